Source: an optimization exercise on an open RTL-to-GDS flow (aim: small area, a short achievable clock period and few clock cycles). Production flows keep margins and buffers that such runs may drop.
Only simulation tests tie the RTL to the original design; equivalence was not proved.
Order is by start time. A run may have started before the one above it ended, and the first run may already hold edits.
The series may have gaps, and a smaller design here may also do less where the tests do not look.
Power figures rest on the tool's default switching activity, not on a simulated workload.

===== flow/config.mk =====
export PLATFORM = sky130hd
export DESIGN_NAME = matrix_multiply_accumulate_top
export DESIGN_NICKNAME = matrix_multiply_accumulate_top
export VERILOG_FILES = /design/flow/design.v
export SDC_FILE = /design/flow/constraint.sdc
export NUM_CORES = 4
export LEC_CHECK = 0
export CAP_MARGIN = 20
export CORE_MARGIN = 2
export CORE_UTILIZATION = 40
export SLEW_MARGIN = 20

===== flow/constraint.sdc =====
create_clock -name core_clock -period 8.0 [get_ports {clk}]
set_input_delay 1.6000 -clock core_clock [delete_from_list [all_inputs] [get_ports {clk}]]
set_output_delay 1.6000 -clock core_clock [all_outputs]
set_load 0.01 [all_outputs]

===== flow/design.v =====
package mma_pkg;
	localparam int REQ_W       = 2;
	localparam int IDX_W       = 6;
	localparam int DATA_W      = 32;
	localparam int MSIZE_W     = 4;
	localparam logic [MSIZE_W-1:0] MSIZE_RESET = 4'd8;
	typedef enum logic [1:0] {
		REQ_LOAD  = 2'd0,
		REQ_ACC   = 2'd1,
		REQ_READ  = 2'd2,
		REQ_CLEAR = 2'd3
	} mma_req_t;
	typedef enum logic [1:0] {
		ST_IDLE,
		ST_MAC,
		ST_DRAIN,
		ST_READ
	} mma_state_t;
	typedef struct packed {
		logic valid;
		logic first;
		logic last;
	} mma_ctl_t;
endpackage
module mma_ram #(
	parameter int WIDTH = 32,
	parameter int DEPTH = 64,
	parameter int AW    = (DEPTH > 1) ? $clog2(DEPTH) : 1
) (
	input  logic                  clk,
	input  logic                  we,
	input  logic [AW-1:0]         waddr,
	input  logic [WIDTH-1:0]      wdata,
	input  logic                  re,
	input  logic [AW-1:0]         raddr,
	output logic [WIDTH-1:0]      rdata
);
	logic [WIDTH-1:0] mem_q [DEPTH];
	always_ff @(posedge clk) begin
		if (we) begin
			mem_q[waddr] <= wdata;
		end
		if (re) begin
			rdata <= mem_q[raddr];
		end
	end
endmodule
import mma_pkg::*;
module mma_mac (
	input  logic              clk,
	input  logic              arst_n,
	input  mma_pkg::mma_ctl_t          ctl_s1,
	input  logic [DATA_W-1:0] a_s1,
	input  logic [DATA_W-1:0] b_s1,
	input  logic [DATA_W-1:0] c_old_s1,
	output logic              busy,
	output logic              wr_en,
	output logic [DATA_W-1:0] wr_data
);
	mma_pkg::mma_ctl_t          ctl_s2;
	logic [DATA_W-1:0] prod_s2;
	logic [DATA_W-1:0] c_old_s2;
	logic [DATA_W-1:0] sum_q;
	logic [DATA_W-1:0] acc;
	always_ff @(posedge clk or negedge arst_n) begin
		if (!arst_n) begin
			ctl_s2 <= '0;
		end else begin
			ctl_s2 <= ctl_s1;
		end
	end
	always_ff @(posedge clk) begin
		prod_s2  <= DATA_W'(a_s1 * b_s1);
		c_old_s2 <= c_old_s1;
		if (ctl_s2.valid) begin
			sum_q <= acc;
		end
	end
	assign acc     = (ctl_s2.first ? c_old_s2 : sum_q) + prod_s2;
	assign wr_en   = ctl_s2.valid && ctl_s2.last;
	assign wr_data = acc;
	assign busy    = ctl_s2.valid;
endmodule
import mma_pkg::*;
module matrix_multiply_accumulate_top #(
	parameter int MAX_N = 8
) (
	input  logic               clk,
	input  logic               arst_n,
	input  logic               cfg_wr_en,
	input  logic [MSIZE_W-1:0] cfg_wr_data,
	input  logic               req_valid,
	output logic               req_ready,
	input  logic [REQ_W-1:0]   req_type,
	input  logic [IDX_W-1:0]   req_index,
	input  logic [DATA_W-1:0]  req_a_value,
	input  logic [DATA_W-1:0]  req_b_value,
	output logic               rsp_valid,
	input  logic               rsp_ready,
	output logic [DATA_W-1:0]  rsp_c_value
);
	localparam int DEPTH = MAX_N * MAX_N;
	localparam int AW    = (DEPTH > 1) ? $clog2(DEPTH) : 1;
	localparam int NW    = $clog2(MAX_N + 1);
	localparam int CW    = 2 * NW;
	localparam int XW    = CW + IDX_W;
	mma_pkg::mma_state_t         state_q, state_d;
	logic [MSIZE_W-1:0] msize_q;
	logic [NW-1:0]      n_use;
	logic [NW-1:0]      n_acc_q;
	logic [CW-1:0]      cells;
	logic               in_range;
	logic               accept;
	logic               start;
	logic               mac_end;
	logic               out_load;
	logic [NW-1:0]      r_q, c_q, k_q;
	logic               r_last, c_last, k_last;
	logic [AW-1:0]      a_addr_q, b_addr_q, c_addr_q, row_base_q;
	logic [AW-1:0]      idx_addr;
	mma_pkg::mma_ctl_t           ctl_s1;
	logic [AW-1:0]      caddr_s1, caddr_s2;
	logic               cval_s1;
	logic [DEPTH-1:0]   cval_q;
	logic               ab_we;
	logic               c_re;
	logic [AW-1:0]      c_raddr;
	logic [DATA_W-1:0]  a_rd, b_rd, c_rd;
	logic               mac_busy;
	logic               c_we;
	logic [DATA_W-1:0]  c_wdata;
	logic               rd_ok_q;
	logic               out_v_q;
	logic [DATA_W-1:0]  out_q;
	always_comb begin
		if (msize_q == '0) begin
			n_use = NW'(1);
		end else if ({1'b0, msize_q} > (MSIZE_W + 1)'(MAX_N)) begin
			n_use = NW'(MAX_N);
		end else begin
			n_use = NW'(msize_q);
		end
	end
	assign cells    = CW'(n_use) * CW'(n_use);
	assign in_range = XW'(req_index) < XW'(cells);
	assign idx_addr = AW'(req_index);
	assign accept   = req_valid && req_ready;
	assign start    = accept && (req_type == REQ_ACC);
	assign k_last   = k_q == n_acc_q - NW'(1);
	assign c_last   = c_q == n_acc_q - NW'(1);
	assign r_last   = r_q == n_acc_q - NW'(1);
	assign mac_end  = k_last && c_last && r_last;
	assign out_load = !out_v_q || rsp_ready;
	assign ab_we    = accept && (req_type == REQ_LOAD) && in_range;
	assign c_re     = (state_q == ST_MAC) || (accept && (req_type == REQ_READ));
	assign c_raddr  = (state_q == ST_MAC) ? c_addr_q : idx_addr;
	always_ff @(posedge clk or negedge arst_n) begin
		if (!arst_n) begin
			state_q <= ST_IDLE;
		end else begin
			state_q <= state_d;
		end
	end
	always_comb begin
		state_d   = state_q;
		req_ready = 1'b0;
		unique case (state_q)
			ST_IDLE: begin
				req_ready = 1'b1;
				if (accept) begin
					case (req_type)
						REQ_ACC:  state_d = ST_MAC;
						REQ_READ: state_d = ST_READ;
						default:  state_d = ST_IDLE;
					endcase
				end
			end
			ST_MAC: begin
				if (mac_end) begin
					state_d = ST_DRAIN;
				end
			end
			ST_DRAIN: begin
				if (!ctl_s1.valid && !mac_busy) begin
					state_d = ST_IDLE;
				end
			end
			ST_READ: begin
				if (out_load) begin
					state_d = ST_IDLE;
				end
			end
			default: state_d = ST_IDLE;
		endcase
	end
	always_ff @(posedge clk or negedge arst_n) begin
		if (!arst_n) begin
			msize_q <= MSIZE_RESET;
			ctl_s1  <= '0;
			cval_q  <= '0;
			out_v_q <= 1'b0;
		end else begin
			if (cfg_wr_en) begin
				msize_q <= cfg_wr_data;
			end
			ctl_s1.valid <= state_q == ST_MAC;
			ctl_s1.first <= k_q == '0;
			ctl_s1.last  <= k_last;
			if (accept && (req_type == REQ_CLEAR)) begin
				cval_q <= '0;
			end else if (c_we) begin
				cval_q[caddr_s2] <= 1'b1;
			end
			if (state_q == ST_READ && out_load) begin
				out_v_q <= 1'b1;
			end else if (rsp_ready) begin
				out_v_q <= 1'b0;
			end
		end
	end
	always_ff @(posedge clk) begin
		if (start) begin
			n_acc_q    <= n_use;
			r_q        <= '0;
			c_q        <= '0;
			k_q        <= '0;
			a_addr_q   <= '0;
			b_addr_q   <= '0;
			c_addr_q   <= '0;
			row_base_q <= '0;
		end else if (state_q == ST_MAC) begin
			if (!k_last) begin
				k_q      <= k_q + NW'(1);
				a_addr_q <= a_addr_q + AW'(1);
				b_addr_q <= b_addr_q + AW'(n_acc_q);
			end else begin
				k_q      <= '0;
				c_addr_q <= c_addr_q + AW'(1);
				if (!c_last) begin
					c_q      <= c_q + NW'(1);
					a_addr_q <= row_base_q;
					b_addr_q <= AW'(c_q) + AW'(1);
				end else begin
					c_q        <= '0;
					r_q        <= r_q + NW'(1);
					a_addr_q   <= a_addr_q + AW'(1);
					row_base_q <= a_addr_q + AW'(1);
					b_addr_q   <= '0;
				end
			end
		end
		caddr_s1 <= c_addr_q;
		caddr_s2 <= caddr_s1;
		if (c_re) begin
			cval_s1 <= cval_q[c_raddr];
		end
		if (accept && (req_type == REQ_READ)) begin
			rd_ok_q <= in_range && cval_q[idx_addr];
		end
		if (state_q == ST_READ && out_load) begin
			out_q <= rd_ok_q ? c_rd : '0;
		end
	end
	mma_ram #(.WIDTH(DATA_W), .DEPTH(DEPTH)) u_ram_a (
		.clk   (clk),
		.we    (ab_we),
		.waddr (idx_addr),
		.wdata (DATA_W'(req_a_value)),
		.re    (state_q == ST_MAC),
		.raddr (a_addr_q),
		.rdata (a_rd)
	);
	mma_ram #(.WIDTH(DATA_W), .DEPTH(DEPTH)) u_ram_b (
		.clk   (clk),
		.we    (ab_we),
		.waddr (idx_addr),
		.wdata (DATA_W'(req_b_value)),
		.re    (state_q == ST_MAC),
		.raddr (b_addr_q),
		.rdata (b_rd)
	);
	mma_ram #(.WIDTH(DATA_W), .DEPTH(DEPTH)) u_ram_c (
		.clk   (clk),
		.we    (c_we),
		.waddr (caddr_s2),
		.wdata (c_wdata),
		.re    (c_re),
		.raddr (c_raddr),
		.rdata (c_rd)
	);
	mma_mac u_mac (
		.clk      (clk),
		.arst_n   (arst_n),
		.ctl_s1   (ctl_s1),
		.a_s1     (a_rd),
		.b_s1     (b_rd),
		.c_old_s1 (cval_s1 ? c_rd : '0),
		.busy     (mac_busy),
		.wr_en    (c_we),
		.wr_data  (c_wdata)
	);
	assign rsp_valid   = out_v_q;
	assign rsp_c_value = out_q;
endmodule

===== flow/run.sh =====
#!/bin/bash
# synth_recipe.tcl (not shown) runs the flow's synth.tcl, then flattens the netlist and writes it again
# the make line also repeats each setting of config.mk as NAME=value (left out here)
make -C /OpenROAD-flow-scripts/flow DESIGN_CONFIG=/design/flow/config.mk WORK_HOME=/design/flow/orfs CLKGATE_MAP_FILE= SYNTH_SCRIPT=/design/flow/synth_recipe.tcl finish

==> summary.md, run 1 <==
| Metric | Value |
|---|---|
| First drt pass iteration count | 6 |
| WL per Instance | roughly 32 um |
| Die width | between 800 and 900 um |
| Max Cap Violations | 0 |
| Crit start category | register |
| Largest net degree at the start of global routing | between 100 and 150 |
| Final worst path period need | 7.481 ns |
| Relative slew margins | 0.2063 |
| Fraction of layout cells with a size suffix above 1 | 0.2624 |
| IO buf count | approximately 110 |
| H-tree depth | 6 |
| GRT overflow | 0 |
| Hpwl dp | approximately 400 mm |
| Wirelength, routed | between 700 and 800 mm |
| CP dominant cell by count | fa_1 |
| Kind of critical path | register to register |
| Most frequent cells in the layout | edfxtp_1 (6310), mux4_2 (1870), clkbuf_16 (658) |
| Starting density of the core | 0.4006 |
| CP cell instances | buf_4 -> and2_1 -> fa_1 -> fa_1 -> inv_1 -> fa_1 -> fa_1 -> inv_1 -> ha_1 -> ha_1 -> fa_1 -> fa_1 -> ha_1 -> a21oi_1 -> o21a_1 -> a2bb2oi_1 -> a211oi_1 -> o41ai_1 -> o21ai_0 -> o41ai_1 -> xnor2_1 |
| WP data required | 8.91 ns |
| Worst skew pair latency | between 1 and 1.5 ns |
| Core Box Area | 0.6618 mm2 |
| Met3 wire len | roughly 59 mm |
| Layout Skew | 0.1117 ns |
| Number of flops mapped to enable cells by yosys | between 6k and 7k |
| Highest routed layer | met5 |
| Setup_tns | 0 ns |
| DRT met1 WL | between 200 and 300 mm |
| Placer Congestion | 0.8153 |
| Fin Hold WS | 0.3188 ns |
| Clk sinks | between 6k and 7k |
| Syn-to-layout area delta | 13.73% |
| Cell chosen for the clock root | clkbuf_16 |
| Worst slew pin tran | 1.178 ns |
| Die height | just over 800 um |
| Max Freq | between 100 and 150 MHz |
| Layout Nets | roughly 14k |
| Commonest non-fill, non-tap cell in the layout | edfxtp_1 |
| Critical path's slowest cell | edfxtp_1 |
| Io pins | approximately 120 |
| Total CTS buffers | 650 |
| Crit path DAT | between 8 and 9 ns |
| Crit. End Element | register |
| Die Area | ~0.67 mm2 |
| Post-synth top flop | edfxtp_1 |
| Starting DRT DRC Count | around 17k |
| Period Utilization, post-route | 0.9352 |
| Reg2Reg Setup Slack | approximately 0.52 ns |
| Post-synthesis async set-or-reset flop share | 0.01185 |
| # DRC | 0 |
| Outcome | timing/DRC/antenna clean |
| All-layer global routing usage | 0.2110 |
| Row cnt | between 200 and 300 |
| Critical-path maximum fanout | 15 |
| RSZ-0062 raised after global routing | no |
| ANT nets after route | 0 |
| Setup Buffers After CTS | 0 |
| Post_cts resized | 0 |
| Synth warn | 3 |
| Post-layout util | 0.4556 |
| Via count | 129.8k |
| Count of state elements after synthesis | 6499 |
| Bufs and invs on worst path | 3 |
| Antenna violations before repair | 73 |
| Critical path's top delay family | adder cells |
| Max incr delay on CP | approximately 0.73 ns |
| Endpoints failing setup | 0 |
| Cts hold-fix bufs | 0 |
| Hold Fails Final Rpt | 0 |
| CTS tree | done |
| Seq/Total Area, Yosys | 0.7305 |
| Vias in the first global route | 130.0k |
| CTS Buffer Depth | 4 |
| Met2 WL post-DR | between 300 and 400 mm |
| Via density | just under 6 |
| Fill count | around 55k |
| Global-route wire length before repair | about 1000 mm |
| Clock-pin slew on the worst setup and hold paths | ~0.070 ns |
| Synthesized area | 0.2651 mm2 |
| Netlist cell types | just under 80 |
| Syn Area/Cell | around 21 um2 |
| Gate Count Post-Synth | roughly 13k |
| Final Max Tran Viols | 0 |
| Hold WC Path Type | register to register |
[layer usage]
layer,vias up,track usage
met3,1031,0.03704
met2,5736,0.3356
met5,-,0
li1,52040,-
met1,71010,0.3039
met4,28,0.05504
[per-stage QoR]
stage,instance area [um2],setup WS [ns],std cells
6_report,301500,0.5188,22380
5_1_grt,301500,0.1691,22360
4_1_cts,301200,0.5869,22340
3_5_place_dp,280500,0.6739,21160
3_3_place_gp,280400,0.6619,21160
2_1_floorplan,265100,1.213,12520
[cells by family (layout without fill, tap and decap cells)]
logic type,Yosys count,count (layout),synth area share
flops,6499,6499,0.7305
buf+inv,1111,2208,0.01779
fa+ha+maj,591,591,0.03953
xor+xnor,144,144,0.004861
other cells,1,33,0.00001415
compound gates,702,702,0.01750
mux,1950,1950,0.1622
simple gates,1519,1519,0.02758
[final timing paths]
check                           depth (start not counted)                end             start
worst max-delay path                                   21  u_mac.prod_s2[31]  u_ram_a.rdata[6]
worst min-delay path                                    0        caddr_s2[3]       caddr_s1[3]
worst max register to register                         21  u_mac.prod_s2[31]  u_ram_a.rdata[6]
worst min register to register                          0        caddr_s2[3]       caddr_s1[3]
max in group asynchronous                               2    u_mac.ctl_s2[1]            arst_n
min in group asynchronous                               1         cval_q[54]            arst_n
[worst reg2reg max path: stages (launching register included)]
cell       delay, ns
edfxtp_1        0.73
buf_4           0.33
and2_1          0.18
fa_1            0.45
fa_1            0.52
inv_1           0.05
fa_1            0.43
fa_1            0.51
inv_1           0.04
ha_1            0.26
ha_1            0.30
fa_1            0.50
fa_1            0.41
ha_1            0.34
a21oi_1         0.21
o21a_1          0.20
a2bb2oi_1       0.36
a211oi_1        0.26
o41ai_1         0.54
o21ai_0         0.22
o41ai_1         0.35
xnor2_1         0.11
[layout make-up]
type                       instances  area (um2)  share of cell area
inverter                         434        1632            0.005412
clock buffer                     809       17070             0.05663
clock inverter                   365        3615             0.01199
timing repair buffer             600        6384             0.02117
tap                             8729       10920             0.03623
multi-input combinational       4908       68090              0.2259
antenna                           31       77.57           0.0002573
sequential                      6499      193700              0.6425
[state kept, by name (all words and copies together), names as in the netlist, 6 cells and up]
signal and cells:
a_addr_q 6, b_addr_q 6, out_q 32, u_ram_c.mem_q 2048, u_ram_c.rdata 32, u_mac.prod_s2 32
cval_q 64, c_addr_q 6, u_ram_a.rdata 32, row_base_q 6, u_mac.c_old_s2 32, caddr_s2 6
u_ram_b.rdata 32, u_ram_a.mem_q 2048, caddr_s1 6, u_ram_b.mem_q 2048, u_mac.sum_q 32
[synth_stat cells, drive strengths merged (5+ instances only)]
cell,n,area [um2]
o21bai,9,67.56
and2,494,3090
clkbuf,440,1653
a21boi,5,37.54
a311oi,66,578.1
dfxtp,112,2242
ha,180,2252
nand2b,24,157.6
nand4,17,106.4
a21o,28,210.2
fa,411,8228
a21oi,208,1041
nor2,277,1040
and3,15,93.84
edfxtp,6310,189500
a31oi,72,450.4
xor2,40,350.3
nand3,25,125.1
o21ai,64,320.3
nand2,597,2241
inv,434,1629
nor2b,16,100.1
or2,5,31.28
xnor2,102,893.4
mux2,49,551.8
a211o,5,43.79
mux4,1870,42120
or3,8,50.05
a211oi,185,1389
dfrtp,76,1902
nor3,18,100.1
nand3b,9,67.56
o211ai,6,45.04
mux2i,31,335.3
o21a,14,105.1
buf,237,1434
Testbench counts, summed over its fixed seeds: cycles 75,173.
Power of run 1 is not shown: default switching activity piles up to over one toggle a cycle in this logic, so the estimate is an artifact.
## Run 2: large edit since run 1, in outline
flow/design.v: 304 -> 2583 lines; modules unchanged: 0
  mma_ram: edited, 23 -> 23 lines
  mma_lane: new, 2206 lines, shown in part
  matrix_multiply_accumulate_top: edited, 220 -> 333 lines
  removed: mma_mac
  code outside the modules changed too, not shown
==> module mma_ram as of run 2 <==
module mma_ram #(
	parameter int WIDTH = 32,
	parameter int DEPTH = 64,
	parameter int NRD   = 1,
	parameter int AW    = (DEPTH > 1) ? $clog2(DEPTH) : 1
) (
	input  logic                  clk,
	input  logic                  we,
	input  logic [AW-1:0]         waddr,
	input  logic [WIDTH-1:0]      wdata,
	input  logic [NRD*AW-1:0]     raddr,
	output logic [NRD*WIDTH-1:0]  rdata
);
	logic [WIDTH-1:0] mem_q [DEPTH];
	always_ff @(posedge clk) begin
		if (we) begin
			mem_q[waddr] <= wdata;
		end
	end
	for (genvar i = 0; i < NRD; i++) begin : g_rd
		assign rdata[i*WIDTH +: WIDTH] = mem_q[raddr[i*AW +: AW]];
	end
endmodule
==> module mma_lane as of run 2, first 115 of 2206 lines <==
module mma_lane (
	input  logic        clk,
	input  logic [15:0] one,
	input  logic [15:0] two,
	input  logic [15:0] neg,
	input  logic [31:0] b,
	input  logic        first,
	output logic [31:0] acc_s_nxt,
	output logic [31:0] acc_c_nxt
);
	logic [31:0] acc_s_q, acc_c_q;
	logic pp0_0;
	logic pp0_1;
	logic pp0_2;
	logic pp0_3;
	logic pp0_4;
	logic pp0_5;
	logic pp0_6;
	logic pp0_7;
	logic pp0_8;
	logic pp0_9;
	logic pp0_10;
	logic pp0_11;
	logic pp0_12;
	logic pp0_13;
	logic pp0_14;
	logic pp0_15;
	logic pp0_16;
	logic pp0_17;
	logic pp0_18;
	logic pp0_19;
	logic pp0_20;
	logic pp0_21;
	logic pp0_22;
	logic pp0_23;
	logic pp0_24;
	logic pp0_25;
	logic pp0_26;
	logic pp0_27;
	logic pp0_28;
	logic pp0_29;
	logic pp0_30;
	logic pp0_31;
	logic pp1_0;
	logic pp1_1;
	logic pp1_2;
	logic pp1_3;
	logic pp1_4;
	logic pp1_5;
	logic pp1_6;
	logic pp1_7;
	logic pp1_8;
	logic pp1_9;
	logic pp1_10;
	logic pp1_11;
	logic pp1_12;
	logic pp1_13;
	logic pp1_14;
	logic pp1_15;
	logic pp1_16;
	logic pp1_17;
	logic pp1_18;
	logic pp1_19;
	logic pp1_20;
	logic pp1_21;
	logic pp1_22;
	logic pp1_23;
	logic pp1_24;
	logic pp1_25;
	logic pp1_26;
	logic pp1_27;
	logic pp1_28;
	logic pp1_29;
	logic pp2_0;
	logic pp2_1;
	logic pp2_2;
	logic pp2_3;
	logic pp2_4;
	logic pp2_5;
	logic pp2_6;
	logic pp2_7;
	logic pp2_8;
	logic pp2_9;
	logic pp2_10;
	logic pp2_11;
	logic pp2_12;
	logic pp2_13;
	logic pp2_14;
	logic pp2_15;
	logic pp2_16;
	logic pp2_17;
	logic pp2_18;
	logic pp2_19;
	logic pp2_20;
	logic pp2_21;
	logic pp2_22;
	logic pp2_23;
	logic pp2_24;
	logic pp2_25;
	logic pp2_26;
	logic pp2_27;
	logic pp3_0;
	logic pp3_1;
	logic pp3_2;
	logic pp3_3;
	logic pp3_4;
	logic pp3_5;
	logic pp3_6;
	logic pp3_7;
	logic pp3_8;
	logic pp3_9;
	logic pp3_10;
	logic pp3_11;
	logic pp3_12;
	logic pp3_13;
==> module matrix_multiply_accumulate_top as of run 2 <==
module matrix_multiply_accumulate_top (
	input  logic               clk,
	input  logic               arst_n,
	input  logic               cfg_wr_en,
	input  logic [MSIZE_W-1:0] cfg_wr_data,
	input  logic               req_valid,
	output logic               req_ready,
	input  logic [REQ_W-1:0]   req_type,
	input  logic [IDX_W-1:0]   req_index,
	input  logic [DATA_W-1:0]  req_a_value,
	input  logic [DATA_W-1:0]  req_b_value,
	output logic               rsp_valid,
	input  logic               rsp_ready,
	output logic [DATA_W-1:0]  rsp_c_value
);
	localparam int NL = 8;
	function automatic logic [6:0] sq(input logic [3:0] n);
		logic [6:0] r;
		case (n)
			4'd1:    r = 7'd1;
			4'd2:    r = 7'd4;
			4'd3:    r = 7'd9;
			4'd4:    r = 7'd16;
			4'd5:    r = 7'd25;
			4'd6:    r = 7'd36;
			4'd7:    r = 7'd49;
			default: r = 7'd64;
		endcase
		sq = r;
	endfunction
	logic [MSIZE_W-1:0] msize_q;
	logic [3:0]         n_use;
	always_comb begin
		if (msize_q == '0) begin
			n_use = 4'd1;
		end else if (msize_q > 4'd8) begin
			n_use = 4'd8;
		end else begin
			n_use = msize_q;
		end
	end
	mma_pkg::mma_item_t q0, q1, in_item;
	logic               q0_v, q1_v;
	logic               take;
	logic               pop;
	assign in_item   = {req_type, req_index, req_a_value, req_b_value, n_use};
	assign req_ready = !q1_v;
	assign take      = req_valid && !q1_v;
	logic        issue_q;           
	logic        busy_q;            
	logic [3:0]  nacc_q;
	logic [6:0]  nsq_acc_q;
	logic [5:0]  a_addr_q;
	logic [2:0]  k_q;
	logic [5:0]  base_q;
	logic [6:0]  wb_done_q;
	logic              f0_v, f1_v;
	logic [DATA_W-1:0] f0_d, f1_d;
	logic              rsp_pop;
	logic       h_in_range;
	logic       can;
	logic       h_load, h_acc, h_read, h_clear;
	logic [DATA_W-1:0] c_rd_read;
	logic [63:0]       cval_q;
	logic [DATA_W-1:0] read_val;
	assign h_in_range = {1'b0, q0.idx} < sq(q0.n);
	always_comb begin
		unique case (q0.kind)
			REQ_LOAD:  can = !issue_q;
			REQ_ACC:   can = !busy_q;
			REQ_READ:  can = !f1_v && (!busy_q || ({1'b0, q0.idx} >= nsq_acc_q)
			                            || ({1'b0, q0.idx} < wb_done_q));
			default:   can = !busy_q;
		endcase
	end
	assign pop     = q0_v && can;
	assign h_load  = pop && (q0.kind == REQ_LOAD);
	assign h_acc   = pop && (q0.kind == REQ_ACC);
	assign h_read  = pop && (q0.kind == REQ_READ);
	assign h_clear = pop && (q0.kind == REQ_CLEAR);
	assign read_val = (h_in_range && cval_q[q0.idx]) ? c_rd_read : '0;
	always_ff @(posedge clk or negedge arst_n) begin
		if (!arst_n) begin
			msize_q <= MSIZE_RESET;
			q0_v    <= 1'b0;
			q1_v    <= 1'b0;
		end else begin
			if (cfg_wr_en) begin
				msize_q <= cfg_wr_data;
			end
			if (pop) begin
				q0_v <= q1_v || take;
				q1_v <= 1'b0;
			end else if (!q0_v) begin
				q0_v <= take;
			end else if (!q1_v) begin
				q1_v <= take;
			end
		end
	end
	always_ff @(posedge clk) begin
		if (!q1_v) begin
			q1 <= in_item;
		end
		if (pop) begin
			q0 <= q1_v ? q1 : in_item;
		end else if (!q0_v) begin
			q0 <= in_item;
		end
	end
	logic [DATA_W-1:0] a_rd;
	logic [DATA_W-1:0] b_bank [NL];
	logic [2:0]        brow_q [NL];
	logic [2:0]        brot_q;
	logic              ab_we;
	assign ab_we = h_load && h_in_range;
	mma_ram #(.WIDTH(DATA_W), .DEPTH(64), .NRD(1)) u_ram_a (
		.clk   (clk),
		.we    (ab_we),
		.waddr (q0.idx),
		.wdata (q0.a),
		.raddr (a_addr_q),
		.rdata (a_rd)
	);
	for (genvar j = 0; j < NL; j++) begin : g_bbank
		mma_ram #(.WIDTH(DATA_W), .DEPTH(8), .NRD(1)) u_ram_b (
			.clk   (clk),
			.we    (ab_we && (q0.idx[2:0] == j[2:0])),
			.waddr (q0.idx[5:3]),
			.wdata (q0.b),
			.raddr (brow_q[j]),
			.rdata (b_bank[j])
		);
	end
	logic [5:0] base_nxt;
	logic       k_last;
	assign k_last = ({1'b0, k_q} == nacc_q - 4'd1);
	always_comb begin
		if (h_acc || k_last) begin
			base_nxt = '0;
		end else begin
			base_nxt = base_q + {2'b00, nacc_q};
		end
	end
	always_ff @(posedge clk or negedge arst_n) begin
		if (!arst_n) begin
			issue_q <= 1'b0;
		end else begin
			if (h_acc) begin
				issue_q <= 1'b1;
			end else if (issue_q && ({1'b0, a_addr_q} == nsq_acc_q - 7'd1)) begin
				issue_q <= 1'b0;
			end
		end
	end
	always_ff @(posedge clk) begin
		if (h_acc) begin
			nacc_q    <= q0.n;
			nsq_acc_q <= sq(q0.n);
			a_addr_q  <= '0;
			k_q       <= '0;
		end else if (issue_q) begin
			a_addr_q <= a_addr_q + 6'd1;
			k_q      <= k_last ? 3'd0 : k_q + 3'd1;
		end
		if (h_acc || issue_q) begin
			base_q <= base_nxt;
			brot_q <= base_nxt[2:0];
			for (int j = 0; j < NL; j++) begin
				brow_q[j] <= base_nxt[5:3] + ((j[2:0] < base_nxt[2:0]) ? 3'd1 : 3'd0);
			end
		end
	end
	logic [DATA_W-1:0] rot1 [NL];
	logic [DATA_W-1:0] rot2 [NL];
	logic [DATA_W-1:0] rot4 [NL];
	logic [15:0]       one_d, two_d, neg_d;
	logic [15:0]       one1_q, two1_q, neg1_q;
	logic [DATA_W-1:0] b1_q [NL];
	logic              v1_q, first1_q, last1_q;
	always_comb begin
		for (int c = 0; c < NL; c++) begin
			rot1[c] = brot_q[0] ? b_bank[(c + 1) % NL] : b_bank[c];
		end
		for (int c = 0; c < NL; c++) begin
			rot2[c] = brot_q[1] ? rot1[(c + 2) % NL] : rot1[c];
		end
		for (int c = 0; c < NL; c++) begin
			rot4[c] = brot_q[2] ? rot2[(c + 4) % NL] : rot2[c];
		end
	end
	always_comb begin
		for (int j = 0; j < 16; j++) begin
			logic am1, a0, a1;
			am1 = (j == 0) ? 1'b0 : a_rd[2*j-1];
			a0  = a_rd[2*j];
			a1  = a_rd[2*j+1];
			one_d[j] = a0 ^ am1;
			two_d[j] = (a1 & !a0 & !am1) | (!a1 & a0 & am1);
			neg_d[j] = a1;
		end
	end
	always_ff @(posedge clk) begin
		one1_q   <= one_d;
		two1_q   <= two_d;
		neg1_q   <= neg_d;
		first1_q <= (k_q == 3'd0);
		last1_q  <= k_last;
		for (int c = 0; c < NL; c++) begin
			b1_q[c] <= rot4[c];
		end
	end
	logic              v2_q, first2_q, last2_q;
	logic [DATA_W-1:0] acc_s [NL];
	logic [DATA_W-1:0] acc_c [NL];
	for (genvar c = 0; c < NL; c++) begin : g_lane
		mma_lane u_lane (
			.clk       (clk),
			.one       (one1_q),
			.two       (two1_q),
			.neg       (neg1_q),
			.b         (b1_q[c]),
			.first     (first2_q),
			.acc_s_nxt (acc_s[c]),
			.acc_c_nxt (acc_c[c])
		);
	end
	always_ff @(posedge clk) begin
		first2_q <= first1_q;
		last2_q  <= last1_q;
	end
	logic [DATA_W-1:0] w_s_q [NL];
	logic [DATA_W-1:0] w_c_q [NL];
	logic [3:0]        wb_cnt_q;
	logic [5:0]        wb_ptr_q;
	logic              wb1_v_q, wb2_v_q;
	logic [5:0]        wb1_addr_q, wb2_addr_q;
	logic [DATA_W-1:0] wb1_s_q, wb1_c_q, wb1_old_q;
	logic [DATA_W-1:0] wb2_sum_q;
	logic [DATA_W-1:0] c_rd_wb;
	logic              wb_load;
	assign wb_load = v2_q && last2_q;
	always_ff @(posedge clk or negedge arst_n) begin
		if (!arst_n) begin
			v1_q     <= 1'b0;
			v2_q     <= 1'b0;
			wb_cnt_q <= '0;
			wb1_v_q  <= 1'b0;
			wb2_v_q  <= 1'b0;
			busy_q   <= 1'b0;
			cval_q   <= '0;
		end else begin
			v1_q    <= issue_q;
			v2_q    <= v1_q;
			wb1_v_q <= wb_cnt_q != '0;
			wb2_v_q <= wb1_v_q;
			if (wb_load) begin
				wb_cnt_q <= nacc_q;
			end else if (wb_cnt_q != '0) begin
				wb_cnt_q <= wb_cnt_q - 4'd1;
			end
			if (h_acc) begin
				busy_q <= 1'b1;
			end else if (wb2_v_q && (wb_done_q == nsq_acc_q - 7'd1)) begin
				busy_q <= 1'b0;
			end
			if (h_clear) begin
				cval_q <= '0;
			end else if (wb2_v_q) begin
				cval_q[wb2_addr_q] <= 1'b1;
			end
		end
	end
	always_ff @(posedge clk) begin
		for (int c = 0; c < NL; c++) begin
			w_s_q[c] <= wb_load ? acc_s[c] : ((c + 1 < NL) ? w_s_q[(c + 1) % NL] : '0);
			w_c_q[c] <= wb_load ? acc_c[c] : ((c + 1 < NL) ? w_c_q[(c + 1) % NL] : '0);
		end
		if (h_acc) begin
			wb_ptr_q  <= '0;
			wb_done_q <= '0;
		end else begin
			if (wb_cnt_q != '0) begin
				wb_ptr_q <= wb_ptr_q + 6'd1;
			end
			if (wb2_v_q) begin
				wb_done_q <= wb_done_q + 7'd1;
			end
		end
		wb1_addr_q <= wb_ptr_q;
		wb1_s_q    <= w_s_q[0];
		wb1_c_q    <= w_c_q[0];
		wb1_old_q  <= cval_q[wb_ptr_q] ? c_rd_wb : '0;
		wb2_addr_q <= wb1_addr_q;
		wb2_sum_q  <= wb1_old_q + wb1_s_q + wb1_c_q;
	end
	mma_ram #(.WIDTH(DATA_W), .DEPTH(64), .NRD(2)) u_ram_c (
		.clk   (clk),
		.we    (wb2_v_q),
		.waddr (wb2_addr_q),
		.wdata (wb2_sum_q),
		.raddr ({wb_ptr_q, q0.idx}),
		.rdata ({c_rd_wb, c_rd_read})
	);
	assign rsp_pop = f0_v && rsp_ready;
	always_ff @(posedge clk or negedge arst_n) begin
		if (!arst_n) begin
			f0_v <= 1'b0;
			f1_v <= 1'b0;
		end else begin
			if (rsp_pop) begin
				f0_v <= f1_v || h_read;
				f1_v <= 1'b0;
			end else if (!f0_v) begin
				f0_v <= h_read;
			end else if (!f1_v) begin
				f1_v <= h_read;
			end
		end
	end
	always_ff @(posedge clk) begin
		if (!f1_v) begin
			f1_d <= read_val;
		end
		if (rsp_pop) begin
			f0_d <= f1_v ? f1_d : read_val;
		end else if (!f0_v) begin
			f0_d <= read_val;
		end
	end
	assign rsp_valid   = f0_v;
	assign rsp_c_value = f0_d;
endmodule
==> run 2 against run 1 <==
  * Clock-buffer cell count up 401
  * Register-to-register slack better by 2.0 ns
  * Critical path depth down 10
  * Highest routed layer unchanged
  * Global-route usage up 3.6 points
  * Non-clock buffer count up 149
  * Die area up 59%
  * Worst hold slack worse by 0.014 ns
  * Critical endpoint is now g_bbank[2].u_ram_b.mem_q[7][13]
  * Wire length up 86%
==> summary.md, run 2 <==
| Metric | Value |
|---|---|
| Outcome | timing/DRC/antenna clean |
| Xor-xnor portion of the synthesized cell area | 0.05014 (+0.04528) |
| Largest net degree at the start of global routing | 181 (+45%) |
| Total CTS buffers | 902 (+39%) |
| Adder-cell area share of the yosys netlist | 0.1047 (+0.06520) |
| H-tree depth | 6 (unchanged) |
| CP cell instances | nand2b_1 -> or2_2 -> ha_1 -> a21oi_1 -> nor2b_1 -> o21ai_0 -> a21oi_1 -> nor3b_1 -> nand3_2 -> buf_4 -> nor2_4 |
| WP data required | 8.71 ns (-0.20 ns) |
| Max incr delay on CP | 0.93 ns (+0.20 ns) |
| Seq/Total Area, Yosys | 0.5715 (-0.1590) |
| Clk sinks | 8926 (+37%) |
| Post_cts resized | 0 (unchanged) |
| Final Max Tran Viols | 0 (unchanged) |
| WL per Instance | 32.49 um (+0.98%) |
| Synth warn | 22 (+19) |
| Most frequent cell after synthesis | edfxtp_1 |
| Global-route wire length before repair | 1893 mm (+87%) |
| Kind of critical path | register to register |
| First drt pass iteration count | 8 (+2) |
| Post-synth top flop | edfxtp_1 |
| Wirelength, routed | 1338 mm (+86%) |
| Die width | 1.033 mm (+26%) |
| Crit path DAT | 6.20 ns (-2.19 ns) |
| Max Cap Violations | 0 (unchanged) |
| Top cell type's share of synthesized area | 0.4459 (-0.2689) |
| Netlist cell types | 68 (-13%) |
| Crit. End Element | register |
| Worst skew pair latency | 1.15 ns (about the same) |
| Multiplexer share of the synthesized area | 0.1622 (about the same) |
| Io pins | 115 (unchanged) |
| Layout Skew | 0.1082 ns (-0.003532 ns) |
| Antenna violations before repair | 80 (+9.6%) |
| Via count | 244.0k (+88%) |
| Cts hold-fix bufs | 0 (unchanged) |
| Hold Fails Final Rpt | 0 (unchanged) |
| Setup_tns | 0 ns (unchanged) |
| Critical path's slowest cell | nor2_4 |
| Gate Count Post-Synth | 26.68k (+110%) |
| Starting DRT DRC Count | 33.15k (+100%) |
| Placer Congestion | 0.9212 (+13%) |
| Worst slew pin tran | 1.230 ns (+0.05238 ns) |
| Fill count | 91.73k (+67%) |
| Die height | 1.033 mm (+26%) |
| Largest family of logic cells by synthesized area | multiplexers |
| IO buf count | 114 (unchanged) |
| Core Box Area | 1.058 mm2 (+60%) |
| Fraction of layout cells with a size suffix above 1 | 0.2035 (-0.05895) |
| Endpoints failing setup | 0 (unchanged) |
| RSZ-0062 raised after global routing | no |
| CP dominant cell by count | a21oi_1 |
| Count of state elements after synthesis | 8926 (+37%) |
| Syn Area/Cell | 15.88 um2 (-25%) |
| Area leader, netlist | edfxtp_1 |
| Post-synthesis async set-or-reset flop share | 0.009187 (-0.002661) |
| GRT overflow | 0 (unchanged) |
| Crit start category | register |
| Synth top area cells | edfxtp_1 (45%), mux4_2 (15%), dfxtp_1 (12%) |
| Starting density of the core | 0.4005 (about the same) |
| Vias in the first global route | 251.1k (+93%) |
| Hpwl dp | 812.4 mm (+100%) |
| Simple-gate share of the synthesized area | 0.03136 (+0.003780) |
| Cell chosen for the clock root | clkbuf_16 |
| Number of flops mapped to enable cells by yosys | 6289 (-0.33%) |
| Largest registers | g_bbank.u_ram_b.mem_q: 2048 flops, u_ram_a.mem_q: 2048 flops, u_ram_c.mem_q: 2048 flops |
| Most frequent cells in the layout | edfxtp_1 (6289), mux4_2 (2811), dfxtp_1 (2413) |
| Setup Buffers After CTS | 0 (unchanged) |
| Max Freq | 181.9 MHz (+36%) |
| CTS tree | done |
| Hold WC Path Type | register to register |
| Commonest non-fill, non-tap cell in the layout | edfxtp_1 |
| Die Area | 1.067 mm2 (+59%) |
| Layout Nets | 28.68k (+110%) |
| Row cnt | 378 (+26%) |
| All-layer global routing usage | 0.2471 (+0.03605) |
| ANT nets after route | 0 (unchanged) |
| Syn-to-layout area delta | 11.67% |
| Relative slew margins | 0.1562 (-0.05008) |
| CTS Buffer Depth | 5 (+1) |
| Via density | 5.928 (+2.2%) |
| Period Utilization, post-route | 0.6871 (-0.2481) |
| Critical-path maximum fanout | 32 (+17) |
| Final worst path period need | 5.497 ns (-1.985 ns) |
| Compound-Gate Fraction of Synth Area | 0.04373 (+0.02624) |
| Synthesized area | 0.4236 mm2 (+60%) |
| # DRC | 0 (unchanged) |
| Clock-pin slew on the worst setup and hold paths | 0.06 ns (about the same) |
| Synth top cells by count | edfxtp_1 (6289), mux4_2 (2811), dfxtp_1 (2555) |
run 2: changes by cell type after synthesis, moves of 300 or more:
cell	change
and2_1	-487
nand2b_1	+418
xnor2_1	+1151
clkbuf_1	+1082
xor2_1	+1132
fa_1	+1598
buf_1	+311
nand2_1	+1102
inv_1	+1518
a22oi_1	+2047
nor2_1	+300
mux4_2	+941
dfxtp_1	+2443
run 2: kinds of logic (layout without fill, tap and decap cells):
group                      Yosys count  after routing
muxes                             3307           3307
and+or+nand+nor                   3033           3033
xor gates and xnor gates          2425           2425
other                                0            105
adders and majority gates         2340           2340
buffers and inverters             4027           4349
DFF                               8926           8926
AOI/OAI and AO/OA                 2620           2620
run 2: worst paths after layout:
| kind | start | end | slack (ns) | depth (start not counted) |
|---|---|---|---|---|
| max in group asynchronous | arst_n | f1_v | 6.56 | 2 |
| hold / removal | w_c_q[0][3] | wb1_c_q[3] | 0.31 | 0 |
| min in group asynchronous | arst_n | q0_v | 0.35 | 1 |
| setup / recovery | q0[0] | g_bbank[2].u_ram_b.mem_q[7][13] | 2.50 | 11 |
| setup reg to reg | q0[0] | g_bbank[2].u_ram_b.mem_q[7][13] | 2.50 | 11 |
| hold reg to reg | w_c_q[0][3] | wb1_c_q[3] | 0.31 | 0 |
run 2: final cells by class:
class / instances / area, um2 / area share
flip-flops and latches: 8926 / 242400 / 0.5126
multi-input cells: 13730 / 167700 / 0.3546
clock buffers: 1210 / 25000 / 0.05286
well taps: 14060 / 17590 / 0.03719
repair buffers: 749 / 7782 / 0.01645
inverters: 1953 / 7338 / 0.01551
clock inverters: 437 / 4873 / 0.01030
diodes: 105 / 262.8 / 0.0005555
run 2: per-stage QoR:
| step | worst slack, ns | std cells | cell area [um2] | hold WS [ns] | util |
|---|---|---|---|---|---|
| global placement | 2.352 | 39340 | 441300 | 0.3111 | 0.4173 |
| CTS | 2.558 | 41040 | 472300 | 0.2510 | 0.4466 |
| floorplan | 3.754 | 26680 | 423600 | 0.3096 | - |
| global route | 2.350 | 41120 | 472900 | 0.3042 | 0.4472 |
| finish | 2.503 | 41170 | 473000 | 0.3053 | 0.4473 |
| detailed placement | 2.620 | 39400 | 442400 | 0.3118 | 0.4184 |
run 2: per-layer routing:
metal	wire [um]	part of all wire	GRT usage
met3	137300	0.10	0.05571
met5	288	0.00022	0.001956
met4	68300	0.051	0.1061
met1	519200	0.39	0.3357
met2	612600	0.46	0.3841
run 2: critical path, delay by kind of cell, from the launching register on:
family	cells	cell delay (ns)
compound gates	3	0.60
buf+inv	1	0.57
simple gates	6	3.07
flops	1	0.44
fa+ha+maj	1	0.30
Testbench counts for the RTL of run 2, summed over its fixed seeds: cycles 16,581.
Power of run 2 is left out for the same reason.
==> inputs of run 3 (changes only) <==
--- a/flow/config.mk
+++ b/flow/config.mk
@@ -7,2 +7,3 @@
 export LEC_CHECK = 0
+export ABC_CLOCK_PERIOD_IN_PS = 3500
 export CAP_MARGIN = 20
@@ -10,2 +11,3 @@
 export CORE_UTILIZATION = 40
+export SETUP_SLACK_MARGIN = 4.5
 export SLEW_MARGIN = 20
==> run 3 against run 2 <==
  * Non-clock buffer count increased by 680
  * Maximum frequency increased by 40%
  * Die area unchanged
  * Synthesized cell count unchanged
  * Clock-buffer cell count decreased by 25
  * Area after synthesis unchanged
  * Register-to-register slack improved by 1.7 ns
  * Setup slack improved by 1.6 ns
  * Critical path type is now register to primary output
  * Critical endpoint is now rsp_c_value[17]
==> summary.md, run 3 <==
| Metric | Value |
|---|---|
| Outcome | timing/DRC/antenna clean |
| Most frequent cell after synthesis | edfxtp_1 |
| Kind of critical path | register to primary output |
| RSZ-0062 raised after global routing | yes |
| Placer Congestion | 0.9091 (-1.3%) |
| Via density | 6.009 (+1.4%) |
| Largest net degree at the start of global routing | 157 (-13%) |
| Layout Skew | 0.08576 ns (-0.02241 ns) |
| Cts hold-fix bufs | 0 (unchanged) |
| Endpoints failing setup | 0 (unchanged) |
| Antenna violations before repair | 104 (+30%) |
| Via count | 252.1k (+3.3%) |
| Syn-to-layout area delta | 15.07% |
| Critical path's slowest cell | edfxtp_1 |
| ANT nets after route | 0 (unchanged) |
| CTS Buffer Depth | 5 (unchanged) |
| Max incr delay on CP | 0.87 ns (-0.06 ns) |
| Area leader, netlist | edfxtp_1 |
| Layout Nets | 29.44k (+2.7%) |
| Die height | 1.033 mm (unchanged) |
| Relative slew margins | 0.1623 (+0.006093) |
| Reg2Reg Setup Slack | 4.24 ns (+1.74 ns) |
| Die Area | 1.067 mm2 (unchanged) |
| Cell chosen for the clock root | clkbuf_16 |
| Post-synth top flop | edfxtp_1 |
| WP data required | 6.40 ns (-2.31 ns) |
| Worst slew pin tran | 1.257 ns (+0.02606 ns) |
| Crit. End Element | primary output |
| Non-filler instance count after layout | 41.96k (+1.9%) |
| Syn Area/Cell | 15.88 um2 (unchanged) |
| Synth top cells by count | edfxtp_1 (6289), mux4_2 (2811), dfxtp_1 (2555) |
| Synthesized area | 0.4236 mm2 (unchanged) |
| Largest registers | g_bbank.u_ram_b.mem_q: 2048 flops, u_ram_a.mem_q: 2048 flops, u_ram_c.mem_q: 2048 flops |
| Synth top area cells | edfxtp_1 (45%), mux4_2 (15%), dfxtp_1 (12%) |
| Final Max Tran Viols | 0 (unchanged) |
| Starting density of the core | 0.4005 (unchanged) |
| Vias in the first global route | 255.6k (+1.8%) |
| Top cell type's share of synthesized area | 0.4459 (unchanged) |
| Final worst path period need | 3.928 ns (-1.568 ns) |
| H-tree depth | 6 (unchanged) |
| Hold Fails Final Rpt | 0 (unchanged) |
| Setup_tns | 0 ns (unchanged) |
| Hpwl dp | 819.5 mm (+0.87%) |
| Io pins | 115 (unchanged) |
| GRT overflow | 0 (unchanged) |
| Wirelength, routed | 1439 mm (+7.6%) |
| Fin Hold WS | 0.3065 ns (+0.001225 ns) |
| All-layer global routing usage | 0.2638 (+0.01669) |
| Period Utilization, post-route | 0.4910 (-0.1960) |
| Crit start category | register |
| Max Freq | 254.6 MHz (+40%) |
| IO buf count | 114 (unchanged) |
| Synth warn | 22 (unchanged) |
| Total CTS buffers | 903 (+0.11%) |
| Crit path DAT | 2.33 ns (-3.87 ns) |
| Post-synthesis async set-or-reset flop share | 0.009187 (unchanged) |
| Max Cap Violations | 0 (unchanged) |
| Number of flops mapped to enable cells by yosys | 6289 (unchanged) |
| Commonest non-fill, non-tap cell in the layout | edfxtp_1 |
| Placed cells | 39.40k (+0.0051%) |
| Fraction of layout cells with a size suffix above 1 | 0.2384 (+0.03487) |
| Most frequent cells in the layout | edfxtp_1 (6289), mux4_2 (2811), dfxtp_1 (2364) |
| # DRC | 0 (unchanged) |
| Global-route wire length before repair | 1995 mm (+5.4%) |
| Bufs and invs on worst path | 1 (unchanged) |
| Gate Count Post-Synth | 26.68k (unchanged) |
| Die width | 1.033 mm (unchanged) |
| Starting DRT DRC Count | 36.24k (+9.3%) |
| Netlist cell types | 68 (unchanged) |
| Clock-pin slew on the worst setup and hold paths | 0.06 ns (about the same) |
| Critical-path maximum fanout | 5 (-84%) |
| CP cell instances | buf_2 |
| CTS tree | done |
| Seq/Total Area, Yosys | 0.5715 (unchanged) |
| Core Box Area | 1.058 mm2 (unchanged) |
| Worst skew pair latency | 1.15 ns (about the same) |
| Row cnt | 378 (unchanged) |
| Hold WC Path Type | register to register |
| Count of state elements after synthesis | 8926 (unchanged) |
| Clk sinks | 8926 (unchanged) |
| WL per Instance | 34.29 um (+5.5%) |
| First drt pass iteration count | 7 (-1) |
| Critical path's top delay family | flip-flops |
[run 3: what timing repair did]
item / 4_1_cts / 5_1_grt
endpoints found under the setup margin: 5616 / 2430
gates resized for setup: 749 / 291
gates cloned: 154 / 27
setup buffers: 446 / 143
pin swaps: 229 / 146
[run 3: metal layers]
metal,routed length (um),global-route usage,vias to the layer above,part of all wire
li1,-,-,98870,-
met1,537400,0.3466,133300,0.37
met2,647200,0.4031,16400,0.45
met3,161100,0.07053,3519,0.11
met4,92600,0.1381,38,0.064
met5,554,0.003645,-,0.00039
[run 3: path summary, 6_finish.rpt]
check,start,endpoint,depth (start not counted)
worst max-delay path,f0_d[17],rsp_c_value[17],1
worst min-delay path,w_c_q[0][28],wb1_c_q[28],0
worst max register to register,wb1_old_q[0],wb2_sum_q[11],23
worst min register to register,w_c_q[0][28],wb1_c_q[28],0
max in group asynchronous,arst_n,v2_q,2
min in group asynchronous,arst_n,msize_q[1],1
[run 3: logic make-up after synthesis]
logic type                 Yosys count  synth area share
AOI/OAI and AO/OA                 2620           0.04373
xor gates and xnor gates          2425           0.05014
adders and majority gates         2340            0.1047
buffers and inverters             4027           0.03637
DFF                               8926            0.5715
muxes                             3307            0.1622
and+or+nand+nor                   3033           0.03136
[run 3: per-stage QoR]
step                      setup WS, ns  instance area (um2)    util
final                            4.072               487400  0.4609
after global routing             4.090               487300  0.4608
after CTS                        4.061               483800  0.4575
after detailed placement         3.258               442200  0.4182
after global placement           3.053               441600  0.4176
after floorplan                  3.759               423800       -
[run 3: cell type report]
| cell class | count | area (um2) |
|---|---|---|
| Inverter | 1953 | 7353 |
| Clock inverter | 498 | 5877 |
| Clock buffer | 1185 | 24780 |
| Antenna cell | 106 | 265.3 |
| Sequential cell | 8926 | 242500 |
| Tap cell | 14060 | 17590 |
| Fill cell | 90390 | 570100 |
| Timing Repair Buffer | 1429 | 19340 |
| Multi-Input combinational cell | 13800 | 169700 |
Power of run 3 is left out for the same reason.
==> inputs of run 4 (changes only) <==
--- a/flow/design.v
+++ b/flow/design.v
@@ -2312,5 +2312,11 @@
 	logic       h_load, h_acc, h_read, h_clear;
-	logic [DATA_W-1:0] c_rd_read;
+	logic [DATA_W-1:0] c_rd;
 	logic [63:0]       cval_q;
 	logic [DATA_W-1:0] read_val;
+	logic              rd_byp;
+	logic              rd_port;
+	logic [3:0]        wb_cnt_q;
+	logic              wb2_v_q;
+	logic [5:0]        wb2_addr_q;
+	logic [DATA_W-1:0] wb2_sum_q;
 	assign h_in_range = {1'b0, q0.idx} < sq(q0.n);
@@ -2320,4 +2326,3 @@
 			REQ_ACC:   can = !busy_q;
-			REQ_READ:  can = !f1_v && (!busy_q || ({1'b0, q0.idx} >= nsq_acc_q)
-			                            || ({1'b0, q0.idx} < wb_done_q));
+			REQ_READ:  can = !f1_v && (rd_byp || rd_port);
 			default:   can = !busy_q;
@@ -2330,3 +2335,8 @@
 	assign h_clear = pop && (q0.kind == REQ_CLEAR);
-	assign read_val = (h_in_range && cval_q[q0.idx]) ? c_rd_read : '0;
+	assign rd_byp   = wb2_v_q && (wb2_addr_q == q0.idx);
+	assign rd_port  = (wb_cnt_q == '0) && (!busy_q || ({1'b0, q0.idx} >= nsq_acc_q)
+	                                       || ({1'b0, q0.idx} < wb_done_q));
+	assign read_val = !h_in_range ? '0 :
+	                  rd_byp      ? wb2_sum_q :
+	                  cval_q[q0.idx] ? c_rd : '0;
 	always_ff @(posedge clk or negedge arst_n) begin
@@ -2365,8 +2375,23 @@
 	logic              ab_we;
+	logic              wr_v_q;
+	logic [5:0]        wr_idx_q;
+	logic [DATA_W-1:0] wr_a_q, wr_b_q;
 	assign ab_we = h_load && h_in_range;
+	always_ff @(posedge clk or negedge arst_n) begin
+		if (!arst_n) begin
+			wr_v_q <= 1'b0;
+		end else begin
+			wr_v_q <= ab_we;
+		end
+	end
+	always_ff @(posedge clk) begin
+		wr_idx_q <= q0.idx;
+		wr_a_q   <= q0.a;
+		wr_b_q   <= q0.b;
+	end
 	mma_ram #(.WIDTH(DATA_W), .DEPTH(64), .NRD(1)) u_ram_a (
 		.clk   (clk),
-		.we    (ab_we),
-		.waddr (q0.idx),
-		.wdata (q0.a),
+		.we    (wr_v_q),
+		.waddr (wr_idx_q),
+		.wdata (wr_a_q),
 		.raddr (a_addr_q),
@@ -2377,5 +2402,5 @@
 			.clk   (clk),
-			.we    (ab_we && (q0.idx[2:0] == j[2:0])),
-			.waddr (q0.idx[5:3]),
-			.wdata (q0.b),
+			.we    (wr_v_q && (wr_idx_q[2:0] == j[2:0])),
+			.waddr (wr_idx_q[5:3]),
+			.wdata (wr_b_q),
 			.raddr (brow_q[j]),
@@ -2427,3 +2452,5 @@
 	logic [15:0]       one_d, two_d, neg_d;
-	logic [15:0]       one1_q, two1_q, neg1_q;
+	logic [15:0]       one1_q [NL/2];
+	logic [15:0]       two1_q [NL/2];
+	logic [15:0]       neg1_q [NL/2];
 	logic [DATA_W-1:0] b1_q [NL];
@@ -2453,5 +2480,7 @@
 	always_ff @(posedge clk) begin
-		one1_q   <= one_d;
-		two1_q   <= two_d;
-		neg1_q   <= neg_d;
+		for (int p = 0; p < NL / 2; p++) begin
+			one1_q[p] <= one_d;
+			two1_q[p] <= two_d;
+			neg1_q[p] <= neg_d;
+		end
 		first1_q <= (k_q == 3'd0);
@@ -2468,5 +2497,5 @@
 			.clk       (clk),
-			.one       (one1_q),
-			.two       (two1_q),
-			.neg       (neg1_q),
+			.one       (one1_q[c / 2]),
+			.two       (two1_q[c / 2]),
+			.neg       (neg1_q[c / 2]),
 			.b         (b1_q[c]),
@@ -2483,9 +2512,6 @@
 	logic [DATA_W-1:0] w_c_q [NL];
-	logic [3:0]        wb_cnt_q;
 	logic [5:0]        wb_ptr_q;
-	logic              wb1_v_q, wb2_v_q;
-	logic [5:0]        wb1_addr_q, wb2_addr_q;
+	logic              wb1_v_q;
+	logic [5:0]        wb1_addr_q;
 	logic [DATA_W-1:0] wb1_s_q, wb1_c_q, wb1_old_q;
-	logic [DATA_W-1:0] wb2_sum_q;
-	logic [DATA_W-1:0] c_rd_wb;
 	logic              wb_load;
@@ -2542,3 +2568,3 @@
 		wb1_c_q    <= w_c_q[0];
-		wb1_old_q  <= cval_q[wb_ptr_q] ? c_rd_wb : '0;
+		wb1_old_q  <= cval_q[wb_ptr_q] ? c_rd : '0;
 		wb2_addr_q <= wb1_addr_q;
@@ -2546,3 +2572,3 @@
 	end
-	mma_ram #(.WIDTH(DATA_W), .DEPTH(64), .NRD(2)) u_ram_c (
+	mma_ram #(.WIDTH(DATA_W), .DEPTH(64), .NRD(1)) u_ram_c (
 		.clk   (clk),
@@ -2551,4 +2577,4 @@
 		.wdata (wb2_sum_q),
-		.raddr ({wb_ptr_q, q0.idx}),
-		.rdata ({c_rd_wb, c_rd_read})
+		.raddr ((wb_cnt_q != '0) ? wb_ptr_q : q0.idx),
+		.rdata (c_rd)
 	);
--- a/flow/config.mk
+++ b/flow/config.mk
@@ -7,7 +7,6 @@
 export LEC_CHECK = 0
-export ABC_CLOCK_PERIOD_IN_PS = 3500
 export CAP_MARGIN = 20
 export CORE_MARGIN = 2
-export CORE_UTILIZATION = 40
-export SETUP_SLACK_MARGIN = 4.5
+export CORE_UTILIZATION = 55
+export SETUP_SLACK_MARGIN = 4.6
 export SLEW_MARGIN = 20
==> run 4 against run 3 <==
  * Final area is 2.1% lower
  * Non-clock buffer count rose by 262
  * Synthesized cell count is 3.0% higher
  * Cell count fell by 7.7%
  * Register-to-register slack worse by 0.23 ns
  * Clock skew rose by 0.026 ns
  * Clock-buffer cell count up 62
  * Critical path depth rose by 18
==> summary.md, run 4 <==
| Metric | Value |
|---|---|
| Outcome | timing/DRC/antenna clean |
| Count of state elements after synthesis | 8991 (+0.73%) |
| Reg area | 0.2439 mm2 (+0.60%) |
| WL per Instance | 36.33 um (+5.9%) |
| Crit start category | register |
| Vias in the first global route | 250.6k (-2.0%) |
| WP data required | 9.10 ns (+2.70 ns) |
| Die Area | 0.7536 mm2 (-29%) |
| Simple-gate share of the synthesized area | 0.04157 (+0.01020) |
| Via density | 6.505 (+8.3%) |
| Synth warn | 27 (+23%) |
| Hold Fails Final Rpt | 0 (unchanged) |
| Hpwl dp | 749.1 mm (-8.6%) |
| Endpoints failing setup | 0 (unchanged) |
| Seq/Total Area, Yosys | 0.5926 (+0.02108) |
| Final worst slack | 4.013 ns (-0.05833 ns) |
| Max Freq | 250.8 MHz (-1.5%) |
| Post-synth top flop | edfxtp_1 |
| Most frequent cell after synthesis | edfxtp_1 |
| Final worst path period need | 3.987 ns (+0.05833 ns) |
| Syn-to-layout area delta | 16.17% |
| Synth top area cells | edfxtp_1 (46%), dfxtp_1 (13%), fa_1 (9.8%) |
| Area leader, netlist | edfxtp_1 |
| H-tree depth | 6 (unchanged) |
| Synthesized area | 0.4107 mm2 (-3.0%) |
| ANT nets after route | 0 (unchanged) |
| Compound-Gate Fraction of Synth Area | 0.05566 (+0.01193) |
| Kind of critical path | register to register |
| Die height | 868.1 um (-16%) |
| Cts hold-fix bufs | 0 (unchanged) |
| Critical path's top delay family | buffers and inverters |
| Cell chosen for the clock root | clkbuf_16 |
| Fraction of layout cells with a size suffix above 1 | 0.2294 (-0.008921) |
| Clock-pin slew on the worst setup and hold paths | 0.07 ns (about the same) |
| Crit path DAT | 5.09 ns (+2.76 ns) |
| Placed Area | 0.4238 mm2 (-4.2%) |
| Top cell type's share of synthesized area | 0.4598 (+0.01396) |
| First drt pass iteration count | 9 (+2) |
| Row cnt | 317 (-16%) |
| Multi-input logic area | 0.1593 mm2 (-6.1%) |
| Final Max Tran Viols | 0 (unchanged) |
| Die width | 868.1 um (-16%) |
| Fill count | 53.52k (-41%) |
| Total CTS buffers | 898 (-0.55%) |
| # DRC | 0 (unchanged) |
| Core Box Area | 0.7445 mm2 (-30%) |
| Max Cap Violations | 0 (unchanged) |
| Post-layout util | 0.6409 (+0.1800) |
| CP cell instances | inv_2 -> ha_4 -> nor3b_4 -> bufinv_16 -> a21oi_4 -> buf_12 -> buf_12 -> buf_6 -> buf_16 -> buf_6 -> buf_8 -> buf_16 -> nand2_4 -> a32oi_2 -> a31oi_2 -> nor4_4 -> mux2i_2 -> a2bb2oi_2 -> a211oi_2 |
| Layout Nets | 30.43k (+3.4%) |
| RSZ-0062 raised after global routing | yes |
| Starting DRT DRC Count | 37.08k (+2.3%) |
| Starting density of the core | 0.5517 (+0.1511) |
| Worst slew pin tran | 1.292 ns (+0.03506 ns) |
| Critical path's slowest cell | nor4_4 |
| Placer Congestion | 0.9288 (+2.2%) |
| Largest family of logic cells by synthesized area | multiplexers |
| Via count | 252.0k (-0.061%) |
| Clk sinks | 8991 (+0.73%) |
| Largest net degree at the start of global routing | 257 (+64%) |
| Max incr delay on CP | 0.69 ns (-0.18 ns) |
| Bufs and invs on worst path | 9 (+8) |
| Critical-path maximum fanout | 6 (+1) |
| Placement Setup Slack | 2.997 ns (-0.2607 ns) |
| Post-synthesis async set-or-reset flop share | 0.009231 (+0.00004481) |
| Layout Skew | 0.1119 ns (+0.02618 ns) |
| CTS tree | done |
| IO buf count | 114 (unchanged) |
| Syn Area/Cell | 14.94 um2 (-5.9%) |
| Number of flops mapped to enable cells by yosys | 6289 (unchanged) |
| Global-route wire length before repair | 1931 mm (-3.2%) |
| Netlist cell types | 72 (+5.9%) |
| Gate Count Post-Synth | 27.49k (+3.0%) |
| All-layer global routing usage | 0.3636 (+0.09985) |
| Worst skew pair latency | 1.27 ns (+0.12 ns) |
| Adder-cell area share of the yosys netlist | 0.1080 (+0.003250) |
| Synth top cells by count | edfxtp_1 (6289), dfxtp_1 (2619), a22oi_1 (2048) |
| GRT overflow | 0 (unchanged) |
| Design area | 0.4771 mm2 (-2.1%) |
| Relative slew margins | 0.1389 (-0.02338) |
| Antenna violations before repair | 86 (-17%) |
| Crit. End Element | register |
| Xor-xnor portion of the synthesized cell area | 0.05180 (+0.001656) |
| Setup_tns | 0 ns (unchanged) |
| CTS Buffer Depth | 4 (-1) |
| Io pins | 115 (unchanged) |
| Multiplexer share of the synthesized area | 0.1126 (-0.04959) |
| Most frequent cells in the layout | edfxtp_1 (6289), dfxtp_1 (2335), fa_1 (1947) |
| Wirelength, routed | 1407 mm (-2.2%) |
| Largest registers | g_bbank.u_ram_b.mem_q: 2048 flops, u_ram_a.mem_q: 2048 flops, u_ram_c.mem_q: 2048 flops |
| Period Utilization, post-route | 0.4983 (+0.007291) |
| Commonest non-fill, non-tap cell in the layout | edfxtp_1 |
| Hold WC Path Type | register to register |
run 4: changes by cell type after synthesis, sizes merged, moves of 251 or more:
cell / delta
mux4: -1342
nand3: +528
mux2: +436
mux2i: +286
a32oi: +257
a31oi: +251
run 4: area by class of cell:
cell class,count,share of cell area
antenna,54,0.0002832
clock buffer,1247,0.05271
clock inverter,441,0.009409
inverter,1953,0.01549
multi-input combinational,14470,0.3340
sequential,8991,0.5113
tap,9889,0.02593
timing repair buffer,1691,0.05090
timing repair inverter,1,0.00001836
run 4: kinds of logic (layout without fill, tap and decap cells):
group                      count (synthesis)  count (layout)
buffers and inverters                   4037            5333
adders and majority gates               2339            2339
AOI/OAI and AO/OA                       3188            3190
xor gates and xnor gates                2429            2429
muxes                                   2687            2687
and+or+nand+nor                         3817            3824
DFF                                     8991            8991
other                                      0              54
run 4: worst paths after layout:
path / from / endpoint / slack, ns / cells past startpoint
max: wb_cnt_q[1] / f0_d[2] / 4.01 / 19
min: wb1_addr_q[3] / wb2_addr_q[3] / 0.29 / 0
max reg2reg: wb_cnt_q[1] / f0_d[2] / 4.01 / 19
min reg2reg: wb1_addr_q[3] / wb2_addr_q[3] / 0.29 / 0
max in group asynchronous: arst_n / q1_v / 6.42 / 2
min in group asynchronous: arst_n / cval_q[34] / 0.34 / 1
run 4: what timing repair did:
item | 4_1_cts | 5_1_grt
pin swaps | 349 | 428
endpoints found under the setup margin | 2168 | 788
setup buffers | 470 | 211
cloned | 177 | 60
gates resized for setup | 1417 | 824
run 4: metal layers:
metal | global-route usage | share of wire | routed length, um
met2 | 0.5397 | 0.44 | 615600
met3 | 0.1068 | 0.13 | 177000
met4 | 0.1681 | 0.061 | 85910
met5 | 0.003747 | 0.00049 | 696
met1 | 0.4992 | 0.38 | 527900
run 4: metrics by stage:
step	hold slack (ns)	instances
finish	0.2869	38740
global route	0.3190	38690
CTS	0.3219	38410
detailed placement	0.3121	36070
global placement	0.3107	36070
floorplan	0.3096	27490
Testbench counts for the RTL of run 4, summed over its fixed seeds: cycles 16,453.
Power of run 4 is left out for the same reason.
==> inputs of run 5 (changes only) <==
--- a/flow/design.v
+++ b/flow/design.v
@@ -2291,4 +2291,5 @@
 	end
-	mma_pkg::mma_item_t q0, q1, in_item;
+	mma_pkg::mma_item_t q0, q1, in_item, q0_d;
 	logic               q0_v, q1_v;
+	logic               q1_free_q;        
 	logic               take;
@@ -2296,4 +2297,4 @@
 	assign in_item   = {req_type, req_index, req_a_value, req_b_value, n_use};
-	assign req_ready = !q1_v;
-	assign take      = req_valid && !q1_v;
+	assign req_ready = q1_free_q;
+	assign take      = req_valid && q1_free_q;
 	logic        issue_q;           
@@ -2317,3 +2318,5 @@
 	logic              rd_port;
-	logic [3:0]        wb_cnt_q;
+	logic [3:0]        wb_cnt_q, wb_cnt_d;
+	logic [5:0]        wb_ptr_q, wb_ptr_d;
+	logic [5:0]        c_raddr_q;
 	logic              wb2_v_q;
@@ -2344,4 +2347,5 @@
 			msize_q <= MSIZE_RESET;
-			q0_v    <= 1'b0;
-			q1_v    <= 1'b0;
+			q0_v      <= 1'b0;
+			q1_v      <= 1'b0;
+			q1_free_q <= 1'b1;
 		end else begin
@@ -2351,4 +2355,5 @@
 			if (pop) begin
-				q0_v <= q1_v || take;
-				q1_v <= 1'b0;
+				q0_v      <= q1_v || take;
+				q1_v      <= 1'b0;
+				q1_free_q <= 1'b1;
 			end else if (!q0_v) begin
@@ -2356,3 +2361,4 @@
 			end else if (!q1_v) begin
-				q1_v <= take;
+				q1_v      <= take;
+				q1_free_q <= !take;
 			end
@@ -2364,6 +2370,11 @@
 		end
+		q0 <= q0_d;
+	end
+	always_comb begin
 		if (pop) begin
-			q0 <= q1_v ? q1 : in_item;
+			q0_d = q1_v ? q1 : in_item;
 		end else if (!q0_v) begin
-			q0 <= in_item;
+			q0_d = in_item;
+		end else begin
+			q0_d = q0;
 		end
@@ -2512,3 +2523,2 @@
 	logic [DATA_W-1:0] w_c_q [NL];
-	logic [5:0]        wb_ptr_q;
 	logic              wb1_v_q;
@@ -2518,2 +2528,18 @@
 	assign wb_load = v2_q && last2_q;
+	always_comb begin
+		if (wb_load) begin
+			wb_cnt_d = nacc_q;
+		end else if (wb_cnt_q != '0) begin
+			wb_cnt_d = wb_cnt_q - 4'd1;
+		end else begin
+			wb_cnt_d = wb_cnt_q;
+		end
+		if (h_acc) begin
+			wb_ptr_d = '0;
+		end else if (wb_cnt_q != '0) begin
+			wb_ptr_d = wb_ptr_q + 6'd1;
+		end else begin
+			wb_ptr_d = wb_ptr_q;
+		end
+	end
 	always_ff @(posedge clk or negedge arst_n) begin
@@ -2532,7 +2558,3 @@
 			wb2_v_q <= wb1_v_q;
-			if (wb_load) begin
-				wb_cnt_q <= nacc_q;
-			end else if (wb_cnt_q != '0) begin
-				wb_cnt_q <= wb_cnt_q - 4'd1;
-			end
+			wb_cnt_q <= wb_cnt_d;
 			if (h_acc) begin
@@ -2554,9 +2576,7 @@
 		end
+		wb_ptr_q  <= wb_ptr_d;
+		c_raddr_q <= (wb_cnt_d != '0) ? wb_ptr_d : q0_d.idx;
 		if (h_acc) begin
-			wb_ptr_q  <= '0;
 			wb_done_q <= '0;
 		end else begin
-			if (wb_cnt_q != '0) begin
-				wb_ptr_q <= wb_ptr_q + 6'd1;
-			end
 			if (wb2_v_q) begin
@@ -2577,3 +2597,3 @@
 		.wdata (wb2_sum_q),
-		.raddr ((wb_cnt_q != '0) ? wb_ptr_q : q0.idx),
+		.raddr (c_raddr_q),
 		.rdata (c_rd)
--- a/flow/config.mk
+++ b/flow/config.mk
@@ -10,2 +10,5 @@
 export CORE_UTILIZATION = 55
+export CTS_BUF_LIST = sky130_fd_sc_hd__clkbuf_16
+export CTS_CLUSTER_DIAMETER = 80
+export CTS_CLUSTER_SIZE = 30
 export SETUP_SLACK_MARGIN = 4.6
==> run 5 against run 4 <==
  * Flip-flop and latch count rose by 7
  * Sequential share of layout area rose by 2.7 points
  * Via count fell by 5.7%
  * Critical path depth fell by 18
  * Clock-buffer cell count fell by 770
  * Maximum frequency rose by 11%
  * Setup slack improved by 0.41 ns
  * Synthesized cell count fell by 4.6%
  * Register-to-register slack improved by 0.44 ns
  * First-iteration DRC count fell by 10%
  * Core utilization fell by 3.2 points
  * Non-clock buffer count fell by 414
==> summary.md, run 5 <==
| Metric | Value |
|---|---|
| Outcome | timing/DRC/antenna clean |
| Crit start category | register |
| Hold WC Path Type | register to register |
| Crit path DAT | 1.98 ns (-3.11 ns) |
| Syn Area/Cell | 15.66 um2 (+4.8%) |
| Crit. End Element | primary output |
| Leakage | about 170 nW |
| Relative slew margins | 0.1454 (+0.006476) |
| Hold Path Depth | 0 (unchanged) |
| Cell chosen for the clock root | clkbuf_16 |
| Largest registers | g_bbank.u_ram_b.mem_q: 2048 flops, u_ram_a.mem_q: 2048 flops, u_ram_c.mem_q: 2048 flops |
| Core Box Area | 0.7445 mm2 (unchanged) |
| Most frequent cells in the layout | edfxtp_1 (6283), dfxtp_1 (2339), mux4_2 (2089) |
| Reg2Reg Setup Slack | 4.45 ns (+0.44 ns) |
| Worst R2R Path Depth | 11 (-8) |
| Max incr delay on CP | 0.62 ns (-0.07 ns) |
| Commonest non-fill, non-tap cell in the layout | edfxtp_1 |
| Period Utilization, post-route | 0.4476 (-0.05075) |
| Layout Skew | 0.1093 ns (-0.002611 ns) |
| CTS Buffer Depth | 4 (unchanged) |
| H-tree depth | 5 (-1) |
| Power Density | around 180 mW/mm2 |
| Max Freq | 279.3 MHz (+11%) |
| Via count | 237.6k (-5.7%) |
| Syn-to-layout area delta | 10.42% |
| Die Area | 0.7532 mm2 (about the same) |
| Critical path's slowest cell | edfxtp_1 |
| Synthesized area | 0.4104 mm2 (about the same) |
| Cts hold-fix bufs | 0 (unchanged) |
| Bufs and invs on worst path | 1 (-8) |
| Critical path's top delay family | flip-flops |
| Hpwl dp | 749.7 mm (about the same) |
| Max rail drop VDD | between 200 and 300 uV |
| Top cell type's share of synthesized area | 0.4597 (about the same) |
| Kind of critical path | register to primary output |
| CP cell instances | buf_6 |
| Count of state elements after synthesis | 8998 (+0.078%) |
| Worst skew pair latency | 1.19 ns (-0.08 ns) |
| ANT nets after route | 0 (unchanged) |
| Netlist cell types | 80 (+11%) |
| Seq/Total Area, Yosys | 0.5931 (about the same) |
| Wirelength, routed | 1330 mm (-5.5%) |
| Final worst path period need | 3.581 ns (-0.4060 ns) |
| Die width | 867.9 um (about the same) |
| Max Cap Violations | 0 (unchanged) |
| Io pins | 115 (unchanged) |
| RSZ-0062 raised after global routing | yes |
| Row cnt | 317 (unchanged) |
| Synth top cells by count | edfxtp_1 (6283), dfxtp_1 (2631), mux4_2 (2089) |
| Fill count | 55.23k (+3.2%) |
| WL per Instance | 36.59 um (+0.73%) |
| Global-route wire length before repair | 1824 mm (-5.5%) |
| Via density | 6.537 (+0.50%) |
| All-layer global routing usage | 0.3435 (-0.02011) |
| Total CTS buffers | 467 (-48%) |
| Clock-pin slew on the worst setup and hold paths | 0.10 ns (+0.03 ns) |
| First drt pass iteration count | 8 (-1) |
| IO buf count | 114 (unchanged) |
| Final Max Tran Viols | 0 (unchanged) |
| Fin Hold WS | 0.3274 ns (+0.04047 ns) |
| Worst slew pin tran | 1.279 ns (-0.01243 ns) |
| Gate Count Post-Synth | 26.21k (-4.6%) |
| Post-synthesis async set-or-reset flop share | 0.009335 (+0.0001040) |
| Hold Fails Final Rpt | 0 (unchanged) |
| R2r endpoint | f0_d[18] |
| Number of flops mapped to enable cells by yosys | 6283 (-0.095%) |
| Worst Hold Launch | w_c_q[0][1] |
| Hold Path Sink | wb1_c_q[1] |
| Endpoints failing setup | 0 (unchanged) |
| Critical-path maximum fanout | 1 (-5) |
| Setup_tns | 0 ns (unchanged) |
| Die height | 867.9 um (about the same) |
| Synth warn | 27 (unchanged) |
| Layout Nets | 28.42k (-6.6%) |
| GRT overflow | 0 (unchanged) |
| Synth top area cells | edfxtp_1 (46%), dfxtp_1 (13%), mux4_2 (11%) |
| WP data required | 6.40 ns (-2.70 ns) |
| Clk sinks | 8998 (+0.078%) |
| Starting DRT DRC Count | 33.20k (-10%) |
| # DRC | 0 (unchanged) |
| Placer Congestion | 0.9334 (+0.50%) |
| Overall power | 0.08060 W |
| Largest net degree at the start of global routing | 183 (-29%) |
| Post-synth top flop | edfxtp_1 |
| Fraction of layout cells with a size suffix above 1 | 0.1979 (-0.03149) |
| Vias in the first global route | 236.6k (-5.6%) |
| CTS tree | done |
| Starting density of the core | 0.5513 (about the same) |
| Most frequent cell after synthesis | edfxtp_1 |
| Area leader, netlist | edfxtp_1 |
| Antenna violations before repair | 94 (+9.3%) |
==> run 5: cell types whose count changed in the layout (fill, tap and decap cells not counted), sizes merged, moves of 256 or more <==
cell	delta
mux2i	-264
clkbuf	-756
nand3	-513
mux2	-533
a32oi	-256
mux4	+621
buf	-405
==> run 5: how the worst max path moves through the flow <==
stage                             from                  endpoint  slack, ns  cells after the start
after CTS                     f0_d[30]           rsp_c_value[30]       4.30                      1
after global routing          f0_d[30]           rsp_c_value[30]       4.39                      1
after detailed placement      register                   f0_d[6]       3.44                      8
final                         f0_d[30]           rsp_c_value[30]       4.42                      1
after global placement        register                   f0_d[6]       3.46                      8
after floorplan           neg1_q[3][8]  g_lane[1].u_lane.m_q30_0       4.59                      9
==> run 5: where the power goes <==
group / leakage (nW) / internal, W / switching (W)
Combinational: 73.1 / 0.000361 / 0.000707
Clock: 8.28 / 0.0128 / 0.0170
Sequential: 85.2 / 0.0495 / 0.000179
==> run 5: metal layers <==
metal	GRT usage	share of wire	up-vias	routed length, um
met5	0.002413	0.00019	-	252
met4	0.1445	0.056	28	74000
met3	0.08293	0.11	2929	149700
met2	0.5201	0.45	14530	594300
met1	0.4823	0.38	125800	511800
li1	-	-	94330	-
==> run 5: cell families after synthesis <==
group	after synthesis	synth area share
XOR/XNOR	2430	0.05185
flip-flops	8998	0.5931
AO/OA/AOI/OAI	2829	0.05041
AND/OR/NAND/NOR	3176	0.03416
multiplexers	2510	0.1256
buffers and inverters	3930	0.03676
adder cells (fa/ha/maj)	2339	0.1081
==> run 5: what timing repair did <==
action                                   CTS  global route
setup buffers                            232           125
cloned                                    60            87
gates resized for setup                  631           399
pin swaps                                  7           141
endpoints found under the setup margin  1793           591
==> run 5: cell type report <==
cell class / count / area, um2 / share of cell area
Inverter: 1965 / 7386 / 0.01630
Timing Repair Buffer: 1277 / 16700 / 0.03685
Tap cell: 9889 / 12370 / 0.02730
Clock inverter: 403 / 5156 / 0.01138
Antenna cell: 52 / 130.1 / 0.0002871
Multi-Input combinational cell: 13290 / 155500 / 0.3430
Clock buffer: 477 / 11940 / 0.02634
Sequential cell: 8998 / 244100 / 0.5385
==> run 5: per-stage QoR <==
step                      setup slack (ns)    util  instance area, um2  std cells
after floorplan                      4.591       -              410800      26210
after global placement               3.462  0.5694              423900      34910
after detailed placement             3.440  0.5695              424000      34910
after CTS                            4.300  0.6017              447900      36080
after global routing                 4.387  0.6086              453100      36310
final                                4.419  0.6088              453200      36350
Testbench counts for the RTL of run 5, summed over its fixed seeds: cycles 16,453.
==> inputs of run 6 (changes only) <==
--- a/flow/design.v
+++ b/flow/design.v
@@ -18,2 +18,3 @@
 		logic [3:0]        n;
+		logic              inr;
 	} mma_item_t;
@@ -590,102 +591,2 @@
 	logic xc264;
-	logic xs265;
-	logic xc266;
-	logic xs267;
-	logic xc268;
-	logic xs269;
-	logic xc270;
-	logic xs271;
-	logic xc272;
-	logic xs273;
-	logic xc274;
-	logic xs275;
-	logic xc276;
-	logic xs277;
-	logic xc278;
-	logic xs279;
-	logic xc280;
-	logic xs281;
-	logic xc282;
-	logic xs283;
-	logic xc284;
-	logic xs285;
-	logic xc286;
-	logic xs287;
-	logic xc288;
-	logic xs289;
-	logic xc290;
-	logic xs291;
-	logic xc292;
-	logic xs293;
-	logic xc294;
-	logic xs295;
-	logic xc296;
-	logic xs297;
-	logic xc298;
-	logic xs299;
-	logic xc300;
-	logic xs301;
-	logic xc302;
-	logic xs303;
-	logic xc304;
-	logic xs305;
-	logic xc306;
-	logic xs307;
-	logic xc308;
-	logic xs309;
-	logic xc310;
-	logic xs311;
-	logic xc312;
-	logic xs313;
-	logic xc314;
-	logic xs315;
-	logic xc316;
-	logic xs317;
-	logic xc318;
-	logic xs319;
-	logic xc320;
-	logic xs321;
-	logic xc322;
-	logic xs323;
-	logic xc324;
-	logic xs325;
-	logic xc326;
-	logic xs327;
-	logic xc328;
-	logic xs329;
-	logic xc330;
-	logic xs331;
-	logic xc332;
-	logic xs333;
-	logic xc334;
-	logic xs335;
-	logic xc336;
-	logic xs337;
-	logic xc338;
-	logic xs339;
-	logic xc340;
-	logic xs341;
-	logic xc342;
-	logic xs343;
-	logic xc344;
-	logic xs345;
-	logic xc346;
-	logic xs347;
-	logic xc348;
-	logic xs349;
-	logic xc350;
-	logic xs351;
-	logic xc352;
-	logic xs353;
-	logic xc354;
-	logic xs355;
-	logic xc356;
-	logic xs357;
-	logic xc358;
-	logic xs359;
-	logic xc360;
-	logic xs361;
-	logic xc362;
-	logic xs363;
-	logic xc364;
 	logic ga_s0;
@@ -754,2 +655,102 @@
 	logic ga_c31;
+	logic ys265;
+	logic yc266;
+	logic ys267;
+	logic yc268;
+	logic ys269;
+	logic yc270;
+	logic ys271;
+	logic yc272;
+	logic ys273;
+	logic yc274;
+	logic ys275;
+	logic yc276;
+	logic ys277;
+	logic yc278;
+	logic ys279;
+	logic yc280;
+	logic ys281;
+	logic yc282;
+	logic ys283;
+	logic yc284;
+	logic ys285;
+	logic yc286;
+	logic ys287;
+	logic yc288;
+	logic ys289;
+	logic yc290;
+	logic ys291;
+	logic yc292;
+	logic ys293;
+	logic yc294;
+	logic ys295;
+	logic yc296;
+	logic ys297;
+	logic yc298;
+	logic ys299;
+	logic yc300;
+	logic ys301;
+	logic yc302;
+	logic ys303;
+	logic yc304;
+	logic ys305;
+	logic yc306;
+	logic ys307;
+	logic yc308;
+	logic ys309;
+	logic yc310;
+	logic ys311;
+	logic yc312;
+	logic ys313;
+	logic yc314;
+	logic ys315;
+	logic yc316;
+	logic ys317;
+	logic yc318;
+	logic ys319;
+	logic yc320;
+	logic ys321;
+	logic yc322;
+	logic ys323;
+	logic yc324;
+	logic ys325;
+	logic yc326;
+	logic ys327;
+	logic yc328;
+	logic ys329;
+	logic yc330;
+	logic ys331;
+	logic yc332;
+	logic ys333;
+	logic yc334;
+	logic ys335;
+	logic yc336;
+	logic ys337;
+	logic yc338;
+	logic ys339;
+	logic yc340;
+	logic ys341;
+	logic yc342;
+	logic ys343;
+	logic yc344;
+	logic ys345;
+	logic yc346;
+	logic ys347;
+	logic yc348;
+	logic ys349;
+	logic yc350;
+	logic ys351;
+	logic yc352;
+	logic ys353;
+	logic yc354;
+	logic ys355;
+	logic yc356;
+	logic ys357;
+	logic yc358;
+	logic ys359;
+	logic yc360;
+	logic ys361;
+	logic yc362;
+	logic ys363;
+	logic yc364;
 	logic ys365;
@@ -1017,2 +1018,3 @@
 	logic m_q6_3;
+	logic m_q6_4;
 	logic m_q7_0;
@@ -1025,2 +1027,4 @@
 	logic m_q8_3;
+	logic m_q8_4;
+	logic m_q8_5;
 	logic m_q9_0;
@@ -1029,2 +1033,3 @@
 	logic m_q9_3;
+	logic m_q9_4;
 	logic m_q10_0;
@@ -1033,2 +1038,4 @@
 	logic m_q10_3;
+	logic m_q10_4;
+	logic m_q10_5;
 	logic m_q11_0;
@@ -1037,2 +1044,4 @@
 	logic m_q11_3;
+	logic m_q11_4;
+	logic m_q11_5;
 	logic m_q12_0;
@@ -1041,2 +1050,4 @@
 	logic m_q12_3;
+	logic m_q12_4;
+	logic m_q12_5;
 	logic m_q13_0;
@@ -1045,2 +1056,4 @@
 	logic m_q13_3;
+	logic m_q13_4;
+	logic m_q13_5;
 	logic m_q14_0;
@@ -1049,2 +1062,4 @@
 	logic m_q14_3;
+	logic m_q14_4;
+	logic m_q14_5;
 	logic m_q15_0;
@@ -1053,2 +1068,4 @@
 	logic m_q15_3;
+	logic m_q15_4;
+	logic m_q15_5;
 	logic m_q16_0;
@@ -1057,2 +1074,4 @@
 	logic m_q16_3;
+	logic m_q16_4;
+	logic m_q16_5;
 	logic m_q17_0;
@@ -1061,2 +1080,4 @@
 	logic m_q17_3;
+	logic m_q17_4;
+	logic m_q17_5;
 	logic m_q18_0;
@@ -1065,2 +1086,4 @@
 	logic m_q18_3;
+	logic m_q18_4;
+	logic m_q18_5;
 	logic m_q19_0;
@@ -1069,2 +1092,4 @@
 	logic m_q19_3;
+	logic m_q19_4;
+	logic m_q19_5;
 	logic m_q20_0;
@@ -1073,2 +1098,4 @@
 	logic m_q20_3;
+	logic m_q20_4;
+	logic m_q20_5;
 	logic m_q21_0;
@@ -1077,2 +1104,4 @@
 	logic m_q21_3;
+	logic m_q21_4;
+	logic m_q21_5;
 	logic m_q22_0;
@@ -1081,2 +1110,4 @@
 	logic m_q22_3;
+	logic m_q22_4;
+	logic m_q22_5;
 	logic m_q23_0;
@@ -1085,2 +1116,4 @@
 	logic m_q23_3;
+	logic m_q23_4;
+	logic m_q23_5;
 	logic m_q24_0;
@@ -1089,2 +1122,4 @@
 	logic m_q24_3;
+	logic m_q24_4;
+	logic m_q24_5;
 	logic m_q25_0;
@@ -1093,2 +1128,4 @@
 	logic m_q25_3;
+	logic m_q25_4;
+	logic m_q25_5;
 	logic m_q26_0;
@@ -1097,2 +1134,4 @@
 	logic m_q26_3;
+	logic m_q26_4;
+	logic m_q26_5;
 	logic m_q27_0;
@@ -1101,2 +1140,4 @@
 	logic m_q27_3;
+	logic m_q27_4;
+	logic m_q27_5;
 	logic m_q28_0;
@@ -1105,2 +1146,4 @@
 	logic m_q28_3;
+	logic m_q28_4;
+	logic m_q28_5;
 	logic m_q29_0;
@@ -1109,2 +1152,4 @@
 	logic m_q29_3;
+	logic m_q29_4;
+	logic m_q29_5;
 	logic m_q30_0;
@@ -1113,2 +1158,4 @@
 	logic m_q30_3;
+	logic m_q30_4;
+	logic m_q30_5;
 	logic m_q31_0;
@@ -1117,2 +1164,4 @@
 	logic m_q31_3;
+	logic m_q31_4;
+	logic m_q31_5;
 	assign pp0_0 = ((one[0] & b[0]) | (two[0] & 1'b0)) ^ neg[0];
@@ -1653,102 +1702,2 @@
 	assign xc264 = (xc132 & xc134) | (xc132 & xc136) | (xc134 & xc136);
-	assign xs265 = pp0_6 ^ pp1_4;
-	assign xc266 = pp0_6 & pp1_4;
-	assign xs267 = pp0_7 ^ pp1_5;
-	assign xc268 = pp0_7 & pp1_5;
-	assign xs269 = pp0_8 ^ pp1_6 ^ pp2_4;
-	assign xc270 = (pp0_8 & pp1_6) | (pp0_8 & pp2_4) | (pp1_6 & pp2_4);
-	assign xs271 = pp3_2 ^ pp4_0;
-	assign xc272 = pp3_2 & pp4_0;
-	assign xs273 = pp0_9 ^ pp1_7 ^ pp2_5;
-	assign xc274 = (pp0_9 & pp1_7) | (pp0_9 & pp2_5) | (pp1_7 & pp2_5);
-	assign xs275 = pp3_3 ^ pp4_1;
-	assign xc276 = pp3_3 & pp4_1;
-	assign xs277 = pp2_6 ^ pp3_4 ^ pp4_2;
-	assign xc278 = (pp2_6 & pp3_4) | (pp2_6 & pp4_2) | (pp3_4 & pp4_2);
-	assign xs279 = pp5_0 ^ neg[5] ^ xs145;
-	assign xc280 = (pp5_0 & neg[5]) | (pp5_0 & xs145) | (neg[5] & xs145);
-	assign xs281 = pp2_7 ^ pp3_5 ^ pp4_3;
-	assign xc282 = (pp2_7 & pp3_5) | (pp2_7 & pp4_3) | (pp3_5 & pp4_3);
-	assign xs283 = pp5_1 ^ xs147 ^ xc146;
-	assign xc284 = (pp5_1 & xs147) | (pp5_1 & xc146) | (xs147 & xc146);
-	assign xs285 = pp5_2 ^ pp6_0 ^ neg[6];
-	assign xc286 = (pp5_2 & pp6_0) | (pp5_2 & neg[6]) | (pp6_0 & neg[6]);
-	assign xs287 = xs149 ^ xs151 ^ xc148;
-	assign xc288 = (xs149 & xs151) | (xs149 & xc148) | (xs151 & xc148);
-	assign xs289 = pp5_3 ^ pp6_1 ^ xs153;
-	assign xc290 = (pp5_3 & pp6_1) | (pp5_3 & xs153) | (pp6_1 & xs153);
-	assign xs291 = xs155 ^ xc150 ^ xc152;
-	assign xc292 = (xs155 & xc150) | (xs155 & xc152) | (xc150 & xc152);
-	assign xs293 = neg[7] ^ xs157 ^ xs159;
-	assign xc294 = (neg[7] & xs157) | (neg[7] & xs159) | (xs157 & xs159);
-	assign xs295 = xs161 ^ xc154 ^ xc156;
-	assign xc296 = (xs161 & xc154) | (xs161 & xc156) | (xc154 & xc156);
-	assign xs297 = xs163 ^ xs165 ^ xs167;
-	assign xc298 = (xs163 & xs165) | (xs163 & xs167) | (xs165 & xs167);
-	assign xs299 = xc158 ^ xc160 ^ xc162;
-	assign xc300 = (xc158 & xc160) | (xc158 & xc162) | (xc160 & xc162);
-	assign xs301 = xs169 ^ xs171 ^ xs173;
-	assign xc302 = (xs169 & xs171) | (xs169 & xs173) | (xs171 & xs173);
-	assign xs303 = xc164 ^ xc166 ^ xc168;
-	assign xc304 = (xc164 & xc166) | (xc164 & xc168) | (xc166 & xc168);
-	assign xs305 = xs175 ^ xs177 ^ xs179;
-	assign xc306 = (xs175 & xs177) | (xs175 & xs179) | (xs177 & xs179);
-	assign xs307 = xc170 ^ xc172 ^ xc174;
-	assign xc308 = (xc170 & xc172) | (xc170 & xc174) | (xc172 & xc174);
-	assign xs309 = xs181 ^ xs183 ^ xs185;
-	assign xc310 = (xs181 & xs183) | (xs181 & xs185) | (xs183 & xs185);
-	assign xs311 = xc176 ^ xc178 ^ xc180;
-	assign xc312 = (xc176 & xc178) | (xc176 & xc180) | (xc178 & xc180);
-	assign xs313 = xs187 ^ xs189 ^ xs191;
-	assign xc314 = (xs187 & xs189) | (xs187 & xs191) | (xs189 & xs191);
-	assign xs315 = xc182 ^ xc184 ^ xc186;
-	assign xc316 = (xc182 & xc184) | (xc182 & xc186) | (xc184 & xc186);
-	assign xs317 = xs193 ^ xs195 ^ xs197;
-	assign xc318 = (xs193 & xs195) | (xs193 & xs197) | (xs195 & xs197);
-	assign xs319 = xc188 ^ xc190 ^ xc192;
-	assign xc320 = (xc188 & xc190) | (xc188 & xc192) | (xc190 & xc192);
-	assign xs321 = xs199 ^ xs201 ^ xs203;
-	assign xc322 = (xs199 & xs201) | (xs199 & xs203) | (xs201 & xs203);
-	assign xs323 = xc194 ^ xc196 ^ xc198;
-	assign xc324 = (xc194 & xc196) | (xc194 & xc198) | (xc196 & xc198);
-	assign xs325 = xs205 ^ xs207 ^ xs209;
-	assign xc326 = (xs205 & xs207) | (xs205 & xs209) | (xs207 & xs209);
-	assign xs327 = xc200 ^ xc202 ^ xc204;
-	assign xc328 = (xc200 & xc202) | (xc200 & xc204) | (xc202 & xc204);
-	assign xs329 = xs211 ^ xs213 ^ xs215;
-	assign xc330 = (xs211 & xs213) | (xs211 & xs215) | (xs213 & xs215);
-	assign xs331 = xc206 ^ xc208 ^ xc210;
-	assign xc332 = (xc206 & xc208) | (xc206 & xc210) | (xc208 & xc210);
-	assign xs333 = xs217 ^ xs219 ^ xs221;
-	assign xc334 = (xs217 & xs219) | (xs217 & xs221) | (xs219 & xs221);
-	assign xs335 = xc212 ^ xc214 ^ xc216;
-	assign xc336 = (xc212 & xc214) | (xc212 & xc216) | (xc214 & xc216);
-	assign xs337 = xs223 ^ xs225 ^ xs227;
-	assign xc338 = (xs223 & xs225) | (xs223 & xs227) | (xs225 & xs227);
-	assign xs339 = xc218 ^ xc220 ^ xc222;
-	assign xc340 = (xc218 & xc220) | (xc218 & xc222) | (xc220 & xc222);
-	assign xs341 = xs229 ^ xs231 ^ xs233;
-	assign xc342 = (xs229 & xs231) | (xs229 & xs233) | (xs231 & xs233);
-	assign xs343 = xc224 ^ xc226 ^ xc228;
-	assign xc344 = (xc224 & xc226) | (xc224 & xc228) | (xc226 & xc228);
-	assign xs345 = xs235 ^ xs237 ^ xs239;
-	assign xc346 = (xs235 & xs237) | (xs235 & xs239) | (xs237 & xs239);
-	assign xs347 = xc230 ^ xc232 ^ xc234;
-	assign xc348 = (xc230 & xc232) | (xc230 & xc234) | (xc232 & xc234);
-	assign xs349 = xs241 ^ xs243 ^ xs245;
-	assign xc350 = (xs241 & xs243) | (xs241 & xs245) | (xs243 & xs245);
-	assign xs351 = xc236 ^ xc238 ^ xc240;
-	assign xc352 = (xc236 & xc238) | (xc236 & xc240) | (xc238 & xc240);
-	assign xs353 = xs247 ^ xs249 ^ xs251;
-	assign xc354 = (xs247 & xs249) | (xs247 & xs251) | (xs249 & xs251);
-	assign xs355 = xc242 ^ xc244 ^ xc246;
-	assign xc356 = (xc242 & xc244) | (xc242 & xc246) | (xc244 & xc246);
-	assign xs357 = xs253 ^ xs255 ^ xs257;
-	assign xc358 = (xs253 & xs255) | (xs253 & xs257) | (xs255 & xs257);
-	assign xs359 = xc248 ^ xc250 ^ xc252;
-	assign xc360 = (xc248 & xc250) | (xc248 & xc252) | (xc250 & xc252);
-	assign xs361 = xs259 ^ xs261 ^ xs263;
-	assign xc362 = (xs259 & xs261) | (xs259 & xs263) | (xs261 & xs263);
-	assign xs363 = xc254 ^ xc256 ^ xc258;
-	assign xc364 = (xc254 & xc256) | (xc254 & xc258) | (xc256 & xc258);
 	always_ff @(posedge clk) begin
@@ -1769,106 +1718,154 @@
 		m_q5_2 <= pp2_1;
-		m_q6_0 <= pp2_2;
-		m_q6_1 <= pp3_0;
-		m_q6_2 <= neg[3];
-		m_q6_3 <= xs265;
-		m_q7_0 <= pp2_3;
-		m_q7_1 <= pp3_1;
-		m_q7_2 <= xs267;
-		m_q7_3 <= xc266;
-		m_q8_0 <= neg[4];
-		m_q8_1 <= xs269;
-		m_q8_2 <= xs271;
-		m_q8_3 <= xc268;
-		m_q9_0 <= xs273;
-		m_q9_1 <= xs275;
-		m_q9_2 <= xc270;
-		m_q9_3 <= xc272;
-		m_q10_0 <= xs277;
-		m_q10_1 <= xs279;
-		m_q10_2 <= xc274;
-		m_q10_3 <= xc276;
-		m_q11_0 <= xs281;
-		m_q11_1 <= xs283;
-		m_q11_2 <= xc278;
-		m_q11_3 <= xc280;
-		m_q12_0 <= xs285;
-		m_q12_1 <= xs287;
-		m_q12_2 <= xc282;
-		m_q12_3 <= xc284;
-		m_q13_0 <= xs289;
-		m_q13_1 <= xs291;
-		m_q13_2 <= xc286;
-		m_q13_3 <= xc288;
-		m_q14_0 <= xs293;
-		m_q14_1 <= xs295;
-		m_q14_2 <= xc290;
-		m_q14_3 <= xc292;
-		m_q15_0 <= xs297;
-		m_q15_1 <= xs299;
-		m_q15_2 <= xc294;
-		m_q15_3 <= xc296;
-		m_q16_0 <= xs301;
-		m_q16_1 <= xs303;
-		m_q16_2 <= xc298;
-		m_q16_3 <= xc300;
-		m_q17_0 <= xs305;
-		m_q17_1 <= xs307;
-		m_q17_2 <= xc302;
-		m_q17_3 <= xc304;
-		m_q18_0 <= xs309;
-		m_q18_1 <= xs311;
-		m_q18_2 <= xc306;
-		m_q18_3 <= xc308;
-		m_q19_0 <= xs313;
-		m_q19_1 <= xs315;
-		m_q19_2 <= xc310;
-		m_q19_3 <= xc312;
-		m_q20_0 <= xs317;
-		m_q20_1 <= xs319;
-		m_q20_2 <= xc314;
-		m_q20_3 <= xc316;
-		m_q21_0 <= xs321;
-		m_q21_1 <= xs323;
-		m_q21_2 <= xc318;
-		m_q21_3 <= xc320;
-		m_q22_0 <= xs325;
-		m_q22_1 <= xs327;
-		m_q22_2 <= xc322;
-		m_q22_3 <= xc324;
-		m_q23_0 <= xs329;
-		m_q23_1 <= xs331;
-		m_q23_2 <= xc326;
-		m_q23_3 <= xc328;
-		m_q24_0 <= xs333;
-		m_q24_1 <= xs335;
-		m_q24_2 <= xc330;
-		m_q24_3 <= xc332;
-		m_q25_0 <= xs337;
-		m_q25_1 <= xs339;
-		m_q25_2 <= xc334;
-		m_q25_3 <= xc336;
-		m_q26_0 <= xs341;
-		m_q26_1 <= xs343;
-		m_q26_2 <= xc338;
-		m_q26_3 <= xc340;
-		m_q27_0 <= xs345;
-		m_q27_1 <= xs347;
-		m_q27_2 <= xc342;
-		m_q27_3 <= xc344;
-		m_q28_0 <= xs349;
-		m_q28_1 <= xs351;
-		m_q28_2 <= xc346;
-		m_q28_3 <= xc348;
-		m_q29_0 <= xs353;
-		m_q29_1 <= xs355;
-		m_q29_2 <= xc350;
-		m_q29_3 <= xc352;
-		m_q30_0 <= xs357;
-		m_q30_1 <= xs359;
-		m_q30_2 <= xc354;
-		m_q30_3 <= xc356;
-		m_q31_0 <= xs361;
-		m_q31_1 <= xs363;
-		m_q31_2 <= xc358;
-		m_q31_3 <= xc360;
+		m_q6_0 <= pp0_6;
+		m_q6_1 <= pp1_4;
+		m_q6_2 <= pp2_2;
+		m_q6_3 <= pp3_0;
+		m_q6_4 <= neg[3];
+		m_q7_0 <= pp0_7;
+		m_q7_1 <= pp1_5;
+		m_q7_2 <= pp2_3;
+		m_q7_3 <= pp3_1;
+		m_q8_0 <= pp0_8;
+		m_q8_1 <= pp1_6;
+		m_q8_2 <= pp2_4;
+		m_q8_3 <= pp3_2;
+		m_q8_4 <= pp4_0;
+		m_q8_5 <= neg[4];
+		m_q9_0 <= pp0_9;
+		m_q9_1 <= pp1_7;
+		m_q9_2 <= pp2_5;
+		m_q9_3 <= pp3_3;
+		m_q9_4 <= pp4_1;
+		m_q10_0 <= pp2_6;
+		m_q10_1 <= pp3_4;
+		m_q10_2 <= pp4_2;
+		m_q10_3 <= pp5_0;
+		m_q10_4 <= neg[5];
+		m_q10_5 <= xs145;
+		m_q11_0 <= pp2_7;
+		m_q11_1 <= pp3_5;
+		m_q11_2 <= pp4_3;
+		m_q11_3 <= pp5_1;
+		m_q11_4 <= xs147;
+		m_q11_5 <= xc146;
+		m_q12_0 <= pp5_2;
+		m_q12_1 <= pp6_0;
+		m_q12_2 <= neg[6];
+		m_q12_3 <= xs149;
+		m_q12_4 <= xs151;
+		m_q12_5 <= xc148;
+		m_q13_0 <= pp5_3;
+		m_q13_1 <= pp6_1;
+		m_q13_2 <= xs153;
+		m_q13_3 <= xs155;
+		m_q13_4 <= xc150;
+		m_q13_5 <= xc152;
+		m_q14_0 <= neg[7];
+		m_q14_1 <= xs157;
+		m_q14_2 <= xs159;
+		m_q14_3 <= xs161;
+		m_q14_4 <= xc154;
+		m_q14_5 <= xc156;
+		m_q15_0 <= xs163;
+		m_q15_1 <= xs165;
+		m_q15_2 <= xs167;
+		m_q15_3 <= xc158;
+		m_q15_4 <= xc160;
+		m_q15_5 <= xc162;
+		m_q16_0 <= xs169;
+		m_q16_1 <= xs171;
+		m_q16_2 <= xs173;
+		m_q16_3 <= xc164;
+		m_q16_4 <= xc166;
+		m_q16_5 <= xc168;
+		m_q17_0 <= xs175;
+		m_q17_1 <= xs177;
+		m_q17_2 <= xs179;
+		m_q17_3 <= xc170;
+		m_q17_4 <= xc172;
+		m_q17_5 <= xc174;
+		m_q18_0 <= xs181;
+		m_q18_1 <= xs183;
+		m_q18_2 <= xs185;
+		m_q18_3 <= xc176;
+		m_q18_4 <= xc178;
+		m_q18_5 <= xc180;
+		m_q19_0 <= xs187;
+		m_q19_1 <= xs189;
+		m_q19_2 <= xs191;
+		m_q19_3 <= xc182;
+		m_q19_4 <= xc184;
+		m_q19_5 <= xc186;
+		m_q20_0 <= xs193;
+		m_q20_1 <= xs195;
+		m_q20_2 <= xs197;
+		m_q20_3 <= xc188;
+		m_q20_4 <= xc190;
+		m_q20_5 <= xc192;
+		m_q21_0 <= xs199;
+		m_q21_1 <= xs201;
+		m_q21_2 <= xs203;
+		m_q21_3 <= xc194;
+		m_q21_4 <= xc196;
+		m_q21_5 <= xc198;
+		m_q22_0 <= xs205;
+		m_q22_1 <= xs207;
+		m_q22_2 <= xs209;
+		m_q22_3 <= xc200;
+		m_q22_4 <= xc202;
+		m_q22_5 <= xc204;
+		m_q23_0 <= xs211;
+		m_q23_1 <= xs213;
+		m_q23_2 <= xs215;
+		m_q23_3 <= xc206;
+		m_q23_4 <= xc208;
+		m_q23_5 <= xc210;
+		m_q24_0 <= xs217;
+		m_q24_1 <= xs219;
+		m_q24_2 <= xs221;
+		m_q24_3 <= xc212;
+		m_q24_4 <= xc214;
+		m_q24_5 <= xc216;
+		m_q25_0 <= xs223;
+		m_q25_1 <= xs225;
+		m_q25_2 <= xs227;
+		m_q25_3 <= xc218;
+		m_q25_4 <= xc220;
+		m_q25_5 <= xc222;
+		m_q26_0 <= xs229;
+		m_q26_1 <= xs231;
+		m_q26_2 <= xs233;
+		m_q26_3 <= xc224;
+		m_q26_4 <= xc226;
+		m_q26_5 <= xc228;
+		m_q27_0 <= xs235;
+		m_q27_1 <= xs237;
+		m_q27_2 <= xs239;
+		m_q27_3 <= xc230;
+		m_q27_4 <= xc232;
+		m_q27_5 <= xc234;
+		m_q28_0 <= xs241;
+		m_q28_1 <= xs243;
+		m_q28_2 <= xs245;
+		m_q28_3 <= xc236;
+		m_q28_4 <= xc238;
+		m_q28_5 <= xc240;
+		m_q29_0 <= xs247;
+		m_q29_1 <= xs249;
+		m_q29_2 <= xs251;
+		m_q29_3 <= xc242;
+		m_q29_4 <= xc244;
+		m_q29_5 <= xc246;
+		m_q30_0 <= xs253;
+		m_q30_1 <= xs255;
+		m_q30_2 <= xs257;
+		m_q30_3 <= xc248;
+		m_q30_4 <= xc250;
+		m_q30_5 <= xc252;
+		m_q31_0 <= xs259;
+		m_q31_1 <= xs261;
+		m_q31_2 <= xs263;
+		m_q31_3 <= xc254;
+		m_q31_4 <= xc256;
+		m_q31_5 <= xc258;
 		acc_s_q <= acc_s_nxt;
@@ -1940,2 +1937,102 @@
 	assign ga_c31 = acc_c_q[31] & ~first;
+	assign ys265 = m_q6_0 ^ m_q6_1;
+	assign yc266 = m_q6_0 & m_q6_1;
+	assign ys267 = m_q7_0 ^ m_q7_1;
+	assign yc268 = m_q7_0 & m_q7_1;
+	assign ys269 = m_q8_0 ^ m_q8_1 ^ m_q8_2;
+	assign yc270 = (m_q8_0 & m_q8_1) | (m_q8_0 & m_q8_2) | (m_q8_1 & m_q8_2);
+	assign ys271 = m_q8_3 ^ m_q8_4;
+	assign yc272 = m_q8_3 & m_q8_4;
+	assign ys273 = m_q9_0 ^ m_q9_1 ^ m_q9_2;
+	assign yc274 = (m_q9_0 & m_q9_1) | (m_q9_0 & m_q9_2) | (m_q9_1 & m_q9_2);
+	assign ys275 = m_q9_3 ^ m_q9_4;
+	assign yc276 = m_q9_3 & m_q9_4;
+	assign ys277 = m_q10_0 ^ m_q10_1 ^ m_q10_2;
+	assign yc278 = (m_q10_0 & m_q10_1) | (m_q10_0 & m_q10_2) | (m_q10_1 & m_q10_2);
+	assign ys279 = m_q10_3 ^ m_q10_4 ^ m_q10_5;
+	assign yc280 = (m_q10_3 & m_q10_4) | (m_q10_3 & m_q10_5) | (m_q10_4 & m_q10_5);
+	assign ys281 = m_q11_0 ^ m_q11_1 ^ m_q11_2;
+	assign yc282 = (m_q11_0 & m_q11_1) | (m_q11_0 & m_q11_2) | (m_q11_1 & m_q11_2);
+	assign ys283 = m_q11_3 ^ m_q11_4 ^ m_q11_5;
+	assign yc284 = (m_q11_3 & m_q11_4) | (m_q11_3 & m_q11_5) | (m_q11_4 & m_q11_5);
+	assign ys285 = m_q12_0 ^ m_q12_1 ^ m_q12_2;
+	assign yc286 = (m_q12_0 & m_q12_1) | (m_q12_0 & m_q12_2) | (m_q12_1 & m_q12_2);
+	assign ys287 = m_q12_3 ^ m_q12_4 ^ m_q12_5;
+	assign yc288 = (m_q12_3 & m_q12_4) | (m_q12_3 & m_q12_5) | (m_q12_4 & m_q12_5);
+	assign ys289 = m_q13_0 ^ m_q13_1 ^ m_q13_2;
+	assign yc290 = (m_q13_0 & m_q13_1) | (m_q13_0 & m_q13_2) | (m_q13_1 & m_q13_2);
+	assign ys291 = m_q13_3 ^ m_q13_4 ^ m_q13_5;
+	assign yc292 = (m_q13_3 & m_q13_4) | (m_q13_3 & m_q13_5) | (m_q13_4 & m_q13_5);
+	assign ys293 = m_q14_0 ^ m_q14_1 ^ m_q14_2;
+	assign yc294 = (m_q14_0 & m_q14_1) | (m_q14_0 & m_q14_2) | (m_q14_1 & m_q14_2);
+	assign ys295 = m_q14_3 ^ m_q14_4 ^ m_q14_5;
+	assign yc296 = (m_q14_3 & m_q14_4) | (m_q14_3 & m_q14_5) | (m_q14_4 & m_q14_5);
+	assign ys297 = m_q15_0 ^ m_q15_1 ^ m_q15_2;
+	assign yc298 = (m_q15_0 & m_q15_1) | (m_q15_0 & m_q15_2) | (m_q15_1 & m_q15_2);
+	assign ys299 = m_q15_3 ^ m_q15_4 ^ m_q15_5;
+	assign yc300 = (m_q15_3 & m_q15_4) | (m_q15_3 & m_q15_5) | (m_q15_4 & m_q15_5);
+	assign ys301 = m_q16_0 ^ m_q16_1 ^ m_q16_2;
+	assign yc302 = (m_q16_0 & m_q16_1) | (m_q16_0 & m_q16_2) | (m_q16_1 & m_q16_2);
+	assign ys303 = m_q16_3 ^ m_q16_4 ^ m_q16_5;
+	assign yc304 = (m_q16_3 & m_q16_4) | (m_q16_3 & m_q16_5) | (m_q16_4 & m_q16_5);
+	assign ys305 = m_q17_0 ^ m_q17_1 ^ m_q17_2;
+	assign yc306 = (m_q17_0 & m_q17_1) | (m_q17_0 & m_q17_2) | (m_q17_1 & m_q17_2);
+	assign ys307 = m_q17_3 ^ m_q17_4 ^ m_q17_5;
+	assign yc308 = (m_q17_3 & m_q17_4) | (m_q17_3 & m_q17_5) | (m_q17_4 & m_q17_5);
+	assign ys309 = m_q18_0 ^ m_q18_1 ^ m_q18_2;
+	assign yc310 = (m_q18_0 & m_q18_1) | (m_q18_0 & m_q18_2) | (m_q18_1 & m_q18_2);
+	assign ys311 = m_q18_3 ^ m_q18_4 ^ m_q18_5;
+	assign yc312 = (m_q18_3 & m_q18_4) | (m_q18_3 & m_q18_5) | (m_q18_4 & m_q18_5);
+	assign ys313 = m_q19_0 ^ m_q19_1 ^ m_q19_2;
+	assign yc314 = (m_q19_0 & m_q19_1) | (m_q19_0 & m_q19_2) | (m_q19_1 & m_q19_2);
+	assign ys315 = m_q19_3 ^ m_q19_4 ^ m_q19_5;
+	assign yc316 = (m_q19_3 & m_q19_4) | (m_q19_3 & m_q19_5) | (m_q19_4 & m_q19_5);
+	assign ys317 = m_q20_0 ^ m_q20_1 ^ m_q20_2;
+	assign yc318 = (m_q20_0 & m_q20_1) | (m_q20_0 & m_q20_2) | (m_q20_1 & m_q20_2);
+	assign ys319 = m_q20_3 ^ m_q20_4 ^ m_q20_5;
+	assign yc320 = (m_q20_3 & m_q20_4) | (m_q20_3 & m_q20_5) | (m_q20_4 & m_q20_5);
+	assign ys321 = m_q21_0 ^ m_q21_1 ^ m_q21_2;
+	assign yc322 = (m_q21_0 & m_q21_1) | (m_q21_0 & m_q21_2) | (m_q21_1 & m_q21_2);
+	assign ys323 = m_q21_3 ^ m_q21_4 ^ m_q21_5;
+	assign yc324 = (m_q21_3 & m_q21_4) | (m_q21_3 & m_q21_5) | (m_q21_4 & m_q21_5);
+	assign ys325 = m_q22_0 ^ m_q22_1 ^ m_q22_2;
+	assign yc326 = (m_q22_0 & m_q22_1) | (m_q22_0 & m_q22_2) | (m_q22_1 & m_q22_2);
+	assign ys327 = m_q22_3 ^ m_q22_4 ^ m_q22_5;
+	assign yc328 = (m_q22_3 & m_q22_4) | (m_q22_3 & m_q22_5) | (m_q22_4 & m_q22_5);
+	assign ys329 = m_q23_0 ^ m_q23_1 ^ m_q23_2;
+	assign yc330 = (m_q23_0 & m_q23_1) | (m_q23_0 & m_q23_2) | (m_q23_1 & m_q23_2);
+	assign ys331 = m_q23_3 ^ m_q23_4 ^ m_q23_5;
+	assign yc332 = (m_q23_3 & m_q23_4) | (m_q23_3 & m_q23_5) | (m_q23_4 & m_q23_5);
+	assign ys333 = m_q24_0 ^ m_q24_1 ^ m_q24_2;
+	assign yc334 = (m_q24_0 & m_q24_1) | (m_q24_0 & m_q24_2) | (m_q24_1 & m_q24_2);
+	assign ys335 = m_q24_3 ^ m_q24_4 ^ m_q24_5;
+	assign yc336 = (m_q24_3 & m_q24_4) | (m_q24_3 & m_q24_5) | (m_q24_4 & m_q24_5);
+	assign ys337 = m_q25_0 ^ m_q25_1 ^ m_q25_2;
+	assign yc338 = (m_q25_0 & m_q25_1) | (m_q25_0 & m_q25_2) | (m_q25_1 & m_q25_2);
+	assign ys339 = m_q25_3 ^ m_q25_4 ^ m_q25_5;
+	assign yc340 = (m_q25_3 & m_q25_4) | (m_q25_3 & m_q25_5) | (m_q25_4 & m_q25_5);
+	assign ys341 = m_q26_0 ^ m_q26_1 ^ m_q26_2;
+	assign yc342 = (m_q26_0 & m_q26_1) | (m_q26_0 & m_q26_2) | (m_q26_1 & m_q26_2);
+	assign ys343 = m_q26_3 ^ m_q26_4 ^ m_q26_5;
+	assign yc344 = (m_q26_3 & m_q26_4) | (m_q26_3 & m_q26_5) | (m_q26_4 & m_q26_5);
+	assign ys345 = m_q27_0 ^ m_q27_1 ^ m_q27_2;
+	assign yc346 = (m_q27_0 & m_q27_1) | (m_q27_0 & m_q27_2) | (m_q27_1 & m_q27_2);
+	assign ys347 = m_q27_3 ^ m_q27_4 ^ m_q27_5;
+	assign yc348 = (m_q27_3 & m_q27_4) | (m_q27_3 & m_q27_5) | (m_q27_4 & m_q27_5);
+	assign ys349 = m_q28_0 ^ m_q28_1 ^ m_q28_2;
+	assign yc350 = (m_q28_0 & m_q28_1) | (m_q28_0 & m_q28_2) | (m_q28_1 & m_q28_2);
+	assign ys351 = m_q28_3 ^ m_q28_4 ^ m_q28_5;
+	assign yc352 = (m_q28_3 & m_q28_4) | (m_q28_3 & m_q28_5) | (m_q28_4 & m_q28_5);
+	assign ys353 = m_q29_0 ^ m_q29_1 ^ m_q29_2;
+	assign yc354 = (m_q29_0 & m_q29_1) | (m_q29_0 & m_q29_2) | (m_q29_1 & m_q29_2);
+	assign ys355 = m_q29_3 ^ m_q29_4 ^ m_q29_5;
+	assign yc356 = (m_q29_3 & m_q29_4) | (m_q29_3 & m_q29_5) | (m_q29_4 & m_q29_5);
+	assign ys357 = m_q30_0 ^ m_q30_1 ^ m_q30_2;
+	assign yc358 = (m_q30_0 & m_q30_1) | (m_q30_0 & m_q30_2) | (m_q30_1 & m_q30_2);
+	assign ys359 = m_q30_3 ^ m_q30_4 ^ m_q30_5;
+	assign yc360 = (m_q30_3 & m_q30_4) | (m_q30_3 & m_q30_5) | (m_q30_4 & m_q30_5);
+	assign ys361 = m_q31_0 ^ m_q31_1 ^ m_q31_2;
+	assign yc362 = (m_q31_0 & m_q31_1) | (m_q31_0 & m_q31_2) | (m_q31_1 & m_q31_2);
+	assign ys363 = m_q31_3 ^ m_q31_4 ^ m_q31_5;
+	assign yc364 = (m_q31_3 & m_q31_4) | (m_q31_3 & m_q31_5) | (m_q31_4 & m_q31_5);
 	assign ys365 = m_q2_0 ^ m_q2_1;
@@ -1952,106 +2049,106 @@
 	assign yc376 = ga_s5 & ga_c5;
-	assign ys377 = m_q6_0 ^ m_q6_1 ^ m_q6_2;
-	assign yc378 = (m_q6_0 & m_q6_1) | (m_q6_0 & m_q6_2) | (m_q6_1 & m_q6_2);
-	assign ys379 = m_q6_3 ^ ga_s6 ^ ga_c6;
-	assign yc380 = (m_q6_3 & ga_s6) | (m_q6_3 & ga_c6) | (ga_s6 & ga_c6);
-	assign ys381 = m_q7_0 ^ m_q7_1 ^ m_q7_2;
-	assign yc382 = (m_q7_0 & m_q7_1) | (m_q7_0 & m_q7_2) | (m_q7_1 & m_q7_2);
-	assign ys383 = m_q7_3 ^ ga_s7 ^ ga_c7;
-	assign yc384 = (m_q7_3 & ga_s7) | (m_q7_3 & ga_c7) | (ga_s7 & ga_c7);
-	assign ys385 = m_q8_0 ^ m_q8_1 ^ m_q8_2;
-	assign yc386 = (m_q8_0 & m_q8_1) | (m_q8_0 & m_q8_2) | (m_q8_1 & m_q8_2);
-	assign ys387 = m_q8_3 ^ ga_s8 ^ ga_c8;
-	assign yc388 = (m_q8_3 & ga_s8) | (m_q8_3 & ga_c8) | (ga_s8 & ga_c8);
-	assign ys389 = m_q9_0 ^ m_q9_1 ^ m_q9_2;
-	assign yc390 = (m_q9_0 & m_q9_1) | (m_q9_0 & m_q9_2) | (m_q9_1 & m_q9_2);
-	assign ys391 = m_q9_3 ^ ga_s9 ^ ga_c9;
-	assign yc392 = (m_q9_3 & ga_s9) | (m_q9_3 & ga_c9) | (ga_s9 & ga_c9);
-	assign ys393 = m_q10_0 ^ m_q10_1 ^ m_q10_2;
-	assign yc394 = (m_q10_0 & m_q10_1) | (m_q10_0 & m_q10_2) | (m_q10_1 & m_q10_2);
-	assign ys395 = m_q10_3 ^ ga_s10 ^ ga_c10;
-	assign yc396 = (m_q10_3 & ga_s10) | (m_q10_3 & ga_c10) | (ga_s10 & ga_c10);
-	assign ys397 = m_q11_0 ^ m_q11_1 ^ m_q11_2;
-	assign yc398 = (m_q11_0 & m_q11_1) | (m_q11_0 & m_q11_2) | (m_q11_1 & m_q11_2);
-	assign ys399 = m_q11_3 ^ ga_s11 ^ ga_c11;
-	assign yc400 = (m_q11_3 & ga_s11) | (m_q11_3 & ga_c11) | (ga_s11 & ga_c11);
-	assign ys401 = m_q12_0 ^ m_q12_1 ^ m_q12_2;
-	assign yc402 = (m_q12_0 & m_q12_1) | (m_q12_0 & m_q12_2) | (m_q12_1 & m_q12_2);
-	assign ys403 = m_q12_3 ^ ga_s12 ^ ga_c12;
-	assign yc404 = (m_q12_3 & ga_s12) | (m_q12_3 & ga_c12) | (ga_s12 & ga_c12);
-	assign ys405 = m_q13_0 ^ m_q13_1 ^ m_q13_2;
-	assign yc406 = (m_q13_0 & m_q13_1) | (m_q13_0 & m_q13_2) | (m_q13_1 & m_q13_2);
-	assign ys407 = m_q13_3 ^ ga_s13 ^ ga_c13;
-	assign yc408 = (m_q13_3 & ga_s13) | (m_q13_3 & ga_c13) | (ga_s13 & ga_c13);
-	assign ys409 = m_q14_0 ^ m_q14_1 ^ m_q14_2;
-	assign yc410 = (m_q14_0 & m_q14_1) | (m_q14_0 & m_q14_2) | (m_q14_1 & m_q14_2);
-	assign ys411 = m_q14_3 ^ ga_s14 ^ ga_c14;
-	assign yc412 = (m_q14_3 & ga_s14) | (m_q14_3 & ga_c14) | (ga_s14 & ga_c14);
-	assign ys413 = m_q15_0 ^ m_q15_1 ^ m_q15_2;
-	assign yc414 = (m_q15_0 & m_q15_1) | (m_q15_0 & m_q15_2) | (m_q15_1 & m_q15_2);
-	assign ys415 = m_q15_3 ^ ga_s15 ^ ga_c15;
-	assign yc416 = (m_q15_3 & ga_s15) | (m_q15_3 & ga_c15) | (ga_s15 & ga_c15);
-	assign ys417 = m_q16_0 ^ m_q16_1 ^ m_q16_2;
-	assign yc418 = (m_q16_0 & m_q16_1) | (m_q16_0 & m_q16_2) | (m_q16_1 & m_q16_2);
-	assign ys419 = m_q16_3 ^ ga_s16 ^ ga_c16;
-	assign yc420 = (m_q16_3 & ga_s16) | (m_q16_3 & ga_c16) | (ga_s16 & ga_c16);
-	assign ys421 = m_q17_0 ^ m_q17_1 ^ m_q17_2;
-	assign yc422 = (m_q17_0 & m_q17_1) | (m_q17_0 & m_q17_2) | (m_q17_1 & m_q17_2);
-	assign ys423 = m_q17_3 ^ ga_s17 ^ ga_c17;
-	assign yc424 = (m_q17_3 & ga_s17) | (m_q17_3 & ga_c17) | (ga_s17 & ga_c17);
-	assign ys425 = m_q18_0 ^ m_q18_1 ^ m_q18_2;
-	assign yc426 = (m_q18_0 & m_q18_1) | (m_q18_0 & m_q18_2) | (m_q18_1 & m_q18_2);
-	assign ys427 = m_q18_3 ^ ga_s18 ^ ga_c18;
-	assign yc428 = (m_q18_3 & ga_s18) | (m_q18_3 & ga_c18) | (ga_s18 & ga_c18);
-	assign ys429 = m_q19_0 ^ m_q19_1 ^ m_q19_2;
-	assign yc430 = (m_q19_0 & m_q19_1) | (m_q19_0 & m_q19_2) | (m_q19_1 & m_q19_2);
-	assign ys431 = m_q19_3 ^ ga_s19 ^ ga_c19;
-	assign yc432 = (m_q19_3 & ga_s19) | (m_q19_3 & ga_c19) | (ga_s19 & ga_c19);
-	assign ys433 = m_q20_0 ^ m_q20_1 ^ m_q20_2;
-	assign yc434 = (m_q20_0 & m_q20_1) | (m_q20_0 & m_q20_2) | (m_q20_1 & m_q20_2);
-	assign ys435 = m_q20_3 ^ ga_s20 ^ ga_c20;
-	assign yc436 = (m_q20_3 & ga_s20) | (m_q20_3 & ga_c20) | (ga_s20 & ga_c20);
-	assign ys437 = m_q21_0 ^ m_q21_1 ^ m_q21_2;
-	assign yc438 = (m_q21_0 & m_q21_1) | (m_q21_0 & m_q21_2) | (m_q21_1 & m_q21_2);
-	assign ys439 = m_q21_3 ^ ga_s21 ^ ga_c21;
-	assign yc440 = (m_q21_3 & ga_s21) | (m_q21_3 & ga_c21) | (ga_s21 & ga_c21);
-	assign ys441 = m_q22_0 ^ m_q22_1 ^ m_q22_2;
-	assign yc442 = (m_q22_0 & m_q22_1) | (m_q22_0 & m_q22_2) | (m_q22_1 & m_q22_2);
-	assign ys443 = m_q22_3 ^ ga_s22 ^ ga_c22;
-	assign yc444 = (m_q22_3 & ga_s22) | (m_q22_3 & ga_c22) | (ga_s22 & ga_c22);
-	assign ys445 = m_q23_0 ^ m_q23_1 ^ m_q23_2;
-	assign yc446 = (m_q23_0 & m_q23_1) | (m_q23_0 & m_q23_2) | (m_q23_1 & m_q23_2);
-	assign ys447 = m_q23_3 ^ ga_s23 ^ ga_c23;
-	assign yc448 = (m_q23_3 & ga_s23) | (m_q23_3 & ga_c23) | (ga_s23 & ga_c23);
-	assign ys449 = m_q24_0 ^ m_q24_1 ^ m_q24_2;
-	assign yc450 = (m_q24_0 & m_q24_1) | (m_q24_0 & m_q24_2) | (m_q24_1 & m_q24_2);
-	assign ys451 = m_q24_3 ^ ga_s24 ^ ga_c24;
-	assign yc452 = (m_q24_3 & ga_s24) | (m_q24_3 & ga_c24) | (ga_s24 & ga_c24);
-	assign ys453 = m_q25_0 ^ m_q25_1 ^ m_q25_2;
-	assign yc454 = (m_q25_0 & m_q25_1) | (m_q25_0 & m_q25_2) | (m_q25_1 & m_q25_2);
-	assign ys455 = m_q25_3 ^ ga_s25 ^ ga_c25;
-	assign yc456 = (m_q25_3 & ga_s25) | (m_q25_3 & ga_c25) | (ga_s25 & ga_c25);
-	assign ys457 = m_q26_0 ^ m_q26_1 ^ m_q26_2;
-	assign yc458 = (m_q26_0 & m_q26_1) | (m_q26_0 & m_q26_2) | (m_q26_1 & m_q26_2);
-	assign ys459 = m_q26_3 ^ ga_s26 ^ ga_c26;
-	assign yc460 = (m_q26_3 & ga_s26) | (m_q26_3 & ga_c26) | (ga_s26 & ga_c26);
-	assign ys461 = m_q27_0 ^ m_q27_1 ^ m_q27_2;
-	assign yc462 = (m_q27_0 & m_q27_1) | (m_q27_0 & m_q27_2) | (m_q27_1 & m_q27_2);
-	assign ys463 = m_q27_3 ^ ga_s27 ^ ga_c27;
-	assign yc464 = (m_q27_3 & ga_s27) | (m_q27_3 & ga_c27) | (ga_s27 & ga_c27);
-	assign ys465 = m_q28_0 ^ m_q28_1 ^ m_q28_2;
-	assign yc466 = (m_q28_0 & m_q28_1) | (m_q28_0 & m_q28_2) | (m_q28_1 & m_q28_2);
-	assign ys467 = m_q28_3 ^ ga_s28 ^ ga_c28;
-	assign yc468 = (m_q28_3 & ga_s28) | (m_q28_3 & ga_c28) | (ga_s28 & ga_c28);
-	assign ys469 = m_q29_0 ^ m_q29_1 ^ m_q29_2;
-	assign yc470 = (m_q29_0 & m_q29_1) | (m_q29_0 & m_q29_2) | (m_q29_1 & m_q29_2);
-	assign ys471 = m_q29_3 ^ ga_s29 ^ ga_c29;
-	assign yc472 = (m_q29_3 & ga_s29) | (m_q29_3 & ga_c29) | (ga_s29 & ga_c29);
-	assign ys473 = m_q30_0 ^ m_q30_1 ^ m_q30_2;
-	assign yc474 = (m_q30_0 & m_q30_1) | (m_q30_0 & m_q30_2) | (m_q30_1 & m_q30_2);
-	assign ys475 = m_q30_3 ^ ga_s30 ^ ga_c30;
-	assign yc476 = (m_q30_3 & ga_s30) | (m_q30_3 & ga_c30) | (ga_s30 & ga_c30);
-	assign ys477 = m_q31_0 ^ m_q31_1 ^ m_q31_2;
-	assign yc478 = (m_q31_0 & m_q31_1) | (m_q31_0 & m_q31_2) | (m_q31_1 & m_q31_2);
-	assign ys479 = m_q31_3 ^ ga_s31 ^ ga_c31;
-	assign yc480 = (m_q31_3 & ga_s31) | (m_q31_3 & ga_c31) | (ga_s31 & ga_c31);
+	assign ys377 = m_q6_2 ^ m_q6_3 ^ m_q6_4;
+	assign yc378 = (m_q6_2 & m_q6_3) | (m_q6_2 & m_q6_4) | (m_q6_3 & m_q6_4);
+	assign ys379 = ga_s6 ^ ga_c6 ^ ys265;
+	assign yc380 = (ga_s6 & ga_c6) | (ga_s6 & ys265) | (ga_c6 & ys265);
+	assign ys381 = m_q7_2 ^ m_q7_3 ^ ga_s7;
+	assign yc382 = (m_q7_2 & m_q7_3) | (m_q7_2 & ga_s7) | (m_q7_3 & ga_s7);
+	assign ys383 = ga_c7 ^ ys267 ^ yc266;
+	assign yc384 = (ga_c7 & ys267) | (ga_c7 & yc266) | (ys267 & yc266);
+	assign ys385 = m_q8_5 ^ ga_s8 ^ ga_c8;
+	assign yc386 = (m_q8_5 & ga_s8) | (m_q8_5 & ga_c8) | (ga_s8 & ga_c8);
+	assign ys387 = ys269 ^ ys271 ^ yc268;
+	assign yc388 = (ys269 & ys271) | (ys269 & yc268) | (ys271 & yc268);
+	assign ys389 = ga_s9 ^ ga_c9 ^ ys273;
+	assign yc390 = (ga_s9 & ga_c9) | (ga_s9 & ys273) | (ga_c9 & ys273);
+	assign ys391 = ys275 ^ yc270 ^ yc272;
+	assign yc392 = (ys275 & yc270) | (ys275 & yc272) | (yc270 & yc272);
+	assign ys393 = ga_s10 ^ ga_c10 ^ ys277;
+	assign yc394 = (ga_s10 & ga_c10) | (ga_s10 & ys277) | (ga_c10 & ys277);
+	assign ys395 = ys279 ^ yc274 ^ yc276;
+	assign yc396 = (ys279 & yc274) | (ys279 & yc276) | (yc274 & yc276);
+	assign ys397 = ga_s11 ^ ga_c11 ^ ys281;
+	assign yc398 = (ga_s11 & ga_c11) | (ga_s11 & ys281) | (ga_c11 & ys281);
+	assign ys399 = ys283 ^ yc278 ^ yc280;
+	assign yc400 = (ys283 & yc278) | (ys283 & yc280) | (yc278 & yc280);
+	assign ys401 = ga_s12 ^ ga_c12 ^ ys285;
+	assign yc402 = (ga_s12 & ga_c12) | (ga_s12 & ys285) | (ga_c12 & ys285);
+	assign ys403 = ys287 ^ yc282 ^ yc284;
+	assign yc404 = (ys287 & yc282) | (ys287 & yc284) | (yc282 & yc284);
+	assign ys405 = ga_s13 ^ ga_c13 ^ ys289;
+	assign yc406 = (ga_s13 & ga_c13) | (ga_s13 & ys289) | (ga_c13 & ys289);
+	assign ys407 = ys291 ^ yc286 ^ yc288;
+	assign yc408 = (ys291 & yc286) | (ys291 & yc288) | (yc286 & yc288);
+	assign ys409 = ga_s14 ^ ga_c14 ^ ys293;
+	assign yc410 = (ga_s14 & ga_c14) | (ga_s14 & ys293) | (ga_c14 & ys293);
+	assign ys411 = ys295 ^ yc290 ^ yc292;
+	assign yc412 = (ys295 & yc290) | (ys295 & yc292) | (yc290 & yc292);
+	assign ys413 = ga_s15 ^ ga_c15 ^ ys297;
+	assign yc414 = (ga_s15 & ga_c15) | (ga_s15 & ys297) | (ga_c15 & ys297);
+	assign ys415 = ys299 ^ yc294 ^ yc296;
+	assign yc416 = (ys299 & yc294) | (ys299 & yc296) | (yc294 & yc296);
+	assign ys417 = ga_s16 ^ ga_c16 ^ ys301;
+	assign yc418 = (ga_s16 & ga_c16) | (ga_s16 & ys301) | (ga_c16 & ys301);
+	assign ys419 = ys303 ^ yc298 ^ yc300;
+	assign yc420 = (ys303 & yc298) | (ys303 & yc300) | (yc298 & yc300);
+	assign ys421 = ga_s17 ^ ga_c17 ^ ys305;
+	assign yc422 = (ga_s17 & ga_c17) | (ga_s17 & ys305) | (ga_c17 & ys305);
+	assign ys423 = ys307 ^ yc302 ^ yc304;
+	assign yc424 = (ys307 & yc302) | (ys307 & yc304) | (yc302 & yc304);
+	assign ys425 = ga_s18 ^ ga_c18 ^ ys309;
+	assign yc426 = (ga_s18 & ga_c18) | (ga_s18 & ys309) | (ga_c18 & ys309);
+	assign ys427 = ys311 ^ yc306 ^ yc308;
+	assign yc428 = (ys311 & yc306) | (ys311 & yc308) | (yc306 & yc308);
+	assign ys429 = ga_s19 ^ ga_c19 ^ ys313;
+	assign yc430 = (ga_s19 & ga_c19) | (ga_s19 & ys313) | (ga_c19 & ys313);
+	assign ys431 = ys315 ^ yc310 ^ yc312;
+	assign yc432 = (ys315 & yc310) | (ys315 & yc312) | (yc310 & yc312);
+	assign ys433 = ga_s20 ^ ga_c20 ^ ys317;
+	assign yc434 = (ga_s20 & ga_c20) | (ga_s20 & ys317) | (ga_c20 & ys317);
+	assign ys435 = ys319 ^ yc314 ^ yc316;
+	assign yc436 = (ys319 & yc314) | (ys319 & yc316) | (yc314 & yc316);
+	assign ys437 = ga_s21 ^ ga_c21 ^ ys321;
+	assign yc438 = (ga_s21 & ga_c21) | (ga_s21 & ys321) | (ga_c21 & ys321);
+	assign ys439 = ys323 ^ yc318 ^ yc320;
+	assign yc440 = (ys323 & yc318) | (ys323 & yc320) | (yc318 & yc320);
+	assign ys441 = ga_s22 ^ ga_c22 ^ ys325;
+	assign yc442 = (ga_s22 & ga_c22) | (ga_s22 & ys325) | (ga_c22 & ys325);
+	assign ys443 = ys327 ^ yc322 ^ yc324;
+	assign yc444 = (ys327 & yc322) | (ys327 & yc324) | (yc322 & yc324);
+	assign ys445 = ga_s23 ^ ga_c23 ^ ys329;
+	assign yc446 = (ga_s23 & ga_c23) | (ga_s23 & ys329) | (ga_c23 & ys329);
+	assign ys447 = ys331 ^ yc326 ^ yc328;
+	assign yc448 = (ys331 & yc326) | (ys331 & yc328) | (yc326 & yc328);
+	assign ys449 = ga_s24 ^ ga_c24 ^ ys333;
+	assign yc450 = (ga_s24 & ga_c24) | (ga_s24 & ys333) | (ga_c24 & ys333);
+	assign ys451 = ys335 ^ yc330 ^ yc332;
+	assign yc452 = (ys335 & yc330) | (ys335 & yc332) | (yc330 & yc332);
+	assign ys453 = ga_s25 ^ ga_c25 ^ ys337;
+	assign yc454 = (ga_s25 & ga_c25) | (ga_s25 & ys337) | (ga_c25 & ys337);
+	assign ys455 = ys339 ^ yc334 ^ yc336;
+	assign yc456 = (ys339 & yc334) | (ys339 & yc336) | (yc334 & yc336);
+	assign ys457 = ga_s26 ^ ga_c26 ^ ys341;
+	assign yc458 = (ga_s26 & ga_c26) | (ga_s26 & ys341) | (ga_c26 & ys341);
+	assign ys459 = ys343 ^ yc338 ^ yc340;
+	assign yc460 = (ys343 & yc338) | (ys343 & yc340) | (yc338 & yc340);
+	assign ys461 = ga_s27 ^ ga_c27 ^ ys345;
+	assign yc462 = (ga_s27 & ga_c27) | (ga_s27 & ys345) | (ga_c27 & ys345);
+	assign ys463 = ys347 ^ yc342 ^ yc344;
+	assign yc464 = (ys347 & yc342) | (ys347 & yc344) | (yc342 & yc344);
+	assign ys465 = ga_s28 ^ ga_c28 ^ ys349;
+	assign yc466 = (ga_s28 & ga_c28) | (ga_s28 & ys349) | (ga_c28 & ys349);
+	assign ys467 = ys351 ^ yc346 ^ yc348;
+	assign yc468 = (ys351 & yc346) | (ys351 & yc348) | (yc346 & yc348);
+	assign ys469 = ga_s29 ^ ga_c29 ^ ys353;
+	assign yc470 = (ga_s29 & ga_c29) | (ga_s29 & ys353) | (ga_c29 & ys353);
+	assign ys471 = ys355 ^ yc350 ^ yc352;
+	assign yc472 = (ys355 & yc350) | (ys355 & yc352) | (yc350 & yc352);
+	assign ys473 = ga_s30 ^ ga_c30 ^ ys357;
+	assign yc474 = (ga_s30 & ga_c30) | (ga_s30 & ys357) | (ga_c30 & ys357);
+	assign ys475 = ys359 ^ yc354 ^ yc356;
+	assign yc476 = (ys359 & yc354) | (ys359 & yc356) | (yc354 & yc356);
+	assign ys477 = ga_s31 ^ ga_c31 ^ ys361;
+	assign yc478 = (ga_s31 & ga_c31) | (ga_s31 & ys361) | (ga_c31 & ys361);
+	assign ys479 = ys363 ^ yc358 ^ yc360;
+	assign yc480 = (ys363 & yc358) | (ys363 & yc360) | (yc358 & yc360);
 	assign ys481 = m_q0_0 ^ m_q0_1;
@@ -2296,3 +2393,4 @@
 	logic               pop;
-	assign in_item   = {req_type, req_index, req_a_value, req_b_value, n_use};
+	assign in_item   = {req_type, req_index, req_a_value, req_b_value, n_use,
+	                    {1'b0, req_index} < sq(n_use)};
 	assign req_ready = q1_free_q;
@@ -2309,3 +2407,2 @@
 	logic [DATA_W-1:0] f0_d, f1_d;
-	logic              rsp_pop;
 	logic       h_in_range;
@@ -2318,2 +2415,4 @@
 	logic              rd_port;
+	logic              eq_q, ge_q, lt_q;      
+	logic              rsp_mv;
 	logic [3:0]        wb_cnt_q, wb_cnt_d;
@@ -2323,4 +2422,6 @@
 	logic [5:0]        wb2_addr_q;
+	logic              wb1_v_q;
+	logic [5:0]        wb1_addr_q;
 	logic [DATA_W-1:0] wb2_sum_q;
-	assign h_in_range = {1'b0, q0.idx} < sq(q0.n);
+	assign h_in_range = q0.inr;
 	always_comb begin
@@ -2329,3 +2430,3 @@
 			REQ_ACC:   can = !busy_q;
-			REQ_READ:  can = !f1_v && (rd_byp || rd_port);
+			REQ_READ:  can = (!f1_v || rsp_mv) && (rd_byp || rd_port);
 			default:   can = !busy_q;
@@ -2338,5 +2439,4 @@
 	assign h_clear = pop && (q0.kind == REQ_CLEAR);
-	assign rd_byp   = wb2_v_q && (wb2_addr_q == q0.idx);
-	assign rd_port  = (wb_cnt_q == '0) && (!busy_q || ({1'b0, q0.idx} >= nsq_acc_q)
-	                                       || ({1'b0, q0.idx} < wb_done_q));
+	assign rd_byp   = wb2_v_q && eq_q;
+	assign rd_port  = (wb_cnt_q == '0) && (!busy_q || ge_q || lt_q);
 	assign read_val = !h_in_range ? '0 :
@@ -2381,2 +2481,20 @@
 	end
+	logic [5:0] idx_pop, idx_hold;
+	logic [6:0] done_nx;
+	logic       is_acc;
+	assign idx_pop  = q1_v ? q1.idx : in_item.idx;
+	assign idx_hold = q0_v ? q0.idx : in_item.idx;
+	assign is_acc   = q0.kind == REQ_ACC;
+	assign done_nx  = wb_done_q + {6'd0, wb2_v_q};
+	always_ff @(posedge clk) begin
+		if (pop) begin
+			eq_q <= wb1_addr_q == idx_pop;
+			ge_q <= {1'b0, idx_pop} >= (is_acc ? sq(q0.n) : nsq_acc_q);
+			lt_q <= !is_acc && ({1'b0, idx_pop} < done_nx);
+		end else begin
+			eq_q <= wb1_addr_q == idx_hold;
+			ge_q <= {1'b0, idx_hold} >= nsq_acc_q;
+			lt_q <= {1'b0, idx_hold} < done_nx;
+		end
+	end
 	logic [DATA_W-1:0] a_rd;
@@ -2523,4 +2641,2 @@
 	logic [DATA_W-1:0] w_c_q [NL];
-	logic              wb1_v_q;
-	logic [5:0]        wb1_addr_q;
 	logic [DATA_W-1:0] wb1_s_q, wb1_c_q, wb1_old_q;
@@ -2600,3 +2716,3 @@
 	);
-	assign rsp_pop = f0_v && rsp_ready;
+	assign rsp_mv = !f0_v || rsp_ready;
 	always_ff @(posedge clk or negedge arst_n) begin
@@ -2606,9 +2722,9 @@
 		end else begin
-			if (rsp_pop) begin
-				f0_v <= f1_v || h_read;
+			if (rsp_mv) begin
+				f0_v <= f1_v;
+			end
+			if (h_read) begin
+				f1_v <= 1'b1;
+			end else if (rsp_mv) begin
 				f1_v <= 1'b0;
-			end else if (!f0_v) begin
-				f0_v <= h_read;
-			end else if (!f1_v) begin
-				f1_v <= h_read;
 			end
@@ -2617,9 +2733,7 @@
 	always_ff @(posedge clk) begin
-		if (!f1_v) begin
+		if (!f1_v || rsp_mv) begin
 			f1_d <= read_val;
 		end
-		if (rsp_pop) begin
-			f0_d <= f1_v ? f1_d : read_val;
-		end else if (!f0_v) begin
-			f0_d <= read_val;
+		if (rsp_mv) begin
+			f0_d <= f1_d;
 		end
--- a/flow/config.mk
+++ b/flow/config.mk
@@ -10,5 +10,2 @@
 export CORE_UTILIZATION = 55
-export CTS_BUF_LIST = sky130_fd_sc_hd__clkbuf_16
-export CTS_CLUSTER_DIAMETER = 80
-export CTS_CLUSTER_SIZE = 30
 export SETUP_SLACK_MARGIN = 4.6
==> run 6 against run 5 <==
  * Still clean
  * Core utilization grew 0.97 points
  * Worst hold slack lost 0.12 ns
  * Sequential share of layout area is essentially flat
  * Die area grew 1.6%
  * Non-clock buffer count shrank 297
  * Flip-flop and latch count grew 368
  * Wire length grew 3.6%
  * Critical path type is now register to register
==> summary.md, run 6 <==
| Metric | Value |
|---|---|
| Synth warn | 27 (unchanged) |
| Largest registers | g_bbank.u_ram_b.mem_q: 2048 flops, u_ram_a.mem_q: 2048 flops, u_ram_c.mem_q: 2048 flops |
| Die height | 874.9 um (+0.81%) |
| Setup_tns | 0 ns (unchanged) |
| Antenna violations before repair | 82 (-13%) |
| Total CTS buffers | 935 (+100%) |
| Starting density of the core | 0.5524 (+0.001046) |
| Most frequent cell after synthesis | edfxtp_1 |
| Core Box Area | 0.7552 mm2 (+1.4%) |
| Syn-to-layout area delta | 11.97% |
| # DRC | 0 (unchanged) |
| Seq/Total Area, Yosys | 0.6021 (+0.008955) |
| Non-filler instance count after layout | 37.27k (+2.5%) |
| Via density | 6.409 (-2.0%) |
| Relative slew margins | 0.1028 (-0.04262) |
| First drt pass iteration count | 7 (-1) |
| Final Max Tran Viols | 0 (unchanged) |
| Crit start category | register |
| Endpoints failing setup | 0 (unchanged) |
| Synth top area cells | edfxtp_1 (45%), dfxtp_1 (14%), mux4_2 (11%) |
| Placer Congestion | 0.9023 (-3.3%) |
| Row cnt | 319 (+0.63%) |
| Crit path DAT | 4.64 ns (+2.66 ns) |
| Number of flops mapped to enable cells by yosys | 6316 (+0.53%) |
| Placement Setup Slack | 3.160 ns (-0.2805 ns) |
| Most frequent cells in the layout | edfxtp_1 (6316), dfxtp_1 (2694), a22oi_1 (2160) |
| Count of state elements after synthesis | 9366 (+4.1%) |
| Io pins | 115 (unchanged) |
| WP data required | 9.12 ns (+2.72 ns) |
| Gate Count Post-Synth | 26.27k (+0.20%) |
| Syn Area/Cell | 15.88 um2 (+1.4%) |
| Outcome | timing/DRC/antenna clean |
| Crit. End Element | register |
| Final worst slack | 4.482 ns (+0.06243 ns) |
| Fin Hold WS | 0.2029 ns (-0.1245 ns) |
| Top cell type's share of synthesized area | 0.4547 (-0.004986) |
| RSZ-0062 raised after global routing | yes |
| Period Utilization, post-route | 0.4398 (-0.007804) |
| Vias in the first global route | 244.1k (+3.2%) |
| Die Area | 0.7654 mm2 (+1.6%) |
| Synth top cells by count | edfxtp_1 (6316), dfxtp_1 (2966), a22oi_1 (2223) |
| Post-synthesis async set-or-reset flop share | 0.008969 (-0.0003668) |
| Kind of critical path | register to register |
| Hpwl dp | 817.5 mm (+9.0%) |
| Layout Nets | 28.69k (+0.95%) |
| CTS Buffer Depth | 4 (unchanged) |
| Cell chosen for the clock root | clkbuf_16 |
| Starting DRT DRC Count | 31.47k (-5.2%) |
| ANT nets after route | 0 (unchanged) |
| Commonest non-fill, non-tap cell in the layout | edfxtp_1 |
| Global-route wire length before repair | 1918 mm (+5.2%) |
| Layout Skew | 0.1168 ns (+0.007501 ns) |
| Worst slew pin tran | 1.344 ns (+0.06480 ns) |
| Final worst path period need | 3.518 ns (-0.06243 ns) |
| Via count | 238.8k (+0.51%) |
| IO buf count | 114 (unchanged) |
| Worst skew pair latency | 1.25 ns (+0.06 ns) |
| All-layer global routing usage | 0.3581 (+0.01465) |
| Max Freq | 284.2 MHz (+1.8%) |
| Synthesized area | 0.4171 mm2 (+1.6%) |
| GRT overflow | 0 (unchanged) |
| Post-synth top flop | edfxtp_1 |
| Cts hold-fix bufs | 0 (unchanged) |
| Hold WC Path Type | input pin to async pin |
| Netlist cell types | 75 (-6.3%) |
| Fraction of layout cells with a size suffix above 1 | 0.1910 (-0.006932) |
| Placed cells | 35.26k (+1.0%) |
| CTS tree | done |
| Largest net degree at the start of global routing | 144 (-21%) |
| H-tree depth | 6 (+1) |
| Wirelength, routed | 1378 mm (+3.6%) |
| Critical-path maximum fanout | 48 (+47) |
| Die width | 874.9 um (+0.81%) |
| Hold Fails Final Rpt | 0 (unchanged) |
| Clock-pin slew on the worst setup and hold paths | 0.06 ns (-0.04 ns) |
| Clk sinks | 9366 (+4.1%) |
| Area leader, netlist | edfxtp_1 |
| Max Cap Violations | 0 (unchanged) |
| WL per Instance | 36.97 um (+1.0%) |
## run 6: changes by cell type after synthesis, sizes merged, moves of 114 or more
cell / change
xor2: -527
xnor2: +526
mux2i: +357
dfxtp: +335
nor2: -302
a21oi: -261
a22oi: +143
mux2: -114
## run 6: worst max-delay path: stages (launching register included)
cell and delay, ns:
dfxtp_4 0.74, buf_12 0.35, a22oi_1 0.19, xor2_1 0.35, fa_1 0.52, fa_1 0.56
inv_1 0.08, fa_1 0.45
## run 6: final timing paths
check	startpoint	to	slack [ns]	cells past startpoint
worst max-delay path	one1_q[3][0]	g_lane[1].u_lane.m_q27_1	4.48	7
worst min-delay path	arst_n	v2_q	0.20	1
worst max register to register	one1_q[3][0]	g_lane[1].u_lane.m_q27_1	4.48	7
worst min register to register	last1_q	last2_q	0.29	0
max in group asynchronous	arst_n	cval_q[7]	6.79	2
min in group core_clock	last1_q	last2_q	0.29	0
## run 6: cell type report
cell class	instances	area (um2)
fill	55670	288100
sequential	9366	251700
multi-input combinational	13090	154200
clock buffer	1242	25500
tap	10110	12650
timing repair buffer	980	10450
inverter	1863	7000
clock inverter	503	5270
antenna	108	270.3
## run 6: repair_timing
item / CTS / global route
setup buffers: 83 / 39
gates cloned: 25 / 4
gates resized for setup: 380 / 115
pin swaps: 20 / 15
endpoints found under the setup margin: 1900 / 529
## run 6: layer usage
layer | GRT usage | vias to the layer above | share of wire
li1 | - | 95390 | -
met1 | 0.4794 | 126400 | 0.38
met2 | 0.5524 | 13870 | 0.46
met3 | 0.08551 | 3161 | 0.10
met4 | 0.1843 | 40 | 0.066
met5 | 0.003969 | - | 0.00060
## run 6: logic make-up (layout without fill, tap and decap cells)
group           count (synthesis)  count (layout)  share of synthesized area
compound gates               2735            2735                    0.04883
xor+xnor                     2429            2429                    0.05100
fa+ha+maj                    2367            2367                     0.1074
buf+inv                      3809            4588                    0.03499
flops                        9366            9366                     0.6021
mux                          2681            2681                     0.1252
other cells                     0             108                          0
simple gates                 2878            2880                    0.03043
## run 6: through the flow
| step | util | cell area (um2) |
|---|---|---|
| after floorplan | - | 417300 |
| after global placement | 0.5718 | 431800 |
| after detailed placement | 0.5719 | 431900 |
| after CTS | 0.6167 | 465700 |
| after global routing | 0.6184 | 467000 |
| final | 0.6185 | 467100 |
Testbench counts for the RTL of run 6, summed over its fixed seeds: cycles 16,461.
Power of run 6 is not shown: the default activity estimate is doubtful for this run.
==> inputs of run 7 (changes only) <==
--- a/flow/design.v
+++ b/flow/design.v
@@ -2416,2 +2416,6 @@
 	logic              eq_q, ge_q, lt_q;      
+	logic              eq1_q;
+	logic              rd_byp1;
+	logic              wb_cap;
+	logic [DATA_W-1:0] wb1_sum;
 	logic              rsp_mv;
@@ -2439,5 +2443,7 @@
 	assign h_clear = pop && (q0.kind == REQ_CLEAR);
-	assign rd_byp   = wb2_v_q && eq_q;
-	assign rd_port  = (wb_cnt_q == '0) && (!busy_q || ge_q || lt_q);
+	assign rd_byp1  = wb1_v_q && eq1_q;
+	assign rd_byp   = rd_byp1 || (wb2_v_q && eq_q);
+	assign rd_port  = !wb_cap && (!busy_q || ge_q || lt_q);
 	assign read_val = !h_in_range ? '0 :
+	                  rd_byp1     ? wb1_sum :
 	                  rd_byp      ? wb2_sum_q :
@@ -2490,2 +2496,3 @@
 		if (pop) begin
+			eq1_q <= wb_ptr_q == idx_pop;
 			eq_q <= wb1_addr_q == idx_pop;
@@ -2494,2 +2501,3 @@
 		end else begin
+			eq1_q <= wb_ptr_q == idx_hold;
 			eq_q <= wb1_addr_q == idx_hold;
@@ -2643,6 +2651,8 @@
 	logic              wb_load;
+	assign wb1_sum = wb1_old_q + wb1_s_q + wb1_c_q;
 	assign wb_load = v2_q && last2_q;
+	assign wb_cap  = wb_load || (wb_cnt_q != '0);
 	always_comb begin
 		if (wb_load) begin
-			wb_cnt_d = nacc_q;
+			wb_cnt_d = nacc_q - 4'd1;
 		end else if (wb_cnt_q != '0) begin
@@ -2654,3 +2664,3 @@
 			wb_ptr_d = '0;
-		end else if (wb_cnt_q != '0) begin
+		end else if (wb_cap) begin
 			wb_ptr_d = wb_ptr_q + 6'd1;
@@ -2672,3 +2682,3 @@
 			v2_q    <= v1_q;
-			wb1_v_q <= wb_cnt_q != '0;
+			wb1_v_q <= wb_cap;
 			wb2_v_q <= wb1_v_q;
@@ -2689,7 +2699,7 @@
 		for (int c = 0; c < NL; c++) begin
-			w_s_q[c] <= wb_load ? acc_s[c] : ((c + 1 < NL) ? w_s_q[(c + 1) % NL] : '0);
-			w_c_q[c] <= wb_load ? acc_c[c] : ((c + 1 < NL) ? w_c_q[(c + 1) % NL] : '0);
+			w_s_q[c] <= (c + 1 < NL) ? (wb_load ? acc_s[(c + 1) % NL] : w_s_q[(c + 1) % NL]) : '0;
+			w_c_q[c] <= (c + 1 < NL) ? (wb_load ? acc_c[(c + 1) % NL] : w_c_q[(c + 1) % NL]) : '0;
 		end
 		wb_ptr_q  <= wb_ptr_d;
-		c_raddr_q <= (wb_cnt_d != '0) ? wb_ptr_d : q0_d.idx;
+		c_raddr_q <= ((v1_q && last1_q) || (wb_cnt_d != '0)) ? wb_ptr_d : q0_d.idx;
 		if (h_acc) begin
@@ -2702,7 +2712,7 @@
 		wb1_addr_q <= wb_ptr_q;
-		wb1_s_q    <= w_s_q[0];
-		wb1_c_q    <= w_c_q[0];
+		wb1_s_q    <= wb_load ? acc_s[0] : w_s_q[0];
+		wb1_c_q    <= wb_load ? acc_c[0] : w_c_q[0];
 		wb1_old_q  <= cval_q[wb_ptr_q] ? c_rd : '0;
 		wb2_addr_q <= wb1_addr_q;
-		wb2_sum_q  <= wb1_old_q + wb1_s_q + wb1_c_q;
+		wb2_sum_q  <= wb1_sum;
 	end
--- a/flow/config.mk
+++ b/flow/config.mk
@@ -10,2 +10,5 @@
 export CORE_UTILIZATION = 55
+export CTS_BUF_LIST = sky130_fd_sc_hd__clkbuf_16
+export CTS_CLUSTER_DIAMETER = 70
+export CTS_CLUSTER_SIZE = 25
 export SETUP_SLACK_MARGIN = 4.6
==> run 7 against run 6 <==
  * Critical endpoint is now f1_d[25]
  * Via count decreased by 0.36%
  * Still clean
  * Global-route usage down 1.4 points
  * Sequential share of layout area up 0.93 points
  * Register-to-register slack worse by 0.18 ns
==> summary.md, run 7 <==
| Metric | Value |
|---|---|
| Outcome | timing/DRC/antenna clean |
| Max Freq | 270.8 MHz (-4.7%) |
| GRT overflow | 0 (unchanged) |
| Synthesized area | 0.4170 mm2 (about the same) |
| CTS tree | done |
| Max Cap Violations | 0 (unchanged) |
| Post-synth top flop | edfxtp_1 |
| Hold WC Path Type | input pin to async pin |
| Max incr delay on CP | 0.54 ns (-0.20 ns) |
| Worst slew pin tran | 1.239 ns (-0.1053 ns) |
| Setup_tns | 0 ns (unchanged) |
| Most frequent cell after synthesis | edfxtp_1 |
| Critical path's slowest cell | fa_1 |
| Via density | 6.465 (+0.88%) |
| Clock-pin slew on the worst setup and hold paths | 0.09 ns (+0.03 ns) |
| Largest net degree at the start of global routing | 256 (+78%) |
| Kind of critical path | register to register |
| CP cell instances | fa_1 -> ha_2 -> inv_2 -> fa_2 -> nor2b_2 -> o211ai_1 -> a311oi_2 -> o21ai_2 -> buf_4 -> a21oi_4 -> buf_12 -> o31ai_4 -> o21ai_2 -> xnor2_2 -> o211a_1 |
| Power Density | 186.3 mW/mm2 |
| Number of flops mapped to enable cells by yosys | 6316 (unchanged) |
| Period Utilization, post-route | 0.4617 (+0.02191) |
| Via count | 238.0k (-0.36%) |
| Netlist cell types | 69 (-8.0%) |
| Global-route wire length before repair | 1858 mm (-3.1%) |
| Critical path's top delay family | compound AO/OA/AOI/OAI gates |
| Synth top cells by count | edfxtp_1 (6316), dfxtp_1 (2903), mux4_2 (2052) |
| Final Max Tran Viols | 0 (unchanged) |
| Fill count | 56.86k (+2.1%) |
| First drt pass iteration count | 7 (unchanged) |
| Post-synthesis async set-or-reset flop share | 0.009029 (+0.00006074) |
| Endpoints failing setup | 0 (unchanged) |
| Row cnt | 319 (unchanged) |
| Seq/Total Area, Yosys | 0.5992 (-0.002862) |
| Gate Count Post-Synth | 26.60k (+1.3%) |
| Core Box Area | 0.7552 mm2 (unchanged) |
| Starting density of the core | 0.5522 (about the same) |
| Largest registers | g_bbank.u_ram_b.mem_q: 2048 flops, u_ram_a.mem_q: 2048 flops, u_ram_c.mem_q: 2048 flops |
| WP data required | 8.92 ns (-0.20 ns) |
| RSZ-0062 raised after global routing | yes |
| Bufs and invs on worst path | 3 (+1) |
| Final worst path period need | 3.693 ns (+0.1753 ns) |
| Placed Area | 0.4312 mm2 (-0.16%) |
| Hold Fails Final Rpt | 0 (unchanged) |
| Starting DRT DRC Count | 32.83k (+4.3%) |
| Clk sinks | 9303 (-0.67%) |
| Design area | 0.4567 mm2 (-2.2%) |
| H-tree depth | 6 (unchanged) |
| Die width | 874.7 um (about the same) |
| ANT nets after route | 0 (unchanged) |
| CP dominant cell by count | o21ai_2 |
| IO buf count | 114 (unchanged) |
| Top cell type's share of synthesized area | 0.4548 (about the same) |
| Layout Nets | 28.68k (-0.021%) |
| # DRC | 0 (unchanged) |
| Cell chosen for the clock root | clkbuf_16 |
| All-layer global routing usage | 0.3444 (-0.01377) |
| Layout Skew | 0.06270 ns (-0.05414 ns) |
| WL per Instance | 36.28 um (-1.9%) |
| Io pins | 115 (unchanged) |
| CTS Buffer Depth | 4 (unchanged) |
| Area leader, netlist | edfxtp_1 |
| Placed cells | 35.50k (+0.69%) |
| Wirelength, routed | 1335 mm (-3.1%) |
| Antenna violations before repair | 76 (-7.3%) |
| Synth warn | 27 (unchanged) |
| Syn-to-layout area delta | 9.520% |
| Placer Congestion | 0.9107 (+0.93%) |
| Die Area | 0.7652 mm2 (about the same) |
| Total CTS buffers | 570 (-39%) |
| Commonest non-fill, non-tap cell in the layout | edfxtp_1 |
| Hpwl dp | 763.3 mm (-6.6%) |
| Crit. End Element | register |
| Worst skew pair latency | 1.19 ns (-0.06 ns) |
| Crit path DAT | 4.62 ns (-0.02 ns) |
| Crit start category | register |
| Die height | 874.7 um (about the same) |
| Max rail drop VDD | ~230 uV |
| Critical-path maximum fanout | 3 (-94%) |
| Vias in the first global route | 241.4k (-1.1%) |
| Syn Area/Cell | 15.68 um2 (-1.3%) |
| Count of state elements after synthesis | 9303 (-0.67%) |
| Fraction of layout cells with a size suffix above 1 | 0.1826 (-0.008423) |
| Non-filler instance count after layout | 36.81k (-1.2%) |
| Synth top area cells | edfxtp_1 (45%), dfxtp_1 (14%), mux4_2 (11%) |
| Leakage | 166.1 nW |
| Most frequent cells in the layout | edfxtp_1 (6316), dfxtp_1 (2682), mux4_2 (2052) |
| Relative slew margins | 0.1742 (+0.07141) |
==> run 7: changes by cell type after synthesis, moves of 79 or more <==
cell / before / now
a21oi_1: 110 / 432
a22oi_1: 2223 / 2048
and2_1: 16 / 95
mux2_2: 122 / 247
mux2i_1: 542 / 235
nor2_1: 343 / 630
==> run 7: cells by family (layout without fill, tap and decap cells) <==
group / Yosys count / after routing / synth area share
XOR/XNOR: 2454 / 2454 / 0.05154
buffers and inverters: 3841 / 3908 / 0.03516
flip-flops: 9303 / 9303 / 0.5992
other: 0 / 28 / 0
multiplexers: 2534 / 2534 / 0.1231
adder cells (fa/ha/maj): 2368 / 2368 / 0.1075
AND/OR/NAND/NOR: 3220 / 3224 / 0.03419
AO/OA/AOI/OAI: 2876 / 2876 / 0.04923
==> run 7: final cells by class <==
type / count / area (um2) / share of cell area
Tap cell: 10110 / 12650 / 0.02770
Clock buffer: 605 / 15140 / 0.03315
Inverter: 1870 / 7063 / 0.01547
Antenna cell: 28 / 70.07 / 0.0001534
Clock inverter: 403 / 4039 / 0.008844
Sequential cell: 9303 / 250400 / 0.5482
Multi-Input combinational cell: 13460 / 155500 / 0.3405
Timing Repair Buffer: 1030 / 11870 / 0.02599
==> run 7: path summary, 6_finish.rpt <==
| path | to | slack [ns] | depth (start not counted) | startpoint |
|---|---|---|---|---|
| max reg2reg | f1_d[25] | 4.31 | 15 | wb1_s_q[1] |
| max in group asynchronous | v2_q | 6.31 | 2 | arst_n |
| max | f1_d[25] | 4.31 | 15 | wb1_s_q[1] |
| min in group core_clock | wr_a_q[6] | 0.35 | 0 | q0[43] |
| min | q0_v | 0.31 | 1 | arst_n |
| min reg2reg | wr_a_q[6] | 0.35 | 0 | q0[43] |
==> run 7: stage by stage <==
step	power [W]	setup slack, ns	hold slack (ns)	util
after detailed placement	0.05340	3.145	0.3268	0.5710
after floorplan	0.05283	3.981	0.3096	-
after CTS	0.08550	4.297	0.2334	0.6019
final	0.08510	4.307	0.3082	0.6048
after global placement	0.05338	3.148	0.3239	0.5709
after global routing	0.08719	4.139	0.2866	0.6047
==> run 7: where the power goes <==
group | leakage [nW] | total (W) | internal, W | switching [W]
registers | 87.9 | 0.0512 | 0.0511 | 0.0000805
clock network | 9.56 | 0.0327 | 0.0153 | 0.0174
logic | 68.6 | 0.00125 | 0.000360 | 0.000893
==> run 7: routing by layer <==
metal | global-route usage | vias up | share of wire
li1 | - | 95130 | -
met1 | 0.4868 | 126300 | 0.39
met2 | 0.5299 | 13840 | 0.45
met3 | 0.07854 | 2617 | 0.11
met4 | 0.1279 | 38 | 0.051
met5 | 0.0003721 | - | 0.00020
==> run 7: timing repair <==
item | 4_1_cts | 5_1_grt
gates resized for setup | 456 | 148
setup endpoints to repair | 1866 | 326
pin swaps | 33 | 27
hold buffers | 0 | 0
setup buffers | 109 | 94
cloned | 47 | 16
Testbench counts for the RTL of run 7, summed over its fixed seeds: cycles 16,195.
==> inputs of run 8 (changes only) <==
--- a/flow/design.v
+++ b/flow/design.v
@@ -591,2 +591,102 @@
 	logic xc264;
+	logic xs265;
+	logic xc266;
+	logic xs267;
+	logic xc268;
+	logic xs269;
+	logic xc270;
+	logic xs271;
+	logic xc272;
+	logic xs273;
+	logic xc274;
+	logic xs275;
+	logic xc276;
+	logic xs277;
+	logic xc278;
+	logic xs279;
+	logic xc280;
+	logic xs281;
+	logic xc282;
+	logic xs283;
+	logic xc284;
+	logic xs285;
+	logic xc286;
+	logic xs287;
+	logic xc288;
+	logic xs289;
+	logic xc290;
+	logic xs291;
+	logic xc292;
+	logic xs293;
+	logic xc294;
+	logic xs295;
+	logic xc296;
+	logic xs297;
+	logic xc298;
+	logic xs299;
+	logic xc300;
+	logic xs301;
+	logic xc302;
+	logic xs303;
+	logic xc304;
+	logic xs305;
+	logic xc306;
+	logic xs307;
+	logic xc308;
+	logic xs309;
+	logic xc310;
+	logic xs311;
+	logic xc312;
+	logic xs313;
+	logic xc314;
+	logic xs315;
+	logic xc316;
+	logic xs317;
+	logic xc318;
+	logic xs319;
+	logic xc320;
+	logic xs321;
+	logic xc322;
+	logic xs323;
+	logic xc324;
+	logic xs325;
+	logic xc326;
+	logic xs327;
+	logic xc328;
+	logic xs329;
+	logic xc330;
+	logic xs331;
+	logic xc332;
+	logic xs333;
+	logic xc334;
+	logic xs335;
+	logic xc336;
+	logic xs337;
+	logic xc338;
+	logic xs339;
+	logic xc340;
+	logic xs341;
+	logic xc342;
+	logic xs343;
+	logic xc344;
+	logic xs345;
+	logic xc346;
+	logic xs347;
+	logic xc348;
+	logic xs349;
+	logic xc350;
+	logic xs351;
+	logic xc352;
+	logic xs353;
+	logic xc354;
+	logic xs355;
+	logic xc356;
+	logic xs357;
+	logic xc358;
+	logic xs359;
+	logic xc360;
+	logic xs361;
+	logic xc362;
+	logic xs363;
+	logic xc364;
 	logic ga_s0;
@@ -655,102 +755,2 @@
 	logic ga_c31;
-	logic ys265;
-	logic yc266;
-	logic ys267;
-	logic yc268;
-	logic ys269;
-	logic yc270;
-	logic ys271;
-	logic yc272;
-	logic ys273;
-	logic yc274;
-	logic ys275;
-	logic yc276;
-	logic ys277;
-	logic yc278;
-	logic ys279;
-	logic yc280;
-	logic ys281;
-	logic yc282;
-	logic ys283;
-	logic yc284;
-	logic ys285;
-	logic yc286;
-	logic ys287;
-	logic yc288;
-	logic ys289;
-	logic yc290;
-	logic ys291;
-	logic yc292;
-	logic ys293;
-	logic yc294;
-	logic ys295;
-	logic yc296;
-	logic ys297;
-	logic yc298;
-	logic ys299;
-	logic yc300;
-	logic ys301;
-	logic yc302;
-	logic ys303;
-	logic yc304;
-	logic ys305;
-	logic yc306;
-	logic ys307;
-	logic yc308;
-	logic ys309;
-	logic yc310;
-	logic ys311;
-	logic yc312;
-	logic ys313;
-	logic yc314;
-	logic ys315;
-	logic yc316;
-	logic ys317;
-	logic yc318;
-	logic ys319;
-	logic yc320;
-	logic ys321;
-	logic yc322;
-	logic ys323;
-	logic yc324;
-	logic ys325;
-	logic yc326;
-	logic ys327;
-	logic yc328;
-	logic ys329;
-	logic yc330;
-	logic ys331;
-	logic yc332;
-	logic ys333;
-	logic yc334;
-	logic ys335;
-	logic yc336;
-	logic ys337;
-	logic yc338;
-	logic ys339;
-	logic yc340;
-	logic ys341;
-	logic yc342;
-	logic ys343;
-	logic yc344;
-	logic ys345;
-	logic yc346;
-	logic ys347;
-	logic yc348;
-	logic ys349;
-	logic yc350;
-	logic ys351;
-	logic yc352;
-	logic ys353;
-	logic yc354;
-	logic ys355;
-	logic yc356;
-	logic ys357;
-	logic yc358;
-	logic ys359;
-	logic yc360;
-	logic ys361;
-	logic yc362;
-	logic ys363;
-	logic yc364;
 	logic ys365;
@@ -1018,3 +1018,2 @@
 	logic m_q6_3;
-	logic m_q6_4;
 	logic m_q7_0;
@@ -1027,4 +1026,2 @@
 	logic m_q8_3;
-	logic m_q8_4;
-	logic m_q8_5;
 	logic m_q9_0;
@@ -1033,3 +1030,2 @@
 	logic m_q9_3;
-	logic m_q9_4;
 	logic m_q10_0;
@@ -1038,4 +1034,2 @@
 	logic m_q10_3;
-	logic m_q10_4;
-	logic m_q10_5;
 	logic m_q11_0;
@@ -1044,4 +1038,2 @@
 	logic m_q11_3;
-	logic m_q11_4;
-	logic m_q11_5;
 	logic m_q12_0;
@@ -1050,4 +1042,2 @@
 	logic m_q12_3;
-	logic m_q12_4;
-	logic m_q12_5;
 	logic m_q13_0;
@@ -1056,4 +1046,2 @@
 	logic m_q13_3;
-	logic m_q13_4;
-	logic m_q13_5;
 	logic m_q14_0;
@@ -1062,4 +1050,2 @@
 	logic m_q14_3;
-	logic m_q14_4;
-	logic m_q14_5;
 	logic m_q15_0;
@@ -1068,4 +1054,2 @@
 	logic m_q15_3;
-	logic m_q15_4;
-	logic m_q15_5;
 	logic m_q16_0;
@@ -1074,4 +1058,2 @@
 	logic m_q16_3;
-	logic m_q16_4;
-	logic m_q16_5;
 	logic m_q17_0;
@@ -1080,4 +1062,2 @@
 	logic m_q17_3;
-	logic m_q17_4;
-	logic m_q17_5;
 	logic m_q18_0;
@@ -1086,4 +1066,2 @@
 	logic m_q18_3;
-	logic m_q18_4;
-	logic m_q18_5;
 	logic m_q19_0;
@@ -1092,4 +1070,2 @@
 	logic m_q19_3;
-	logic m_q19_4;
-	logic m_q19_5;
 	logic m_q20_0;
@@ -1098,4 +1074,2 @@
 	logic m_q20_3;
-	logic m_q20_4;
-	logic m_q20_5;
 	logic m_q21_0;
@@ -1104,4 +1078,2 @@
 	logic m_q21_3;
-	logic m_q21_4;
-	logic m_q21_5;
 	logic m_q22_0;
@@ -1110,4 +1082,2 @@
 	logic m_q22_3;
-	logic m_q22_4;
-	logic m_q22_5;
 	logic m_q23_0;
@@ -1116,4 +1086,2 @@
 	logic m_q23_3;
-	logic m_q23_4;
-	logic m_q23_5;
 	logic m_q24_0;
@@ -1122,4 +1090,2 @@
 	logic m_q24_3;
-	logic m_q24_4;
-	logic m_q24_5;
 	logic m_q25_0;
@@ -1128,4 +1094,2 @@
 	logic m_q25_3;
-	logic m_q25_4;
-	logic m_q25_5;
 	logic m_q26_0;
@@ -1134,4 +1098,2 @@
 	logic m_q26_3;
-	logic m_q26_4;
-	logic m_q26_5;
 	logic m_q27_0;
@@ -1140,4 +1102,2 @@
 	logic m_q27_3;
-	logic m_q27_4;
-	logic m_q27_5;
 	logic m_q28_0;
@@ -1146,4 +1106,2 @@
 	logic m_q28_3;
-	logic m_q28_4;
-	logic m_q28_5;
 	logic m_q29_0;
@@ -1152,4 +1110,2 @@
 	logic m_q29_3;
-	logic m_q29_4;
-	logic m_q29_5;
 	logic m_q30_0;
@@ -1158,4 +1114,2 @@
 	logic m_q30_3;
-	logic m_q30_4;
-	logic m_q30_5;
 	logic m_q31_0;
@@ -1164,4 +1118,2 @@
 	logic m_q31_3;
-	logic m_q31_4;
-	logic m_q31_5;
 	assign pp0_0 = ((one[0] & b[0]) | (two[0] & 1'b0)) ^ neg[0];
@@ -1702,2 +1654,102 @@
 	assign xc264 = (xc132 & xc134) | (xc132 & xc136) | (xc134 & xc136);
+	assign xs265 = pp0_6 ^ pp1_4;
+	assign xc266 = pp0_6 & pp1_4;
+	assign xs267 = pp0_7 ^ pp1_5;
+	assign xc268 = pp0_7 & pp1_5;
+	assign xs269 = pp0_8 ^ pp1_6 ^ pp2_4;
+	assign xc270 = (pp0_8 & pp1_6) | (pp0_8 & pp2_4) | (pp1_6 & pp2_4);
+	assign xs271 = pp3_2 ^ pp4_0;
+	assign xc272 = pp3_2 & pp4_0;
+	assign xs273 = pp0_9 ^ pp1_7 ^ pp2_5;
+	assign xc274 = (pp0_9 & pp1_7) | (pp0_9 & pp2_5) | (pp1_7 & pp2_5);
+	assign xs275 = pp3_3 ^ pp4_1;
+	assign xc276 = pp3_3 & pp4_1;
+	assign xs277 = pp2_6 ^ pp3_4 ^ pp4_2;
+	assign xc278 = (pp2_6 & pp3_4) | (pp2_6 & pp4_2) | (pp3_4 & pp4_2);
+	assign xs279 = pp5_0 ^ neg[5] ^ xs145;
+	assign xc280 = (pp5_0 & neg[5]) | (pp5_0 & xs145) | (neg[5] & xs145);
+	assign xs281 = pp2_7 ^ pp3_5 ^ pp4_3;
+	assign xc282 = (pp2_7 & pp3_5) | (pp2_7 & pp4_3) | (pp3_5 & pp4_3);
+	assign xs283 = pp5_1 ^ xs147 ^ xc146;
+	assign xc284 = (pp5_1 & xs147) | (pp5_1 & xc146) | (xs147 & xc146);
+	assign xs285 = pp5_2 ^ pp6_0 ^ neg[6];
+	assign xc286 = (pp5_2 & pp6_0) | (pp5_2 & neg[6]) | (pp6_0 & neg[6]);
+	assign xs287 = xs149 ^ xs151 ^ xc148;
+	assign xc288 = (xs149 & xs151) | (xs149 & xc148) | (xs151 & xc148);
+	assign xs289 = pp5_3 ^ pp6_1 ^ xs153;
+	assign xc290 = (pp5_3 & pp6_1) | (pp5_3 & xs153) | (pp6_1 & xs153);
+	assign xs291 = xs155 ^ xc150 ^ xc152;
+	assign xc292 = (xs155 & xc150) | (xs155 & xc152) | (xc150 & xc152);
+	assign xs293 = neg[7] ^ xs157 ^ xs159;
+	assign xc294 = (neg[7] & xs157) | (neg[7] & xs159) | (xs157 & xs159);
+	assign xs295 = xs161 ^ xc154 ^ xc156;
+	assign xc296 = (xs161 & xc154) | (xs161 & xc156) | (xc154 & xc156);
+	assign xs297 = xs163 ^ xs165 ^ xs167;
+	assign xc298 = (xs163 & xs165) | (xs163 & xs167) | (xs165 & xs167);
+	assign xs299 = xc158 ^ xc160 ^ xc162;
+	assign xc300 = (xc158 & xc160) | (xc158 & xc162) | (xc160 & xc162);
+	assign xs301 = xs169 ^ xs171 ^ xs173;
+	assign xc302 = (xs169 & xs171) | (xs169 & xs173) | (xs171 & xs173);
+	assign xs303 = xc164 ^ xc166 ^ xc168;
+	assign xc304 = (xc164 & xc166) | (xc164 & xc168) | (xc166 & xc168);
+	assign xs305 = xs175 ^ xs177 ^ xs179;
+	assign xc306 = (xs175 & xs177) | (xs175 & xs179) | (xs177 & xs179);
+	assign xs307 = xc170 ^ xc172 ^ xc174;
+	assign xc308 = (xc170 & xc172) | (xc170 & xc174) | (xc172 & xc174);
+	assign xs309 = xs181 ^ xs183 ^ xs185;
+	assign xc310 = (xs181 & xs183) | (xs181 & xs185) | (xs183 & xs185);
+	assign xs311 = xc176 ^ xc178 ^ xc180;
+	assign xc312 = (xc176 & xc178) | (xc176 & xc180) | (xc178 & xc180);
+	assign xs313 = xs187 ^ xs189 ^ xs191;
+	assign xc314 = (xs187 & xs189) | (xs187 & xs191) | (xs189 & xs191);
+	assign xs315 = xc182 ^ xc184 ^ xc186;
+	assign xc316 = (xc182 & xc184) | (xc182 & xc186) | (xc184 & xc186);
+	assign xs317 = xs193 ^ xs195 ^ xs197;
+	assign xc318 = (xs193 & xs195) | (xs193 & xs197) | (xs195 & xs197);
+	assign xs319 = xc188 ^ xc190 ^ xc192;
+	assign xc320 = (xc188 & xc190) | (xc188 & xc192) | (xc190 & xc192);
+	assign xs321 = xs199 ^ xs201 ^ xs203;
+	assign xc322 = (xs199 & xs201) | (xs199 & xs203) | (xs201 & xs203);
+	assign xs323 = xc194 ^ xc196 ^ xc198;
+	assign xc324 = (xc194 & xc196) | (xc194 & xc198) | (xc196 & xc198);
+	assign xs325 = xs205 ^ xs207 ^ xs209;
+	assign xc326 = (xs205 & xs207) | (xs205 & xs209) | (xs207 & xs209);
+	assign xs327 = xc200 ^ xc202 ^ xc204;
+	assign xc328 = (xc200 & xc202) | (xc200 & xc204) | (xc202 & xc204);
+	assign xs329 = xs211 ^ xs213 ^ xs215;
+	assign xc330 = (xs211 & xs213) | (xs211 & xs215) | (xs213 & xs215);
+	assign xs331 = xc206 ^ xc208 ^ xc210;
+	assign xc332 = (xc206 & xc208) | (xc206 & xc210) | (xc208 & xc210);
+	assign xs333 = xs217 ^ xs219 ^ xs221;
+	assign xc334 = (xs217 & xs219) | (xs217 & xs221) | (xs219 & xs221);
+	assign xs335 = xc212 ^ xc214 ^ xc216;
+	assign xc336 = (xc212 & xc214) | (xc212 & xc216) | (xc214 & xc216);
+	assign xs337 = xs223 ^ xs225 ^ xs227;
+	assign xc338 = (xs223 & xs225) | (xs223 & xs227) | (xs225 & xs227);
+	assign xs339 = xc218 ^ xc220 ^ xc222;
+	assign xc340 = (xc218 & xc220) | (xc218 & xc222) | (xc220 & xc222);
+	assign xs341 = xs229 ^ xs231 ^ xs233;
+	assign xc342 = (xs229 & xs231) | (xs229 & xs233) | (xs231 & xs233);
+	assign xs343 = xc224 ^ xc226 ^ xc228;
+	assign xc344 = (xc224 & xc226) | (xc224 & xc228) | (xc226 & xc228);
+	assign xs345 = xs235 ^ xs237 ^ xs239;
+	assign xc346 = (xs235 & xs237) | (xs235 & xs239) | (xs237 & xs239);
+	assign xs347 = xc230 ^ xc232 ^ xc234;
+	assign xc348 = (xc230 & xc232) | (xc230 & xc234) | (xc232 & xc234);
+	assign xs349 = xs241 ^ xs243 ^ xs245;
+	assign xc350 = (xs241 & xs243) | (xs241 & xs245) | (xs243 & xs245);
+	assign xs351 = xc236 ^ xc238 ^ xc240;
+	assign xc352 = (xc236 & xc238) | (xc236 & xc240) | (xc238 & xc240);
+	assign xs353 = xs247 ^ xs249 ^ xs251;
+	assign xc354 = (xs247 & xs249) | (xs247 & xs251) | (xs249 & xs251);
+	assign xs355 = xc242 ^ xc244 ^ xc246;
+	assign xc356 = (xc242 & xc244) | (xc242 & xc246) | (xc244 & xc246);
+	assign xs357 = xs253 ^ xs255 ^ xs257;
+	assign xc358 = (xs253 & xs255) | (xs253 & xs257) | (xs255 & xs257);
+	assign xs359 = xc248 ^ xc250 ^ xc252;
+	assign xc360 = (xc248 & xc250) | (xc248 & xc252) | (xc250 & xc252);
+	assign xs361 = xs259 ^ xs261 ^ xs263;
+	assign xc362 = (xs259 & xs261) | (xs259 & xs263) | (xs261 & xs263);
+	assign xs363 = xc254 ^ xc256 ^ xc258;
+	assign xc364 = (xc254 & xc256) | (xc254 & xc258) | (xc256 & xc258);
 	always_ff @(posedge clk) begin
@@ -1718,154 +1770,106 @@
 		m_q5_2 <= pp2_1;
-		m_q6_0 <= pp0_6;
-		m_q6_1 <= pp1_4;
-		m_q6_2 <= pp2_2;
-		m_q6_3 <= pp3_0;
-		m_q6_4 <= neg[3];
-		m_q7_0 <= pp0_7;
-		m_q7_1 <= pp1_5;
-		m_q7_2 <= pp2_3;
-		m_q7_3 <= pp3_1;
-		m_q8_0 <= pp0_8;
-		m_q8_1 <= pp1_6;
-		m_q8_2 <= pp2_4;
-		m_q8_3 <= pp3_2;
-		m_q8_4 <= pp4_0;
-		m_q8_5 <= neg[4];
-		m_q9_0 <= pp0_9;
-		m_q9_1 <= pp1_7;
-		m_q9_2 <= pp2_5;
-		m_q9_3 <= pp3_3;
-		m_q9_4 <= pp4_1;
-		m_q10_0 <= pp2_6;
-		m_q10_1 <= pp3_4;
-		m_q10_2 <= pp4_2;
-		m_q10_3 <= pp5_0;
-		m_q10_4 <= neg[5];
-		m_q10_5 <= xs145;
-		m_q11_0 <= pp2_7;
-		m_q11_1 <= pp3_5;
-		m_q11_2 <= pp4_3;
-		m_q11_3 <= pp5_1;
-		m_q11_4 <= xs147;
-		m_q11_5 <= xc146;
-		m_q12_0 <= pp5_2;
-		m_q12_1 <= pp6_0;
-		m_q12_2 <= neg[6];
-		m_q12_3 <= xs149;
-		m_q12_4 <= xs151;
-		m_q12_5 <= xc148;
-		m_q13_0 <= pp5_3;
-		m_q13_1 <= pp6_1;
-		m_q13_2 <= xs153;
-		m_q13_3 <= xs155;
-		m_q13_4 <= xc150;
-		m_q13_5 <= xc152;
-		m_q14_0 <= neg[7];
-		m_q14_1 <= xs157;
-		m_q14_2 <= xs159;
-		m_q14_3 <= xs161;
-		m_q14_4 <= xc154;
-		m_q14_5 <= xc156;
-		m_q15_0 <= xs163;
-		m_q15_1 <= xs165;
-		m_q15_2 <= xs167;
-		m_q15_3 <= xc158;
-		m_q15_4 <= xc160;
-		m_q15_5 <= xc162;
-		m_q16_0 <= xs169;
-		m_q16_1 <= xs171;
-		m_q16_2 <= xs173;
-		m_q16_3 <= xc164;
-		m_q16_4 <= xc166;
-		m_q16_5 <= xc168;
-		m_q17_0 <= xs175;
-		m_q17_1 <= xs177;
-		m_q17_2 <= xs179;
-		m_q17_3 <= xc170;
-		m_q17_4 <= xc172;
-		m_q17_5 <= xc174;
-		m_q18_0 <= xs181;
-		m_q18_1 <= xs183;
-		m_q18_2 <= xs185;
-		m_q18_3 <= xc176;
-		m_q18_4 <= xc178;
-		m_q18_5 <= xc180;
-		m_q19_0 <= xs187;
-		m_q19_1 <= xs189;
-		m_q19_2 <= xs191;
-		m_q19_3 <= xc182;
-		m_q19_4 <= xc184;
-		m_q19_5 <= xc186;
-		m_q20_0 <= xs193;
-		m_q20_1 <= xs195;
-		m_q20_2 <= xs197;
-		m_q20_3 <= xc188;
-		m_q20_4 <= xc190;
-		m_q20_5 <= xc192;
-		m_q21_0 <= xs199;
-		m_q21_1 <= xs201;
-		m_q21_2 <= xs203;
-		m_q21_3 <= xc194;
-		m_q21_4 <= xc196;
-		m_q21_5 <= xc198;
-		m_q22_0 <= xs205;
-		m_q22_1 <= xs207;
-		m_q22_2 <= xs209;
-		m_q22_3 <= xc200;
-		m_q22_4 <= xc202;
-		m_q22_5 <= xc204;
-		m_q23_0 <= xs211;
-		m_q23_1 <= xs213;
-		m_q23_2 <= xs215;
-		m_q23_3 <= xc206;
-		m_q23_4 <= xc208;
-		m_q23_5 <= xc210;
-		m_q24_0 <= xs217;
-		m_q24_1 <= xs219;
-		m_q24_2 <= xs221;
-		m_q24_3 <= xc212;
-		m_q24_4 <= xc214;
-		m_q24_5 <= xc216;
-		m_q25_0 <= xs223;
-		m_q25_1 <= xs225;
-		m_q25_2 <= xs227;
-		m_q25_3 <= xc218;
-		m_q25_4 <= xc220;
-		m_q25_5 <= xc222;
-		m_q26_0 <= xs229;
-		m_q26_1 <= xs231;
-		m_q26_2 <= xs233;
-		m_q26_3 <= xc224;
-		m_q26_4 <= xc226;
-		m_q26_5 <= xc228;
-		m_q27_0 <= xs235;
-		m_q27_1 <= xs237;
-		m_q27_2 <= xs239;
-		m_q27_3 <= xc230;
-		m_q27_4 <= xc232;
-		m_q27_5 <= xc234;
-		m_q28_0 <= xs241;
-		m_q28_1 <= xs243;
-		m_q28_2 <= xs245;
-		m_q28_3 <= xc236;
-		m_q28_4 <= xc238;
-		m_q28_5 <= xc240;
-		m_q29_0 <= xs247;
-		m_q29_1 <= xs249;
-		m_q29_2 <= xs251;
-		m_q29_3 <= xc242;
-		m_q29_4 <= xc244;
-		m_q29_5 <= xc246;
-		m_q30_0 <= xs253;
-		m_q30_1 <= xs255;
-		m_q30_2 <= xs257;
-		m_q30_3 <= xc248;
-		m_q30_4 <= xc250;
-		m_q30_5 <= xc252;
-		m_q31_0 <= xs259;
-		m_q31_1 <= xs261;
-		m_q31_2 <= xs263;
-		m_q31_3 <= xc254;
-		m_q31_4 <= xc256;
-		m_q31_5 <= xc258;
+		m_q6_0 <= pp2_2;
+		m_q6_1 <= pp3_0;
+		m_q6_2 <= neg[3];
+		m_q6_3 <= xs265;
+		m_q7_0 <= pp2_3;
+		m_q7_1 <= pp3_1;
+		m_q7_2 <= xs267;
+		m_q7_3 <= xc266;
+		m_q8_0 <= neg[4];
+		m_q8_1 <= xs269;
+		m_q8_2 <= xs271;
+		m_q8_3 <= xc268;
+		m_q9_0 <= xs273;
+		m_q9_1 <= xs275;
+		m_q9_2 <= xc270;
+		m_q9_3 <= xc272;
+		m_q10_0 <= xs277;
+		m_q10_1 <= xs279;
+		m_q10_2 <= xc274;
+		m_q10_3 <= xc276;
+		m_q11_0 <= xs281;
+		m_q11_1 <= xs283;
+		m_q11_2 <= xc278;
+		m_q11_3 <= xc280;
+		m_q12_0 <= xs285;
+		m_q12_1 <= xs287;
+		m_q12_2 <= xc282;
+		m_q12_3 <= xc284;
+		m_q13_0 <= xs289;
+		m_q13_1 <= xs291;
+		m_q13_2 <= xc286;
+		m_q13_3 <= xc288;
+		m_q14_0 <= xs293;
+		m_q14_1 <= xs295;
+		m_q14_2 <= xc290;
+		m_q14_3 <= xc292;
+		m_q15_0 <= xs297;
+		m_q15_1 <= xs299;
+		m_q15_2 <= xc294;
+		m_q15_3 <= xc296;
+		m_q16_0 <= xs301;
+		m_q16_1 <= xs303;
+		m_q16_2 <= xc298;
+		m_q16_3 <= xc300;
+		m_q17_0 <= xs305;
+		m_q17_1 <= xs307;
+		m_q17_2 <= xc302;
+		m_q17_3 <= xc304;
+		m_q18_0 <= xs309;
+		m_q18_1 <= xs311;
+		m_q18_2 <= xc306;
+		m_q18_3 <= xc308;
+		m_q19_0 <= xs313;
+		m_q19_1 <= xs315;
+		m_q19_2 <= xc310;
+		m_q19_3 <= xc312;
+		m_q20_0 <= xs317;
+		m_q20_1 <= xs319;
+		m_q20_2 <= xc314;
+		m_q20_3 <= xc316;
+		m_q21_0 <= xs321;
+		m_q21_1 <= xs323;
+		m_q21_2 <= xc318;
+		m_q21_3 <= xc320;
+		m_q22_0 <= xs325;
+		m_q22_1 <= xs327;
+		m_q22_2 <= xc322;
+		m_q22_3 <= xc324;
+		m_q23_0 <= xs329;
+		m_q23_1 <= xs331;
+		m_q23_2 <= xc326;
+		m_q23_3 <= xc328;
+		m_q24_0 <= xs333;
+		m_q24_1 <= xs335;
+		m_q24_2 <= xc330;
+		m_q24_3 <= xc332;
+		m_q25_0 <= xs337;
+		m_q25_1 <= xs339;
+		m_q25_2 <= xc334;
+		m_q25_3 <= xc336;
+		m_q26_0 <= xs341;
+		m_q26_1 <= xs343;
+		m_q26_2 <= xc338;
+		m_q26_3 <= xc340;
+		m_q27_0 <= xs345;
+		m_q27_1 <= xs347;
+		m_q27_2 <= xc342;
+		m_q27_3 <= xc344;
+		m_q28_0 <= xs349;
+		m_q28_1 <= xs351;
+		m_q28_2 <= xc346;
+		m_q28_3 <= xc348;
+		m_q29_0 <= xs353;
+		m_q29_1 <= xs355;
+		m_q29_2 <= xc350;
+		m_q29_3 <= xc352;
+		m_q30_0 <= xs357;
+		m_q30_1 <= xs359;
+		m_q30_2 <= xc354;
+		m_q30_3 <= xc356;
+		m_q31_0 <= xs361;
+		m_q31_1 <= xs363;
+		m_q31_2 <= xc358;
+		m_q31_3 <= xc360;
 		acc_s_q <= acc_s_nxt;
@@ -1937,102 +1941,2 @@
 	assign ga_c31 = acc_c_q[31] & ~first;
-	assign ys265 = m_q6_0 ^ m_q6_1;
-	assign yc266 = m_q6_0 & m_q6_1;
-	assign ys267 = m_q7_0 ^ m_q7_1;
-	assign yc268 = m_q7_0 & m_q7_1;
-	assign ys269 = m_q8_0 ^ m_q8_1 ^ m_q8_2;
-	assign yc270 = (m_q8_0 & m_q8_1) | (m_q8_0 & m_q8_2) | (m_q8_1 & m_q8_2);
-	assign ys271 = m_q8_3 ^ m_q8_4;
-	assign yc272 = m_q8_3 & m_q8_4;
-	assign ys273 = m_q9_0 ^ m_q9_1 ^ m_q9_2;
-	assign yc274 = (m_q9_0 & m_q9_1) | (m_q9_0 & m_q9_2) | (m_q9_1 & m_q9_2);
-	assign ys275 = m_q9_3 ^ m_q9_4;
-	assign yc276 = m_q9_3 & m_q9_4;
-	assign ys277 = m_q10_0 ^ m_q10_1 ^ m_q10_2;
-	assign yc278 = (m_q10_0 & m_q10_1) | (m_q10_0 & m_q10_2) | (m_q10_1 & m_q10_2);
-	assign ys279 = m_q10_3 ^ m_q10_4 ^ m_q10_5;
-	assign yc280 = (m_q10_3 & m_q10_4) | (m_q10_3 & m_q10_5) | (m_q10_4 & m_q10_5);
-	assign ys281 = m_q11_0 ^ m_q11_1 ^ m_q11_2;
-	assign yc282 = (m_q11_0 & m_q11_1) | (m_q11_0 & m_q11_2) | (m_q11_1 & m_q11_2);
-	assign ys283 = m_q11_3 ^ m_q11_4 ^ m_q11_5;
-	assign yc284 = (m_q11_3 & m_q11_4) | (m_q11_3 & m_q11_5) | (m_q11_4 & m_q11_5);
-	assign ys285 = m_q12_0 ^ m_q12_1 ^ m_q12_2;
-	assign yc286 = (m_q12_0 & m_q12_1) | (m_q12_0 & m_q12_2) | (m_q12_1 & m_q12_2);
-	assign ys287 = m_q12_3 ^ m_q12_4 ^ m_q12_5;
-	assign yc288 = (m_q12_3 & m_q12_4) | (m_q12_3 & m_q12_5) | (m_q12_4 & m_q12_5);
-	assign ys289 = m_q13_0 ^ m_q13_1 ^ m_q13_2;
-	assign yc290 = (m_q13_0 & m_q13_1) | (m_q13_0 & m_q13_2) | (m_q13_1 & m_q13_2);
-	assign ys291 = m_q13_3 ^ m_q13_4 ^ m_q13_5;
-	assign yc292 = (m_q13_3 & m_q13_4) | (m_q13_3 & m_q13_5) | (m_q13_4 & m_q13_5);
-	assign ys293 = m_q14_0 ^ m_q14_1 ^ m_q14_2;
-	assign yc294 = (m_q14_0 & m_q14_1) | (m_q14_0 & m_q14_2) | (m_q14_1 & m_q14_2);
-	assign ys295 = m_q14_3 ^ m_q14_4 ^ m_q14_5;
-	assign yc296 = (m_q14_3 & m_q14_4) | (m_q14_3 & m_q14_5) | (m_q14_4 & m_q14_5);
-	assign ys297 = m_q15_0 ^ m_q15_1 ^ m_q15_2;
-	assign yc298 = (m_q15_0 & m_q15_1) | (m_q15_0 & m_q15_2) | (m_q15_1 & m_q15_2);
-	assign ys299 = m_q15_3 ^ m_q15_4 ^ m_q15_5;
-	assign yc300 = (m_q15_3 & m_q15_4) | (m_q15_3 & m_q15_5) | (m_q15_4 & m_q15_5);
-	assign ys301 = m_q16_0 ^ m_q16_1 ^ m_q16_2;
-	assign yc302 = (m_q16_0 & m_q16_1) | (m_q16_0 & m_q16_2) | (m_q16_1 & m_q16_2);
-	assign ys303 = m_q16_3 ^ m_q16_4 ^ m_q16_5;
-	assign yc304 = (m_q16_3 & m_q16_4) | (m_q16_3 & m_q16_5) | (m_q16_4 & m_q16_5);
-	assign ys305 = m_q17_0 ^ m_q17_1 ^ m_q17_2;
-	assign yc306 = (m_q17_0 & m_q17_1) | (m_q17_0 & m_q17_2) | (m_q17_1 & m_q17_2);
-	assign ys307 = m_q17_3 ^ m_q17_4 ^ m_q17_5;
-	assign yc308 = (m_q17_3 & m_q17_4) | (m_q17_3 & m_q17_5) | (m_q17_4 & m_q17_5);
-	assign ys309 = m_q18_0 ^ m_q18_1 ^ m_q18_2;
-	assign yc310 = (m_q18_0 & m_q18_1) | (m_q18_0 & m_q18_2) | (m_q18_1 & m_q18_2);
-	assign ys311 = m_q18_3 ^ m_q18_4 ^ m_q18_5;
-	assign yc312 = (m_q18_3 & m_q18_4) | (m_q18_3 & m_q18_5) | (m_q18_4 & m_q18_5);
-	assign ys313 = m_q19_0 ^ m_q19_1 ^ m_q19_2;
-	assign yc314 = (m_q19_0 & m_q19_1) | (m_q19_0 & m_q19_2) | (m_q19_1 & m_q19_2);
-	assign ys315 = m_q19_3 ^ m_q19_4 ^ m_q19_5;
-	assign yc316 = (m_q19_3 & m_q19_4) | (m_q19_3 & m_q19_5) | (m_q19_4 & m_q19_5);
-	assign ys317 = m_q20_0 ^ m_q20_1 ^ m_q20_2;
-	assign yc318 = (m_q20_0 & m_q20_1) | (m_q20_0 & m_q20_2) | (m_q20_1 & m_q20_2);
-	assign ys319 = m_q20_3 ^ m_q20_4 ^ m_q20_5;
-	assign yc320 = (m_q20_3 & m_q20_4) | (m_q20_3 & m_q20_5) | (m_q20_4 & m_q20_5);
-	assign ys321 = m_q21_0 ^ m_q21_1 ^ m_q21_2;
-	assign yc322 = (m_q21_0 & m_q21_1) | (m_q21_0 & m_q21_2) | (m_q21_1 & m_q21_2);
-	assign ys323 = m_q21_3 ^ m_q21_4 ^ m_q21_5;
-	assign yc324 = (m_q21_3 & m_q21_4) | (m_q21_3 & m_q21_5) | (m_q21_4 & m_q21_5);
-	assign ys325 = m_q22_0 ^ m_q22_1 ^ m_q22_2;
-	assign yc326 = (m_q22_0 & m_q22_1) | (m_q22_0 & m_q22_2) | (m_q22_1 & m_q22_2);
-	assign ys327 = m_q22_3 ^ m_q22_4 ^ m_q22_5;
-	assign yc328 = (m_q22_3 & m_q22_4) | (m_q22_3 & m_q22_5) | (m_q22_4 & m_q22_5);
-	assign ys329 = m_q23_0 ^ m_q23_1 ^ m_q23_2;
-	assign yc330 = (m_q23_0 & m_q23_1) | (m_q23_0 & m_q23_2) | (m_q23_1 & m_q23_2);
-	assign ys331 = m_q23_3 ^ m_q23_4 ^ m_q23_5;
-	assign yc332 = (m_q23_3 & m_q23_4) | (m_q23_3 & m_q23_5) | (m_q23_4 & m_q23_5);
-	assign ys333 = m_q24_0 ^ m_q24_1 ^ m_q24_2;
-	assign yc334 = (m_q24_0 & m_q24_1) | (m_q24_0 & m_q24_2) | (m_q24_1 & m_q24_2);
-	assign ys335 = m_q24_3 ^ m_q24_4 ^ m_q24_5;
-	assign yc336 = (m_q24_3 & m_q24_4) | (m_q24_3 & m_q24_5) | (m_q24_4 & m_q24_5);
-	assign ys337 = m_q25_0 ^ m_q25_1 ^ m_q25_2;
-	assign yc338 = (m_q25_0 & m_q25_1) | (m_q25_0 & m_q25_2) | (m_q25_1 & m_q25_2);
-	assign ys339 = m_q25_3 ^ m_q25_4 ^ m_q25_5;
-	assign yc340 = (m_q25_3 & m_q25_4) | (m_q25_3 & m_q25_5) | (m_q25_4 & m_q25_5);
-	assign ys341 = m_q26_0 ^ m_q26_1 ^ m_q26_2;
-	assign yc342 = (m_q26_0 & m_q26_1) | (m_q26_0 & m_q26_2) | (m_q26_1 & m_q26_2);
-	assign ys343 = m_q26_3 ^ m_q26_4 ^ m_q26_5;
-	assign yc344 = (m_q26_3 & m_q26_4) | (m_q26_3 & m_q26_5) | (m_q26_4 & m_q26_5);
-	assign ys345 = m_q27_0 ^ m_q27_1 ^ m_q27_2;
-	assign yc346 = (m_q27_0 & m_q27_1) | (m_q27_0 & m_q27_2) | (m_q27_1 & m_q27_2);
-	assign ys347 = m_q27_3 ^ m_q27_4 ^ m_q27_5;
-	assign yc348 = (m_q27_3 & m_q27_4) | (m_q27_3 & m_q27_5) | (m_q27_4 & m_q27_5);
-	assign ys349 = m_q28_0 ^ m_q28_1 ^ m_q28_2;
-	assign yc350 = (m_q28_0 & m_q28_1) | (m_q28_0 & m_q28_2) | (m_q28_1 & m_q28_2);
-	assign ys351 = m_q28_3 ^ m_q28_4 ^ m_q28_5;
-	assign yc352 = (m_q28_3 & m_q28_4) | (m_q28_3 & m_q28_5) | (m_q28_4 & m_q28_5);
-	assign ys353 = m_q29_0 ^ m_q29_1 ^ m_q29_2;
-	assign yc354 = (m_q29_0 & m_q29_1) | (m_q29_0 & m_q29_2) | (m_q29_1 & m_q29_2);
-	assign ys355 = m_q29_3 ^ m_q29_4 ^ m_q29_5;
-	assign yc356 = (m_q29_3 & m_q29_4) | (m_q29_3 & m_q29_5) | (m_q29_4 & m_q29_5);
-	assign ys357 = m_q30_0 ^ m_q30_1 ^ m_q30_2;
-	assign yc358 = (m_q30_0 & m_q30_1) | (m_q30_0 & m_q30_2) | (m_q30_1 & m_q30_2);
-	assign ys359 = m_q30_3 ^ m_q30_4 ^ m_q30_5;
-	assign yc360 = (m_q30_3 & m_q30_4) | (m_q30_3 & m_q30_5) | (m_q30_4 & m_q30_5);
-	assign ys361 = m_q31_0 ^ m_q31_1 ^ m_q31_2;
-	assign yc362 = (m_q31_0 & m_q31_1) | (m_q31_0 & m_q31_2) | (m_q31_1 & m_q31_2);
-	assign ys363 = m_q31_3 ^ m_q31_4 ^ m_q31_5;
-	assign yc364 = (m_q31_3 & m_q31_4) | (m_q31_3 & m_q31_5) | (m_q31_4 & m_q31_5);
 	assign ys365 = m_q2_0 ^ m_q2_1;
@@ -2049,106 +1953,106 @@
 	assign yc376 = ga_s5 & ga_c5;
-	assign ys377 = m_q6_2 ^ m_q6_3 ^ m_q6_4;
-	assign yc378 = (m_q6_2 & m_q6_3) | (m_q6_2 & m_q6_4) | (m_q6_3 & m_q6_4);
-	assign ys379 = ga_s6 ^ ga_c6 ^ ys265;
-	assign yc380 = (ga_s6 & ga_c6) | (ga_s6 & ys265) | (ga_c6 & ys265);
-	assign ys381 = m_q7_2 ^ m_q7_3 ^ ga_s7;
-	assign yc382 = (m_q7_2 & m_q7_3) | (m_q7_2 & ga_s7) | (m_q7_3 & ga_s7);
-	assign ys383 = ga_c7 ^ ys267 ^ yc266;
-	assign yc384 = (ga_c7 & ys267) | (ga_c7 & yc266) | (ys267 & yc266);
-	assign ys385 = m_q8_5 ^ ga_s8 ^ ga_c8;
-	assign yc386 = (m_q8_5 & ga_s8) | (m_q8_5 & ga_c8) | (ga_s8 & ga_c8);
-	assign ys387 = ys269 ^ ys271 ^ yc268;
-	assign yc388 = (ys269 & ys271) | (ys269 & yc268) | (ys271 & yc268);
-	assign ys389 = ga_s9 ^ ga_c9 ^ ys273;
-	assign yc390 = (ga_s9 & ga_c9) | (ga_s9 & ys273) | (ga_c9 & ys273);
-	assign ys391 = ys275 ^ yc270 ^ yc272;
-	assign yc392 = (ys275 & yc270) | (ys275 & yc272) | (yc270 & yc272);
-	assign ys393 = ga_s10 ^ ga_c10 ^ ys277;
-	assign yc394 = (ga_s10 & ga_c10) | (ga_s10 & ys277) | (ga_c10 & ys277);
-	assign ys395 = ys279 ^ yc274 ^ yc276;
-	assign yc396 = (ys279 & yc274) | (ys279 & yc276) | (yc274 & yc276);
-	assign ys397 = ga_s11 ^ ga_c11 ^ ys281;
-	assign yc398 = (ga_s11 & ga_c11) | (ga_s11 & ys281) | (ga_c11 & ys281);
-	assign ys399 = ys283 ^ yc278 ^ yc280;
-	assign yc400 = (ys283 & yc278) | (ys283 & yc280) | (yc278 & yc280);
-	assign ys401 = ga_s12 ^ ga_c12 ^ ys285;
-	assign yc402 = (ga_s12 & ga_c12) | (ga_s12 & ys285) | (ga_c12 & ys285);
-	assign ys403 = ys287 ^ yc282 ^ yc284;
-	assign yc404 = (ys287 & yc282) | (ys287 & yc284) | (yc282 & yc284);
-	assign ys405 = ga_s13 ^ ga_c13 ^ ys289;
-	assign yc406 = (ga_s13 & ga_c13) | (ga_s13 & ys289) | (ga_c13 & ys289);
-	assign ys407 = ys291 ^ yc286 ^ yc288;
-	assign yc408 = (ys291 & yc286) | (ys291 & yc288) | (yc286 & yc288);
-	assign ys409 = ga_s14 ^ ga_c14 ^ ys293;
-	assign yc410 = (ga_s14 & ga_c14) | (ga_s14 & ys293) | (ga_c14 & ys293);
-	assign ys411 = ys295 ^ yc290 ^ yc292;
-	assign yc412 = (ys295 & yc290) | (ys295 & yc292) | (yc290 & yc292);
-	assign ys413 = ga_s15 ^ ga_c15 ^ ys297;
-	assign yc414 = (ga_s15 & ga_c15) | (ga_s15 & ys297) | (ga_c15 & ys297);
-	assign ys415 = ys299 ^ yc294 ^ yc296;
-	assign yc416 = (ys299 & yc294) | (ys299 & yc296) | (yc294 & yc296);
-	assign ys417 = ga_s16 ^ ga_c16 ^ ys301;
-	assign yc418 = (ga_s16 & ga_c16) | (ga_s16 & ys301) | (ga_c16 & ys301);
-	assign ys419 = ys303 ^ yc298 ^ yc300;
-	assign yc420 = (ys303 & yc298) | (ys303 & yc300) | (yc298 & yc300);
-	assign ys421 = ga_s17 ^ ga_c17 ^ ys305;
-	assign yc422 = (ga_s17 & ga_c17) | (ga_s17 & ys305) | (ga_c17 & ys305);
-	assign ys423 = ys307 ^ yc302 ^ yc304;
-	assign yc424 = (ys307 & yc302) | (ys307 & yc304) | (yc302 & yc304);
-	assign ys425 = ga_s18 ^ ga_c18 ^ ys309;
-	assign yc426 = (ga_s18 & ga_c18) | (ga_s18 & ys309) | (ga_c18 & ys309);
-	assign ys427 = ys311 ^ yc306 ^ yc308;
-	assign yc428 = (ys311 & yc306) | (ys311 & yc308) | (yc306 & yc308);
-	assign ys429 = ga_s19 ^ ga_c19 ^ ys313;
-	assign yc430 = (ga_s19 & ga_c19) | (ga_s19 & ys313) | (ga_c19 & ys313);
-	assign ys431 = ys315 ^ yc310 ^ yc312;
-	assign yc432 = (ys315 & yc310) | (ys315 & yc312) | (yc310 & yc312);
-	assign ys433 = ga_s20 ^ ga_c20 ^ ys317;
-	assign yc434 = (ga_s20 & ga_c20) | (ga_s20 & ys317) | (ga_c20 & ys317);
-	assign ys435 = ys319 ^ yc314 ^ yc316;
-	assign yc436 = (ys319 & yc314) | (ys319 & yc316) | (yc314 & yc316);
-	assign ys437 = ga_s21 ^ ga_c21 ^ ys321;
-	assign yc438 = (ga_s21 & ga_c21) | (ga_s21 & ys321) | (ga_c21 & ys321);
-	assign ys439 = ys323 ^ yc318 ^ yc320;
-	assign yc440 = (ys323 & yc318) | (ys323 & yc320) | (yc318 & yc320);
-	assign ys441 = ga_s22 ^ ga_c22 ^ ys325;
-	assign yc442 = (ga_s22 & ga_c22) | (ga_s22 & ys325) | (ga_c22 & ys325);
-	assign ys443 = ys327 ^ yc322 ^ yc324;
-	assign yc444 = (ys327 & yc322) | (ys327 & yc324) | (yc322 & yc324);
-	assign ys445 = ga_s23 ^ ga_c23 ^ ys329;
-	assign yc446 = (ga_s23 & ga_c23) | (ga_s23 & ys329) | (ga_c23 & ys329);
-	assign ys447 = ys331 ^ yc326 ^ yc328;
-	assign yc448 = (ys331 & yc326) | (ys331 & yc328) | (yc326 & yc328);
-	assign ys449 = ga_s24 ^ ga_c24 ^ ys333;
-	assign yc450 = (ga_s24 & ga_c24) | (ga_s24 & ys333) | (ga_c24 & ys333);
-	assign ys451 = ys335 ^ yc330 ^ yc332;
-	assign yc452 = (ys335 & yc330) | (ys335 & yc332) | (yc330 & yc332);
-	assign ys453 = ga_s25 ^ ga_c25 ^ ys337;
-	assign yc454 = (ga_s25 & ga_c25) | (ga_s25 & ys337) | (ga_c25 & ys337);
-	assign ys455 = ys339 ^ yc334 ^ yc336;
-	assign yc456 = (ys339 & yc334) | (ys339 & yc336) | (yc334 & yc336);
-	assign ys457 = ga_s26 ^ ga_c26 ^ ys341;
-	assign yc458 = (ga_s26 & ga_c26) | (ga_s26 & ys341) | (ga_c26 & ys341);
-	assign ys459 = ys343 ^ yc338 ^ yc340;
-	assign yc460 = (ys343 & yc338) | (ys343 & yc340) | (yc338 & yc340);
-	assign ys461 = ga_s27 ^ ga_c27 ^ ys345;
-	assign yc462 = (ga_s27 & ga_c27) | (ga_s27 & ys345) | (ga_c27 & ys345);
-	assign ys463 = ys347 ^ yc342 ^ yc344;
-	assign yc464 = (ys347 & yc342) | (ys347 & yc344) | (yc342 & yc344);
-	assign ys465 = ga_s28 ^ ga_c28 ^ ys349;
-	assign yc466 = (ga_s28 & ga_c28) | (ga_s28 & ys349) | (ga_c28 & ys349);
-	assign ys467 = ys351 ^ yc346 ^ yc348;
-	assign yc468 = (ys351 & yc346) | (ys351 & yc348) | (yc346 & yc348);
-	assign ys469 = ga_s29 ^ ga_c29 ^ ys353;
-	assign yc470 = (ga_s29 & ga_c29) | (ga_s29 & ys353) | (ga_c29 & ys353);
-	assign ys471 = ys355 ^ yc350 ^ yc352;
-	assign yc472 = (ys355 & yc350) | (ys355 & yc352) | (yc350 & yc352);
-	assign ys473 = ga_s30 ^ ga_c30 ^ ys357;
-	assign yc474 = (ga_s30 & ga_c30) | (ga_s30 & ys357) | (ga_c30 & ys357);
-	assign ys475 = ys359 ^ yc354 ^ yc356;
-	assign yc476 = (ys359 & yc354) | (ys359 & yc356) | (yc354 & yc356);
-	assign ys477 = ga_s31 ^ ga_c31 ^ ys361;
-	assign yc478 = (ga_s31 & ga_c31) | (ga_s31 & ys361) | (ga_c31 & ys361);
-	assign ys479 = ys363 ^ yc358 ^ yc360;
-	assign yc480 = (ys363 & yc358) | (ys363 & yc360) | (yc358 & yc360);
+	assign ys377 = m_q6_0 ^ m_q6_1 ^ m_q6_2;
+	assign yc378 = (m_q6_0 & m_q6_1) | (m_q6_0 & m_q6_2) | (m_q6_1 & m_q6_2);
+	assign ys379 = m_q6_3 ^ ga_s6 ^ ga_c6;
+	assign yc380 = (m_q6_3 & ga_s6) | (m_q6_3 & ga_c6) | (ga_s6 & ga_c6);
+	assign ys381 = m_q7_0 ^ m_q7_1 ^ m_q7_2;
+	assign yc382 = (m_q7_0 & m_q7_1) | (m_q7_0 & m_q7_2) | (m_q7_1 & m_q7_2);
+	assign ys383 = m_q7_3 ^ ga_s7 ^ ga_c7;
+	assign yc384 = (m_q7_3 & ga_s7) | (m_q7_3 & ga_c7) | (ga_s7 & ga_c7);
+	assign ys385 = m_q8_0 ^ m_q8_1 ^ m_q8_2;
+	assign yc386 = (m_q8_0 & m_q8_1) | (m_q8_0 & m_q8_2) | (m_q8_1 & m_q8_2);
+	assign ys387 = m_q8_3 ^ ga_s8 ^ ga_c8;
+	assign yc388 = (m_q8_3 & ga_s8) | (m_q8_3 & ga_c8) | (ga_s8 & ga_c8);
+	assign ys389 = m_q9_0 ^ m_q9_1 ^ m_q9_2;
+	assign yc390 = (m_q9_0 & m_q9_1) | (m_q9_0 & m_q9_2) | (m_q9_1 & m_q9_2);
+	assign ys391 = m_q9_3 ^ ga_s9 ^ ga_c9;
+	assign yc392 = (m_q9_3 & ga_s9) | (m_q9_3 & ga_c9) | (ga_s9 & ga_c9);
+	assign ys393 = m_q10_0 ^ m_q10_1 ^ m_q10_2;
+	assign yc394 = (m_q10_0 & m_q10_1) | (m_q10_0 & m_q10_2) | (m_q10_1 & m_q10_2);
+	assign ys395 = m_q10_3 ^ ga_s10 ^ ga_c10;
+	assign yc396 = (m_q10_3 & ga_s10) | (m_q10_3 & ga_c10) | (ga_s10 & ga_c10);
+	assign ys397 = m_q11_0 ^ m_q11_1 ^ m_q11_2;
+	assign yc398 = (m_q11_0 & m_q11_1) | (m_q11_0 & m_q11_2) | (m_q11_1 & m_q11_2);
+	assign ys399 = m_q11_3 ^ ga_s11 ^ ga_c11;
+	assign yc400 = (m_q11_3 & ga_s11) | (m_q11_3 & ga_c11) | (ga_s11 & ga_c11);
+	assign ys401 = m_q12_0 ^ m_q12_1 ^ m_q12_2;
+	assign yc402 = (m_q12_0 & m_q12_1) | (m_q12_0 & m_q12_2) | (m_q12_1 & m_q12_2);
+	assign ys403 = m_q12_3 ^ ga_s12 ^ ga_c12;
+	assign yc404 = (m_q12_3 & ga_s12) | (m_q12_3 & ga_c12) | (ga_s12 & ga_c12);
+	assign ys405 = m_q13_0 ^ m_q13_1 ^ m_q13_2;
+	assign yc406 = (m_q13_0 & m_q13_1) | (m_q13_0 & m_q13_2) | (m_q13_1 & m_q13_2);
+	assign ys407 = m_q13_3 ^ ga_s13 ^ ga_c13;
+	assign yc408 = (m_q13_3 & ga_s13) | (m_q13_3 & ga_c13) | (ga_s13 & ga_c13);
+	assign ys409 = m_q14_0 ^ m_q14_1 ^ m_q14_2;
+	assign yc410 = (m_q14_0 & m_q14_1) | (m_q14_0 & m_q14_2) | (m_q14_1 & m_q14_2);
+	assign ys411 = m_q14_3 ^ ga_s14 ^ ga_c14;
+	assign yc412 = (m_q14_3 & ga_s14) | (m_q14_3 & ga_c14) | (ga_s14 & ga_c14);
+	assign ys413 = m_q15_0 ^ m_q15_1 ^ m_q15_2;
+	assign yc414 = (m_q15_0 & m_q15_1) | (m_q15_0 & m_q15_2) | (m_q15_1 & m_q15_2);
+	assign ys415 = m_q15_3 ^ ga_s15 ^ ga_c15;
+	assign yc416 = (m_q15_3 & ga_s15) | (m_q15_3 & ga_c15) | (ga_s15 & ga_c15);
+	assign ys417 = m_q16_0 ^ m_q16_1 ^ m_q16_2;
+	assign yc418 = (m_q16_0 & m_q16_1) | (m_q16_0 & m_q16_2) | (m_q16_1 & m_q16_2);
+	assign ys419 = m_q16_3 ^ ga_s16 ^ ga_c16;
+	assign yc420 = (m_q16_3 & ga_s16) | (m_q16_3 & ga_c16) | (ga_s16 & ga_c16);
+	assign ys421 = m_q17_0 ^ m_q17_1 ^ m_q17_2;
+	assign yc422 = (m_q17_0 & m_q17_1) | (m_q17_0 & m_q17_2) | (m_q17_1 & m_q17_2);
+	assign ys423 = m_q17_3 ^ ga_s17 ^ ga_c17;
+	assign yc424 = (m_q17_3 & ga_s17) | (m_q17_3 & ga_c17) | (ga_s17 & ga_c17);
+	assign ys425 = m_q18_0 ^ m_q18_1 ^ m_q18_2;
+	assign yc426 = (m_q18_0 & m_q18_1) | (m_q18_0 & m_q18_2) | (m_q18_1 & m_q18_2);
+	assign ys427 = m_q18_3 ^ ga_s18 ^ ga_c18;
+	assign yc428 = (m_q18_3 & ga_s18) | (m_q18_3 & ga_c18) | (ga_s18 & ga_c18);
+	assign ys429 = m_q19_0 ^ m_q19_1 ^ m_q19_2;
+	assign yc430 = (m_q19_0 & m_q19_1) | (m_q19_0 & m_q19_2) | (m_q19_1 & m_q19_2);
+	assign ys431 = m_q19_3 ^ ga_s19 ^ ga_c19;
+	assign yc432 = (m_q19_3 & ga_s19) | (m_q19_3 & ga_c19) | (ga_s19 & ga_c19);
+	assign ys433 = m_q20_0 ^ m_q20_1 ^ m_q20_2;
+	assign yc434 = (m_q20_0 & m_q20_1) | (m_q20_0 & m_q20_2) | (m_q20_1 & m_q20_2);
+	assign ys435 = m_q20_3 ^ ga_s20 ^ ga_c20;
+	assign yc436 = (m_q20_3 & ga_s20) | (m_q20_3 & ga_c20) | (ga_s20 & ga_c20);
+	assign ys437 = m_q21_0 ^ m_q21_1 ^ m_q21_2;
+	assign yc438 = (m_q21_0 & m_q21_1) | (m_q21_0 & m_q21_2) | (m_q21_1 & m_q21_2);
+	assign ys439 = m_q21_3 ^ ga_s21 ^ ga_c21;
+	assign yc440 = (m_q21_3 & ga_s21) | (m_q21_3 & ga_c21) | (ga_s21 & ga_c21);
+	assign ys441 = m_q22_0 ^ m_q22_1 ^ m_q22_2;
+	assign yc442 = (m_q22_0 & m_q22_1) | (m_q22_0 & m_q22_2) | (m_q22_1 & m_q22_2);
+	assign ys443 = m_q22_3 ^ ga_s22 ^ ga_c22;
+	assign yc444 = (m_q22_3 & ga_s22) | (m_q22_3 & ga_c22) | (ga_s22 & ga_c22);
+	assign ys445 = m_q23_0 ^ m_q23_1 ^ m_q23_2;
+	assign yc446 = (m_q23_0 & m_q23_1) | (m_q23_0 & m_q23_2) | (m_q23_1 & m_q23_2);
+	assign ys447 = m_q23_3 ^ ga_s23 ^ ga_c23;
+	assign yc448 = (m_q23_3 & ga_s23) | (m_q23_3 & ga_c23) | (ga_s23 & ga_c23);
+	assign ys449 = m_q24_0 ^ m_q24_1 ^ m_q24_2;
+	assign yc450 = (m_q24_0 & m_q24_1) | (m_q24_0 & m_q24_2) | (m_q24_1 & m_q24_2);
+	assign ys451 = m_q24_3 ^ ga_s24 ^ ga_c24;
+	assign yc452 = (m_q24_3 & ga_s24) | (m_q24_3 & ga_c24) | (ga_s24 & ga_c24);
+	assign ys453 = m_q25_0 ^ m_q25_1 ^ m_q25_2;
+	assign yc454 = (m_q25_0 & m_q25_1) | (m_q25_0 & m_q25_2) | (m_q25_1 & m_q25_2);
+	assign ys455 = m_q25_3 ^ ga_s25 ^ ga_c25;
+	assign yc456 = (m_q25_3 & ga_s25) | (m_q25_3 & ga_c25) | (ga_s25 & ga_c25);
+	assign ys457 = m_q26_0 ^ m_q26_1 ^ m_q26_2;
+	assign yc458 = (m_q26_0 & m_q26_1) | (m_q26_0 & m_q26_2) | (m_q26_1 & m_q26_2);
+	assign ys459 = m_q26_3 ^ ga_s26 ^ ga_c26;
+	assign yc460 = (m_q26_3 & ga_s26) | (m_q26_3 & ga_c26) | (ga_s26 & ga_c26);
+	assign ys461 = m_q27_0 ^ m_q27_1 ^ m_q27_2;
+	assign yc462 = (m_q27_0 & m_q27_1) | (m_q27_0 & m_q27_2) | (m_q27_1 & m_q27_2);
+	assign ys463 = m_q27_3 ^ ga_s27 ^ ga_c27;
+	assign yc464 = (m_q27_3 & ga_s27) | (m_q27_3 & ga_c27) | (ga_s27 & ga_c27);
+	assign ys465 = m_q28_0 ^ m_q28_1 ^ m_q28_2;
+	assign yc466 = (m_q28_0 & m_q28_1) | (m_q28_0 & m_q28_2) | (m_q28_1 & m_q28_2);
+	assign ys467 = m_q28_3 ^ ga_s28 ^ ga_c28;
+	assign yc468 = (m_q28_3 & ga_s28) | (m_q28_3 & ga_c28) | (ga_s28 & ga_c28);
+	assign ys469 = m_q29_0 ^ m_q29_1 ^ m_q29_2;
+	assign yc470 = (m_q29_0 & m_q29_1) | (m_q29_0 & m_q29_2) | (m_q29_1 & m_q29_2);
+	assign ys471 = m_q29_3 ^ ga_s29 ^ ga_c29;
+	assign yc472 = (m_q29_3 & ga_s29) | (m_q29_3 & ga_c29) | (ga_s29 & ga_c29);
+	assign ys473 = m_q30_0 ^ m_q30_1 ^ m_q30_2;
+	assign yc474 = (m_q30_0 & m_q30_1) | (m_q30_0 & m_q30_2) | (m_q30_1 & m_q30_2);
+	assign ys475 = m_q30_3 ^ ga_s30 ^ ga_c30;
+	assign yc476 = (m_q30_3 & ga_s30) | (m_q30_3 & ga_c30) | (ga_s30 & ga_c30);
+	assign ys477 = m_q31_0 ^ m_q31_1 ^ m_q31_2;
+	assign yc478 = (m_q31_0 & m_q31_1) | (m_q31_0 & m_q31_2) | (m_q31_1 & m_q31_2);
+	assign ys479 = m_q31_3 ^ ga_s31 ^ ga_c31;
+	assign yc480 = (m_q31_3 & ga_s31) | (m_q31_3 & ga_c31) | (ga_s31 & ga_c31);
 	assign ys481 = m_q0_0 ^ m_q0_1;
@@ -2423,3 +2327,3 @@
 	logic [5:0]        wb_ptr_q, wb_ptr_d;
-	logic [5:0]        c_raddr_q;
+	logic [5:0]        c_raddr_q [4];
 	logic              wb2_v_q;
@@ -2509,4 +2413,5 @@
 	logic [DATA_W-1:0] b_bank [NL];
-	logic [2:0]        brow_q [NL];
-	logic [2:0]        brot_q;
+	logic [2:0]        brow_q [NL][2];
+	logic [2:0]        brot_q [NL];
+	logic [5:0]        a_raddr_q [4];
 	logic              ab_we;
@@ -2528,20 +2433,24 @@
 	end
-	mma_ram #(.WIDTH(DATA_W), .DEPTH(64), .NRD(1)) u_ram_a (
-		.clk   (clk),
-		.we    (wr_v_q),
-		.waddr (wr_idx_q),
-		.wdata (wr_a_q),
-		.raddr (a_addr_q),
-		.rdata (a_rd)
-	);
-	for (genvar j = 0; j < NL; j++) begin : g_bbank
-		mma_ram #(.WIDTH(DATA_W), .DEPTH(8), .NRD(1)) u_ram_b (
+	for (genvar s = 0; s < 4; s++) begin : g_aslice
+		mma_ram #(.WIDTH(8), .DEPTH(64), .NRD(1)) u_ram_a (
 			.clk   (clk),
-			.we    (wr_v_q && (wr_idx_q[2:0] == j[2:0])),
-			.waddr (wr_idx_q[5:3]),
-			.wdata (wr_b_q),
-			.raddr (brow_q[j]),
-			.rdata (b_bank[j])
+			.we    (wr_v_q),
+			.waddr (wr_idx_q),
+			.wdata (wr_a_q[8*s +: 8]),
+			.raddr (a_raddr_q[s]),
+			.rdata (a_rd[8*s +: 8])
 		);
 	end
+	for (genvar j = 0; j < NL; j++) begin : g_bbank
+		for (genvar h = 0; h < 2; h++) begin : g_half
+			mma_ram #(.WIDTH(16), .DEPTH(8), .NRD(1)) u_ram_b (
+				.clk   (clk),
+				.we    (wr_v_q && (wr_idx_q[2:0] == j[2:0])),
+				.waddr (wr_idx_q[5:3]),
+				.wdata (wr_b_q[16*h +: 16]),
+				.raddr (brow_q[j][h]),
+				.rdata (b_bank[j][16*h +: 16])
+			);
+		end
+	end
 	logic [5:0] base_nxt;
@@ -2573,2 +2482,5 @@
 			k_q       <= '0;
+			for (int s = 0; s < 4; s++) begin
+				a_raddr_q[s] <= '0;
+			end
 		end else if (issue_q) begin
@@ -2576,2 +2488,5 @@
 			k_q      <= k_last ? 3'd0 : k_q + 3'd1;
+			for (int s = 0; s < 4; s++) begin
+				a_raddr_q[s] <= a_raddr_q[s] + 6'd1;
+			end
 		end
@@ -2579,5 +2494,9 @@
 			base_q <= base_nxt;
-			brot_q <= base_nxt[2:0];
+			for (int c = 0; c < NL; c++) begin
+				brot_q[c] <= base_nxt[2:0];
+			end
 			for (int j = 0; j < NL; j++) begin
-				brow_q[j] <= base_nxt[5:3] + ((j[2:0] < base_nxt[2:0]) ? 3'd1 : 3'd0);
+				for (int h = 0; h < 2; h++) begin
+					brow_q[j][h] <= base_nxt[5:3] + ((j[2:0] < base_nxt[2:0]) ? 3'd1 : 3'd0);
+				end
 			end
@@ -2589,4 +2508,4 @@
 	logic [15:0]       one_d, two_d, neg_d;
-	logic [15:0]       one1_q [NL/2];
-	logic [15:0]       two1_q [NL/2];
+	logic [15:0]       one1_q [NL/2];      
+	logic [15:0]       two1_q [NL/2];      
 	logic [15:0]       neg1_q [NL/2];
@@ -2596,9 +2515,9 @@
 		for (int c = 0; c < NL; c++) begin
-			rot1[c] = brot_q[0] ? b_bank[(c + 1) % NL] : b_bank[c];
+			rot1[c] = brot_q[c][0] ? b_bank[(c + 1) % NL] : b_bank[c];
 		end
 		for (int c = 0; c < NL; c++) begin
-			rot2[c] = brot_q[1] ? rot1[(c + 2) % NL] : rot1[c];
+			rot2[c] = brot_q[c][1] ? rot1[(c + 2) % NL] : rot1[c];
 		end
 		for (int c = 0; c < NL; c++) begin
-			rot4[c] = brot_q[2] ? rot2[(c + 4) % NL] : rot2[c];
+			rot4[c] = brot_q[c][2] ? rot2[(c + 4) % NL] : rot2[c];
 		end
@@ -2618,5 +2537,7 @@
 		for (int p = 0; p < NL / 2; p++) begin
-			one1_q[p] <= one_d;
-			two1_q[p] <= two_d;
-			neg1_q[p] <= neg_d;
+			if (issue_q && ((2 * p) < nacc_q)) begin
+				one1_q[p] <= one_d;
+				two1_q[p] <= two_d;
+				neg1_q[p] <= neg_d;
+			end
 		end
@@ -2703,3 +2624,5 @@
 		wb_ptr_q  <= wb_ptr_d;
-		c_raddr_q <= ((v1_q && last1_q) || (wb_cnt_d != '0)) ? wb_ptr_d : q0_d.idx;
+		for (int s = 0; s < 4; s++) begin
+			c_raddr_q[s] <= ((v1_q && last1_q) || (wb_cnt_d != '0)) ? wb_ptr_d : q0_d.idx;
+		end
 		if (h_acc) begin
@@ -2718,10 +2641,12 @@
 	end
-	mma_ram #(.WIDTH(DATA_W), .DEPTH(64), .NRD(1)) u_ram_c (
-		.clk   (clk),
-		.we    (wb2_v_q),
-		.waddr (wb2_addr_q),
-		.wdata (wb2_sum_q),
-		.raddr (c_raddr_q),
-		.rdata (c_rd)
-	);
+	for (genvar s = 0; s < 4; s++) begin : g_cslice
+		mma_ram #(.WIDTH(8), .DEPTH(64), .NRD(1)) u_ram_c (
+			.clk   (clk),
+			.we    (wb2_v_q),
+			.waddr (wb2_addr_q),
+			.wdata (wb2_sum_q[8*s +: 8]),
+			.raddr (c_raddr_q[s]),
+			.rdata (c_rd[8*s +: 8])
+		);
+	end
 	assign rsp_mv = !f0_v || rsp_ready;
==> run 8 against run 7 <==
  * Still clean on timing, DRC and antenna
  * First-iteration DRC count rose by 1.6%
  * Critical endpoint is now rsp_c_value[27]
  * Clock-buffer cell count shrank 37
  * Clock skew rose by 0.018 ns
  * Critical path type is now register to primary output
  * Register-to-register slack better by 0.19 ns
  * Cell count fell by 2.5%
  * Largest cell class unchanged
  * Sequential share of layout area down 0.47 points
  * Synthesized cell count fell by 3.6%
  * Global-route usage is essentially flat
  * Wire length increased by 0.90%
==> summary.md, run 8 <==
| Metric | Value |
|---|---|
| Layout Nets | 27.88k (-2.8%) |
| Crit start category | register |
| Via density | 6.579 (+1.8%) |
| # DRC | 0 (unchanged) |
| Kind of critical path | register to primary output |
| Synth top cells by count | edfxtp_1 (6508), dfxtp_1 (2549), a22oi_1 (2135) |
| Largest net degree at the start of global routing | 165 (-36%) |
| Adder-cell area share of the yosys netlist | 0.1071 (-0.0004359) |
| Die width | 874.0 um (about the same) |
| WP data required | 6.40 ns (-2.52 ns) |
| Seq/Total Area, Yosys | 0.5971 (-0.002153) |
| Io pins | 115 (unchanged) |
| Compound-Gate Fraction of Synth Area | 0.04935 (+0.0001140) |
| RSZ-0062 raised after global routing | yes |
| Max Freq | 273.2 MHz (+0.92%) |
| Placer Congestion | 0.9302 (+2.1%) |
| Largest registers | g_aslice.u_ram_a.mem_q: 2048 flops, g_bbank.g_half.u_ram_b.mem_q: 2048 flops, g_cslice.u_ram_c.mem_q: 2048 flops |
| Syn Area/Cell | 16.24 um2 (+3.6%) |
| Count of state elements after synthesis | 9141 (-1.7%) |
| Relative slew margins | 0.1761 (+0.001949) |
| Gate Count Post-Synth | 25.63k (-3.6%) |
| Cell chosen for the clock root | clkbuf_16 |
| Fraction of layout cells with a size suffix above 1 | 0.2156 (+0.03305) |
| Top cell type's share of synthesized area | 0.4694 (+0.01462) |
| Starting DRT DRC Count | 33.35k (+1.6%) |
| Max incr delay on CP | 0.67 ns (+0.13 ns) |
| Layout Skew | 0.08038 ns (+0.01768 ns) |
| All-layer global routing usage | 0.3442 (about the same) |
| Syn-to-layout area delta | 10.11% |
| Xor-xnor portion of the synthesized cell area | 0.05279 (+0.001245) |
| H-tree depth | 6 (unchanged) |
| Worst slew pin tran | 1.236 ns (-0.002923 ns) |
| Synthesized area | 0.4163 mm2 (-0.17%) |
| WL per Instance | 37.55 um (+3.5%) |
| Synth top area cells | edfxtp_1 (47%), dfxtp_1 (12%), mux4_2 (11%) |
| Via count | 236.1k (-0.77%) |
| Setup_tns | 0 ns (unchanged) |
| Fill count | 55.90k (-1.7%) |
| Post-synth top flop | edfxtp_1 |
| GRT overflow | 0 (unchanged) |
| Crit. End Element | primary output |
| Period Utilization, post-route | 0.4575 (-0.004211) |
| Global-route wire length before repair | 1845 mm (-0.70%) |
| Die height | 874.0 um (about the same) |
| Most frequent cells in the layout | edfxtp_1 (6508), dfxtp_1 (2280), mux4_2 (2059) |
| Synth warn | 33 (+22%) |
| Vias in the first global route | 236.5k (-2.0%) |
| Multiplexer share of the synthesized area | 0.1355 (+0.01236) |
| Antenna violations before repair | 100 (+32%) |
| Final Max Tran Viols | 0 (unchanged) |
| Final worst path period need | 3.660 ns (-0.03369 ns) |
| Worst skew pair latency | 1.16 ns (-0.03 ns) |
| Most frequent cell after synthesis | edfxtp_1 |
| ANT nets after route | 0 (unchanged) |
| Post-synthesis async set-or-reset flop share | 0.009189 (+0.0001600) |
| Bufs and invs on worst path | 1 (-2) |
| Hold WC Path Type | register to register |
| Clock-pin slew on the worst setup and hold paths | 0.09 ns (about the same) |
| First drt pass iteration count | 9 (+2) |
| Critical-path maximum fanout | 1 (-2) |
| Number of flops mapped to enable cells by yosys | 6508 (+3.0%) |
| Critical path's top delay family | flip-flops |
| Commonest non-fill, non-tap cell in the layout | edfxtp_1 |
| IO buf count | 114 (unchanged) |
| Critical path's slowest cell | edfxtp_1 |
| CTS tree | done |
| Core Box Area | 0.7544 mm2 (-0.11%) |
| Crit path DAT | 2.06 ns (-2.56 ns) |
| Die Area | 0.7639 mm2 (-0.17%) |
| CP cell instances | buf_2 |
| Max Cap Violations | 0 (unchanged) |
| Largest family of logic cells by synthesized area | multiplexers |
| Cts hold-fix bufs | 0 (unchanged) |
| Endpoints failing setup | 0 (unchanged) |
| Reg area | 0.2491 mm2 (-0.49%) |
| Simple-gate share of the synthesized area | 0.02233 (-0.01185) |
| Outcome | timing/DRC/antenna clean |
| Hold Fails Final Rpt | 0 (unchanged) |
| Multi-input logic area | 0.1562 mm2 (+0.47%) |
| Wirelength, routed | 1348 mm (+0.90%) |
| Netlist cell types | 79 (+14%) |
| Area leader, netlist | edfxtp_1 |
| Row cnt | 319 (unchanged) |
| Total CTS buffers | 546 (-4.2%) |
| CTS Buffer Depth | 4 (unchanged) |
| Starting density of the core | 0.5518 (about the same) |
| Hpwl dp | 791.6 mm (+3.7%) |
| Clk sinks | 9141 (-1.7%) |
-- run 8: per-layer routing --
metal | vias to the layer above | GRT usage | part of all wire
met5 | - | 0.0006202 | 0.00070
met4 | 36 | 0.1378 | 0.052
met3 | 2574 | 0.08635 | 0.11
met2 | 14270 | 0.5101 | 0.44
met1 | 125900 | 0.4948 | 0.39
li1 | 93350 | - | -
-- run 8: cell families (layout without fill, tap and decap cells) --
logic type,after synthesis,count (layout)
simple gates,1928,1929
mux,2973,2973
compound gates,2859,2859
xor+xnor,2509,2509
fa+ha+maj,2357,2357
other cells,0,71
flops,9141,9141
buf+inv,3861,4100
-- run 8: worst paths after layout --
| path | startpoint | to | slack [ns] | cells past startpoint |
|---|---|---|---|---|
| max | f0_d[27] | rsp_c_value[27] | 4.34 | 1 |
| min | q0[42] | wr_a_q[5] | 0.34 | 0 |
| max reg2reg | neg1_q[3][1] | g_lane[6].u_lane.m_q26_0 | 4.50 | 10 |
| min reg2reg | q0[42] | wr_a_q[5] | 0.34 | 0 |
| max in group asynchronous | arst_n | q0_v | 6.35 | 2 |
| min in group asynchronous | arst_n | cval_q[15] | 0.37 | 1 |
-- run 8: repair_timing --
action / CTS / global route
pin swaps: 32 / 109
setup buffers: 150 / 116
gates resized for setup: 782 / 403
setup endpoints to repair: 1965 / 520
gates cloned: 52 / 51
-- run 8: final cells by class --
cell class / instances / area share
clock inverters: 403 / 0.009231
flip-flops and latches: 9141 / 0.5435
clock buffers: 568 / 0.03101
diodes: 71 / 0.0003876
inverters: 1952 / 0.01612
well taps: 9951 / 0.02716
repair buffers: 1177 / 0.03179
multi-input cells: 12630 / 0.3408
-- run 8: stage by stage --
step / utilization / instances / hold WS (ns) / setup slack [ns] / area [um2]
floorplan: - / 25630 / 0.3096 / 3.918 / 416400
global placement: 0.5695 / 34470 / 0.3247 / 2.246 / 429600
detailed placement: 0.5696 / 34470 / 0.3268 / 2.663 / 429700
CTS: 0.6022 / 35650 / 0.2920 / 4.311 / 454300
global route: 0.6075 / 35840 / 0.3445 / 4.270 / 458300
finish: 0.6077 / 35890 / 0.3364 / 4.340 / 458400
Testbench counts for the RTL of run 8, summed over its fixed seeds: cycles 16,195.
Power of run 8 is left out: the tool's default activity adds up to more than one toggle a clock period on the data nets, which glitch-free logic cannot reach.
==> inputs of run 9 (changes only) <==
--- a/flow/design.v
+++ b/flow/design.v
@@ -2309,4 +2309,5 @@
 	logic [6:0]  wb_done_q;
-	logic              f0_v, f1_v;
-	logic [DATA_W-1:0] f0_d, f1_d;
+	logic              f0_v, f1_v, f2_v;
+	logic [DATA_W-1:0] f0_d, f1_d, f2_d;
+	logic              rsp_mv1;
 	logic       h_in_range;
@@ -2320,4 +2321,2 @@
 	logic              eq_q, ge_q, lt_q;      
-	logic              eq1_q;
-	logic              rd_byp1;
 	logic              wb_cap;
@@ -2338,3 +2337,3 @@
 			REQ_ACC:   can = !busy_q;
-			REQ_READ:  can = (!f1_v || rsp_mv) && (rd_byp || rd_port);
+			REQ_READ:  can = (!f2_v || rsp_mv1) && (rd_byp || rd_port);
 			default:   can = !busy_q;
@@ -2347,7 +2346,5 @@
 	assign h_clear = pop && (q0.kind == REQ_CLEAR);
-	assign rd_byp1  = wb1_v_q && eq1_q;
-	assign rd_byp   = rd_byp1 || (wb2_v_q && eq_q);
+	assign rd_byp   = wb2_v_q && eq_q;
 	assign rd_port  = !wb_cap && (!busy_q || ge_q || lt_q);
 	assign read_val = !h_in_range ? '0 :
-	                  rd_byp1     ? wb1_sum :
 	                  rd_byp      ? wb2_sum_q :
@@ -2359,3 +2356,3 @@
 			q1_v      <= 1'b0;
-			q1_free_q <= 1'b1;
+			q1_free_q <= 1'b0;
 		end else begin
@@ -2369,3 +2366,4 @@
 			end else if (!q0_v) begin
-				q0_v <= take;
+				q0_v      <= take;
+				q1_free_q <= !q1_v;
 			end else if (!q1_v) begin
@@ -2373,2 +2371,4 @@
 				q1_free_q <= !take;
+			end else begin
+				q1_free_q <= 1'b0;
 			end
@@ -2400,3 +2400,2 @@
 		if (pop) begin
-			eq1_q <= wb_ptr_q == idx_pop;
 			eq_q <= wb1_addr_q == idx_pop;
@@ -2405,3 +2404,2 @@
 		end else begin
-			eq1_q <= wb_ptr_q == idx_hold;
 			eq_q <= wb1_addr_q == idx_hold;
@@ -2651,3 +2649,4 @@
 	end
-	assign rsp_mv = !f0_v || rsp_ready;
+	assign rsp_mv  = !f0_v || rsp_ready;
+	assign rsp_mv1 = !f1_v || rsp_mv;
 	always_ff @(posedge clk or negedge arst_n) begin
@@ -2656,2 +2655,3 @@
 			f1_v <= 1'b0;
+			f2_v <= 1'b0;
 		end else begin
@@ -2660,6 +2660,9 @@
 			end
+			if (rsp_mv1) begin
+				f1_v <= f2_v;
+			end
 			if (h_read) begin
-				f1_v <= 1'b1;
-			end else if (rsp_mv) begin
-				f1_v <= 1'b0;
+				f2_v <= 1'b1;
+			end else if (rsp_mv1) begin
+				f2_v <= 1'b0;
 			end
@@ -2668,4 +2671,7 @@
 	always_ff @(posedge clk) begin
-		if (!f1_v || rsp_mv) begin
-			f1_d <= read_val;
+		if (!f2_v || rsp_mv1) begin
+			f2_d <= read_val;
+		end
+		if (rsp_mv1) begin
+			f1_d <= f2_d;
 		end
==> run 9 against run 8 <==
  * Non-clock buffer count is 33 higher
  * Via count up 1.1%
  * Clock skew up 0.011 ns
  * First-iteration DRC count down 2.7%
  * Register-to-register slack lost 0.06 ns
  * Critical path type is now register to register
  * Largest cell class unchanged
==> summary.md, run 9 <==
| Metric | Value |
|---|---|
| Post-synthesis async set-or-reset flop share | 0.009266 (+0.00007696) |
| Count of state elements after synthesis | 9173 (+0.35%) |
| Outcome | timing/DRC/antenna clean |
| Worst skew pair latency | 1.18 ns (+0.02 ns) |
| Largest net degree at the start of global routing | 202 (+22%) |
| Most frequent cells in the layout | edfxtp_1 (6540), dfxtp_1 (2276), mux4_2 (2107) |
| Fraction of layout cells with a size suffix above 1 | 0.1895 (-0.02617) |
| Final Max Tran Viols | 0 (unchanged) |
| Placer Congestion | 0.9309 (about the same) |
| WL per Instance | 36.67 um (-2.3%) |
| Synth top cells by count | edfxtp_1 (6540), dfxtp_1 (2548), mux4_2 (2107) |
| Most frequent cell after synthesis | edfxtp_1 |
| First drt pass iteration count | 7 (-2) |
| Global-route wire length before repair | 1871 mm (+1.4%) |
| Layout Nets | 28.76k (+3.1%) |
| Final worst slack | 4.441 ns (+0.1007 ns) |
| Placement Setup Slack | 3.293 ns (+0.6304 ns) |
| WP data required | 8.90 ns (+2.50 ns) |
| Final worst path period need | 3.559 ns (-0.1007 ns) |
| Cts hold-fix bufs | 0 (unchanged) |
| Hold WC Path Type | input pin to async pin |
| Fin Hold WS | 0.3266 ns (-0.009747 ns) |
| Clk sinks | 9173 (+0.35%) |
| Largest registers | g_aslice.u_ram_a.mem_q: 2048 flops, g_bbank.g_half.u_ram_b.mem_q: 2048 flops, g_cslice.u_ram_c.mem_q: 2048 flops |
| Max Cap Violations | 0 (unchanged) |
| Design area | 0.4587 mm2 (about the same) |
| Syn Area/Cell | 15.72 um2 (-3.3%) |
| Met2 WL post-DR | 610.7 mm (+2.7%) |
| Hold Fails Final Rpt | 0 (unchanged) |
| Die width | 874.3 um (about the same) |
| Placed Area | 0.4303 mm2 (+0.14%) |
| ANT nets after route | 0 (unchanged) |
| Area leader, netlist | edfxtp_1 |
| Hpwl dp | 815.0 mm (+3.0%) |
| Crit path DAT | 4.46 ns (+2.40 ns) |
| Starting density of the core | 0.5519 (about the same) |
| Antenna violations before repair | 83 (-17%) |
| RSZ-0062 raised after global routing | yes |
| Clock-pin slew on the worst setup and hold paths | 0.09 ns (about the same) |
| Netlist cell types | 67 (-15%) |
| Critical-path maximum fanout | 44 (+43) |
| Period Utilization, post-route | 0.4449 (-0.01259) |
| Vias in the first global route | 240.4k (+1.7%) |
| Wirelength, routed | 1354 mm (+0.50%) |
| Syn-to-layout area delta | 10.13% (about the same) |
| Met3 wire len | 143.6 mm (-7.3%) |
| Layout Skew | 0.09129 ns (+0.01091 ns) |
| Crit. End Element | register |
| Io pins | 115 (unchanged) |
| Via density | 6.465 (-1.7%) |
| Core Box Area | 0.7548 mm2 (about the same) |
| Die height | 874.3 um (about the same) |
| IO buf count | 114 (unchanged) |
| Gate Count Post-Synth | 26.51k (+3.4%) |
| Cell chosen for the clock root | clkbuf_16 |
| Row cnt | 319 (unchanged) |
| All-layer global routing usage | 0.3484 (+0.004232) |
| Fill count | 56.74k (+1.5%) |
| Via count | 238.8k (+1.1%) |
| Synth top area cells | edfxtp_1 (47%), dfxtp_1 (12%), mux4_2 (11%) |
| Die Area | 0.7643 mm2 (about the same) |
| Relative slew margins | 0.1194 (-0.05674) |
| Total CTS buffers | 548 (+0.37%) |
| CTS Buffer Depth | 4 (unchanged) |
| Seq/Total Area, Yosys | 0.5990 (+0.001964) |
| Commonest non-fill, non-tap cell in the layout | edfxtp_1 |
| Post-synth top flop | edfxtp_1 |
| Max Freq | 281.0 MHz (+2.8%) |
| Setup_tns | 0 ns (unchanged) |
| Endpoints failing setup | 0 (unchanged) |
| Highest routed layer | met5 |
| Worst slew pin tran | 1.321 ns (+0.08511 ns) |
| DRT met1 WL | 518.4 mm (-1.8%) |
| GRT overflow | 0 (unchanged) |
| Synthesized area | 0.4165 mm2 (about the same) |
| Crit start category | register |
| H-tree depth | 6 (unchanged) |
| Synth warn | 33 (unchanged) |
| CTS tree | done |
| Kind of critical path | register to register |
| Top cell type's share of synthesized area | 0.4715 (+0.002031) |
| Starting DRT DRC Count | 32.44k (-2.7%) |
| # DRC | 0 (unchanged) |
| Number of flops mapped to enable cells by yosys | 6540 (+0.49%) |
## run 9: cell count changes in the layout (fill, tap and decap cells not counted), moves of 25 or more
cell and delta:
a22o_1 +30, a22oi_1 -25, a22oi_2 -61, buf_4 +40, edfxtp_1 +32, inv_1 +49, mux2_2 -507, mux4_2 +48
nand2_1 +1364, o21ai_0 +47, o22ai_1 +58, o2bb2ai_1 -66
## run 9: kinds of logic after synthesis
group	Yosys count	synth area share
DFF	9173	0.5990
buffers and inverters	3960	0.03607
and+or+nand+nor	3214	0.03371
AOI/OAI and AO/OA	2759	0.04651
muxes	2539	0.1250
xor gates and xnor gates	2504	0.05265
adders and majority gates	2356	0.1070
## run 9: timing repair
| item | CTS | global route |
|---|---|---|
| setup buffers | 174 | 119 |
| pin swaps | 17 | 93 |
| endpoints found under the setup margin | 2073 | 569 |
| cloned | 62 | 48 |
| resized for setup | 762 | 384 |
## run 9: worst paths after layout
check / slack (ns) / startpoint / to / cells after the start
max: 4.44 / register / b1_q[1][13] / 5
min: 0.33 / arst_n / f1_v / 1
max reg2reg: 4.44 / register / b1_q[1][13] / 5
min reg2reg: 0.33 / first1_q / first2_q / 0
max in group asynchronous: 6.36 / arst_n / v2_q / 2
min in group core_clock: 0.33 / first1_q / first2_q / 0
## run 9: metal layers
| layer | track usage | vias up |
|---|---|---|
| met5 | 0.003783 | - |
| met4 | 0.1596 | 34 |
| met3 | 0.07923 | 2936 |
| met2 | 0.5332 | 13780 |
| met1 | 0.4820 | 126800 |
| li1 | - | 95230 |
## run 9: area by class of cell
class	count	area, um2	area share
clock inverter	404	4028	0.008780
clock buffer	569	14240	0.03104
sequential	9173	250100	0.5452
inverter	2014	7599	0.01656
antenna	75	187.7	0.0004091
timing repair buffer	1210	14920	0.03253
tap	10110	12650	0.02758
multi-input combinational	13370	155000	0.3379
## run 9: metrics by stage
stage,std cells,utilization
3_3_place_gp,35480,0.5700
4_1_cts,36690,0.6026
6_report,36930,0.6078
3_5_place_dp,35480,0.5701
2_1_floorplan,26510,-
5_1_grt,36890,0.6076
## run 9: worst max-delay path, cell delays in order, from the launching register on
cell and delay, ns:
dfxtp_2 0.76, buf_6 0.50, mux4_2 0.39, mux2i_1 0.52, a21oi_1 0.24, mux4_2 0.83
Testbench counts for the RTL of run 9, summed over its fixed seeds: cycles 16,329.
Power of run 9 is left out for the same reason.
==> inputs of run 10 (changes only) <==
--- a/flow/config.mk
+++ b/flow/config.mk
@@ -9,3 +9,3 @@
 export CORE_MARGIN = 2
-export CORE_UTILIZATION = 55
+export CORE_UTILIZATION = 65
 export CTS_BUF_LIST = sky130_fd_sc_hd__clkbuf_16
@@ -13,2 +13,3 @@
 export CTS_CLUSTER_SIZE = 25
+export PLACE_DENSITY = 0.72
 export SETUP_SLACK_MARGIN = 4.6
==> run 10 against run 9 <==
  * Still clean on timing, DRC and antenna
  * Die area decreased by 15%
  * Setup slack worse by 0.053 ns
  * Via count grew 1.8%
  * Clock-buffer cell count shrank 19
  * Maximum frequency down 1.5%
  * Cell count decreased by 5.0%
  * Non-clock buffer count fell by 64
  * Area after synthesis is the same
  * Core utilization up 10 points
  * Highest routed layer unchanged
==> summary.md, run 10 <==
| Metric | Value |
|---|---|
| Setup_tns | 0 ns (unchanged) |
| Area leader, netlist | edfxtp_1 |
| Endpoints failing setup | 0 (unchanged) |
| Kind of critical path | register to primary output |
| First drt pass iteration count | 10 (+3) |
| Outcome | timing/DRC/antenna clean |
| Reg2Reg Setup Slack | 4.49 ns (+0.05 ns) |
| Vias in the first global route | 241.9k (+0.62%) |
| Design area | 0.4541 mm2 (-1.0%) |
| Die width | 804.5 um (-8.0%) |
| Die Area | 0.6472 mm2 (-15%) |
| Placed Area | 0.4278 mm2 (-0.58%) |
| Syn-to-layout area delta | 9.006% |
| ANT nets after route | 0 (unchanged) |
| CTS tree | done |
| Worst Hold Launch | q0[52] |
| Antenna violations before repair | 76 (-8.4%) |
| Worst R2R Path Depth | 5 (unchanged) |
| CTS Buffer Depth | 4 (unchanged) |
| Most frequent cell after synthesis | edfxtp_1 |
| Hpwl dp | 769.0 mm (-5.6%) |
| Hold Fails Final Rpt | 0 (unchanged) |
| All-layer global routing usage | 0.3980 (+0.04957) |
| Core Box Area | 0.6397 mm2 (-15%) |
| Most frequent cells in the layout | edfxtp_1 (6540), dfxtp_1 (2270), inv_1 (2117) |
| Count of state elements after synthesis | 9173 (unchanged) |
| Clk sinks | 9173 (unchanged) |
| Crit start category | register |
| Via count | 243.1k (+1.8%) |
| Crit. End Element | primary output |
| Max incr delay on CP | 0.63 ns (-0.20 ns) |
| Cell chosen for the clock root | clkbuf_16 |
| Hold Path Sink | wr_a_q[15] |
| Fill count | 40.49k (-29%) |
| WL per Instance | 37.50 um (+2.3%) |
| Hold WC Path Type | register to register |
| Worst slew pin tran | 1.285 ns (-0.03633 ns) |
| Post-synthesis async set-or-reset flop share | 0.009266 (unchanged) |
| Period Utilization, post-route | 0.4515 (+0.006601) |
| Placer Congestion | 0.9563 (+2.7%) |
| Global-route wire length before repair | 1809 mm (-3.4%) |
| Layout Nets | 28.67k (-0.30%) |
| Cts hold-fix bufs | 0 (unchanged) |
| Seq/Total Area, Yosys | 0.5990 (unchanged) |
| Bufs and invs on worst path | 1 (unchanged) |
| Final worst path period need | 3.612 ns (+0.05281 ns) |
| Reg area | 0.2501 mm2 (about the same) |
| Fraction of layout cells with a size suffix above 1 | 0.1827 (-0.006778) |
| # DRC | 0 (unchanged) |
| Largest net degree at the start of global routing | 167 (-17%) |
| Synthesized area | 0.4165 mm2 (unchanged) |
| Io pins | 115 (unchanged) |
| Critical-path maximum fanout | 1 (-98%) |
| Total CTS buffers | 521 (-4.9%) |
| Wirelength, routed | 1316 mm (-2.8%) |
| Max Cap Violations | 0 (unchanged) |
| Synth top cells by count | edfxtp_1 (6540), dfxtp_1 (2548), mux4_2 (2107) |
| Via density | 6.927 (+7.1%) |
| Relative slew margins | 0.1436 (+0.02422) |
| Row cnt | 294 (-7.8%) |
| R2r endpoint | b1_q[2][11] |
| Crit path DAT | 2.01 ns (-2.45 ns) |
| RSZ-0062 raised after global routing | yes |
| Critical path's slowest cell | edfxtp_1 |
| Layout Skew | 0.08940 ns (-0.001889 ns) |
| H-tree depth | 6 (unchanged) |
| Clock-pin slew on the worst setup and hold paths | 0.10 ns (about the same) |
| WP data required | 6.40 ns (-2.50 ns) |
| Worst skew pair latency | 1.19 ns (about the same) |
| GRT overflow | 0 (unchanged) |
| Gate Count Post-Synth | 26.51k (unchanged) |
| IO buf count | 114 (unchanged) |
| Worst setup path startpoint | f0_d[7] |
| Largest registers | g_aslice.u_ram_a.mem_q: 2048 flops, g_bbank.g_half.u_ram_b.mem_q: 2048 flops, g_cslice.u_ram_c.mem_q: 2048 flops |
| Starting DRT DRC Count | 39.81k (+23%) |
| Max Freq | 276.9 MHz (-1.5%) |
| Top cell type's share of synthesized area | 0.4715 (unchanged) |
| CP cell instances | buf_6 |
| Multi-input logic area | 0.1546 mm2 (-0.24%) |
| Starting density of the core | 0.6511 (+0.09927) |
| Number of flops mapped to enable cells by yosys | 6540 (unchanged) |
| Synth warn | 33 (unchanged) |
| Final Max Tran Viols | 0 (unchanged) |
| Synth top area cells | edfxtp_1 (47%), dfxtp_1 (12%), mux4_2 (11%) |
| Critical path's top delay family | flip-flops |
| Hold Path Depth | 0 |
| Syn Area/Cell | 15.72 um2 (unchanged) |
| Netlist cell types | 67 (unchanged) |
| Commonest non-fill, non-tap cell in the layout | edfxtp_1 |
| Die height | 804.5 um (-8.0%) |
| Post-synth top flop | edfxtp_1 |
==> run 10: area by class of cell <==
| type | count | share of cell area |
|---|---|---|
| multi-input combinational | 13380 | 0.3406 |
| tap | 8436 | 0.02325 |
| clock inverter | 364 | 0.007493 |
| clock buffer | 550 | 0.03031 |
| inverter | 2014 | 0.01672 |
| timing repair buffer | 1146 | 0.03070 |
| antenna | 40 | 0.0002205 |
| sequential | 9173 | 0.5507 |
==> run 10: worst max path at each step <==
stage	cells after the start	slack, ns	to
floorplan	9	3.77	eq_q
global placement	9	3.49	two1_q[0][2]
detailed placement	5	3.52	one1_q[3][4]
CTS	1	4.43	rsp_c_value[3]
global route	1	4.43	rsp_c_value[7]
finish	1	4.39	rsp_c_value[7]
==> run 10: timing repair <==
item / 4_1_cts / 5_1_grt
setup buffers: 136 / 157
setup endpoints to repair: 2301 / 565
resized for setup: 674 / 354
gates cloned: 49 / 58
pin swaps: 34 / 83
endpoints found under the hold margin: 0 / 0
==> run 10: cell families (layout without fill, tap and decap cells) <==
group / Yosys count / after routing / synth area share
compound gates: 2759 / 2760 / 0.04651
xor+xnor: 2504 / 2504 / 0.05265
fa+ha+maj: 2356 / 2356 / 0.1070
buf+inv: 3960 / 4074 / 0.03607
flops: 9173 / 9173 / 0.5990
mux: 2539 / 2539 / 0.1250
other cells: 0 / 40 / 0
simple gates: 3214 / 3219 / 0.03371
==> run 10: per-layer routing <==
| metal | track usage | share of wire |
|---|---|---|
| met1 | 0.5538 | 0.35 |
| met2 | 0.5816 | 0.43 |
| met3 | 0.1159 | 0.15 |
| met4 | 0.2024 | 0.067 |
| met5 | 0.004200 | 0.0011 |
==> run 10: metrics by stage <==
step                      hold WS [ns]  worst slack (ns)    util  instances
final                           0.3435             4.388  0.7098      35100
after global routing            0.3509             4.430  0.7097      35070
after CTS                       0.3448             4.425  0.7034      34830
after detailed placement        0.3230             3.524  0.6688      33730
after global placement          0.3115             3.492  0.6683      33720
after floorplan                 0.3096             3.771       -      26510
Power of run 10 is left out for the same reason.
==> inputs of run 11 (changes only) <==
--- a/flow/design.v
+++ b/flow/design.v
@@ -44,2 +44,27 @@
 endmodule
+module mma_ram_oh #(
+	parameter int WIDTH = 32,
+	parameter int DEPTH = 64,
+	parameter int AW    = (DEPTH > 1) ? $clog2(DEPTH) : 1
+) (
+	input  logic                  clk,
+	input  logic                  we,
+	input  logic [AW-1:0]         waddr,
+	input  logic [WIDTH-1:0]      wdata,
+	input  logic [DEPTH-1:0]      rsel,
+	output logic [WIDTH-1:0]      rdata
+);
+	logic [WIDTH-1:0] mem_q [DEPTH];
+	always_ff @(posedge clk) begin
+		if (we) begin
+			mem_q[waddr] <= wdata;
+		end
+	end
+	always_comb begin
+		rdata = '0;
+		for (int w = 0; w < DEPTH; w++) begin
+			rdata = rdata | (mem_q[w] & {WIDTH{rsel[w]}});
+		end
+	end
+endmodule
 module mma_lane (
@@ -2411,5 +2436,5 @@
 	logic [DATA_W-1:0] b_bank [NL];
-	logic [2:0]        brow_q [NL][2];
+	logic [7:0]        brow_q [NL];        
 	logic [2:0]        brot_q [NL];
-	logic [5:0]        a_raddr_q [4];
+	logic [63:0]       a_rsel_q;           
 	logic              ab_we;
@@ -2431,24 +2456,20 @@
 	end
-	for (genvar s = 0; s < 4; s++) begin : g_aslice
-		mma_ram #(.WIDTH(8), .DEPTH(64), .NRD(1)) u_ram_a (
+	mma_ram_oh #(.WIDTH(DATA_W), .DEPTH(64)) u_ram_a (
+		.clk   (clk),
+		.we    (wr_v_q),
+		.waddr (wr_idx_q),
+		.wdata (wr_a_q),
+		.rsel  (a_rsel_q),
+		.rdata (a_rd)
+	);
+	for (genvar j = 0; j < NL; j++) begin : g_bbank
+		mma_ram_oh #(.WIDTH(DATA_W), .DEPTH(8)) u_ram_b (
 			.clk   (clk),
-			.we    (wr_v_q),
-			.waddr (wr_idx_q),
-			.wdata (wr_a_q[8*s +: 8]),
-			.raddr (a_raddr_q[s]),
-			.rdata (a_rd[8*s +: 8])
+			.we    (wr_v_q && (wr_idx_q[2:0] == j[2:0])),
+			.waddr (wr_idx_q[5:3]),
+			.wdata (wr_b_q),
+			.rsel  (brow_q[j]),
+			.rdata (b_bank[j])
 		);
 	end
-	for (genvar j = 0; j < NL; j++) begin : g_bbank
-		for (genvar h = 0; h < 2; h++) begin : g_half
-			mma_ram #(.WIDTH(16), .DEPTH(8), .NRD(1)) u_ram_b (
-				.clk   (clk),
-				.we    (wr_v_q && (wr_idx_q[2:0] == j[2:0])),
-				.waddr (wr_idx_q[5:3]),
-				.wdata (wr_b_q[16*h +: 16]),
-				.raddr (brow_q[j][h]),
-				.rdata (b_bank[j][16*h +: 16])
-			);
-		end
-	end
 	logic [5:0] base_nxt;
@@ -2480,5 +2501,3 @@
 			k_q       <= '0;
-			for (int s = 0; s < 4; s++) begin
-				a_raddr_q[s] <= '0;
-			end
+			a_rsel_q  <= 64'd1;
 		end else if (issue_q) begin
@@ -2486,5 +2505,3 @@
 			k_q      <= k_last ? 3'd0 : k_q + 3'd1;
-			for (int s = 0; s < 4; s++) begin
-				a_raddr_q[s] <= a_raddr_q[s] + 6'd1;
-			end
+			a_rsel_q <= {a_rsel_q[62:0], 1'b0};
 		end
@@ -2496,5 +2513,3 @@
 			for (int j = 0; j < NL; j++) begin
-				for (int h = 0; h < 2; h++) begin
-					brow_q[j][h] <= base_nxt[5:3] + ((j[2:0] < base_nxt[2:0]) ? 3'd1 : 3'd0);
-				end
+				brow_q[j] <= 8'd1 << (base_nxt[5:3] + ((j[2:0] < base_nxt[2:0]) ? 3'd1 : 3'd0));
 			end
==> run 11 against run 10 <==
  * Still clean on timing, DRC and antenna
  * Worst hold slack got worse by 0.020 ns
  * Die area decreased by 1.8%
  * Synthesized cell count increased by 1.6%
  * Largest cell class unchanged
  * Highest routed layer unchanged
==> summary.md, run 11 <==
| Metric | Value |
|---|---|
| Hpwl dp | 791.7 mm (+3.0%) |
| Commonest non-fill, non-tap cell in the layout | edfxtp_1 |
| Count of state elements after synthesis | 9208 (+0.38%) |
| Synthesized area | 0.4089 mm2 (-1.8%) |
| CTS Buffer Depth | 4 (unchanged) |
| IO buf count | 114 (unchanged) |
| Hold Path Sink | wr_b_q[12] |
| Post-synthesis async set-or-reset flop share | 0.009231 (-0.00003522) |
| First drt pass iteration count | 14 (+4) |
| Area leader, netlist | edfxtp_1 |
| WP data required | 8.88 ns (+2.48 ns) |
| CTS tree | done |
| Outcome | timing/DRC/antenna clean |
| Global-route wire length before repair | 1848 mm (+2.2%) |
| Max Cap Violations | 0 (unchanged) |
| Fraction of layout cells with a size suffix above 1 | 0.1496 (-0.03311) |
| Hold Fails Final Rpt | 0 (unchanged) |
| Worst R2R Path Depth | 8 (+3) |
| Number of flops mapped to enable cells by yosys | 6583 (+0.66%) |
| Placer Congestion | 0.9982 (+4.4%) |
| Clk sinks | 9208 (+0.38%) |
| RSZ-0062 raised after global routing | yes |
| Wirelength, routed | 1352 mm (+2.7%) |
| Synth top cells by count | edfxtp_1 (6583), a22oi_1 (3626), dfxtp_1 (2540) |
| Final worst path period need | 3.628 ns (+0.01638 ns) |
| Die Area | 0.6354 mm2 (-1.8%) |
| GRT overflow | 0 (unchanged) |
| Post-synth top flop | edfxtp_1 |
| Placed Area | 0.4211 mm2 (-1.6%) |
| Reg2Reg Setup Slack | 4.37 ns (-0.12 ns) |
| Most frequent cell after synthesis | edfxtp_1 |
| ANT nets after route | 0 (unchanged) |
| Antenna violations before repair | 126 (+66%) |
| Hold WC Path Type | register to register |
| Crit path DAT | 4.51 ns (+2.50 ns) |
| Period Utilization, post-route | 0.4535 (+0.002047) |
| R2r endpoint | two1_q[0][8] |
| Most frequent cells in the layout | edfxtp_1 (6583), a22oi_1 (3548), dfxtp_1 (2296) |
| Relative slew margins | 0.1417 (-0.001948) |
| Via density | 7.177 (+3.6%) |
| Clock-pin slew on the worst setup and hold paths | 0.10 ns (about the same) |
| Largest registers | g_bbank.u_ram_b.mem_q: 2048 flops, g_cslice.u_ram_c.mem_q: 2048 flops, u_ram_a.mem_q: 2048 flops |
| # DRC | 0 (unchanged) |
| Worst skew pair latency | 1.18 ns (about the same) |
| Design area | 0.4442 mm2 (-2.2%) |
| Max Freq | 275.6 MHz (-0.45%) |
| Reg2reg start | a_rsel_q[9] |
| Crit start category | register |
| Hold Path Depth | 0 (unchanged) |
| Layout Skew | 0.1252 ns (+0.03576 ns) |
| Vias in the first global route | 248.1k (+2.6%) |
| Cts hold-fix bufs | 0 (unchanged) |
| WL per Instance | 38.11 um (+1.6%) |
| Netlist cell types | 66 (-1.5%) |
| Setup_tns | 0 ns (unchanged) |
| Starting DRT DRC Count | 45.93k (+15%) |
| Layout Nets | 29.05k (+1.3%) |
| Critical-path maximum fanout | 15 (+14) |
| Total CTS buffers | 480 (-7.9%) |
| Syn Area/Cell | 15.18 um2 (-3.4%) |
| Cell chosen for the clock root | clkbuf_16 |
| Worst slew pin tran | 1.287 ns (+0.002922 ns) |
| Starting density of the core | 0.6518 (about the same) |
| Fill count | 40.33k (-0.38%) |
| Synth top area cells | edfxtp_1 (48%), dfxtp_1 (12%), fa_1 (9.8%) |
| Largest net degree at the start of global routing | 163 (-2.4%) |
| Gate Count Post-Synth | 26.94k (+1.6%) |
| Final Max Tran Viols | 0 (unchanged) |
| H-tree depth | 5 (-1) |
| Via count | 254.7k (+4.7%) |
| Seq/Total Area, Yosys | 0.6130 (+0.01399) |
| Syn-to-layout area delta | 8.645% |
| Endpoints failing setup | 0 (unchanged) |
| Top cell type's share of synthesized area | 0.4835 (+0.01199) |
| Core Box Area | 0.6273 mm2 (-1.9%) |
| Crit. End Element | register |
| Worst Hold Launch | q0[17] |
| Row cnt | 291 (-1.0%) |
| Synth warn | 32 (-3.0%) |
| All-layer global routing usage | 0.4119 (+0.01389) |
| Die height | 797.1 um (-0.92%) |
| Kind of critical path | register to register |
| Io pins | 115 (unchanged) |
| Die width | 797.1 um (-0.92%) |
==> run 11: metal layers <==
layer / wire, um / GRT usage / part of all wire
met5: 1753 / 0.002269 / 0.0013
met4: 104000 / 0.2424 / 0.077
met1: 458200 / 0.5550 / 0.34
met3: 225700 / 0.1525 / 0.17
met2: 562200 / 0.5787 / 0.42
==> run 11: layout make-up <==
cell class,instances,area [um2],area share
clock buffers,494,12360,0.02783
multi-input cells,13660,145800,0.3283
repair buffers,1248,13450,0.03028
flip-flops and latches,9208,251100,0.5652
well taps,8350,10450,0.02352
inverters,2011,7561,0.01702
clock inverters,372,3174,0.007146
diodes,135,337.8,0.0007605
==> run 11: repair_timing <==
| action | in CTS | in global routing |
|---|---|---|
| endpoints found under the setup margin | 1730 | 571 |
| setup buffers | 89 | 139 |
| resized for setup | 547 | 350 |
| cloned | 24 | 66 |
| pin swaps | 20 | 69 |
==> run 11: through the flow <==
| stage | cells | worst slack, ns | util | hold slack [ns] |
|---|---|---|---|---|
| after floorplan | 26940 | 4.107 | - | 0.3096 |
| after global placement | 34140 | 2.272 | 0.6707 | 0.3236 |
| after detailed placement | 34150 | 3.551 | 0.6712 | 0.3268 |
| after CTS | 35130 | 4.534 | 0.7013 | 0.3478 |
| after global routing | 35380 | 4.498 | 0.7077 | 0.3520 |
| final | 35480 | 4.372 | 0.7081 | 0.3233 |
==> run 11: how the worst max path moves through the flow <==
stage,from,to,slack (ns),cells after the start
final,a_rsel_q[9],two1_q[0][8],4.37,8
after global routing,one1_q[3][8],g_lane[7].u_lane.m_q30_0,4.50,8
after CTS,b1_q[7][21],g_lane[7].u_lane.m_q26_0,4.53,9
after detailed placement,two1_q[3][1],g_lane[7].u_lane.m_q26_0,3.55,10
after global placement,rsp_ready,wr_v_q,2.27,6
after floorplan,wb2_v_q,g_cslice[0].u_ram_c.mem_q[42][0],4.11,4
==> run 11: kinds of logic after synthesis <==
kind of cell / synth area share
simple gates: 0.03175
xor+xnor: 0.05319
fa+ha+maj: 0.1089
flops: 0.6130
mux: 0.06955
buf+inv: 0.03772
compound gates: 0.08590
==> run 11: worst max-delay path, stage by stage, from the launching register on <==
cell and delay [ns]:
dfxtp_2 0.53, buf_4 0.39, buf_4 0.30, a221oi_1 0.38, nand3_1 0.14, nor4_2 0.42, buf_4 0.24, nand2_2 0.31
o21ai_4 0.59
Testbench counts for the RTL of run 11, summed over its fixed seeds: cycles 16,329.
Power of run 11 is left out for the same reason.
==> inputs of run 12 (changes only) <==
--- a/flow/config.mk
+++ b/flow/config.mk
@@ -9,3 +9,3 @@
 export CORE_MARGIN = 2
-export CORE_UTILIZATION = 65
+export CORE_UTILIZATION = 55
 export CTS_BUF_LIST = sky130_fd_sc_hd__clkbuf_16
@@ -13,3 +13,2 @@
 export CTS_CLUSTER_SIZE = 25
-export PLACE_DENSITY = 0.72
 export SETUP_SLACK_MARGIN = 4.6
==> run 12 against run 11 <==
  * Still clean on timing, DRC and antenna
  * Via count decreased by 2.2%
  * Setup slack improved by 0.082 ns
  * Flip-flop and latch count unchanged
  * Synthesized cell count unchanged
  * Final area increased by 0.85%
  * Global-route usage decreased by 4.8 points
  * Register-to-register slack improved by 0.09 ns
  * Die area increased by 18%
  * Clock skew decreased by 0.050 ns
  * Wire length increased by 3.7%
  * Critical path type is now register to primary output
  * Largest cell class unchanged
  * Highest routed layer unchanged
==> summary.md, run 12 <==
| Metric | Value |
|---|---|
| Reg2Reg Setup Slack | 4.46 ns (+0.09 ns) |
| Commonest non-fill, non-tap cell in the layout | edfxtp_1 |
| Crit. End Element | primary output |
| Io pins | 115 (unchanged) |
| Via density | 6.736 (-6.2%) |
| Die Area | 0.7503 mm2 (+18%) |
| Placer Congestion | 0.9326 (-6.6%) |
| Hold WC Path Type | input pin to async pin |
| Global-route wire length before repair | 1918 mm (+3.8%) |
| Synth top area cells | edfxtp_1 (48%), dfxtp_1 (12%), fa_1 (9.8%) |
| Worst setup path startpoint | q1_free_q |
| Hpwl dp | 829.4 mm (+4.8%) |
| Total CTS buffers | 543 (+13%) |
| Vias in the first global route | 245.4k (-1.1%) |
| WP data required | 6.40 ns (-2.48 ns) |
| Synth warn | 32 (unchanged) |
| Starting DRT DRC Count | 39.53k (-14%) |
| Starting density of the core | 0.5521 (-0.09963) |
| IO buf count | 114 (unchanged) |
| Core Box Area | 0.7405 mm2 (+18%) |
| Max Cap Violations | 0 (unchanged) |
| Synth top cells by count | edfxtp_1 (6583), a22oi_1 (3626), dfxtp_1 (2540) |
| Post-synthesis async set-or-reset flop share | 0.009231 (unchanged) |
| Largest net degree at the start of global routing | 196 (+20%) |
| Kind of critical path | register to primary output |
| ANT nets after route | 0 (unchanged) |
| Outcome | timing/DRC/antenna clean |
| Worst R2R Path Depth | 8 (unchanged) |
| CTS tree | done |
| Seq/Total Area, Yosys | 0.6130 (unchanged) |
| # DRC | 0 (unchanged) |
| Row cnt | 316 (+8.6%) |
| Gate Count Post-Synth | 26.94k (unchanged) |
| Setup_tns | 0 ns (unchanged) |
| Final Max Tran Viols | 0 (unchanged) |
| Clk sinks | 9208 (unchanged) |
| Area leader, netlist | edfxtp_1 |
| Number of flops mapped to enable cells by yosys | 6583 (unchanged) |
| Bufs and invs on worst path | 1 (-2) |
| Max Freq | 282.0 MHz (+2.3%) |
| Critical path's slowest cell | dfrtp_4 |
| Post-synth top flop | edfxtp_1 |
| Largest registers | g_bbank.u_ram_b.mem_q: 2048 flops, g_cslice.u_ram_c.mem_q: 2048 flops, u_ram_a.mem_q: 2048 flops |
| Netlist cell types | 66 (unchanged) |
| Fraction of layout cells with a size suffix above 1 | 0.1543 (+0.004709) |
| Layout Skew | 0.07544 ns (-0.04972 ns) |
| RSZ-0062 raised after global routing | yes |
| Most frequent cell after synthesis | edfxtp_1 |
| Worst skew pair latency | 1.21 ns (+0.03 ns) |
| Wirelength, routed | 1402 mm (+3.7%) |
| Final worst path period need | 3.546 ns (-0.08236 ns) |
| Most frequent cells in the layout | edfxtp_1 (6583), a22oi_1 (3553), dfxtp_1 (2265) |
| R2r endpoint | two1_q[3][8] |
| Period Utilization, post-route | 0.4432 (-0.01029) |
| Hold Fails Final Rpt | 0 (unchanged) |
| CP Depth | 1 (-7) |
| GRT overflow | 0 (unchanged) |
| Count of state elements after synthesis | 9208 (unchanged) |
| Cts hold-fix bufs | 0 (unchanged) |
| Crit path DAT | 1.95 ns (-2.56 ns) |
| First drt pass iteration count | 9 (-5) |
| CTS Buffer Depth | 4 (unchanged) |
| H-tree depth | 6 (+1) |
| Critical path's top delay family | flip-flops |
| Worst setup path end | req_ready |
| Relative slew margins | 0.1585 (+0.01678) |
| CP cell instances | buf_6 |
| Endpoints failing setup | 0 (unchanged) |
| Clock-pin slew on the worst setup and hold paths | 0.10 ns (about the same) |
| Cell chosen for the clock root | clkbuf_16 |
| Critical-path maximum fanout | 3 (-12) |
| Via count | 249.1k (-2.2%) |
| Die width | 866.2 um (+8.7%) |
| Synthesized area | 0.4089 mm2 (unchanged) |
| Layout Nets | 29.06k (+0.045%) |
| Worst slew pin tran | 1.262 ns (-0.02517 ns) |
| Antenna violations before repair | 105 (-17%) |
| Top cell type's share of synthesized area | 0.4835 (unchanged) |
| Syn Area/Cell | 15.18 um2 (unchanged) |
| All-layer global routing usage | 0.3635 (-0.04844) |
| WL per Instance | 37.90 um (-0.54%) |
| Reg2reg start | a_rsel_q[26] |
| Crit start category | register |
| Die height | 866.2 um (+8.7%) |
| Syn-to-layout area delta | 9.573% |
| Max incr delay on CP | 0.60 ns (about the same) |
-- run 12: cell counts after synthesis --
Identical to the previous run, type by type.
-- run 12: stage by stage --
| step | hold WS [ns] | area (um2) | instances | util | worst slack (ns) |
|---|---|---|---|---|---|
| global route | 0.2835 | 447900 | 36920 | 0.6048 | 4.449 |
| global placement | 0.3240 | 422900 | 35660 | 0.5710 | 2.635 |
| floorplan | 0.3096 | 409000 | 26940 | - | 4.107 |
| finish | 0.2887 | 448000 | 36980 | 0.6050 | 4.454 |
| detailed placement | 0.3268 | 423000 | 35670 | 0.5713 | 2.667 |
| CTS | 0.2335 | 444700 | 36740 | 0.6005 | 4.435 |
-- run 12: worst min-delay path by stage --
stage	start	endpoint	slack, ns	cells past startpoint
floorplan	first1_q	first2_q	0.31	0
global route	arst_n	f0_v	0.28	1
detailed placement	q0[20]	wr_b_q[15]	0.33	0
global placement	q0[10]	wr_b_q[5]	0.32	0
CTS	arst_n	f0_v	0.23	1
finish	arst_n	f0_v	0.29	1
-- run 12: worst reg2reg max path, cell delays in order (launching register included) --
cell and delay [ns]:
dfxtp_2 0.32, buf_4 0.29, buf_4 0.39, a221oi_2 0.60
nand4_1 0.28, nor3_2 0.54, nand2_4 0.31, nand3_1 0.29
o21ai_2 0.21
-- run 12: routing by layer --
layer,GRT usage,wire length (um)
met5,0.002794,524
met1,0.5041,523300
met3,0.1071,190200
met4,0.1792,86530
met2,0.5286,601000
-- run 12: layout make-up --
class / instances / area [um2]
clock buffer: 557 / 13940
antenna: 89 / 222.7
fill: 56290 / 292500
timing repair buffer: 1196 / 12650
multi-input combinational: 13670 / 145900
inverter: 2011 / 7569
clock inverter: 397 / 4229
tap: 9858 / 12330
sequential: 9208 / 251200
-- run 12: logic make-up (layout without fill, tap and decap cells) --
family	after synthesis	after routing	share of synthesized area
xor gates and xnor gates	2483	2483	0.05319
and+or+nand+nor	2480	2482	0.03175
adders and majority gates	2352	2352	0.1089
AOI/OAI and AO/OA	4780	4780	0.08590
buffers and inverters	4068	4161	0.03772
DFF	9208	9208	0.6130
muxes	1568	1568	0.06955
other	0	89	0
-- run 12: repair_timing --
item / CTS / global route
setup buffers: 88 / 111
gates resized for setup: 579 / 359
setup endpoints to repair: 2161 / 729
cloned: 27 / 40
pin swaps: 29 / 66
Power of run 12 is left out for the same reason.
==> inputs of run 13 (changes only) <==
--- a/flow/design.v
+++ b/flow/design.v
@@ -2438,3 +2438,3 @@
 	logic [2:0]        brot_q [NL];
-	logic [63:0]       a_rsel_q;           
+	logic [5:0]        a_raddr_q [4];
 	logic              ab_we;
@@ -2456,10 +2456,12 @@
 	end
-	mma_ram_oh #(.WIDTH(DATA_W), .DEPTH(64)) u_ram_a (
-		.clk   (clk),
-		.we    (wr_v_q),
-		.waddr (wr_idx_q),
-		.wdata (wr_a_q),
-		.rsel  (a_rsel_q),
-		.rdata (a_rd)
-	);
+	for (genvar s = 0; s < 4; s++) begin : g_aslice
+		mma_ram #(.WIDTH(8), .DEPTH(64), .NRD(1)) u_ram_a (
+			.clk   (clk),
+			.we    (wr_v_q),
+			.waddr (wr_idx_q),
+			.wdata (wr_a_q[8*s +: 8]),
+			.raddr (a_raddr_q[s]),
+			.rdata (a_rd[8*s +: 8])
+		);
+	end
 	for (genvar j = 0; j < NL; j++) begin : g_bbank
@@ -2501,3 +2503,5 @@
 			k_q       <= '0;
-			a_rsel_q  <= 64'd1;
+			for (int s = 0; s < 4; s++) begin
+				a_raddr_q[s] <= '0;
+			end
 		end else if (issue_q) begin
@@ -2505,3 +2509,5 @@
 			k_q      <= k_last ? 3'd0 : k_q + 3'd1;
-			a_rsel_q <= {a_rsel_q[62:0], 1'b0};
+			for (int s = 0; s < 4; s++) begin
+				a_raddr_q[s] <= a_raddr_q[s] + 6'd1;
+			end
 		end
==> run 13 against run 12 <==
  * Still clean
  * First-iteration DRC count is 16% lower
  * Via count down 2.2%
  * Setup slack better by 0.042 ns
  * Maximum frequency is 1.2% higher
  * Die area up 1.0%
  * Highest routed layer unchanged
==> summary.md, run 13 <==
| Metric | Value |
|---|---|
| Hpwl dp | 817.1 mm (-1.5%) |
| Die width | 870.7 um (+0.51%) |
| Relative slew margins | 0.1411 (-0.01738) |
| Via density | 6.535 (-3.0%) |
| Synth top area cells | edfxtp_1 (48%), dfxtp_1 (12%), fa_1 (9.7%) |
| All-layer global routing usage | 0.3483 (-0.01516) |
| Crit path DAT | 1.90 ns (-0.05 ns) |
| WP data required | 6.40 ns (about the same) |
| Critical path's top delay family | flip-flops |
| Cell chosen for the clock root | clkbuf_16 |
| Bufs and invs on worst path | 1 (unchanged) |
| First drt pass iteration count | 7 (-2) |
| Hold Fails Final Rpt | 0 (unchanged) |
| Compound-Gate Fraction of Synth Area | 0.06602 (-0.01988) |
| Via count | 243.5k (-2.2%) |
| Simple-gate share of the synthesized area | 0.03886 (+0.007113) |
| Global-route wire length before repair | 1871 mm (-2.4%) |
| Most frequent cell after synthesis | edfxtp_1 |
| Fraction of layout cells with a size suffix above 1 | 0.1561 (+0.001828) |
| CP cell instances | buf_2 |
| Layout Skew | 0.07391 ns (-0.001534 ns) |
| Clock-pin slew on the worst setup and hold paths | 0.10 ns (about the same) |
| Final Max Tran Viols | 0 (unchanged) |
| Synth warn | 33 (+3.1%) |
| Period Utilization, post-route | 0.4380 (-0.005194) |
| Starting DRT DRC Count | 33.09k (-16%) |
| Gate Count Post-Synth | 27.11k (+0.64%) |
| Outcome | timing/DRC/antenna clean |
| Top cell type's share of synthesized area | 0.4785 (-0.004954) |
| Critical path's slowest cell | edfxtp_1 |
| Antenna violations before repair | 123 (+17%) |
| Layout Nets | 29.28k (+0.78%) |
| Largest registers | g_aslice.u_ram_a.mem_q: 2048 flops, g_bbank.u_ram_b.mem_q: 2048 flops, g_cslice.u_ram_c.mem_q: 2048 flops |
| CTS tree | done |
| Wirelength, routed | 1358 mm (-3.1%) |
| H-tree depth | 6 (unchanged) |
| Commonest non-fill, non-tap cell in the layout | edfxtp_1 |
| Non-filler instance count after layout | 37.27k (+0.77%) |
| Die height | 870.7 um (+0.51%) |
| Area leader, netlist | edfxtp_1 |
| Critical-path maximum fanout | 1 (-2) |
| Netlist cell types | 65 (-1.5%) |
| Count of state elements after synthesis | 9192 (-0.17%) |
| Setup_tns | 0 ns (unchanged) |
| Total CTS buffers | 546 (+0.55%) |
| Crit. End Element | primary output |
| Row cnt | 318 (+0.63%) |
| Worst skew pair latency | 1.20 ns (about the same) |
| Reg area | 0.2508 mm2 (-0.17%) |
| Clk sinks | 9192 (-0.17%) |
| ANT nets after route | 0 (unchanged) |
| # DRC | 0 (unchanged) |
| Max Freq | 285.4 MHz (+1.2%) |
| Max Cap Violations | 0 (unchanged) |
| Post-synth top flop | edfxtp_1 |
| Kind of critical path | register to primary output |
| IO buf count | 114 (unchanged) |
| WL per Instance | 36.43 um (-3.9%) |
| Io pins | 115 (unchanged) |
| Placed cells | 35.85k (+0.51%) |
| Multiplexer share of the synthesized area | 0.09103 (+0.02148) |
| Seq/Total Area, Yosys | 0.6060 (-0.007057) |
| Syn Area/Cell | 15.24 um2 (+0.39%) |
| Starting density of the core | 0.5514 (-0.0007366) |
| RSZ-0062 raised after global routing | yes |
| Crit start category | register |
| Multi-input logic area | 0.1501 mm2 (+2.9%) |
| Hold WC Path Type | register to register |
| Core Box Area | 0.7492 mm2 (+1.2%) |
| Largest family of logic cells by synthesized area | adder cells |
| Post-synthesis async set-or-reset flop share | 0.009247 (+0.00001607) |
| Synth top cells by count | edfxtp_1 (6583), a22oi_1 (3073), dfxtp_1 (2524) |
| Max incr delay on CP | 0.50 ns (-0.10 ns) |
| CTS Buffer Depth | 4 (unchanged) |
| Syn-to-layout area delta | 9.575% (about the same) |
| Endpoints failing setup | 0 (unchanged) |
| Adder-cell area share of the yosys netlist | 0.1080 (-0.0008428) |
| Cts hold-fix bufs | 0 (unchanged) |
| GRT overflow | 0 (unchanged) |
| Placer Congestion | 0.9409 (+0.89%) |
| Largest net degree at the start of global routing | 193 (-1.5%) |
| Xor-xnor portion of the synthesized cell area | 0.05321 (about the same) |
| Die Area | 0.7581 mm2 (+1.0%) |
| Synthesized area | 0.4131 mm2 (+1.0%) |
| Most frequent cells in the layout | edfxtp_1 (6583), a22oi_1 (2987), dfxtp_1 (2293) |
| Vias in the first global route | 242.8k (-1.1%) |
| Number of flops mapped to enable cells by yosys | 6583 (unchanged) |
| Fill count | 56.36k (+0.13%) |
| Worst slew pin tran | 1.288 ns (+0.02607 ns) |
| Final worst path period need | 3.504 ns (-0.04155 ns) |
run 13: cell count changes after synthesis, sizes merged, moves of 47 or more:
cell	delta
nand4	-137
clkbuf	-95
nand2	+1422
nor2	-55
a22oi	-553
a22o	-223
mux2	-448
xnor2	+59
mux4	+643
a221oi	-254
o21ai	-47
nand3	-166
o22ai	+70
run 13: layer usage:
layer  GRT usage  vias up  wire [um]
met4      0.1648       52      80960
met2      0.5321    15010     611900
met1      0.4787   127800     512800
li1            -    97650          -
met5           0        -        903
met3     0.08130     2995     151100
run 13: metrics by stage:
step / worst slack, ns / utilization / hold WS (ns) / area, um2
global route: 4.469 / 0.6040 / 0.3476 / 452500
floorplan: 4.598 / - / 0.3096 / 413200
global placement: 3.054 / 0.5691 / 0.3244 / 426400
detailed placement: 3.071 / 0.5692 / 0.3268 / 426400
finish: 4.496 / 0.6042 / 0.3413 / 452700
CTS: 4.431 / 0.5993 / 0.3420 / 449000
run 13: path summary, 6_finish.rpt:
| path | cells after the start | slack (ns) | endpoint | start |
|---|---|---|---|---|
| min | 0 | 0.34 | wr_a_q[7] | q0[44] |
| max reg2reg | 10 | 4.52 | g_lane[0].u_lane.m_q26_0 | two1_q[0][1] |
| max in group asynchronous | 2 | 6.15 | q1_v | arst_n |
| max | 1 | 4.50 | rsp_c_value[1] | f0_d[1] |
| min reg2reg | 0 | 0.34 | wr_a_q[7] | q0[44] |
| min in group asynchronous | 1 | 0.45 | msize_q[2] | arst_n |
run 13: kinds of logic after synthesis:
logic type / Yosys count
buffers and inverters: 4026
muxes: 1736
and+or+nand+nor: 3477
AOI/OAI and AO/OA: 3810
DFF: 9192
adders and majority gates: 2361
xor gates and xnor gates: 2510
run 13: repair_timing:
action / in CTS / in global routing
setup buffers: 156 / 116
resized for setup: 609 / 350
pin swaps: 33 / 72
setup endpoints to repair: 2524 / 633
gates cloned: 36 / 48
hold endpoints to repair: 0 / 0
run 13: final cells by class:
| cell class | instances | area share |
|---|---|---|
| timing repair buffer | 1168 | 0.02958 |
| clock buffer | 567 | 0.03134 |
| sequential | 9192 | 0.5540 |
| inverter | 2035 | 0.01692 |
| clock inverter | 401 | 0.008726 |
| tap | 9920 | 0.02742 |
| antenna | 83 | 0.0004588 |
| multi-input combinational | 13900 | 0.3315 |
Testbench counts for the RTL of run 13, summed over its fixed seeds: cycles 16,329.
Power of run 13 is left out for the same reason.

[re-timing with driven ports]
No port has a modelled driver above. Below, the same layouts with a new extraction and two added sets of constraints.
Step 1: set_driving_cell puts a clkbuf_16 on clk and a buf_2 on each other input, an assumption about the parent block.
Step 2 also shifts input and output timing later by t, the mid clock arrival at the registers, as if the neighbouring blocks saw the same clock.
Slacks: ideal / step 1 / step 2; pairs: ideal / step 1.
run | t, ns | setup WS [ns] | worst register clock-pin slew, ns
run 1 | 1.208 | 0.519 / 0.519 / 0.519 | 0.07 / 0.07
run 2 | 1.252 | 2.503 / 2.503 / 2.503 | 0.08 / 0.08
run 3 | 1.286 | 4.072 / 3.911 / 3.762 | 0.07 / 0.07
run 4 | 1.389 | 4.013 / 3.866 / 3.453 | 0.07 / 0.07
run 5 | 1.291 | 4.419 / 4.262 / 3.865 | 0.12 / 0.12
run 6 | 1.339 | 4.482 / 4.393 / 3.550 | 0.07 / 0.07
run 7 | 1.307 | 4.307 / 4.233 / 3.547 | 0.10 / 0.10
run 8 | 1.275 | 4.340 / 4.193 / 3.531 | 0.11 / 0.11
run 9 | 1.281 | 4.441 / 4.377 / 3.494 | 0.10 / 0.10
run 10 | 1.286 | 4.388 / 4.248 / 3.796 | 0.11 / 0.11
run 11 | 1.274 | 4.372 / 4.372 / 3.575 | 0.11 / 0.11
run 12 | 1.317 | 4.454 / 4.294 / 3.604 | 0.11 / 0.11
run 13 | 1.312 | 4.496 / 4.347 / 3.777 | 0.10 / 0.10
After both steps setup and hold are still met in every run listed. The setup slack of run 9, which loses most, moves by -0.064 ns with the drivers and by -0.947 ns with both steps.
